This design comes from an exercise in tuning for small area, a short achievable clock period and few clock cycles on the open sky130 flow, not from production work. The RTL was checked by simulation tests, not by an equivalence proof against the original design. Runs are listed by start time; runs that overlapped did not see each other's results, and the first one shown may already differ from the original design. Not every run is shown, and edits may drop behaviour that the tests do not exercise.

<file path="flow/constraint.sdc">
create_clock -name core_clock -period 13.5 [get_ports {i_clk}]
set_input_delay 2.7000 -clock core_clock [delete_from_list [all_inputs] [get_ports {i_clk}]]
set_output_delay 2.7000 -clock core_clock [all_outputs]
set_load 0.01 [all_outputs]
</file>
<file path="flow/config.mk">
export PLATFORM = sky130hd
export DESIGN_NAME = yuv_box_nearest_color_classifier
export DESIGN_NICKNAME = yuv_box_nearest_color_classifier
export VERILOG_FILES = /design/flow/design.v
export SDC_FILE = /design/flow/constraint.sdc
export NUM_CORES = 4
export LEC_CHECK = 0
export CAP_MARGIN = 20
export CORE_MARGIN = 2
export CORE_UTILIZATION = 40
export SLEW_MARGIN = 20
</file>
<file path="flow/run.sh">
#!/bin/bash
# synth_recipe.tcl (not shown) runs the flow's synth.tcl, then flattens the netlist and writes it again
# the make line also repeats each setting of config.mk as NAME=value (left out here)
make -C /OpenROAD-flow-scripts/flow DESIGN_CONFIG=/design/flow/config.mk WORK_HOME=/design/flow/orfs CLKGATE_MAP_FILE= SYNTH_SCRIPT=/design/flow/synth_recipe.tcl finish
</file>
<file path="flow/design.v">
package yuvb_pkg;
    localparam int NUM_COLORS_DEF  = 10;
    localparam int SAMPLE_STEP_DEF = 10;
    localparam int ENTRY_W = 4;
    localparam int BOUND_W = 10;
    localparam int PIX_W   = 8;
    localparam int CLASS_W = 4;
    localparam int LIMIT_W = 12;
    localparam int CFG_IDX_W  = 1;
    localparam int CFG_DATA_W = 12;
    localparam logic [CFG_IDX_W-1:0] CFG_DISTANCE_LIMIT = 1'd0;
    localparam logic [CFG_IDX_W-1:0] CFG_NEAREST_MODE   = 1'd1;
    localparam logic OP_LOAD     = 1'b0;
    localparam logic OP_CLASSIFY = 1'b1;
    localparam int COEF_YR   = 299;
    localparam int COEF_YG   = 587;
    localparam int COEF_YB   = 114;
    localparam int ROUND_Y   = 500;
    localparam int COEF_U    = 492;
    localparam int COEF_V    = 877;
    localparam int CHROMA_OFS = 128000;
    localparam int DIV_BASE  = 1000;
    localparam int DIV_SHIFT = 29;
    localparam int DIV_RECIP = (1 << DIV_SHIFT) / DIV_BASE;
    localparam int NUM_W     = 21;
    localparam int MAG_W     = 19;
    localparam int RECIP_W   = 20;
    localparam int PROD_W    = MAG_W + RECIP_W;
    localparam int Q_W       = 10;
    localparam int QUEUE_DEPTH = 2;
    typedef struct packed {
        logic signed [BOUND_W-1:0] y_min;
        logic signed [BOUND_W-1:0] y_max;
        logic signed [BOUND_W-1:0] u_min;
        logic signed [BOUND_W-1:0] u_max;
        logic signed [BOUND_W-1:0] v_min;
        logic signed [BOUND_W-1:0] v_max;
    } t_box;
    typedef struct packed {
        logic                      operation;
        logic [ENTRY_W-1:0]        entry;
        t_box                      box;
        logic signed [BOUND_W-1:0] y_pix;
        logic signed [BOUND_W-1:0] u_pix;
        logic signed [BOUND_W-1:0] v_pix;
    } t_cmd;
    typedef struct packed {
        logic [LIMIT_W-1:0] distance_limit;
        logic               nearest_mode;
    } t_cfg;
    typedef enum logic [1:0] {
        AX_Y,
        AX_U,
        AX_V
    } t_axis;
    typedef enum logic [2:0] {
        F_IDLE,
        F_NUM,
        F_MUL,
        F_FIX,
        F_PUSH
    } t_front_state;
    typedef enum logic [2:0] {
        B_IDLE,
        B_FETCH,
        B_INIT,
        B_SCAN,
        B_EVAL,
        B_DONE
    } t_back_state;
endpackage
module yuvb_queue (
    input  logic           i_clk,
    input  logic           i_rst_n,
    input  logic           i_push_valid,
    input  yuvb_pkg::t_cmd i_push_cmd,
    output logic           o_push_ready,
    output logic           o_pop_valid,
    output yuvb_pkg::t_cmd o_pop_cmd,
    input  logic           i_pop_ready
);
    localparam int PTR_W = $clog2(yuvb_pkg::QUEUE_DEPTH);
    localparam int CNT_W = $clog2(yuvb_pkg::QUEUE_DEPTH + 1);
    logic [94:0]      r_slot [0:yuvb_pkg::QUEUE_DEPTH-1];
    logic [PTR_W-1:0] r_wr_ptr, r_rd_ptr;
    logic [CNT_W-1:0] r_count;
    logic             w_push, w_pop;
    assign o_push_ready = (r_count != CNT_W'(yuvb_pkg::QUEUE_DEPTH));
    assign o_pop_valid  = (r_count != '0);
    assign o_pop_cmd    = r_slot[r_rd_ptr];
    assign w_push       = i_push_valid && o_push_ready;
    assign w_pop        = o_pop_valid && i_pop_ready;
    always_ff @(posedge i_clk) begin
        if (!i_rst_n) begin
            r_wr_ptr <= '0;
            r_rd_ptr <= '0;
            r_count  <= '0;
        end else begin
            if (w_push) begin
                r_wr_ptr <= (r_wr_ptr == PTR_W'(yuvb_pkg::QUEUE_DEPTH - 1)) ? '0 : r_wr_ptr + 1'b1;
            end
            if (w_pop) begin
                r_rd_ptr <= (r_rd_ptr == PTR_W'(yuvb_pkg::QUEUE_DEPTH - 1)) ? '0 : r_rd_ptr + 1'b1;
            end
            if (w_push && !w_pop) begin
                r_count <= r_count + 1'b1;
            end else if (w_pop && !w_push) begin
                r_count <= r_count - 1'b1;
            end
        end
    end
    always_ff @(posedge i_clk) begin
        if (w_push) begin
            r_slot[r_wr_ptr] <= i_push_cmd;
        end
    end
endmodule
module yuvb_front (
    input  logic           i_clk,
    input  logic           i_rst_n,
    input  logic           i_req_valid,
    output logic           o_req_ready,
    input  logic           i_req_operation,
    input  logic [yuvb_pkg::ENTRY_W-1:0]        i_req_entry,
    input  logic signed [yuvb_pkg::BOUND_W-1:0] i_req_y_min,
    input  logic signed [yuvb_pkg::BOUND_W-1:0] i_req_y_max,
    input  logic signed [yuvb_pkg::BOUND_W-1:0] i_req_u_min,
    input  logic signed [yuvb_pkg::BOUND_W-1:0] i_req_u_max,
    input  logic signed [yuvb_pkg::BOUND_W-1:0] i_req_v_min,
    input  logic signed [yuvb_pkg::BOUND_W-1:0] i_req_v_max,
    input  logic [yuvb_pkg::PIX_W-1:0]          i_req_red,
    input  logic [yuvb_pkg::PIX_W-1:0]          i_req_green,
    input  logic [yuvb_pkg::PIX_W-1:0]          i_req_blue,
    output logic           o_push_valid,
    output yuvb_pkg::t_cmd o_push_cmd,
    input  logic           i_push_ready
);
    yuvb_pkg::t_front_state r_state, n_state;
    yuvb_pkg::t_axis        r_axis;
    yuvb_pkg::t_cmd         r_cmd;
    logic [yuvb_pkg::PIX_W-1:0] r_red, r_green, r_blue;
    logic             r_neg;
    logic [yuvb_pkg::MAG_W-1:0] r_mag;
    logic [yuvb_pkg::Q_W-1:0]   r_q0;
    logic signed [yuvb_pkg::NUM_W-1:0]   w_num;
    logic [yuvb_pkg::PROD_W-1:0]         w_prod;
    logic [yuvb_pkg::MAG_W:0]            w_rem;
    logic [yuvb_pkg::Q_W-1:0]            w_q;
    logic signed [yuvb_pkg::BOUND_W-1:0] w_res;
    always_comb begin
        case (r_axis)
            yuvb_pkg::AX_Y: begin
                w_num = $signed(yuvb_pkg::NUM_W'(r_red)) * yuvb_pkg::NUM_W'(yuvb_pkg::COEF_YR)
                      + $signed(yuvb_pkg::NUM_W'(r_green)) * yuvb_pkg::NUM_W'(yuvb_pkg::COEF_YG)
                      + $signed(yuvb_pkg::NUM_W'(r_blue)) * yuvb_pkg::NUM_W'(yuvb_pkg::COEF_YB)
                      + yuvb_pkg::NUM_W'(yuvb_pkg::ROUND_Y);
            end
            yuvb_pkg::AX_U: begin
                w_num = yuvb_pkg::NUM_W'(yuvb_pkg::COEF_U) * ($signed(yuvb_pkg::NUM_W'(r_blue)) - yuvb_pkg::NUM_W'(r_cmd.y_pix))
                      + yuvb_pkg::NUM_W'(yuvb_pkg::CHROMA_OFS);
            end
            yuvb_pkg::AX_V: begin
                w_num = yuvb_pkg::NUM_W'(yuvb_pkg::COEF_V) * ($signed(yuvb_pkg::NUM_W'(r_red)) - yuvb_pkg::NUM_W'(r_cmd.y_pix))
                      + yuvb_pkg::NUM_W'(yuvb_pkg::CHROMA_OFS);
            end
            default: begin
                w_num = '0;
            end
        endcase
    end
    assign w_prod = yuvb_pkg::PROD_W'(r_mag) * yuvb_pkg::PROD_W'(yuvb_pkg::DIV_RECIP);
    assign w_rem  = (yuvb_pkg::MAG_W+1)'(r_mag) - (yuvb_pkg::MAG_W+1)'(r_q0) * (yuvb_pkg::MAG_W+1)'(yuvb_pkg::DIV_BASE);
    assign w_q    = r_q0 + yuvb_pkg::Q_W'(w_rem >= (yuvb_pkg::MAG_W+1)'(yuvb_pkg::DIV_BASE));
    assign w_res  = r_neg ? -$signed(yuvb_pkg::BOUND_W'(w_q)) : $signed(yuvb_pkg::BOUND_W'(w_q));
    always_comb begin
        n_state = r_state;
        case (r_state)
            yuvb_pkg::F_IDLE: begin
                if (i_req_valid) begin
                    n_state = (i_req_operation == yuvb_pkg::OP_CLASSIFY) ? yuvb_pkg::F_NUM : yuvb_pkg::F_PUSH;
                end
            end
            yuvb_pkg::F_NUM: begin
                n_state = yuvb_pkg::F_MUL;
            end
            yuvb_pkg::F_MUL: begin
                n_state = yuvb_pkg::F_FIX;
            end
            yuvb_pkg::F_FIX: begin
                n_state = (r_axis == yuvb_pkg::AX_V) ? yuvb_pkg::F_PUSH : yuvb_pkg::F_NUM;
            end
            yuvb_pkg::F_PUSH: begin
                if (i_push_ready) begin
                    n_state = yuvb_pkg::F_IDLE;
                end
            end
            default: begin
                n_state = yuvb_pkg::F_IDLE;
            end
        endcase
    end
    always_comb begin
        o_req_ready  = (r_state == yuvb_pkg::F_IDLE);
        o_push_valid = (r_state == yuvb_pkg::F_PUSH);
    end
    assign o_push_cmd = r_cmd;
    always_ff @(posedge i_clk) begin
        if (!i_rst_n) begin
            r_state <= yuvb_pkg::F_IDLE;
        end else begin
            r_state <= n_state;
        end
    end
    always_ff @(posedge i_clk) begin
        case (r_state)
            yuvb_pkg::F_IDLE: begin
                r_cmd.operation <= i_req_operation;
                r_cmd.entry     <= i_req_entry;
                r_cmd.box.y_min <= i_req_y_min;
                r_cmd.box.y_max <= i_req_y_max;
                r_cmd.box.u_min <= i_req_u_min;
                r_cmd.box.u_max <= i_req_u_max;
                r_cmd.box.v_min <= i_req_v_min;
                r_cmd.box.v_max <= i_req_v_max;
                r_red   <= i_req_red;
                r_green <= i_req_green;
                r_blue  <= i_req_blue;
                r_axis  <= yuvb_pkg::AX_Y;
            end
            yuvb_pkg::F_NUM: begin
                r_neg <= w_num[yuvb_pkg::NUM_W-1];
                r_mag <= yuvb_pkg::MAG_W'(w_num[yuvb_pkg::NUM_W-1] ? -w_num : w_num);
            end
            yuvb_pkg::F_MUL: begin
                r_q0 <= yuvb_pkg::Q_W'(w_prod >> yuvb_pkg::DIV_SHIFT);
            end
            yuvb_pkg::F_FIX: begin
                case (r_axis)
                    yuvb_pkg::AX_Y: begin
                        r_cmd.y_pix <= w_res;
                        r_axis      <= yuvb_pkg::AX_U;
                    end
                    yuvb_pkg::AX_U: begin
                        r_cmd.u_pix <= w_res;
                        r_axis      <= yuvb_pkg::AX_V;
                    end
                    default: begin
                        r_cmd.v_pix <= w_res;
                    end
                endcase
            end
            default: begin
            end
        endcase
    end
endmodule
module yuvb_back #(
    parameter int NUM_COLORS  = yuvb_pkg::NUM_COLORS_DEF,
    parameter int SAMPLE_STEP = yuvb_pkg::SAMPLE_STEP_DEF
) (
    input  logic           i_clk,
    input  logic           i_rst_n,
    input  yuvb_pkg::t_cfg i_cfg,
    input  logic           i_cmd_valid,
    input  yuvb_pkg::t_cmd i_cmd,
    output logic           o_cmd_ready,
    output logic           o_res_valid,
    input  logic           i_res_ready,
    output logic [yuvb_pkg::CLASS_W-1:0] o_res_class_index
);
    localparam int IW   = (NUM_COLORS > 1) ? $clog2(NUM_COLORS) : 1;
    localparam int T_W  = yuvb_pkg::BOUND_W + 2;
    localparam int D_W  = yuvb_pkg::BOUND_W;
    localparam int S_W  = yuvb_pkg::LIMIT_W;
    function automatic logic [D_W-1:0] f_absd(input logic signed [T_W-1:0] a,
                                              input logic signed [T_W-1:0] b);
        logic signed [T_W-1:0] d;
        d = a - b;
        f_absd = D_W'(d < 0 ? -d : d);
    endfunction
    function automatic logic [D_W-1:0] f_min(input logic [D_W-1:0] a,
                                             input logic [D_W-1:0] b);
        f_min = (a < b) ? a : b;
    endfunction
    yuvb_pkg::t_back_state r_state, n_state;
    logic [59:0]               r_table [0:NUM_COLORS-1];
    yuvb_pkg::t_box        r_box;
    logic signed [yuvb_pkg::BOUND_W-1:0] r_py, r_pu, r_pv;
    logic signed [T_W-1:0]     r_ty, r_tu, r_tv;
    logic [D_W-1:0]            r_dy, r_du, r_dv;
    logic [IW-1:0]             r_bidx, r_class;
    logic [S_W-1:0]            r_best;
    logic                      r_inside;
    logic                      r_out_valid;
    logic [yuvb_pkg::CLASS_W-1:0]        r_out_class;
    logic w_accept, w_load_hit, w_inside, w_last, w_out_free;
    logic w_act_y, w_act_u, w_act_v;
    logic w_sy, w_su, w_sv, w_any, w_take;
    logic [S_W-1:0] w_fy, w_fu, w_fv, w_d;
    assign w_accept   = i_cmd_valid && o_cmd_ready;
    assign w_load_hit = ({1'b0, i_cmd.entry} < (yuvb_pkg::ENTRY_W+1)'(NUM_COLORS));
    assign w_last     = (r_bidx == IW'(NUM_COLORS - 1));
    assign w_out_free = !r_out_valid || i_res_ready;
    assign w_inside = (r_py >= r_box.y_min) && (r_py <= r_box.y_max)
                   && (r_pu >= r_box.u_min) && (r_pu <= r_box.u_max)
                   && (r_pv >= r_box.v_min) && (r_pv <= r_box.v_max);
    assign w_act_y = (r_ty <= T_W'(r_box.y_max));
    assign w_act_u = (r_tu <= T_W'(r_box.u_max));
    assign w_act_v = (r_tv <= T_W'(r_box.v_max));
    always_comb begin
        w_sy = (r_box.y_min <= r_box.y_max);
        w_su = (r_box.u_min <= r_box.u_max);
        w_sv = (r_box.v_min <= r_box.v_max);
        w_fy = S_W'(f_min(f_absd(T_W'(r_py), T_W'(r_box.y_min)),
                          f_absd(T_W'(r_py), T_W'(r_box.y_max))))
             + S_W'(r_du) + S_W'(r_dv);
        w_fu = S_W'(f_min(f_absd(T_W'(r_pu), T_W'(r_box.u_min)),
                          f_absd(T_W'(r_pu), T_W'(r_box.u_max))))
             + S_W'(r_dy) + S_W'(r_dv);
        w_fv = S_W'(f_min(f_absd(T_W'(r_pv), T_W'(r_box.v_min)),
                          f_absd(T_W'(r_pv), T_W'(r_box.v_max))))
             + S_W'(r_dy) + S_W'(r_du);
        w_d   = '1;
        w_any = 1'b0;
        if (w_su && w_sv) begin
            w_d   = w_fy;
            w_any = 1'b1;
        end
        if (w_sy && w_sv && (w_fu < w_d)) begin
            w_d = w_fu;
        end
        if (w_sy && w_sv) begin
            w_any = 1'b1;
        end
        if (w_sy && w_su && (w_fv < w_d)) begin
            w_d = w_fv;
        end
        if (w_sy && w_su) begin
            w_any = 1'b1;
        end
        w_take = i_cfg.nearest_mode && w_any && (w_d < r_best)
              && (w_d <= i_cfg.distance_limit);
    end
    always_comb begin
        n_state = r_state;
        case (r_state)
            yuvb_pkg::B_IDLE: begin
                if (i_cmd_valid && (i_cmd.operation == yuvb_pkg::OP_CLASSIFY)) begin
                    n_state = yuvb_pkg::B_FETCH;
                end
            end
            yuvb_pkg::B_FETCH: begin
                n_state = yuvb_pkg::B_INIT;
            end
            yuvb_pkg::B_INIT: begin
                n_state = (w_inside || !i_cfg.nearest_mode) ? yuvb_pkg::B_EVAL : yuvb_pkg::B_SCAN;
            end
            yuvb_pkg::B_SCAN: begin
                if (!w_act_y && !w_act_u && !w_act_v) begin
                    n_state = yuvb_pkg::B_EVAL;
                end
            end
            yuvb_pkg::B_EVAL: begin
                n_state = w_last ? yuvb_pkg::B_DONE : yuvb_pkg::B_FETCH;
            end
            yuvb_pkg::B_DONE: begin
                if (w_out_free) begin
                    n_state = yuvb_pkg::B_IDLE;
                end
            end
            default: begin
                n_state = yuvb_pkg::B_IDLE;
            end
        endcase
    end
    always_comb begin
        o_cmd_ready       = (r_state == yuvb_pkg::B_IDLE);
        o_res_valid       = r_out_valid;
        o_res_class_index = r_out_class;
    end
    always_ff @(posedge i_clk) begin
        if (!i_rst_n) begin
            r_state     <= yuvb_pkg::B_IDLE;
            r_out_valid <= 1'b0;
        end else begin
            r_state <= n_state;
            if (r_state == yuvb_pkg::B_DONE && w_out_free) begin
                r_out_valid <= 1'b1;
            end else if (i_res_ready) begin
                r_out_valid <= 1'b0;
            end
        end
    end
    always_ff @(posedge i_clk) begin
        if (w_accept && (i_cmd.operation == yuvb_pkg::OP_LOAD) && w_load_hit) begin
            r_table[i_cmd.entry[IW-1:0]] <= i_cmd.box;
        end
        if (r_state == yuvb_pkg::B_FETCH) begin
            r_box <= r_table[r_bidx];
        end
    end
    always_ff @(posedge i_clk) begin
        case (r_state)
            yuvb_pkg::B_IDLE: begin
                r_py    <= i_cmd.y_pix;
                r_pu    <= i_cmd.u_pix;
                r_pv    <= i_cmd.v_pix;
                r_bidx  <= '0;
                r_class <= '0;
                r_best  <= '1;
            end
            yuvb_pkg::B_INIT: begin
                r_inside <= w_inside;
                r_ty     <= T_W'(r_box.y_min);
                r_tu     <= T_W'(r_box.u_min);
                r_tv     <= T_W'(r_box.v_min);
                r_dy     <= '1;
                r_du     <= '1;
                r_dv     <= '1;
            end
            yuvb_pkg::B_SCAN: begin
                if (w_act_y) begin
                    r_dy <= f_min(r_dy, f_absd(T_W'(r_py), r_ty));
                    r_ty <= r_ty + T_W'(SAMPLE_STEP);
                end
                if (w_act_u) begin
                    r_du <= f_min(r_du, f_absd(T_W'(r_pu), r_tu));
                    r_tu <= r_tu + T_W'(SAMPLE_STEP);
                end
                if (w_act_v) begin
                    r_dv <= f_min(r_dv, f_absd(T_W'(r_pv), r_tv));
                    r_tv <= r_tv + T_W'(SAMPLE_STEP);
                end
            end
            yuvb_pkg::B_EVAL: begin
                if (r_inside) begin
                    r_class <= r_bidx;
                    r_best  <= '0;
                end else if (w_take) begin
                    r_class <= r_bidx;
                    r_best  <= w_d;
                end
                r_bidx <= r_bidx + 1'b1;
            end
            yuvb_pkg::B_DONE: begin
                if (w_out_free) begin
                    r_out_class <= yuvb_pkg::CLASS_W'(r_class);
                end
            end
            default: begin
            end
        endcase
    end
endmodule
module yuv_box_nearest_color_classifier #(
    parameter int NUM_COLORS  = yuvb_pkg::NUM_COLORS_DEF,
    parameter int SAMPLE_STEP = yuvb_pkg::SAMPLE_STEP_DEF
) (
    input  logic                              i_clk,
    input  logic                              i_rst_n,
    input  logic                              i_req_valid,
    output logic                              o_req_ready,
    input  logic                              i_req_operation,
    input  logic [yuvb_pkg::ENTRY_W-1:0]      i_req_entry,
    input  logic [yuvb_pkg::BOUND_W-1:0]      i_req_y_min,
    input  logic [yuvb_pkg::BOUND_W-1:0]      i_req_y_max,
    input  logic [yuvb_pkg::BOUND_W-1:0]      i_req_u_min,
    input  logic [yuvb_pkg::BOUND_W-1:0]      i_req_u_max,
    input  logic [yuvb_pkg::BOUND_W-1:0]      i_req_v_min,
    input  logic [yuvb_pkg::BOUND_W-1:0]      i_req_v_max,
    input  logic [yuvb_pkg::PIX_W-1:0]        i_req_red,
    input  logic [yuvb_pkg::PIX_W-1:0]        i_req_green,
    input  logic [yuvb_pkg::PIX_W-1:0]        i_req_blue,
    output logic                              o_res_valid,
    input  logic                              i_res_ready,
    output logic [yuvb_pkg::CLASS_W-1:0]      o_res_class_index,
    input  logic                              i_cfg_wr_en,
    input  logic [yuvb_pkg::CFG_IDX_W-1:0]    i_cfg_index,
    input  logic [yuvb_pkg::CFG_DATA_W-1:0]   i_cfg_wdata
);
    yuvb_pkg::t_cfg r_cfg;
    logic w_push_valid, w_push_ready, w_pop_valid, w_pop_ready;
    yuvb_pkg::t_cmd w_push_cmd, w_pop_cmd;
    always_ff @(posedge i_clk) begin
        if (!i_rst_n) begin
            r_cfg.distance_limit <= '0;
            r_cfg.nearest_mode   <= 1'b1;
        end else if (i_cfg_wr_en) begin
            case (i_cfg_index)
                yuvb_pkg::CFG_DISTANCE_LIMIT: begin
                    r_cfg.distance_limit <= yuvb_pkg::LIMIT_W'(i_cfg_wdata);
                end
                yuvb_pkg::CFG_NEAREST_MODE: begin
                    r_cfg.nearest_mode <= i_cfg_wdata[0];
                end
                default: begin
                end
            endcase
        end
    end
    yuvb_front u_front (
        .i_clk        (i_clk),
        .i_rst_n      (i_rst_n),
        .i_req_valid     (i_req_valid),
        .o_req_ready     (o_req_ready),
        .i_req_operation (i_req_operation),
        .i_req_entry     (i_req_entry),
        .i_req_y_min     (i_req_y_min),
        .i_req_y_max     (i_req_y_max),
        .i_req_u_min     (i_req_u_min),
        .i_req_u_max     (i_req_u_max),
        .i_req_v_min     (i_req_v_min),
        .i_req_v_max     (i_req_v_max),
        .i_req_red       (i_req_red),
        .i_req_green     (i_req_green),
        .i_req_blue      (i_req_blue),
        .o_push_valid (w_push_valid),
        .o_push_cmd   (w_push_cmd),
        .i_push_ready (w_push_ready)
    );
    yuvb_queue u_queue (
        .i_clk        (i_clk),
        .i_rst_n      (i_rst_n),
        .i_push_valid (w_push_valid),
        .i_push_cmd   (w_push_cmd),
        .o_push_ready (w_push_ready),
        .o_pop_valid  (w_pop_valid),
        .o_pop_cmd    (w_pop_cmd),
        .i_pop_ready  (w_pop_ready)
    );
    yuvb_back #(
        .NUM_COLORS  (NUM_COLORS),
        .SAMPLE_STEP (SAMPLE_STEP)
    ) u_back (
        .i_clk       (i_clk),
        .i_rst_n     (i_rst_n),
        .i_cfg       (r_cfg),
        .i_cmd_valid (w_pop_valid),
        .i_cmd       (w_pop_cmd),
        .o_cmd_ready (w_pop_ready),
        .o_res_valid       (o_res_valid),
        .i_res_ready       (i_res_ready),
        .o_res_class_index (o_res_class_index)
    );
endmodule
</file>
==> results by group, run 1 <==
Critical path
  – CP startpoint: u_back.r_py[0]
  – Worst Setup End Kind: flop
  – Worst reg2reg startpoint: u_back.r_py[0]
  – CP max stage cell: fa_1
  – Startpoint types: flop
  – Worst setup path category: reg -> reg
  – Cell mode on critical path: a21o_1
  – Worst EP required: 13.93 ns
  – CP arrival: 13.21 ns
  – Worst Path Max Fanout: 10
  – Crit-path max cell delay: 0.41 ns

Global routing
  – First-pass GRT wire length: 270000 µm
  – Pin count of the biggest net entering global routing: 113
  – Initial antenna violation count: 2
  – Gr usage total: 0.190
  – Vias in the first global route: 45.2k
  – Final global-route overflow total: 0

Synthesis
  – Mapped Nets: 6933
  – Register area share after synthesis: 0.473
  – Predominant post-synthesis flop cell: edfxtp_1
  – Ys async rst share: 0
  – Post-Syn Area per Cell: 12.6 µm²
  – Flops & latches, synth: 1147
  – Yosys cell types: 103
  – Post-synth EDFFs: 1122
  – Cells after synthesis: 5761
  – Area of the mapped netlist: 0.0723 mm²
  – Synthesis Warnings: 4

Clock tree
  – Hold-fix buffers at CTS: 0
  – CTS tree: built
  – CTS Buf Count: 120
  – Worst-path clk slew: 0.06 ns
  – CTS Buffer Depth: 3
  – Clock Sinks: 1147
  – Clk latency of the worst-skew pair: 0.81 ns
  – H-tree depth: 3
  – CTS root buf: clkbuf_16

Status
  – Status: timing/DRC/antenna clean

Drt
  – WL final: 176000 µm
  – Initial DRT Pass Iterations: 7
  – Met3 WL: 8190 µm
  – Metal2 WL: 80700 µm
  – Wirelength per Cell: 20.9 µm
  – # DRC: 0
  – Initial DRC count: 3087
  – Vias per Instance: 5.32
  – Top layer in use: met4
  – DR vias: 44.8k
  – M1 WL: 82900 µm
  – Routed Antenna Nets: 0

STA
  – Fin crit period: 12.78 ns
  – Worst Slack Setup Final: 0.718 ns
  – Fin crit share: 0.947
  – Clock Skew: 0.0991 ns
  – Least-Margin Pin Slew: 1.39 ns
  – Relative slew slack: 0.0716
  – Endpoints failing setup: 0
  – Total negative slack: 0 ns
  – Max frequency: 78.2 MHz
  – Pins Over Slew Limit: 0
  – Hold Violations, Final: 0
  – Fin Hold WS: 0.411 ns

Layout
  – Diodes inserted: 0
  – Layout cell share with drive strength beyond 1: 0.0973
  – P&R area growth vs syn: 11.7%
  – Nets: 7127
  – # fillers: 16.3k

Placed design
  – PortBufs: 112
  – Dpl hpwl: 128000 µm
  – Global placer's final weighted congestion: 0.892
  – DP Worst Slack: 0.132 ns

Die
  – Die Area: 0.184 mm²
  – Io pins: 113
  – Core region area: 0.180 mm²
  – Initial Util: 0.402
  – Die X: 429 µm
  – Die Y-Extent: 429 µm
  – Row count: 156

Worst hold path
  – Hold_sp: u_front.r_cmd[82]
  – Hold Crit Class: reg -> reg

Job
  – Maxcap violations: 0
-- cells by family after synthesis --
kind of cell             synth area share
adder cells (fa/ha/maj)             0.210
multiplexers                       0.0692
buffers and inverters              0.0440
flip-flops                          0.473
AND/OR/NAND/NOR                    0.0702
XOR/XNOR                           0.0423
AO/OA/AOI/OAI                      0.0914
-- layout by cell type (no fill, tap or decap), types with 87 or more instances in the layout --
cell and instances:
a211oi_1 87, a21o_1 124, a21oi_1 267, clkbuf_16 120, clkdlybuf4s50_1 112, edfxtp_1 1122, fa_1 247, ha_1 812
inv_1 716, mux2_2 105, mux2i_1 109, mux4_2 120, nand2_1 224, nor2_1 229, o21ai_0 195, xnor2_1 193
xor2_1 152
-- cell usage after synthesis, types with 120 or more instances --
| cell type | count | area share |
|---|---|---|
| a21o_1 | 124 | 0.013 |
| a21oi_1 | 290 | 0.020 |
| edfxtp_1 | 1122 | 0.47 |
| fa_1 | 249 | 0.069 |
| ha_1 | 816 | 0.14 |
| inv_1 | 719 | 0.037 |
| mux4_2 | 120 | 0.037 |
| nand2_1 | 226 | 0.012 |
| nor2_1 | 243 | 0.013 |
| o21ai_0 | 202 | 0.014 |
| xnor2_1 | 195 | 0.024 |
| xor2_1 | 152 | 0.018 |
-- final timing paths --
check	endpoint	slack [ns]	depth (start not counted)
setup reg to reg	u_back.r_best[9]	0.72	69
hold reg to reg	u_queue.r_slot[0][82]	0.41	0
hold / removal	u_queue.r_slot[0][82]	0.41	0
setup / recovery	u_back.r_best[9]	0.72	69
-- metal layers --
metal	track usage	vias to the layer above
li1	-	21400
met1	0.273	22300
met2	0.306	994
met3	0.0205	202
met4	0.0542	0
met5	0	-
-- sequential cells by signal, summed over array words and instances (netlist names), 10 cells and up, named ones only --
signal,cells
u_back.r_dv,10
u_back.r_py,10
u_back.r_tv,12
u_back.r_pv,10
u_back.r_du,10
u_back.r_best,12
u_queue.r_slot,190
u_front.r_cmd,95
u_back.r_dy,10
u_front.r_q0,10
u_back.r_pu,10
r_cfg,13
u_back.r_table,600
u_back.r_ty,12
u_front.r_mag,19
u_back.r_tu,12
u_back.r_box,60
-- critical path: cells and delay by family (launching register included) --
| family | cells | cell delay (ns) |
|---|---|---|
| AO/OA/AOI/OAI | 29 | 5.20 |
| adder cells (fa/ha/maj) | 9 | 2.52 |
| AND/OR/NAND/NOR | 15 | 2.11 |
| buffers and inverters | 11 | 1.31 |
| multiplexers | 3 | 0.73 |
| flip-flops | 1 | 0.37 |
| XOR/XNOR | 2 | 0.24 |
-- final cells by class --
| type | count | area, µm² | share of cell area |
|---|---|---|---|
| clock buffer | 147 | 3110 | 0.0385 |
| clock inverter | 75 | 721 | 0.00892 |
| inverter | 721 | 2710 | 0.0335 |
| multi-input combinational | 3775 | 35300 | 0.437 |
| sequential | 1147 | 34200 | 0.423 |
| tap | 2370 | 2970 | 0.0367 |
| timing repair buffer | 190 | 1760 | 0.0218 |
-- what timing repair did --
item                       in CTS  in global routing
pin swaps                       0                 24
resized for setup               1                 62
setup endpoints to repair      10                 16
setup buffers                   1                 18
cloned                          0                  0
-- through the flow --
stage,area (µm²),cells,util
global placement,76500,8183,0.425
CTS,80400,8407,0.446
detailed placement,76600,8184,0.425
global route,80800,8425,0.448
finish,80800,8425,0.448
floorplan,72300,5761,-
Testbench counts, summed over its fixed seeds: cycles 246,259.
Power of run 1 is not shown: default switching activity piles up to over one toggle a cycle in this logic, so the estimate is an artifact.
==> run 2: changes to the inputs <==
==> flow/design.v (replaced) <==
package yuvb_pkg;
    localparam int NUM_COLORS = 10;
    localparam int BOUND_W    = 10;
    localparam int PIX_W      = 8;
    localparam int CLASS_W    = 4;
    localparam int LIMIT_W    = 12;
    localparam int KEY_W      = 13;
    localparam int RES_DELAY  = 9;
    localparam int CREDITS    = 16;
    localparam int CNT_W      = 5;
    function automatic logic [3:0] f_mod10(input logic [10:0] x);
        logic [4:0] s;
        logic [2:0] m5;
        s = 5'(x[0]) + 5'({x[1], 1'b0}) + 5'({x[2], 2'b0}) + 5'({x[3], 1'b0}) + 5'(x[3])
          + 5'(x[4]) + 5'({x[5], 1'b0}) + 5'({x[6], 2'b0}) + 5'({x[7], 1'b0}) + 5'(x[7])
          + 5'(x[8]) + 5'({x[9], 1'b0}) + 5'({x[10], 2'b0});
        case (s)
            5'd0, 5'd5, 5'd10, 5'd15, 5'd20, 5'd25, 5'd30: m5 = 3'd0;
            5'd1, 5'd6, 5'd11, 5'd16, 5'd21, 5'd26, 5'd31: m5 = 3'd1;
            5'd2, 5'd7, 5'd12, 5'd17, 5'd22, 5'd27:        m5 = 3'd2;
            5'd3, 5'd8, 5'd13, 5'd18, 5'd23, 5'd28:        m5 = 3'd3;
            default:                                       m5 = 3'd4;
        endcase
        f_mod10 = (m5[0] == x[0]) ? {1'b0, m5} : {1'b0, m5} + 4'd5;
    endfunction
endpackage
module yuvb_queue (
    input  logic       i_clk,
    input  logic       i_rst_n,
    input  logic       i_req_valid,
    input  logic       i_req_operation,
    output logic       o_req_ready,
    output logic       o_accept,
    input  logic       i_in_valid,
    input  logic [3:0] i_in_class,
    output logic       o_res_valid,
    input  logic       i_res_ready,
    output logic [3:0] o_res_class_index
);
    localparam int CR = yuvb_pkg::CREDITS;
    localparam int QD = CR - 1;
    localparam int CW = yuvb_pkg::CNT_W;
    localparam int DL = yuvb_pkg::RES_DELAY;
    logic          r_ready;
    logic [CW-1:0] r_cnt, w_cnt;
    logic          w_pop;
    assign o_accept = i_req_valid && r_ready;
    assign w_pop    = o_res_valid && i_res_ready;
    assign w_cnt    = r_cnt + CW'(o_accept && i_req_operation) - CW'(w_pop);
    always_ff @(posedge i_clk) begin
        if (!i_rst_n) begin
            r_cnt   <= '0;
            r_ready <= 1'b1;
        end else begin
            r_cnt   <= w_cnt;
            r_ready <= (w_cnt < CW'(CR));
        end
    end
    assign o_req_ready = r_ready;
    logic [DL-1:0] r_dv;
    logic [3:0]    r_dc [0:DL-1];
    logic          w_in_v;
    logic [3:0]    w_in_c;
    always_ff @(posedge i_clk) begin
        if (!i_rst_n) r_dv <= '0;
        else          r_dv <= {r_dv[DL-2:0], i_in_valid};
        r_dc[0] <= i_in_class;
        for (int k = 1; k < DL; k++) r_dc[k] <= r_dc[k-1];
    end
    assign w_in_v = r_dv[DL-1];
    assign w_in_c = r_dc[DL-1];
    logic [3:0]    r_q [0:QD-1];
    logic [CW-1:0] r_wr, r_rd, r_qn;
    logic       r_out_v;
    logic [3:0] r_out;
    logic       w_load_out, w_from_q, w_push;
    assign w_load_out = !r_out_v || i_res_ready;
    assign w_from_q   = w_load_out && (r_qn != '0);
    assign w_push     = w_in_v && !(w_load_out && (r_qn == '0));
    always_ff @(posedge i_clk) begin
        if (!i_rst_n) begin
            r_out_v <= 1'b0;
            r_wr    <= '0;
            r_rd    <= '0;
            r_qn    <= '0;
        end else begin
            if (w_load_out) r_out_v <= (r_qn != '0) || w_in_v;
            if (w_push) r_wr <= (r_wr == CW'(QD - 1)) ? '0 : r_wr + 1'b1;
            if (w_from_q) r_rd <= (r_rd == CW'(QD - 1)) ? '0 : r_rd + 1'b1;
            r_qn <= r_qn + CW'(w_push) - CW'(w_from_q);
        end
    end
    always_ff @(posedge i_clk) begin
        if (w_load_out) r_out <= (r_qn != '0) ? r_q[r_rd] : w_in_c;
        if (w_push) r_q[r_wr] <= w_in_c;
    end
    assign o_res_valid       = r_out_v;
    assign o_res_class_index = r_out;
endmodule
module yuvb_front (
    input  logic        i_clk,
    input  logic        i_rst_n,
    input  logic        i_accept,
    input  logic        i_req_operation,
    input  logic [3:0]  i_req_entry,
    input  logic [9:0]  i_req_y_min,
    input  logic [9:0]  i_req_y_max,
    input  logic [9:0]  i_req_u_min,
    input  logic [9:0]  i_req_u_max,
    input  logic [9:0]  i_req_v_min,
    input  logic [9:0]  i_req_v_max,
    input  logic [7:0]  i_req_red,
    input  logic [7:0]  i_req_green,
    input  logic [7:0]  i_req_blue,
    output logic        o_load,    
    output logic        o_cls,     
    output logic [3:0]  o_entry,
    output logic [29:0] o_x1,      
    output logic [29:0] o_x2,
    output logic [2:0]  o_ne,      
    output logic [11:0] o_m,       
    output logic [11:0] o_lm,      
    output logic [29:0] o_p,       
    output logic [11:0] o_pm       
);
    logic        r1_v, r1_op;
    logic [3:0]  r1_ent;
    logic [29:0] r1_lo, r1_hi;
    logic [7:0]  r1_r, r1_g, r1_b;
    always_ff @(posedge i_clk) begin
        if (!i_rst_n) r1_v <= 1'b0;
        else          r1_v <= i_accept;
        r1_op  <= i_req_operation;
        r1_ent <= i_req_entry;
        r1_lo  <= {i_req_v_min, i_req_u_min, i_req_y_min};
        r1_hi  <= {i_req_v_max, i_req_u_max, i_req_y_max};
        r1_r   <= i_req_red;
        r1_g   <= i_req_green;
        r1_b   <= i_req_blue;
    end
    logic [26:0] w_ynum;
    logic [7:0]  w_y;
    assign w_ynum = 27'(r1_r) * 27'd78381 + 27'(r1_g) * 27'd153879 + 27'(r1_b) * 27'd29884 + 27'd131200;
    assign w_y    = w_ynum[25:18];
    logic        r2_v, r2_op;
    logic [3:0]  r2_ent;
    logic [29:0] r2_x1, r2_x2;
    logic [2:0]  r2_ne;
    logic [11:0] r2_m, r2_lm;
    logic [7:0]  r2_y, r2_r, r2_b;
    logic [2:0]  w_ne;
    logic [29:0] w_x1, w_x2;
    logic [11:0] w_lm, w_m;
    for (genvar a = 0; a < 3; a++) begin : g_ax
        logic [9:0] lo, hi;
        logic [3:0] hm;
        logic [4:0] md;
        assign lo = r1_lo[a*10 +: 10];
        assign hi = r1_hi[a*10 +: 10];
        assign w_ne[a] = $signed(lo) <= $signed(hi);
        assign w_x1[a*10 +: 10] = w_ne[a] ? lo : hi;
        assign w_x2[a*10 +: 10] = w_ne[a] ? hi : lo;
        assign w_lm[a*4 +: 4] = yuvb_pkg::f_mod10({lo[9], lo} + 11'd520);
        assign hm = yuvb_pkg::f_mod10({hi[9], hi} + 11'd520);
        assign md = {1'b0, hm} - {1'b0, w_lm[a*4 +: 4]};
        assign w_m[a*4 +: 4] = md[4] ? md[3:0] + 4'd10 : md[3:0];
    end
    always_ff @(posedge i_clk) begin
        if (!i_rst_n) r2_v <= 1'b0;
        else          r2_v <= r1_v;
        r2_op  <= r1_op;
        r2_ent <= r1_ent;
        r2_ne  <= w_ne;
        r2_x1  <= w_x1;
        r2_x2  <= w_x2;
        r2_lm  <= w_lm;
        r2_m   <= w_m;
        r2_y   <= w_y;
        r2_r   <= r1_r;
        r2_b   <= r1_b;
    end
    logic signed [8:0]  w_bx, w_rx;
    logic signed [23:0] w_uprod;
    logic signed [18:0] w_vprod;
    logic [9:0] w_u, w_v;
    assign w_bx    = $signed({1'b0, r2_b}) - $signed({1'b0, r2_y});
    assign w_rx    = $signed({1'b0, r2_r}) - $signed({1'b0, r2_y});
    assign w_uprod = 24'(w_bx) * 24'sd8061;
    assign w_vprod = 19'(w_rx) * 19'sd449;
    assign w_u     = 10'd128 + 10'(w_uprod >>> 14);
    assign w_v     = 10'd128 + 10'(w_vprod >>> 9) + 10'(w_rx <= -9'sd146);
    logic        r3_v, r3_op;
    logic [3:0]  r3_ent;
    logic [29:0] r3_x1, r3_x2, r3_p;
    logic [2:0]  r3_ne;
    logic [11:0] r3_m, r3_lm, r3_pm;
    always_ff @(posedge i_clk) begin
        if (!i_rst_n) r3_v <= 1'b0;
        else          r3_v <= r2_v;
        r3_op  <= r2_op;
        r3_ent <= r2_ent;
        r3_ne  <= r2_ne;
        r3_x1  <= r2_x1;
        r3_x2  <= r2_x2;
        r3_m   <= r2_m;
        r3_lm  <= r2_lm;
        r3_p   <= {w_v, w_u, 2'b0, r2_y};
        r3_pm  <= {yuvb_pkg::f_mod10({w_v[9], w_v} + 11'd520),
                   yuvb_pkg::f_mod10({1'b0, w_u}),
                   yuvb_pkg::f_mod10({3'b0, r2_y})};
    end
    assign o_load  = r3_v && !r3_op && (r3_ent < 4'd10);
    assign o_cls   = r3_v && r3_op;
    assign o_entry = r3_ent;
    assign o_x1    = r3_x1;
    assign o_x2    = r3_x2;
    assign o_ne    = r3_ne;
    assign o_m     = r3_m;
    assign o_lm    = r3_lm;
    assign o_p     = r3_p;
    assign o_pm    = r3_pm;
endmodule
module yuvb_back (
    input  logic        i_clk,
    input  logic        i_rst_n,
    input  logic [11:0] i_limit,
    input  logic        i_nearest,
    input  logic        i_load,
    input  logic        i_cls,
    input  logic [3:0]  i_entry,
    input  logic [29:0] i_x1,
    input  logic [29:0] i_x2,
    input  logic [2:0]  i_ne,
    input  logic [11:0] i_m,
    input  logic [11:0] i_lm,
    input  logic [29:0] i_p,
    input  logic [11:0] i_pm,
    output logic        o_res_valid,
    output logic [3:0]  o_res_class
);
    localparam int NC = yuvb_pkg::NUM_COLORS;
    localparam int KW = yuvb_pkg::KEY_W;
    localparam int TW = 87;
    function automatic logic [18:0] f_axis(input logic [9:0] p, input logic [9:0] x1,
                                           input logic [9:0] x2, input logic ne,
                                           input logic [3:0] m, input logic [3:0] lm,
                                           input logic [3:0] pm);
        logic signed [10:0] a, w;
        logic below, above, inx, tail, a_small, w_small, near1, wz;
        logic [9:0] op;
        logic [3:0] c, h, din, as, ws, fs;
        logic signed [4:0] t;
        logic [3:0] r;
        a  = $signed({p[9], p}) - $signed({x1[9], x1});
        w  = $signed({p[9], p}) - $signed({x2[9], x2});
        below = a[10];
        wz    = (w == 11'sd0);
        above = !w[10] && !wz;
        inx   = !below && !above;
        tail  = (w + $signed({7'b0, m})) >= 11'sd0;
        t     = $signed({1'b0, pm}) - $signed({1'b0, lm});
        r     = t[4] ? 4'(t + 5'sd10) : 4'(t);
        if (tail)          din = w[3:0] + m;
        else if (r > 4'd5) din = 4'd10 - r;
        else               din = r;
        a_small = (a[10:4] == 7'd0);
        w_small = ((w[10:4] == 7'h7f) && (w[3:0] != 4'd0)) || wz;
        as = a_small ? a[3:0] : 4'hf;
        ws = w_small ? 4'(-w[3:0]) : 4'hf;
        fs = (as < ws) ? as : ws;
        near1 = (a <= $signed(~w));
        if (below) begin
            op = ~a[9:0];
            c  = 4'd1;
            h  = 4'd0;
        end else if (above) begin
            op = w[9:0];
            c  = ne ? m : 4'd0;
            h  = m;
        end else if (ne) begin
            op = {6'd0, din};
            c  = 4'd0;
            h  = (din > fs) ? din - fs : 4'd0;
        end else if (near1 || wz) begin
            op = a[9:0] & {10{!wz}};
            c  = 4'd0;
            h  = 4'd0;
        end else begin
            op = ~w[9:0];
            c  = 4'd1;
            h  = 4'd0;
        end
        f_axis = {inx, h, c, op};
    endfunction
    logic [TW-1:0] w_wdata;
    assign w_wdata = {i_ne, i_m, i_lm, i_x2, i_x1};
    logic [KW-1:0] w_key [0:NC-1];
    for (genvar e = 0; e < NC; e++) begin : g_box
        logic [TW-1:0] tab;
        logic [29:0] x1, x2;
        logic [11:0] m, lm;
        logic [2:0]  ne;
        logic [18:0] ax0, ax1, ax2;
        logic [11:0] sum, dd;
        logic [3:0]  hm;
        logic        w_in, any;
        logic [KW-1:0] key;
        always_ff @(posedge i_clk) begin
            if (i_load && (i_entry == 4'(e))) tab <= w_wdata;
        end
        assign x1 = tab[29:0];
        assign x2 = tab[59:30];
        assign lm = tab[71:60];
        assign m  = tab[83:72];
        assign ne = tab[86:84];
        assign ax0 = f_axis(i_p[9:0],   x1[9:0],   x2[9:0],   ne[0], m[3:0],  lm[3:0],  i_pm[3:0]);
        assign ax1 = f_axis(i_p[19:10], x1[19:10], x2[19:10], ne[1], m[7:4],  lm[7:4],  i_pm[7:4]);
        assign ax2 = f_axis(i_p[29:20], x1[29:20], x2[29:20], ne[2], m[11:8], lm[11:8], i_pm[11:8]);
        assign w_in = ne[0] && ne[1] && ne[2] && ax0[18] && ax1[18] && ax2[18];
        assign sum = 12'(ax0[9:0]) + 12'(ax1[9:0]) + 12'(ax2[9:0])
                   + 12'(ax0[13:10]) + 12'(ax1[13:10]) + 12'(ax2[13:10]);
        always_comb begin
            hm = ax0[17:14];
            if (ax1[17:14] > hm) hm = ax1[17:14];
            if (ax2[17:14] > hm) hm = ax2[17:14];
            if (!(ne[0] && ne[1] && ne[2])) hm = 4'd0;
        end
        assign any = (ne[0] && ne[1]) || (ne[0] && ne[2]) || (ne[1] && ne[2]);
        assign dd  = sum - 12'(hm);
        always_comb begin
            if (w_in)                key = '0;
            else if (i_nearest && any) key = {1'b1, dd};
            else                       key = '1;
        end
        assign w_key[e] = key;
    end
    logic          r4_v;
    logic [KW-1:0] r4_key [0:NC-1];
    always_ff @(posedge i_clk) begin
        if (!i_rst_n) r4_v <= 1'b0;
        else          r4_v <= i_cls;
        for (int e = 0; e < NC; e++) r4_key[e] <= w_key[e];
    end
    function automatic logic f_right(input logic [KW-1:0] kl, input logic [KW-1:0] kr);
        f_right = (kr < kl) || (kr == '0);
    endfunction
    logic [KW-1:0] k1 [0:4];
    logic [3:0]    i1 [0:4];
    for (genvar n = 0; n < 5; n++) begin : g_l1
        assign k1[n] = f_right(r4_key[2*n], r4_key[2*n+1]) ? r4_key[2*n+1] : r4_key[2*n];
        assign i1[n] = f_right(r4_key[2*n], r4_key[2*n+1]) ? 4'(2*n+1) : 4'(2*n);
    end
    logic [KW-1:0] k2 [0:1];
    logic [3:0]    i2 [0:1];
    for (genvar n = 0; n < 2; n++) begin : g_l2
        assign k2[n] = f_right(k1[2*n], k1[2*n+1]) ? k1[2*n+1] : k1[2*n];
        assign i2[n] = f_right(k1[2*n], k1[2*n+1]) ? i1[2*n+1] : i1[2*n];
    end
    logic [KW-1:0] k3, k4;
    logic [3:0]    i3, i4;
    assign k3 = f_right(k2[0], k2[1]) ? k2[1] : k2[0];
    assign i3 = f_right(k2[0], k2[1]) ? i2[1] : i2[0];
    assign k4 = f_right(k3, k1[4]) ? k1[4] : k3;
    assign i4 = f_right(k3, k1[4]) ? i1[4] : i3;
    logic w_hit;
    assign w_hit = (k4 == '0) || ((k4 != '1) && (k4[11:0] <= i_limit));
    assign o_res_valid = r4_v;
    assign o_res_class = w_hit ? i4 : 4'd0;
endmodule
module yuv_box_nearest_color_classifier (
    input  logic        i_clk,
    input  logic        i_rst_n,
    input  logic        i_req_valid,
    output logic        o_req_ready,
    input  logic        i_req_operation,
    input  logic [3:0]  i_req_entry,
    input  logic [9:0]  i_req_y_min,
    input  logic [9:0]  i_req_y_max,
    input  logic [9:0]  i_req_u_min,
    input  logic [9:0]  i_req_u_max,
    input  logic [9:0]  i_req_v_min,
    input  logic [9:0]  i_req_v_max,
    input  logic [7:0]  i_req_red,
    input  logic [7:0]  i_req_green,
    input  logic [7:0]  i_req_blue,
    output logic        o_res_valid,
    input  logic        i_res_ready,
    output logic [3:0]  o_res_class_index,
    input  logic        i_cfg_wr_en,
    input  logic [0:0]  i_cfg_index,
    input  logic [11:0] i_cfg_wdata
);
    logic [11:0] r_limit;
    logic        r_nearest;
    always_ff @(posedge i_clk) begin
        if (!i_rst_n) begin
            r_limit   <= '0;
            r_nearest <= 1'b1;
        end else if (i_cfg_wr_en) begin
            if (i_cfg_index == 1'b0) r_limit   <= i_cfg_wdata;
            else                     r_nearest <= i_cfg_wdata[0];
        end
    end
    logic        w_accept;
    logic        w_load, w_cls;
    logic [3:0]  w_entry;
    logic [29:0] w_x1, w_x2, w_p;
    logic [2:0]  w_ne;
    logic [11:0] w_m, w_lm, w_pm;
    logic        w_res_v;
    logic [3:0]  w_res_class;
    yuvb_queue u_queue (
        .i_clk             (i_clk),
        .i_rst_n           (i_rst_n),
        .i_req_valid       (i_req_valid),
        .i_req_operation   (i_req_operation),
        .o_req_ready       (o_req_ready),
        .o_accept          (w_accept),
        .i_in_valid        (w_res_v),
        .i_in_class        (w_res_class),
        .o_res_valid       (o_res_valid),
        .i_res_ready       (i_res_ready),
        .o_res_class_index (o_res_class_index)
    );
    yuvb_front u_front (
        .i_clk           (i_clk),
        .i_rst_n         (i_rst_n),
        .i_accept        (w_accept),
        .i_req_operation (i_req_operation),
        .i_req_entry     (i_req_entry),
        .i_req_y_min     (i_req_y_min),
        .i_req_y_max     (i_req_y_max),
        .i_req_u_min     (i_req_u_min),
        .i_req_u_max     (i_req_u_max),
        .i_req_v_min     (i_req_v_min),
        .i_req_v_max     (i_req_v_max),
        .i_req_red       (i_req_red),
        .i_req_green     (i_req_green),
        .i_req_blue      (i_req_blue),
        .o_load          (w_load),
        .o_cls           (w_cls),
        .o_entry         (w_entry),
        .o_x1            (w_x1),
        .o_x2            (w_x2),
        .o_ne            (w_ne),
        .o_m             (w_m),
        .o_lm            (w_lm),
        .o_p             (w_p),
        .o_pm            (w_pm)
    );
    yuvb_back u_back (
        .i_clk       (i_clk),
        .i_rst_n     (i_rst_n),
        .i_limit     (r_limit),
        .i_nearest   (r_nearest),
        .i_load      (w_load),
        .i_cls       (w_cls),
        .i_entry     (w_entry),
        .i_x1        (w_x1),
        .i_x2        (w_x2),
        .i_ne        (w_ne),
        .i_m         (w_m),
        .i_lm        (w_lm),
        .i_p         (w_p),
        .i_pm        (w_pm),
        .o_res_valid (w_res_v),
        .o_res_class (w_res_class)
    );
endmodule
==> run 2 against run 1 <==
  * Still clean
  * Die area grew 110%
  * Synthesized cell count grew to 3.0 times the previous value
  * Cell count grew to 2.7 times the previous value
  * Sequential share of layout area shrank 19 points
  * Largest cell class unchanged
  * Highest routed layer is now met5
==> results by group, run 2 <==
Synthesis
  – Post-synth top area cell: ha_1 (was edfxtp_1)
  – Cells after synthesis: 17.2k (was 5761)
  – Mapped Nets: 20.5k (was 6933)
  – Flops & latches, synth: 1488 (was 1147)
  – Post-Syn Area per Cell: 8.98 µm² (was 12.6 µm²)
  – Top cells by area, synth: ha_1 (21%), edfxtp_1 (18%), dfxtp_1 (7.2%), fa_1 (7.1%), inv_1 (6.1%) (was edfxtp_1 (47%), ha_1 (14%), fa_1 (6.9%), mux4_2 (3.7%), inv_1 (3.7%))
  – Yosys cell types: 115 (was 103)
  – Post-synth EDFFs: 934 (was 1122)
  – Synthesis Warnings: 11 (was 4)
  – Register area share after synthesis: 0.253 (was 0.473)
  – Yosys top cell area share: 0.211 (was 0.466)
  – Area of the mapped netlist: 0.155 mm² (was 0.0723 mm²)
  – Ys async rst share: 0 (unchanged)
  – Predominant post-synthesis flop cell: edfxtp_1 (unchanged)
  – Most common cell in the synthesized netlist: ha_1 (was edfxtp_1)
  – Synth top cells by count: ha_1 (2603), inv_1 (2520), a21oi_1 (1222) (was edfxtp_1 (1122), ha_1 (816), inv_1 (719))

Drt
  – WL final: 516000 µm (was 176000 µm)
  – Initial DRT Pass Iterations: 6 (was 7)
  – Routed Antenna Nets: 0 (unchanged)
  – Initial DRC count: 11.4k (was 3087)
  – Wirelength per Cell: 22.6 µm (was 20.9 µm)
  – Vias per Instance: 5.61 (was 5.32)
  – # DRC: 0 (unchanged)
  – DR vias: 128k (was 44.8k)

Clock tree
  – CTS Buffer Depth: 4 (was 3)
  – H-tree depth: 4 (was 3)
  – Worst-path clk slew: 0.06 ns (about the same)
  – CTS root buf: clkbuf_16 (unchanged)
  – CTS Buf Count: 184 (was 120)
  – CTS tree: built (unchanged)
  – Clk latency of the worst-skew pair: 0.94 ns (was 0.81 ns)
  – Clock Sinks: 1488 (was 1147)
  – Hold-fix buffers at CTS: 0 (unchanged)

Critical path
  – Reg2reg setup slack: 0.52 ns (was 0.72 ns)
  – Worst setup path category: reg -> reg (unchanged)
  – Startpoint types: flop (unchanged)
  – CP startpoint: u_back.r4_key[3][1] (was u_back.r_py[0])
  – Worst EP required: 14.33 ns (was 13.93 ns)
  – Worst Path Max Fanout: 18 (was 10)
  – CP max stage cell: mux2i_1 (was fa_1)
  – Worst Setup End Kind: flop (unchanged)
  – Worst reg2reg startpoint: u_back.r4_key[3][1] (was u_back.r_py[0])
  – Crit-path max cell delay: 0.95 ns (was 0.41 ns)
  – CP arrival: 13.80 ns (was 13.21 ns)

Placed design
  – Placed cell count: 22.4k (was 8184)
  – Global placer's final weighted congestion: 0.989 (was 0.892)
  – PortBufs: 112 (unchanged)
  – Dpl hpwl: 410000 µm (was 128000 µm)
  – Placed Area: 0.164 mm² (was 0.0766 mm²)

Global routing
  – Final global-route overflow total: 0 (unchanged)
  – First-pass GRT wire length: 760000 µm (was 270000 µm)
  – Initial antenna violation count: 87 (was 2)
  – Pin count of the biggest net entering global routing: 59 (was 113)
  – Gr usage total: 0.257 (was 0.190)
  – Vias in the first global route: 122k (was 45.2k)

Layout
  – Commonest cells after routing, fill and taps aside: ha_1 (2603), inv_1 (2514), a21oi_1 (1208), o21ai_0 (978), nand2_1 (958) (was edfxtp_1 (1122), ha_1 (812), inv_1 (716), a21oi_1 (267), fa_1 (247))
  – Largest register FFs: 870 (was 600)
  – Register Area: 0.0392 mm² (was 0.0342 mm²)
  – # fillers: 37.5k (was 16.3k)
  – P&R area growth vs syn: 10.7% (was 11.7%)
  – Layout cell share with drive strength beyond 1: 0.0651 (was 0.0973)
  – Post-Layout Cell Count: 22.8k (was 8425)
  – Nets: 20.8k (was 7127)
  – Footprint of the multi-input gates: 0.105 mm² (was 0.0353 mm²)
  – Finished Cell Area: 0.171 mm² (was 0.0808 mm²)
  – Commonest non-fill, non-tap cell in the layout: ha_1 (was edfxtp_1)

Status
  – Status: timing/DRC/antenna clean (unchanged)

Die
  – Initial Util: 0.401 (was 0.402)
  – Row count: 228 (was 156)
  – Io pins: 113 (unchanged)
  – Die Area: 0.391 mm² (was 0.184 mm²)
  – Die Y-Extent: 626 µm (was 429 µm)
  – Die X: 626 µm (was 429 µm)
  – Core region area: 0.385 mm² (was 0.180 mm²)

Worst hold path
  – Hold Crit Class: reg -> reg (unchanged)
  – Hold_sp: u_front.r2_m[5] (was u_front.r_cmd[82])

STA
  – Fin Hold WS: 0.302 ns (was 0.411 ns)
  – Fin crit share: 0.961 (was 0.947)
  – Max frequency: 77.1 MHz (was 78.2 MHz)
  – Relative slew slack: 0.214 (was 0.0716)
  – Hold Violations, Final: 0 (unchanged)
  – Endpoints failing setup: 0 (unchanged)
  – Fin crit period: 12.98 ns (was 12.78 ns)
  – Clock Skew: 0.105 ns (was 0.0991 ns)
  – Least-Margin Pin Slew: 1.18 ns (was 1.39 ns)
  – Pins Over Slew Limit: 0 (unchanged)

Job
  – Maxcap violations: 0 (unchanged)
## run 2: area by class of cell
| cell class | count | share of cell area |
|---|---|---|
| Multi-Input combinational cell | 12900 | 0.615 |
| Sequential cell | 1488 | 0.229 |
| Inverter | 2534 | 0.0556 |
| Tap cell | 5060 | 0.0370 |
| Clock buffer | 242 | 0.0316 |
| Timing Repair Buffer | 499 | 0.0245 |
| Clock inverter | 99 | 0.00624 |
| Antenna cell | 43 | 0.000629 |
## run 2: logic make-up (layout without fill, tap and decap cells)
group | after synthesis | after routing | synth area share
AO/OA/AOI/OAI | 4256 | 4256 | 0.177
AND/OR/NAND/NOR | 4019 | 4019 | 0.130
adder cells (fa/ha/maj) | 3153 | 3153 | 0.282
buffers and inverters | 2848 | 3374 | 0.0694
flip-flops | 1488 | 1488 | 0.253
XOR/XNOR | 949 | 949 | 0.0538
multiplexers | 501 | 501 | 0.0353
other | 0 | 43 | 0
## run 2: stage by stage
stage | util | setup TNS [ns] | setup slack (ns)
after floorplan | - | 0 | 0.877
after global placement | 0.426 | 0 | 0.501
after detailed placement | 0.426 | 0 | 0.408
after CTS | 0.443 | 0 | 0.416
after global routing | 0.444 | -0.166 | -0.112
final | 0.444 | 0 | 0.524
## run 2: timing repair
action | CTS | global route
setup endpoints to repair | 0 | 46
gates resized for setup | 0 | 88
setup buffers | 0 | 13
## run 2: layer usage
metal  vias up  share of wire  track usage
li1      61900              -            -
met1     60900           0.41        0.324
met2      4350           0.46        0.427
met3       998          0.066       0.0287
met4         2          0.062        0.143
met5         -       0.000021            0
## run 2: final timing paths
check / to / cells after the start
max: u_queue.r_dc[0][1] / 46
min: u_front.r3_m[5] / 0
max reg2reg: u_queue.r_dc[0][1] / 46
min reg2reg: u_front.r3_m[5] / 0
## run 2: worst max-delay path: cells and delay by family, from the launching register on
family | cells | cell delay [ns]
muxes | 3 | 1.90
adders and majority gates | 5 | 1.47
AOI/OAI and AO/OA | 25 | 6.42
and+or+nand+nor | 10 | 2.07
buffers and inverters | 3 | 0.67
DFF | 1 | 0.37
Testbench counts for the RTL of run 2, summed over its fixed seeds: cycles 2,816.
Power of run 2 is left out for the same reason.
==> run 3: changes to the inputs <==
--- a/flow/design.v
+++ b/flow/design.v
@@ -1,10 +1,6 @@
 package yuvb_pkg;
     localparam int NUM_COLORS = 10;
-    localparam int BOUND_W    = 10;
-    localparam int PIX_W      = 8;
-    localparam int CLASS_W    = 4;
-    localparam int LIMIT_W    = 12;
     localparam int KEY_W      = 13;
-    localparam int RES_DELAY  = 9;
+    localparam int RES_DELAY  = 5;
     localparam int CREDITS    = 16;
     localparam int CNT_W      = 5;
@@ -25,4 +21,61 @@
     endfunction
 endpackage
+module yuvb_add #(
+    parameter int N = 8
+) (
+    input  logic [N-1:0] i_a,
+    input  logic [N-1:0] i_b,
+    input  logic         i_ci,
+    output logic [N-1:0] o_s
+);
+    localparam int L = (N > 1) ? $clog2(N) : 1;
+    logic [(L+1)*N-1:0] g, p;
+    logic [N-1:0] x;
+    assign x = i_a ^ i_b;
+    always_comb begin
+        g[N-1:0] = i_a & i_b;
+        p[N-1:0] = x;
+        g[0] = g[0] | (x[0] & i_ci);
+        for (int l = 1; l <= L; l++) begin
+            for (int i = 0; i < N; i++) begin
+                if (i >= (1 << (l - 1))) begin
+                    g[l*N+i] = g[(l-1)*N+i] | (p[(l-1)*N+i] & g[(l-1)*N+i-(1 << (l - 1))]);
+                    p[l*N+i] = p[(l-1)*N+i] & p[(l-1)*N+i-(1 << (l - 1))];
+                end else begin
+                    g[l*N+i] = g[(l-1)*N+i];
+                    p[l*N+i] = p[(l-1)*N+i];
+                end
+            end
+        end
+    end
+    assign o_s = x ^ {g[L*N +: N-1], i_ci};
+endmodule
+module yuvb_lt #(
+    parameter int N = 8
+) (
+    input  logic [N-1:0] i_a,
+    input  logic [N-1:0] i_b,
+    output logic         o_lt
+);
+    localparam int L = (N > 1) ? $clog2(N) : 1;
+    logic [(L+1)*N-1:0] g, p;
+    always_comb begin
+        g[N-1:0] = i_a & ~i_b;
+        p[N-1:0] = ~(i_a ^ i_b);
+        g[0] = g[0] | p[0];
+        for (int l = 1; l <= L; l++) begin
+            for (int i = 0; i < N; i++) begin
+                if (i >= (1 << (l - 1))) begin
+                    g[l*N+i] = g[(l-1)*N+i] | (p[(l-1)*N+i] & g[(l-1)*N+i-(1 << (l - 1))]);
+                    p[l*N+i] = p[(l-1)*N+i] & p[(l-1)*N+i-(1 << (l - 1))];
+                end else begin
+                    g[l*N+i] = g[(l-1)*N+i];
+                    p[l*N+i] = p[(l-1)*N+i];
+                end
+            end
+        end
+    end
+    assign o_lt = !g[L*N+N-1];
+endmodule
 module yuvb_queue (
     input  logic       i_clk,
@@ -139,14 +192,74 @@
         r1_b   <= i_req_blue;
     end
-    logic [26:0] w_ynum;
-    logic [7:0]  w_y;
-    assign w_ynum = 27'(r1_r) * 27'd78381 + 27'(r1_g) * 27'd153879 + 27'(r1_b) * 27'd29884 + 27'd131200;
-    assign w_y    = w_ynum[25:18];
+    logic [25:0] w_ys, w_yc;
+    yuvb_ysum u_ysum (.i_r(r1_r), .i_g(r1_g), .i_b(r1_b), .o_s(w_ys), .o_c(w_yc));
     logic        r2_v, r2_op;
     logic [3:0]  r2_ent;
-    logic [29:0] r2_x1, r2_x2;
-    logic [2:0]  r2_ne;
-    logic [11:0] r2_m, r2_lm;
-    logic [7:0]  r2_y, r2_r, r2_b;
+    logic [29:0] r2_lo, r2_hi;
+    logic [7:0]  r2_r, r2_b;
+    logic [25:0] r2_ys, r2_yc;
+    always_ff @(posedge i_clk) begin
+        if (!i_rst_n) r2_v <= 1'b0;
+        else          r2_v <= r1_v;
+        r2_op  <= r1_op;
+        r2_ent <= r1_ent;
+        r2_lo  <= r1_lo;
+        r2_hi  <= r1_hi;
+        r2_r   <= r1_r;
+        r2_b   <= r1_b;
+        r2_ys  <= w_ys;
+        r2_yc  <= w_yc;
+    end
+    logic [25:0] w_ysum;
+    logic [7:0]  w_y;
+    logic [8:0]  w_r146;
+    logic        w_vlow;
+    yuvb_add #(.N(26)) u_yadd (.i_a(r2_ys), .i_b(r2_yc), .i_ci(1'b0), .o_s(w_ysum));
+    assign w_y    = w_ysum[25:18];
+    assign w_r146 = {1'b0, r2_r} + 9'd146;
+    yuvb_lt #(.N(9)) u_vlow (.i_a({1'b0, w_y}), .i_b(w_r146), .o_lt(w_vlow));
+    logic        r3_v, r3_op;
+    logic [3:0]  r3_ent;
+    logic [29:0] r3_lo, r3_hi;
+    logic [7:0]  r3_r, r3_b, r3_y;
+    logic [3:0]  r3_pmy;
+    logic        r3_corr;
+    always_ff @(posedge i_clk) begin
+        if (!i_rst_n) r3_v <= 1'b0;
+        else          r3_v <= r2_v;
+        r3_op   <= r2_op;
+        r3_ent  <= r2_ent;
+        r3_lo   <= r2_lo;
+        r3_hi   <= r2_hi;
+        r3_r    <= r2_r;
+        r3_b    <= r2_b;
+        r3_y    <= w_y;
+        r3_pmy  <= yuvb_pkg::f_mod10({3'b0, w_y});
+        r3_corr <= !w_vlow;
+    end
+    logic [21:0] w_us, w_uc, w_usum;
+    logic [19:0] w_vs, w_vc, w_vsum;
+    yuvb_usum u_usum (.i_b(r3_b), .i_ny(~r3_y), .o_s(w_us), .o_c(w_uc));
+    yuvb_vsum u_vsum (.i_r(r3_r), .i_ny(~r3_y), .i_corr(r3_corr), .o_s(w_vs), .o_c(w_vc));
+    yuvb_add #(.N(22)) u_uadd (.i_a(w_us), .i_b(w_uc), .i_ci(1'b0), .o_s(w_usum));
+    yuvb_add #(.N(20)) u_vadd (.i_a(w_vs), .i_b(w_vc), .i_ci(1'b0), .o_s(w_vsum));
+    logic        r4_v, r4_op;
+    logic [3:0]  r4_ent;
+    logic [29:0] r4_lo, r4_hi;
+    logic [7:0]  r4_y, r4_u;
+    logic [9:0]  r4_vv;
+    logic [3:0]  r4_pmy;
+    always_ff @(posedge i_clk) begin
+        if (!i_rst_n) r4_v <= 1'b0;
+        else          r4_v <= r3_v;
+        r4_op  <= r3_op;
+        r4_ent <= r3_ent;
+        r4_lo  <= r3_lo;
+        r4_hi  <= r3_hi;
+        r4_y   <= r3_y;
+        r4_u   <= w_usum[21:14];
+        r4_vv  <= w_vsum[18:9];
+        r4_pmy <= r3_pmy;
+    end
     logic [2:0]  w_ne;
     logic [29:0] w_x1, w_x2;
@@ -156,6 +269,6 @@
         logic [3:0] hm;
         logic [4:0] md;
-        assign lo = r1_lo[a*10 +: 10];
-        assign hi = r1_hi[a*10 +: 10];
+        assign lo = r4_lo[a*10 +: 10];
+        assign hi = r4_hi[a*10 +: 10];
         assign w_ne[a] = $signed(lo) <= $signed(hi);
         assign w_x1[a*10 +: 10] = w_ne[a] ? lo : hi;
@@ -166,58 +279,617 @@
         assign w_m[a*4 +: 4] = md[4] ? md[3:0] + 4'd10 : md[3:0];
     end
+    logic        r5_v, r5_op;
+    logic [3:0]  r5_ent;
+    logic [29:0] r5_x1, r5_x2, r5_p;
+    logic [2:0]  r5_ne;
+    logic [11:0] r5_m, r5_lm, r5_pm;
     always_ff @(posedge i_clk) begin
-        if (!i_rst_n) r2_v <= 1'b0;
-        else          r2_v <= r1_v;
-        r2_op  <= r1_op;
-        r2_ent <= r1_ent;
-        r2_ne  <= w_ne;
-        r2_x1  <= w_x1;
-        r2_x2  <= w_x2;
-        r2_lm  <= w_lm;
-        r2_m   <= w_m;
-        r2_y   <= w_y;
-        r2_r   <= r1_r;
-        r2_b   <= r1_b;
+        if (!i_rst_n) r5_v <= 1'b0;
+        else          r5_v <= r4_v;
+        r5_op  <= r4_op;
+        r5_ent <= r4_ent;
+        r5_ne  <= w_ne;
+        r5_x1  <= w_x1;
+        r5_x2  <= w_x2;
+        r5_m   <= w_m;
+        r5_lm  <= w_lm;
+        r5_p   <= {r4_vv, 2'b0, r4_u, 2'b0, r4_y};
+        r5_pm  <= {yuvb_pkg::f_mod10({r4_vv[9], r4_vv} + 11'd520),
+                   yuvb_pkg::f_mod10({3'b0, r4_u}),
+                   r4_pmy};
+    end
+    assign o_load  = r5_v && !r5_op && (r5_ent < 4'd10);
+    assign o_cls   = r5_v && r5_op;
+    assign o_entry = r5_ent;
+    assign o_x1    = r5_x1;
+    assign o_x2    = r5_x2;
+    assign o_ne    = r5_ne;
+    assign o_m     = r5_m;
+    assign o_lm    = r5_lm;
+    assign o_p     = r5_p;
+    assign o_pm    = r5_pm;
+endmodule
+module yuvb_ysum (
+    input  logic [7:0] i_r, input  logic [7:0] i_g, input  logic [7:0] i_b,
+    output logic [25:0] o_s,
+    output logic [25:0] o_c
+);
+    logic t1, t2, t3, t4, t5, t6, t7, t8, t9, t10, t11, t12, t13, t14, t15, t16, t17, t18, t19, t20, t21, t22, t23, t24, t25, t26, t27, t28, t29, t30, t31, t32, t33, t34, t35, t36, t37, t38, t39, t40, t41, t42, t43, t44, t45, t46, t47, t48, t49, t50, t51, t52, t53, t54, t55, t56, t57, t58, t59, t60, t61, t62, t63, t64, t65, t66, t67, t68, t69, t70, t71, t72, t73, t74, t75, t76, t77, t78, t79, t80, t81, t82, t83, t84, t85, t86, t87, t88, t89, t90, t91, t92, t93, t94, t95, t96, t97, t98, t99, t100, t101, t102, t103, t104, t105, t106, t107, t108, t109, t110, t111, t112, t113, t114, t115, t116, t117, t118, t119, t120, t121, t122, t123, t124, t125, t126, t127, t128, t129, t130, t131, t132, t133, t134, t135, t136, t137, t138, t139, t140, t141, t142, t143, t144, t145, t146, t147, t148, t149, t150, t151, t152, t153, t154, t155, t156, t157, t158, t159, t160, t161, t162, t163, t164, t165, t166, t167, t168, t169, t170, t171, t172, t173, t174, t175, t176, t177, t178, t179, t180, t181, t182, t183, t184, t185, t186, t187, t188, t189, t190, t191, t192, t193, t194, t195, t196, t197, t198, t199, t200, t201, t202, t203, t204, t205, t206, t207, t208, t209, t210, t211, t212, t213, t214, t215, t216, t217, t218, t219, t220, t221, t222, t223, t224, t225, t226, t227, t228, t229, t230, t231, t232, t233, t234, t235, t236, t237, t238, t239, t240, t241, t242, t243, t244, t245, t246, t247, t248, t249, t250, t251, t252, t253, t254, t255, t256, t257, t258, t259, t260, t261, t262, t263, t264, t265, t266, t267, t268, t269, t270, t271, t272, t273, t274, t275, t276, t277, t278, t279, t280, t281, t282, t283, t284, t285, t286, t287, t288, t289, t290, t291, t292, t293, t294, t295, t296, t297, t298, t299, t300, t301, t302, t303, t304, t305, t306, t307, t308, t309, t310, t311, t312, t313, t314, t315, t316, t317, t318;
+    assign t1 = i_r[6] ^ ~i_r[4];
+    assign t2 = i_r[6] & ~i_r[4];
+    assign t3 = i_r[7] ^ ~i_r[5] ^ ~i_r[3];
+    assign t4 = (i_r[7] & ~i_r[5]) | (i_r[7] & ~i_r[3]) | (~i_r[5] & ~i_r[3]);
+    assign t5 = ~i_r[6] ^ ~i_r[4] ^ i_r[2];
+    assign t6 = (~i_r[6] & ~i_r[4]) | (~i_r[6] & i_r[2]) | (~i_r[4] & i_r[2]);
+    assign t7 = ~i_r[7] ^ ~i_r[5] ^ i_r[3];
+    assign t8 = (~i_r[7] & ~i_r[5]) | (~i_r[7] & i_r[3]) | (~i_r[5] & i_r[3]);
+    assign t9 = i_r[0] ^ ~i_g[6];
+    assign t10 = i_r[0] & ~i_g[6];
+    assign t11 = ~i_r[6] ^ i_r[4] ^ i_r[1];
+    assign t12 = (~i_r[6] & i_r[4]) | (~i_r[6] & i_r[1]) | (i_r[4] & i_r[1]);
+    assign t13 = ~i_g[7] ^ i_g[5];
+    assign t14 = ~i_g[7] & i_g[5];
+    assign t15 = ~i_r[7] ^ i_r[5] ^ i_r[2];
+    assign t16 = (~i_r[7] & i_r[5]) | (~i_r[7] & i_r[2]) | (i_r[5] & i_r[2]);
+    assign t17 = i_r[6] ^ i_r[3] ^ ~i_r[0];
+    assign t18 = (i_r[6] & i_r[3]) | (i_r[6] & ~i_r[0]) | (i_r[3] & ~i_r[0]);
+    assign t19 = i_r[7] ^ i_r[4] ^ ~i_r[1];
+    assign t20 = (i_r[7] & i_r[4]) | (i_r[7] & ~i_r[1]) | (i_r[4] & ~i_r[1]);
+    assign t21 = i_g[5] ^ ~i_g[2];
+    assign t22 = i_g[5] & ~i_g[2];
+    assign t23 = i_r[5] ^ ~i_r[2] ^ i_r[0];
+    assign t24 = (i_r[5] & ~i_r[2]) | (i_r[5] & i_r[0]) | (~i_r[2] & i_r[0]);
+    assign t25 = i_g[6] ^ ~i_g[3];
+    assign t26 = i_g[6] & ~i_g[3];
+    assign t27 = i_r[6] ^ ~i_r[3] ^ i_r[1];
+    assign t28 = (i_r[6] & ~i_r[3]) | (i_r[6] & i_r[1]) | (~i_r[3] & i_r[1]);
+    assign t29 = i_g[7] ^ ~i_g[4] ^ ~i_g[2];
+    assign t30 = (i_g[7] & ~i_g[4]) | (i_g[7] & ~i_g[2]) | (~i_g[4] & ~i_g[2]);
+    assign t31 = i_g[0] ^ i_b[7];
+    assign t32 = i_g[0] & i_b[7];
+    assign t33 = i_r[7] ^ ~i_r[4] ^ i_r[2];
+    assign t34 = (i_r[7] & ~i_r[4]) | (i_r[7] & i_r[2]) | (~i_r[4] & i_r[2]);
+    assign t35 = i_r[0] ^ ~i_g[5] ^ ~i_g[3];
+    assign t36 = (i_r[0] & ~i_g[5]) | (i_r[0] & ~i_g[3]) | (~i_g[5] & ~i_g[3]);
+    assign t37 = i_g[1] ^ i_b[6];
+    assign t38 = i_g[1] & i_b[6];
+    assign t39 = ~i_r[5] ^ i_r[3] ^ i_r[1];
+    assign t40 = (~i_r[5] & i_r[3]) | (~i_r[5] & i_r[1]) | (i_r[3] & i_r[1]);
+    assign t41 = ~i_g[6] ^ ~i_g[4] ^ i_g[2];
+    assign t42 = (~i_g[6] & ~i_g[4]) | (~i_g[6] & i_g[2]) | (~i_g[4] & i_g[2]);
+    assign t43 = ~i_r[6] ^ i_r[4] ^ i_r[2];
+    assign t44 = (~i_r[6] & i_r[4]) | (~i_r[6] & i_r[2]) | (i_r[4] & i_r[2]);
+    assign t45 = ~i_r[7] ^ i_r[5];
+    assign t46 = ~i_r[7] & i_r[5];
+    assign t47 = i_r[5] ^ ~i_r[3] ^ ~i_r[1];
+    assign t48 = (i_r[5] & ~i_r[3]) | (i_r[5] & ~i_r[1]) | (~i_r[3] & ~i_r[1]);
+    assign t49 = ~i_r[2] ^ i_r[0] ^ ~i_g[6];
+    assign t50 = (~i_r[2] & i_r[0]) | (~i_r[2] & ~i_g[6]) | (i_r[0] & ~i_g[6]);
+    assign t51 = ~i_g[3] ^ i_g[1] ^ ~i_b[4];
+    assign t52 = (~i_g[3] & i_g[1]) | (~i_g[3] & ~i_b[4]) | (i_g[1] & ~i_b[4]);
+    assign t53 = i_r[1] ^ ~i_g[7] ^ ~i_g[4];
+    assign t54 = (i_r[1] & ~i_g[7]) | (i_r[1] & ~i_g[4]) | (~i_g[7] & ~i_g[4]);
+    assign t55 = i_g[2] ^ ~i_b[5] ^ ~i_b[1];
+    assign t56 = (i_g[2] & ~i_b[5]) | (i_g[2] & ~i_b[1]) | (~i_b[5] & ~i_b[1]);
+    assign t57 = 1'b1 ^ t2;
+    assign t58 = 1'b1 & t2;
+    assign t59 = ~i_g[5] ^ i_g[3] ^ i_g[0];
+    assign t60 = (~i_g[5] & i_g[3]) | (~i_g[5] & i_g[0]) | (i_g[3] & i_g[0]);
+    assign t61 = ~i_b[6] ^ ~i_b[2] ^ i_b[0];
+    assign t62 = (~i_b[6] & ~i_b[2]) | (~i_b[6] & i_b[0]) | (~i_b[2] & i_b[0]);
+    assign t63 = 1'b1 ^ t4 ^ t5;
+    assign t64 = (1'b1 & t4) | (1'b1 & t5) | (t4 & t5);
+    assign t65 = i_g[4] ^ i_g[1] ^ ~i_b[7];
+    assign t66 = (i_g[4] & i_g[1]) | (i_g[4] & ~i_b[7]) | (i_g[1] & ~i_b[7]);
+    assign t67 = ~i_b[3] ^ i_b[1] ^ 1'b1;
+    assign t68 = (~i_b[3] & i_b[1]) | (~i_b[3] & 1'b1) | (i_b[1] & 1'b1);
+    assign t69 = t6 ^ t7 ^ t9;
+    assign t70 = (t6 & t7) | (t6 & t9) | (t7 & t9);
+    assign t71 = i_g[2] ^ ~i_b[4] ^ i_b[2];
+    assign t72 = (i_g[2] & ~i_b[4]) | (i_g[2] & i_b[2]) | (~i_b[4] & i_b[2]);
+    assign t73 = i_b[0] ^ 1'b1 ^ t8;
+    assign t74 = (i_b[0] & 1'b1) | (i_b[0] & t8) | (1'b1 & t8);
+    assign t75 = t10 ^ t11 ^ t13;
+    assign t76 = (t10 & t11) | (t10 & t13) | (t11 & t13);
+    assign t77 = i_g[6] ^ i_g[3] ^ ~i_g[0];
+    assign t78 = (i_g[6] & i_g[3]) | (i_g[6] & ~i_g[0]) | (i_g[3] & ~i_g[0]);
+    assign t79 = ~i_b[5] ^ i_b[3] ^ i_b[1];
+    assign t80 = (~i_b[5] & i_b[3]) | (~i_b[5] & i_b[1]) | (i_b[3] & i_b[1]);
+    assign t81 = t12 ^ t14 ^ t15;
+    assign t82 = (t12 & t14) | (t12 & t15) | (t14 & t15);
+    assign t83 = i_g[7] ^ i_g[4] ^ ~i_g[1];
+    assign t84 = (i_g[7] & i_g[4]) | (i_g[7] & ~i_g[1]) | (i_g[4] & ~i_g[1]);
+    assign t85 = ~i_b[6] ^ i_b[4] ^ i_b[2];
+    assign t86 = (~i_b[6] & i_b[4]) | (~i_b[6] & i_b[2]) | (i_b[4] & i_b[2]);
+    assign t87 = ~i_b[0] ^ t16 ^ t17;
+    assign t88 = (~i_b[0] & t16) | (~i_b[0] & t17) | (t16 & t17);
+    assign t89 = ~i_g[0] ^ ~i_b[7] ^ i_b[5];
+    assign t90 = (~i_g[0] & ~i_b[7]) | (~i_g[0] & i_b[5]) | (~i_b[7] & i_b[5]);
+    assign t91 = i_b[3] ^ ~i_b[1] ^ 1'b1;
+    assign t92 = (i_b[3] & ~i_b[1]) | (i_b[3] & 1'b1) | (~i_b[1] & 1'b1);
+    assign t93 = t18 ^ t19 ^ t21;
+    assign t94 = (t18 & t19) | (t18 & t21) | (t19 & t21);
+    assign t95 = ~i_g[1] ^ i_b[6] ^ i_b[4];
+    assign t96 = (~i_g[1] & i_b[6]) | (~i_g[1] & i_b[4]) | (i_b[6] & i_b[4]);
+    assign t97 = ~i_b[2] ^ 1'b1 ^ t20;
+    assign t98 = (~i_b[2] & 1'b1) | (~i_b[2] & t20) | (1'b1 & t20);
+    assign t99 = t22 ^ t23 ^ t25;
+    assign t100 = (t22 & t23) | (t22 & t25) | (t23 & t25);
+    assign t101 = i_b[5] ^ ~i_b[3] ^ i_b[0];
+    assign t102 = (i_b[5] & ~i_b[3]) | (i_b[5] & i_b[0]) | (~i_b[3] & i_b[0]);
+    assign t103 = 1'b1 ^ t24 ^ t26;
+    assign t104 = (1'b1 & t24) | (1'b1 & t26) | (t24 & t26);
+    assign t105 = t27 ^ t29 ^ t31;
+    assign t106 = (t27 & t29) | (t27 & t31) | (t29 & t31);
+    assign t107 = ~i_b[4] ^ i_b[1] ^ 1'b1;
+    assign t108 = (~i_b[4] & i_b[1]) | (~i_b[4] & 1'b1) | (i_b[1] & 1'b1);
+    assign t109 = t28 ^ t30 ^ t32;
+    assign t110 = (t28 & t30) | (t28 & t32) | (t30 & t32);
+    assign t111 = t33 ^ t35 ^ t37;
+    assign t112 = (t33 & t35) | (t33 & t37) | (t35 & t37);
+    assign t113 = i_g[0] ^ i_b[7] ^ ~i_b[5];
+    assign t114 = (i_g[0] & i_b[7]) | (i_g[0] & ~i_b[5]) | (i_b[7] & ~i_b[5]);
+    assign t115 = i_b[2] ^ t34 ^ t36;
+    assign t116 = (i_b[2] & t34) | (i_b[2] & t36) | (t34 & t36);
+    assign t117 = t38 ^ t39 ^ t41;
+    assign t118 = (t38 & t39) | (t38 & t41) | (t39 & t41);
+    assign t119 = ~i_g[7] ^ ~i_g[5] ^ i_g[3];
+    assign t120 = (~i_g[7] & ~i_g[5]) | (~i_g[7] & i_g[3]) | (~i_g[5] & i_g[3]);
+    assign t121 = i_g[1] ^ ~i_b[6] ^ i_b[3];
+    assign t122 = (i_g[1] & ~i_b[6]) | (i_g[1] & i_b[3]) | (~i_b[6] & i_b[3]);
+    assign t123 = t40 ^ t42 ^ t43;
+    assign t124 = (t40 & t42) | (t40 & t43) | (t42 & t43);
+    assign t125 = i_r[3] ^ ~i_g[6] ^ i_g[4];
+    assign t126 = (i_r[3] & ~i_g[6]) | (i_r[3] & i_g[4]) | (~i_g[6] & i_g[4]);
+    assign t127 = i_g[2] ^ ~i_b[7] ^ i_b[4];
+    assign t128 = (i_g[2] & ~i_b[7]) | (i_g[2] & i_b[4]) | (~i_b[7] & i_b[4]);
+    assign t129 = 1'b1 ^ t44 ^ t45;
+    assign t130 = (1'b1 & t44) | (1'b1 & t45) | (t44 & t45);
+    assign t131 = i_r[6] ^ i_r[4] ^ ~i_g[7];
+    assign t132 = (i_r[6] & i_r[4]) | (i_r[6] & ~i_g[7]) | (i_r[4] & ~i_g[7]);
+    assign t133 = i_g[5] ^ i_g[3] ^ i_b[5];
+    assign t134 = (i_g[5] & i_g[3]) | (i_g[5] & i_b[5]) | (i_g[3] & i_b[5]);
+    assign t135 = 1'b1 ^ t46;
+    assign t136 = 1'b1 & t46;
+    assign t137 = i_r[7] ^ i_r[5] ^ i_g[6];
+    assign t138 = (i_r[7] & i_r[5]) | (i_r[7] & i_g[6]) | (i_r[5] & i_g[6]);
+    assign t139 = i_g[4] ^ i_b[6];
+    assign t140 = i_g[4] & i_b[6];
+    assign t141 = i_r[3] ^ ~i_r[1];
+    assign t142 = i_r[3] & ~i_r[1];
+    assign t143 = i_r[4] ^ ~i_r[2] ^ ~i_r[0];
+    assign t144 = (i_r[4] & ~i_r[2]) | (i_r[4] & ~i_r[0]) | (~i_r[2] & ~i_r[0]);
+    assign t145 = ~i_g[4] ^ ~i_g[1];
+    assign t146 = ~i_g[4] & ~i_g[1];
+    assign t147 = ~i_g[5] ^ ~i_g[2] ^ i_g[0];
+    assign t148 = (~i_g[5] & ~i_g[2]) | (~i_g[5] & i_g[0]) | (~i_g[2] & i_g[0]);
+    assign t149 = ~i_b[3] ^ 1'b1 ^ t47;
+    assign t150 = (~i_b[3] & 1'b1) | (~i_b[3] & t47) | (1'b1 & t47);
+    assign t151 = ~i_b[0] ^ 1'b1 ^ t1;
+    assign t152 = (~i_b[0] & 1'b1) | (~i_b[0] & t1) | (1'b1 & t1);
+    assign t153 = t48 ^ t49 ^ t51;
+    assign t154 = (t48 & t49) | (t48 & t51) | (t49 & t51);
+    assign t155 = t3 ^ t50 ^ t52;
+    assign t156 = (t3 & t50) | (t3 & t52) | (t50 & t52);
+    assign t157 = t53 ^ t55 ^ t57;
+    assign t158 = (t53 & t55) | (t53 & t57) | (t55 & t57);
+    assign t159 = t54 ^ t56 ^ t58;
+    assign t160 = (t54 & t56) | (t54 & t58) | (t56 & t58);
+    assign t161 = t59 ^ t61 ^ t63;
+    assign t162 = (t59 & t61) | (t59 & t63) | (t61 & t63);
+    assign t163 = t60 ^ t62 ^ t64;
+    assign t164 = (t60 & t62) | (t60 & t64) | (t62 & t64);
+    assign t165 = t65 ^ t67 ^ t69;
+    assign t166 = (t65 & t67) | (t65 & t69) | (t67 & t69);
+    assign t167 = t66 ^ t68 ^ t70;
+    assign t168 = (t66 & t68) | (t66 & t70) | (t68 & t70);
+    assign t169 = t71 ^ t73 ^ t75;
+    assign t170 = (t71 & t73) | (t71 & t75) | (t73 & t75);
+    assign t171 = t72 ^ t74 ^ t76;
+    assign t172 = (t72 & t74) | (t72 & t76) | (t74 & t76);
+    assign t173 = t77 ^ t79 ^ t81;
+    assign t174 = (t77 & t79) | (t77 & t81) | (t79 & t81);
+    assign t175 = t78 ^ t80 ^ t82;
+    assign t176 = (t78 & t80) | (t78 & t82) | (t80 & t82);
+    assign t177 = t83 ^ t85 ^ t87;
+    assign t178 = (t83 & t85) | (t83 & t87) | (t85 & t87);
+    assign t179 = t84 ^ t86 ^ t88;
+    assign t180 = (t84 & t86) | (t84 & t88) | (t86 & t88);
+    assign t181 = t89 ^ t91 ^ t93;
+    assign t182 = (t89 & t91) | (t89 & t93) | (t91 & t93);
+    assign t183 = t90 ^ t92 ^ t94;
+    assign t184 = (t90 & t92) | (t90 & t94) | (t92 & t94);
+    assign t185 = t95 ^ t97 ^ t99;
+    assign t186 = (t95 & t97) | (t95 & t99) | (t97 & t99);
+    assign t187 = t96 ^ t98 ^ t100;
+    assign t188 = (t96 & t98) | (t96 & t100) | (t98 & t100);
+    assign t189 = t101 ^ t103 ^ t105;
+    assign t190 = (t101 & t103) | (t101 & t105) | (t103 & t105);
+    assign t191 = t102 ^ t104 ^ t106;
+    assign t192 = (t102 & t104) | (t102 & t106) | (t104 & t106);
+    assign t193 = t107 ^ t109 ^ t111;
+    assign t194 = (t107 & t109) | (t107 & t111) | (t109 & t111);
+    assign t195 = t108 ^ t110 ^ t112;
+    assign t196 = (t108 & t110) | (t108 & t112) | (t110 & t112);
+    assign t197 = t113 ^ t115 ^ t117;
+    assign t198 = (t113 & t115) | (t113 & t117) | (t115 & t117);
+    assign t199 = t114 ^ t116 ^ t118;
+    assign t200 = (t114 & t116) | (t114 & t118) | (t116 & t118);
+    assign t201 = t119 ^ t121 ^ t123;
+    assign t202 = (t119 & t121) | (t119 & t123) | (t121 & t123);
+    assign t203 = t120 ^ t122 ^ t124;
+    assign t204 = (t120 & t122) | (t120 & t124) | (t122 & t124);
+    assign t205 = t125 ^ t127 ^ t129;
+    assign t206 = (t125 & t127) | (t125 & t129) | (t127 & t129);
+    assign t207 = t126 ^ t128 ^ t130;
+    assign t208 = (t126 & t128) | (t126 & t130) | (t128 & t130);
+    assign t209 = t131 ^ t133 ^ t135;
+    assign t210 = (t131 & t133) | (t131 & t135) | (t133 & t135);
+    assign t211 = 1'b1 ^ t132 ^ t134;
+    assign t212 = (1'b1 & t132) | (1'b1 & t134) | (t132 & t134);
+    assign t213 = t136 ^ t137 ^ t139;
+    assign t214 = (t136 & t137) | (t136 & t139) | (t137 & t139);
+    assign t215 = i_r[6] ^ i_g[7] ^ i_g[5];
+    assign t216 = (i_r[6] & i_g[7]) | (i_r[6] & i_g[5]) | (i_g[7] & i_g[5]);
+    assign t217 = i_b[7] ^ t138 ^ t140;
+    assign t218 = (i_b[7] & t138) | (i_b[7] & t140) | (t138 & t140);
+    assign t219 = i_r[7] ^ i_g[6];
+    assign t220 = i_r[7] & i_g[6];
+    assign t221 = i_r[2] ^ ~i_r[0];
+    assign t222 = i_r[2] & ~i_r[0];
+    assign t223 = ~i_g[3] ^ ~i_g[0] ^ ~i_b[1];
+    assign t224 = (~i_g[3] & ~i_g[0]) | (~i_g[3] & ~i_b[1]) | (~i_g[0] & ~i_b[1]);
+    assign t225 = ~i_b[2] ^ t142 ^ t143;
+    assign t226 = (~i_b[2] & t142) | (~i_b[2] & t143) | (t142 & t143);
+    assign t227 = t144 ^ t146 ^ t147;
+    assign t228 = (t144 & t146) | (t144 & t147) | (t146 & t147);
+    assign t229 = t148 ^ t150 ^ t151;
+    assign t230 = (t148 & t150) | (t148 & t151) | (t150 & t151);
+    assign t231 = t152 ^ t154 ^ t155;
+    assign t232 = (t152 & t154) | (t152 & t155) | (t154 & t155);
+    assign t233 = t156 ^ t158 ^ t159;
+    assign t234 = (t156 & t158) | (t156 & t159) | (t158 & t159);
+    assign t235 = t160 ^ t162 ^ t163;
+    assign t236 = (t160 & t162) | (t160 & t163) | (t162 & t163);
+    assign t237 = t164 ^ t166 ^ t167;
+    assign t238 = (t164 & t166) | (t164 & t167) | (t166 & t167);
+    assign t239 = t168 ^ t170 ^ t171;
+    assign t240 = (t168 & t170) | (t168 & t171) | (t170 & t171);
+    assign t241 = t172 ^ t174 ^ t175;
+    assign t242 = (t172 & t174) | (t172 & t175) | (t174 & t175);
+    assign t243 = t176 ^ t178 ^ t179;
+    assign t244 = (t176 & t178) | (t176 & t179) | (t178 & t179);
+    assign t245 = t180 ^ t182 ^ t183;
+    assign t246 = (t180 & t182) | (t180 & t183) | (t182 & t183);
+    assign t247 = t184 ^ t186 ^ t187;
+    assign t248 = (t184 & t186) | (t184 & t187) | (t186 & t187);
+    assign t249 = t188 ^ t190 ^ t191;
+    assign t250 = (t188 & t190) | (t188 & t191) | (t190 & t191);
+    assign t251 = t192 ^ t194 ^ t195;
+    assign t252 = (t192 & t194) | (t192 & t195) | (t194 & t195);
+    assign t253 = t196 ^ t198 ^ t199;
+    assign t254 = (t196 & t198) | (t196 & t199) | (t198 & t199);
+    assign t255 = t200 ^ t202 ^ t203;
+    assign t256 = (t200 & t202) | (t200 & t203) | (t202 & t203);
+    assign t257 = t204 ^ t206 ^ t207;
+    assign t258 = (t204 & t206) | (t204 & t207) | (t206 & t207);
+    assign t259 = t208 ^ t210 ^ t211;
+    assign t260 = (t208 & t210) | (t208 & t211) | (t210 & t211);
+    assign t261 = t212 ^ t214 ^ t215;
+    assign t262 = (t212 & t214) | (t212 & t215) | (t214 & t215);
+    assign t263 = 1'b1 ^ t216 ^ t218;
+    assign t264 = (1'b1 & t216) | (1'b1 & t218) | (t216 & t218);
+    assign t265 = i_g[7] ^ 1'b1;
+    assign t266 = i_g[7] & 1'b1;
+    assign t267 = i_r[0] ^ ~i_g[0];
+    assign t268 = i_r[0] & ~i_g[0];
+    assign t269 = i_r[1] ^ ~i_g[1];
+    assign t270 = i_r[1] & ~i_g[1];
+    assign t271 = ~i_g[2] ^ ~i_b[0] ^ t221;
+    assign t272 = (~i_g[2] & ~i_b[0]) | (~i_g[2] & t221) | (~i_b[0] & t221);
+    assign t273 = t141 ^ t222 ^ t223;
+    assign t274 = (t141 & t222) | (t141 & t223) | (t222 & t223);
+    assign t275 = t145 ^ t224 ^ t225;
+    assign t276 = (t145 & t224) | (t145 & t225) | (t224 & t225);
+    assign t277 = t149 ^ t226 ^ t227;
+    assign t278 = (t149 & t226) | (t149 & t227) | (t226 & t227);
+    assign t279 = t153 ^ t228 ^ t229;
+    assign t280 = (t153 & t228) | (t153 & t229) | (t228 & t229);
+    assign t281 = t157 ^ t230 ^ t231;
+    assign t282 = (t157 & t230) | (t157 & t231) | (t230 & t231);
+    assign t283 = t161 ^ t232 ^ t233;
+    assign t284 = (t161 & t232) | (t161 & t233) | (t232 & t233);
+    assign t285 = t165 ^ t234 ^ t235;
+    assign t286 = (t165 & t234) | (t165 & t235) | (t234 & t235);
+    assign t287 = t169 ^ t236 ^ t237;
+    assign t288 = (t169 & t236) | (t169 & t237) | (t236 & t237);
+    assign t289 = t173 ^ t238 ^ t239;
+    assign t290 = (t173 & t238) | (t173 & t239) | (t238 & t239);
+    assign t291 = t177 ^ t240 ^ t241;
+    assign t292 = (t177 & t240) | (t177 & t241) | (t240 & t241);
+    assign t293 = t181 ^ t242 ^ t243;
+    assign t294 = (t181 & t242) | (t181 & t243) | (t242 & t243);
+    assign t295 = t185 ^ t244 ^ t245;
+    assign t296 = (t185 & t244) | (t185 & t245) | (t244 & t245);
+    assign t297 = t189 ^ t246 ^ t247;
+    assign t298 = (t189 & t246) | (t189 & t247) | (t246 & t247);
+    assign t299 = t193 ^ t248 ^ t249;
+    assign t300 = (t193 & t248) | (t193 & t249) | (t248 & t249);
+    assign t301 = t197 ^ t250 ^ t251;
+    assign t302 = (t197 & t250) | (t197 & t251) | (t250 & t251);
+    assign t303 = t201 ^ t252 ^ t253;
+    assign t304 = (t201 & t252) | (t201 & t253) | (t252 & t253);
+    assign t305 = t205 ^ t254 ^ t255;
+    assign t306 = (t205 & t254) | (t205 & t255) | (t254 & t255);
+    assign t307 = t209 ^ t256 ^ t257;
+    assign t308 = (t209 & t256) | (t209 & t257) | (t256 & t257);
+    assign t309 = t213 ^ t258 ^ t259;
+    assign t310 = (t213 & t258) | (t213 & t259) | (t258 & t259);
+    assign t311 = t217 ^ t260 ^ t261;
+    assign t312 = (t217 & t260) | (t217 & t261) | (t260 & t261);
+    assign t313 = t219 ^ t262 ^ t263;
+    assign t314 = (t219 & t262) | (t219 & t263) | (t262 & t263);
+    assign t315 = t220 ^ t264 ^ t265;
+    assign t316 = (t220 & t264) | (t220 & t265) | (t264 & t265);
+    assign t317 = 1'b1 ^ t266;
+    assign t318 = 1'b1 & t266;
+    assign o_s = {t316, t314, t312, t310, t308, t306, t304, t302, t300, t298, t296, t294, t292, t290, t288, t286, t284, t282, t280, t278, t276, t274, t272, t270, t268, 1'b1};
+    assign o_c = {t317, t315, t313, t311, t309, t307, t305, t303, t301, t299, t297, t295, t293, t291, t289, t287, t285, t283, t281, t279, t277, t275, t273, t271, t269, t267};
+endmodule
+module yuvb_usum (
+    input  logic [7:0] i_b, input  logic [7:0] i_ny,
+    output logic [21:0] o_s,
+    output logic [21:0] o_c
+);
+    logic t1, t2, t3, t4, t5, t6, t7, t8, t9, t10, t11, t12, t13, t14, t15, t16, t17, t18, t19, t20, t21, t22, t23, t24, t25, t26, t27, t28, t29, t30, t31, t32, t33, t34, t35, t36, t37, t38, t39, t40, t41, t42, t43, t44, t45, t46, t47, t48, t49, t50, t51, t52, t53, t54, t55, t56, t57, t58, t59, t60, t61, t62, t63, t64, t65, t66, t67, t68, t69, t70, t71, t72, t73, t74, t75, t76, t77, t78, t79, t80, t81, t82, t83, t84, t85, t86, t87, t88, t89, t90, t91, t92, t93, t94, t95, t96, t97, t98, t99, t100, t101, t102, t103, t104, t105, t106;
+    assign t1 = i_b[7] ^ ~i_b[5];
+    assign t2 = i_b[7] & ~i_b[5];
+    assign t3 = i_b[2] ^ ~i_b[0];
+    assign t4 = i_b[2] & ~i_b[0];
+    assign t5 = i_b[3] ^ ~i_b[1];
+    assign t6 = i_b[3] & ~i_b[1];
+    assign t7 = i_b[4] ^ ~i_b[2];
+    assign t8 = i_b[4] & ~i_b[2];
+    assign t9 = i_b[5] ^ ~i_b[3];
+    assign t10 = i_b[5] & ~i_b[3];
+    assign t11 = i_b[6] ^ ~i_b[4];
+    assign t12 = i_b[6] & ~i_b[4];
+    assign t13 = ~i_b[0] ^ i_ny[7] ^ ~i_ny[5];
+    assign t14 = (~i_b[0] & i_ny[7]) | (~i_b[0] & ~i_ny[5]) | (i_ny[7] & ~i_ny[5]);
+    assign t15 = ~i_ny[0] ^ 1'b1;
+    assign t16 = ~i_ny[0] & 1'b1;
+    assign t17 = ~i_b[6] ^ ~i_b[1] ^ ~i_ny[6];
+    assign t18 = (~i_b[6] & ~i_b[1]) | (~i_b[6] & ~i_ny[6]) | (~i_b[1] & ~i_ny[6]);
+    assign t19 = ~i_ny[1] ^ 1'b1 ^ t2;
+    assign t20 = (~i_ny[1] & 1'b1) | (~i_ny[1] & t2) | (1'b1 & t2);
+    assign t21 = ~i_b[7] ^ ~i_b[2] ^ ~i_ny[7];
+    assign t22 = (~i_b[7] & ~i_b[2]) | (~i_b[7] & ~i_ny[7]) | (~i_b[2] & ~i_ny[7]);
+    assign t23 = ~i_ny[2] ^ 1'b1;
+    assign t24 = ~i_ny[2] & 1'b1;
+    assign t25 = i_ny[2] ^ ~i_ny[0];
+    assign t26 = i_ny[2] & ~i_ny[0];
+    assign t27 = i_ny[3] ^ ~i_ny[1] ^ t4;
+    assign t28 = (i_ny[3] & ~i_ny[1]) | (i_ny[3] & t4) | (~i_ny[1] & t4);
+    assign t29 = i_ny[4] ^ ~i_ny[2] ^ t6;
+    assign t30 = (i_ny[4] & ~i_ny[2]) | (i_ny[4] & t6) | (~i_ny[2] & t6);
+    assign t31 = i_ny[5] ^ ~i_ny[3] ^ t8;
+    assign t32 = (i_ny[5] & ~i_ny[3]) | (i_ny[5] & t8) | (~i_ny[3] & t8);
+    assign t33 = i_ny[6] ^ ~i_ny[4] ^ t10;
+    assign t34 = (i_ny[6] & ~i_ny[4]) | (i_ny[6] & t10) | (~i_ny[4] & t10);
+    assign t35 = t1 ^ t12 ^ t13;
+    assign t36 = (t1 & t12) | (t1 & t13) | (t12 & t13);
+    assign t37 = t14 ^ t16 ^ t17;
+    assign t38 = (t14 & t16) | (t14 & t17) | (t16 & t17);
+    assign t39 = t18 ^ t20 ^ t21;
+    assign t40 = (t18 & t20) | (t18 & t21) | (t20 & t21);
+    assign t41 = ~i_b[3] ^ ~i_ny[3] ^ t22;
+    assign t42 = (~i_b[3] & ~i_ny[3]) | (~i_b[3] & t22) | (~i_ny[3] & t22);
+    assign t43 = ~i_b[4] ^ ~i_ny[4];
+    assign t44 = ~i_b[4] & ~i_ny[4];
+    assign t45 = ~i_b[5] ^ ~i_ny[5];
+    assign t46 = ~i_b[5] & ~i_ny[5];
+    assign t47 = ~i_b[6] ^ i_b[0] ^ ~i_ny[6];
+    assign t48 = (~i_b[6] & i_b[0]) | (~i_b[6] & ~i_ny[6]) | (i_b[0] & ~i_ny[6]);
+    assign t49 = ~i_b[7] ^ i_b[1] ^ ~i_ny[7];
+    assign t50 = (~i_b[7] & i_b[1]) | (~i_b[7] & ~i_ny[7]) | (i_b[1] & ~i_ny[7]);
+    assign t51 = i_b[2] ^ i_ny[2];
+    assign t52 = i_b[2] & i_ny[2];
+    assign t53 = i_b[3] ^ i_ny[3];
+    assign t54 = i_b[3] & i_ny[3];
+    assign t55 = i_b[4] ^ i_ny[4];
+    assign t56 = i_b[4] & i_ny[4];
+    assign t57 = i_b[5] ^ i_ny[5];
+    assign t58 = i_b[5] & i_ny[5];
+    assign t59 = i_b[6] ^ i_ny[6];
+    assign t60 = i_b[6] & i_ny[6];
+    assign t61 = i_b[7] ^ i_ny[7];
+    assign t62 = i_b[7] & i_ny[7];
+    assign t63 = i_b[0] ^ i_ny[0];
+    assign t64 = i_b[0] & i_ny[0];
+    assign t65 = i_b[1] ^ i_ny[1];
+    assign t66 = i_b[1] & i_ny[1];
+    assign t67 = 1'b1 ^ t3 ^ t25;
+    assign t68 = (1'b1 & t3) | (1'b1 & t25) | (t3 & t25);
+    assign t69 = t5 ^ t26 ^ t27;
+    assign t70 = (t5 & t26) | (t5 & t27) | (t26 & t27);
+    assign t71 = t7 ^ t28 ^ t29;
+    assign t72 = (t7 & t28) | (t7 & t29) | (t28 & t29);
+    assign t73 = t9 ^ t30 ^ t31;
+    assign t74 = (t9 & t30) | (t9 & t31) | (t30 & t31);
+    assign t75 = t11 ^ t32 ^ t33;
+    assign t76 = (t11 & t32) | (t11 & t33) | (t32 & t33);
+    assign t77 = t15 ^ t34 ^ t35;
+    assign t78 = (t15 & t34) | (t15 & t35) | (t34 & t35);
+    assign t79 = t19 ^ t36 ^ t37;
+    assign t80 = (t19 & t36) | (t19 & t37) | (t36 & t37);
+    assign t81 = t23 ^ t38 ^ t39;
+    assign t82 = (t23 & t38) | (t23 & t39) | (t38 & t39);
+    assign t83 = t24 ^ t40 ^ t41;
+    assign t84 = (t24 & t40) | (t24 & t41) | (t40 & t41);
+    assign t85 = 1'b1 ^ t42 ^ t43;
+    assign t86 = (1'b1 & t42) | (1'b1 & t43) | (t42 & t43);
+    assign t87 = 1'b1 ^ t44 ^ t45;
+    assign t88 = (1'b1 & t44) | (1'b1 & t45) | (t44 & t45);
+    assign t89 = i_ny[0] ^ t46 ^ t47;
+    assign t90 = (i_ny[0] & t46) | (i_ny[0] & t47) | (t46 & t47);
+    assign t91 = i_ny[1] ^ t48 ^ t49;
+    assign t92 = (i_ny[1] & t48) | (i_ny[1] & t49) | (t48 & t49);
+    assign t93 = 1'b1 ^ t50 ^ t51;
+    assign t94 = (1'b1 & t50) | (1'b1 & t51) | (t50 & t51);
+    assign t95 = 1'b1 ^ t52 ^ t53;
+    assign t96 = (1'b1 & t52) | (1'b1 & t53) | (t52 & t53);
+    assign t97 = 1'b1 ^ t54 ^ t55;
+    assign t98 = (1'b1 & t54) | (1'b1 & t55) | (t54 & t55);
+    assign t99 = 1'b1 ^ t56 ^ t57;
+    assign t100 = (1'b1 & t56) | (1'b1 & t57) | (t56 & t57);
+    assign t101 = 1'b1 ^ t58 ^ t59;
+    assign t102 = (1'b1 & t58) | (1'b1 & t59) | (t58 & t59);
+    assign t103 = 1'b1 ^ t60 ^ t61;
+    assign t104 = (1'b1 & t60) | (1'b1 & t61) | (t60 & t61);
+    assign t105 = 1'b1 ^ t62;
+    assign t106 = 1'b1 & t62;
+    assign o_s = {t104, t102, t100, t98, t96, t94, t92, t90, t88, t86, t84, t82, t80, t78, t76, t74, t72, t70, t68, t66, t64, 1'b1};
+    assign o_c = {t105, t103, t101, t99, t97, t95, t93, t91, t89, t87, t85, t83, t81, t79, t77, t75, t73, t71, t69, t67, t65, t63};
+endmodule
+module yuvb_vsum (
+    input  logic [7:0] i_r, input  logic [7:0] i_ny, input  logic [0:0] i_corr,
+    output logic [19:0] o_s,
+    output logic [19:0] o_c
+);
+    logic t1, t2, t3, t4, t5, t6, t7, t8, t9, t10, t11, t12, t13, t14, t15, t16, t17, t18, t19, t20, t21, t22, t23, t24, t25, t26, t27, t28, t29, t30, t31, t32, t33, t34, t35, t36, t37, t38, t39, t40, t41, t42, t43, t44, t45, t46, t47, t48, t49, t50, t51, t52, t53, t54, t55, t56, t57, t58, t59, t60, t61, t62, t63, t64, t65, t66, t67, t68;
+    assign t1 = i_r[6] ^ ~i_r[0];
+    assign t2 = i_r[6] & ~i_r[0];
+    assign t3 = i_r[7] ^ ~i_r[1];
+    assign t4 = i_r[7] & ~i_r[1];
+    assign t5 = ~i_r[3] ^ i_r[0];
+    assign t6 = ~i_r[3] & i_r[0];
+    assign t7 = ~i_r[4] ^ i_r[1];
+    assign t8 = ~i_r[4] & i_r[1];
+    assign t9 = ~i_r[5] ^ i_r[2];
+    assign t10 = ~i_r[5] & i_r[2];
+    assign t11 = ~i_r[6] ^ i_r[3];
+    assign t12 = ~i_r[6] & i_r[3];
+    assign t13 = ~i_r[7] ^ i_r[4];
+    assign t14 = ~i_r[7] & i_r[4];
+    assign t15 = i_ny[6] ^ ~i_ny[0];
+    assign t16 = i_ny[6] & ~i_ny[0];
+    assign t17 = i_ny[7] ^ ~i_ny[1] ^ t2;
+    assign t18 = (i_ny[7] & ~i_ny[1]) | (i_ny[7] & t2) | (~i_ny[1] & t2);
+    assign t19 = ~i_r[2] ^ ~i_ny[2] ^ 1'b1;
+    assign t20 = (~i_r[2] & ~i_ny[2]) | (~i_r[2] & 1'b1) | (~i_ny[2] & 1'b1);
+    assign t21 = ~i_ny[3] ^ i_ny[0] ^ i_corr[0];
+    assign t22 = (~i_ny[3] & i_ny[0]) | (~i_ny[3] & i_corr[0]) | (i_ny[0] & i_corr[0]);
+    assign t23 = ~i_ny[4] ^ i_ny[1] ^ t6;
+    assign t24 = (~i_ny[4] & i_ny[1]) | (~i_ny[4] & t6) | (i_ny[1] & t6);
+    assign t25 = ~i_ny[5] ^ i_ny[2] ^ t8;
+    assign t26 = (~i_ny[5] & i_ny[2]) | (~i_ny[5] & t8) | (i_ny[2] & t8);
+    assign t27 = ~i_ny[6] ^ i_ny[3] ^ t10;
+    assign t28 = (~i_ny[6] & i_ny[3]) | (~i_ny[6] & t10) | (i_ny[3] & t10);
+    assign t29 = ~i_ny[7] ^ i_ny[4] ^ t12;
+    assign t30 = (~i_ny[7] & i_ny[4]) | (~i_ny[7] & t12) | (i_ny[4] & t12);
+    assign t31 = i_r[5] ^ i_ny[5] ^ 1'b1;
+    assign t32 = (i_r[5] & i_ny[5]) | (i_r[5] & 1'b1) | (i_ny[5] & 1'b1);
+    assign t33 = i_r[6] ^ i_ny[6];
+    assign t34 = i_r[6] & i_ny[6];
+    assign t35 = i_r[0] ^ i_ny[0];
+    assign t36 = i_r[0] & i_ny[0];
+    assign t37 = i_r[1] ^ i_ny[1];
+    assign t38 = i_r[1] & i_ny[1];
+    assign t39 = i_r[2] ^ i_ny[2];
+    assign t40 = i_r[2] & i_ny[2];
+    assign t41 = i_r[3] ^ i_ny[3];
+    assign t42 = i_r[3] & i_ny[3];
+    assign t43 = i_r[4] ^ i_ny[4];
+    assign t44 = i_r[4] & i_ny[4];
+    assign t45 = i_r[5] ^ i_ny[5];
+    assign t46 = i_r[5] & i_ny[5];
+    assign t47 = 1'b1 ^ t1 ^ t15;
+    assign t48 = (1'b1 & t1) | (1'b1 & t15) | (t1 & t15);
+    assign t49 = t3 ^ t16 ^ t17;
+    assign t50 = (t3 & t16) | (t3 & t17) | (t16 & t17);
+    assign t51 = t4 ^ t18 ^ t19;
+    assign t52 = (t4 & t18) | (t4 & t19) | (t18 & t19);
+    assign t53 = t5 ^ t20 ^ t21;
+    assign t54 = (t5 & t20) | (t5 & t21) | (t20 & t21);
+    assign t55 = t7 ^ t22 ^ t23;
+    assign t56 = (t7 & t22) | (t7 & t23) | (t22 & t23);
+    assign t57 = t9 ^ t24 ^ t25;
+    assign t58 = (t9 & t24) | (t9 & t25) | (t24 & t25);
+    assign t59 = t11 ^ t26 ^ t27;
+    assign t60 = (t11 & t26) | (t11 & t27) | (t26 & t27);
+    assign t61 = t13 ^ t28 ^ t29;
+    assign t62 = (t13 & t28) | (t13 & t29) | (t28 & t29);
+    assign t63 = t14 ^ t30 ^ t31;
+    assign t64 = (t14 & t30) | (t14 & t31) | (t30 & t31);
+    assign t65 = 1'b1 ^ t32 ^ t33;
+    assign t66 = (1'b1 & t32) | (1'b1 & t33) | (t32 & t33);
+    assign t67 = i_r[7] ^ i_ny[7] ^ t34;
+    assign t68 = (i_r[7] & i_ny[7]) | (i_r[7] & t34) | (i_ny[7] & t34);
+    assign o_s = {1'b1, 1'b1, 1'b1, t66, t64, t62, t60, t58, t56, t54, t52, t50, t48, t46, t44, t42, t40, t38, t36, 1'b1};
+    assign o_c = {1'b0, 1'b0, t68, t67, t65, t63, t61, t59, t57, t55, t53, t51, t49, t47, t45, t43, t41, t39, t37, t35};
+endmodule
+module yuvb_axis (
+    input  logic [9:0] i_p,
+    input  logic [9:0] i_x1,
+    input  logic [9:0] i_x2,
+    input  logic       i_ne,
+    input  logic [3:0] i_m,
+    input  logic [3:0] i_lm,
+    input  logic [3:0] i_pm,
+    output logic [9:0] o_op,    
+    output logic [3:0] o_c,
+    output logic [3:0] o_h,
+    output logic       o_inx    
+);
+    logic [10:0] a, w;
+    logic below, above, tail, a_small, w_small, near1, wz, nlt;
+    logic [3:0] din, as, ws, fs;
+    logic [4:0] t, tw;
+    logic [3:0] r;
+    yuvb_add #(.N(11)) u_a (.i_a({i_p[9], i_p}), .i_b(~{i_x1[9], i_x1}), .i_ci(1'b1), .o_s(a));
+    yuvb_add #(.N(11)) u_w (.i_a({i_p[9], i_p}), .i_b(~{i_x2[9], i_x2}), .i_ci(1'b1), .o_s(w));
+    yuvb_lt #(.N(11)) u_near (.i_a({w[10], ~w[9:0]}), .i_b({~a[10], a[9:0]}), .o_lt(nlt));
+    assign near1 = !nlt;
+    assign below = a[10];
+    assign wz    = (w == 11'd0);
+    assign above = !w[10] && !wz;
+    assign o_inx = !below && !above;
+    assign tw   = {1'b0, w[3:0]} + {1'b0, i_m};
+    assign tail = wz || ((w[10:4] == 7'h7f) && tw[4]);
+    assign t    = {1'b0, i_pm} - {1'b0, i_lm};
+    assign r    = t[4] ? 4'(t + 5'd10) : t[3:0];
+    always_comb begin
+        if (tail)          din = tw[3:0];
+        else if (r > 4'd5) din = 4'd10 - r;
+        else               din = r;
+    end
+    assign a_small = (a[10:4] == 7'd0);
+    assign w_small = ((w[10:4] == 7'h7f) && (w[3:0] != 4'd0)) || wz;
+    assign as = a_small ? a[3:0] : 4'hf;
+    assign ws = w_small ? 4'(-w[3:0]) : 4'hf;
+    assign fs = (as < ws) ? as : ws;
+    always_comb begin
+        if (below) begin
+            o_op = ~a[9:0];
+            o_c  = 4'd1;
+            o_h  = 4'd0;
+        end else if (above) begin
+            o_op = w[9:0];
+            o_c  = i_ne ? i_m : 4'd0;
+            o_h  = i_m;
+        end else if (i_ne) begin
+            o_op = {6'd0, din};
+            o_c  = 4'd0;
+            o_h  = (din > fs) ? din - fs : 4'd0;
+        end else if (near1 || wz) begin
+            o_op = a[9:0] & {10{!wz}};
+            o_c  = 4'd0;
+            o_h  = 4'd0;
+        end else begin
+            o_op = ~w[9:0];
+            o_c  = 4'd1;
+            o_h  = 4'd0;
+        end
     end
-    logic signed [8:0]  w_bx, w_rx;
-    logic signed [23:0] w_uprod;
-    logic signed [18:0] w_vprod;
-    logic [9:0] w_u, w_v;
-    assign w_bx    = $signed({1'b0, r2_b}) - $signed({1'b0, r2_y});
-    assign w_rx    = $signed({1'b0, r2_r}) - $signed({1'b0, r2_y});
-    assign w_uprod = 24'(w_bx) * 24'sd8061;
-    assign w_vprod = 19'(w_rx) * 19'sd449;
-    assign w_u     = 10'd128 + 10'(w_uprod >>> 14);
-    assign w_v     = 10'd128 + 10'(w_vprod >>> 9) + 10'(w_rx <= -9'sd146);
-    logic        r3_v, r3_op;
-    logic [3:0]  r3_ent;
-    logic [29:0] r3_x1, r3_x2, r3_p;
-    logic [2:0]  r3_ne;
-    logic [11:0] r3_m, r3_lm, r3_pm;
-    always_ff @(posedge i_clk) begin
-        if (!i_rst_n) r3_v <= 1'b0;
-        else          r3_v <= r2_v;
-        r3_op  <= r2_op;
-        r3_ent <= r2_ent;
-        r3_ne  <= r2_ne;
-        r3_x1  <= r2_x1;
-        r3_x2  <= r2_x2;
-        r3_m   <= r2_m;
-        r3_lm  <= r2_lm;
-        r3_p   <= {w_v, w_u, 2'b0, r2_y};
-        r3_pm  <= {yuvb_pkg::f_mod10({w_v[9], w_v} + 11'd520),
-                   yuvb_pkg::f_mod10({1'b0, w_u}),
-                   yuvb_pkg::f_mod10({3'b0, r2_y})};
-    end
-    assign o_load  = r3_v && !r3_op && (r3_ent < 4'd10);
-    assign o_cls   = r3_v && r3_op;
-    assign o_entry = r3_ent;
-    assign o_x1    = r3_x1;
-    assign o_x2    = r3_x2;
-    assign o_ne    = r3_ne;
-    assign o_m     = r3_m;
-    assign o_lm    = r3_lm;
-    assign o_p     = r3_p;
-    assign o_pm    = r3_pm;
 endmodule
 module yuvb_back (
@@ -242,68 +914,18 @@
     localparam int KW = yuvb_pkg::KEY_W;
     localparam int TW = 87;
-    function automatic logic [18:0] f_axis(input logic [9:0] p, input logic [9:0] x1,
-                                           input logic [9:0] x2, input logic ne,
-                                           input logic [3:0] m, input logic [3:0] lm,
-                                           input logic [3:0] pm);
-        logic signed [10:0] a, w;
-        logic below, above, inx, tail, a_small, w_small, near1, wz;
-        logic [9:0] op;
-        logic [3:0] c, h, din, as, ws, fs;
-        logic signed [4:0] t;
-        logic [3:0] r;
-        a  = $signed({p[9], p}) - $signed({x1[9], x1});
-        w  = $signed({p[9], p}) - $signed({x2[9], x2});
-        below = a[10];
-        wz    = (w == 11'sd0);
-        above = !w[10] && !wz;
-        inx   = !below && !above;
-        tail  = (w + $signed({7'b0, m})) >= 11'sd0;
-        t     = $signed({1'b0, pm}) - $signed({1'b0, lm});
-        r     = t[4] ? 4'(t + 5'sd10) : 4'(t);
-        if (tail)          din = w[3:0] + m;
-        else if (r > 4'd5) din = 4'd10 - r;
-        else               din = r;
-        a_small = (a[10:4] == 7'd0);
-        w_small = ((w[10:4] == 7'h7f) && (w[3:0] != 4'd0)) || wz;
-        as = a_small ? a[3:0] : 4'hf;
-        ws = w_small ? 4'(-w[3:0]) : 4'hf;
-        fs = (as < ws) ? as : ws;
-        near1 = (a <= $signed(~w));
-        if (below) begin
-            op = ~a[9:0];
-            c  = 4'd1;
-            h  = 4'd0;
-        end else if (above) begin
-            op = w[9:0];
-            c  = ne ? m : 4'd0;
-            h  = m;
-        end else if (ne) begin
-            op = {6'd0, din};
-            c  = 4'd0;
-            h  = (din > fs) ? din - fs : 4'd0;
-        end else if (near1 || wz) begin
-            op = a[9:0] & {10{!wz}};
-            c  = 4'd0;
-            h  = 4'd0;
-        end else begin
-            op = ~w[9:0];
-            c  = 4'd1;
-            h  = 4'd0;
-        end
-        f_axis = {inx, h, c, op};
-    endfunction
     logic [TW-1:0] w_wdata;
     assign w_wdata = {i_ne, i_m, i_lm, i_x2, i_x1};
-    logic [KW-1:0] w_key [0:NC-1];
+    logic          rA_v;
+    logic [11:0]   rA_s  [0:NC-1];
+    logic [3:0]    rA_h  [0:NC-1];
+    logic [NC-1:0] rA_in, rA_el;
     for (genvar e = 0; e < NC; e++) begin : g_box
         logic [TW-1:0] tab;
-        logic [29:0] x1, x2;
-        logic [11:0] m, lm;
-        logic [2:0]  ne;
-        logic [18:0] ax0, ax1, ax2;
-        logic [11:0] sum, dd;
+        logic [29:0] x1, x2, op;
+        logic [11:0] m, lm, c, h;
+        logic [2:0]  ne, inx;
         logic [3:0]  hm;
+        logic [11:0] s1, k1, s2, k2, s3, k3, sum;
         logic        w_in, any;
-        logic [KW-1:0] key;
         always_ff @(posedge i_clk) begin
             if (i_load && (i_entry == 4'(e))) tab <= w_wdata;
@@ -314,57 +936,107 @@
         assign m  = tab[83:72];
         assign ne = tab[86:84];
-        assign ax0 = f_axis(i_p[9:0],   x1[9:0],   x2[9:0],   ne[0], m[3:0],  lm[3:0],  i_pm[3:0]);
-        assign ax1 = f_axis(i_p[19:10], x1[19:10], x2[19:10], ne[1], m[7:4],  lm[7:4],  i_pm[7:4]);
-        assign ax2 = f_axis(i_p[29:20], x1[29:20], x2[29:20], ne[2], m[11:8], lm[11:8], i_pm[11:8]);
-        assign w_in = ne[0] && ne[1] && ne[2] && ax0[18] && ax1[18] && ax2[18];
-        assign sum = 12'(ax0[9:0]) + 12'(ax1[9:0]) + 12'(ax2[9:0])
-                   + 12'(ax0[13:10]) + 12'(ax1[13:10]) + 12'(ax2[13:10]);
+        for (genvar a = 0; a < 3; a++) begin : g_ax
+            yuvb_axis u_axis (
+                .i_p   (i_p[a*10 +: 10]),
+                .i_x1  (x1[a*10 +: 10]),
+                .i_x2  (x2[a*10 +: 10]),
+                .i_ne  (ne[a]),
+                .i_m   (m[a*4 +: 4]),
+                .i_lm  (lm[a*4 +: 4]),
+                .i_pm  (i_pm[a*4 +: 4]),
+                .o_op  (op[a*10 +: 10]),
+                .o_c   (c[a*4 +: 4]),
+                .o_h   (h[a*4 +: 4]),
+                .o_inx (inx[a])
+            );
+        end
+        logic [11:0] o0, o1, o2, c3;
+        assign o0 = {2'd0, op[9:0]};
+        assign o1 = {2'd0, op[19:10]};
+        assign o2 = {2'd0, op[29:20]};
+        assign s1 = o0 ^ o1 ^ o2;
+        assign k1 = ((o0 & o1) | (o0 & o2) | (o1 & o2)) << 1;
+        assign s2 = {8'd0, c[3:0] ^ c[7:4] ^ c[11:8]};
+        assign k2 = {8'd0, (c[3:0] & c[7:4]) | (c[3:0] & c[11:8]) | (c[7:4] & c[11:8])} << 1;
+        assign s3 = s1 ^ k1 ^ s2;
+        assign k3 = ((s1 & k1) | (s1 & s2) | (k1 & s2)) << 1;
+        assign c3 = ((s3 & k3) | (s3 & k2) | (k3 & k2)) << 1;
+        yuvb_add #(.N(12)) u_sum (.i_a(s3 ^ k3 ^ k2), .i_b(c3), .i_ci(1'b0), .o_s(sum));
         always_comb begin
-            hm = ax0[17:14];
-            if (ax1[17:14] > hm) hm = ax1[17:14];
-            if (ax2[17:14] > hm) hm = ax2[17:14];
+            hm = h[3:0];
+            if (h[7:4] > hm)  hm = h[7:4];
+            if (h[11:8] > hm) hm = h[11:8];
             if (!(ne[0] && ne[1] && ne[2])) hm = 4'd0;
         end
-        assign any = (ne[0] && ne[1]) || (ne[0] && ne[2]) || (ne[1] && ne[2]);
-        assign dd  = sum - 12'(hm);
-        always_comb begin
-            if (w_in)                key = '0;
-            else if (i_nearest && any) key = {1'b1, dd};
-            else                       key = '1;
+        assign w_in = ne[0] && ne[1] && ne[2] && inx[0] && inx[1] && inx[2];
+        assign any  = (ne[0] && ne[1]) || (ne[0] && ne[2]) || (ne[1] && ne[2]);
+        always_ff @(posedge i_clk) begin
+            rA_s[e]  <= sum;
+            rA_h[e]  <= hm;
+            rA_in[e] <= w_in;
+            rA_el[e] <= i_nearest && any;
         end
-        assign w_key[e] = key;
     end
-    logic          r4_v;
-    logic [KW-1:0] r4_key [0:NC-1];
     always_ff @(posedge i_clk) begin
-        if (!i_rst_n) r4_v <= 1'b0;
-        else          r4_v <= i_cls;
-        for (int e = 0; e < NC; e++) r4_key[e] <= w_key[e];
+        if (!i_rst_n) rA_v <= 1'b0;
+        else          rA_v <= i_cls;
     end
-    function automatic logic f_right(input logic [KW-1:0] kl, input logic [KW-1:0] kr);
-        f_right = (kr < kl) || (kr == '0);
-    endfunction
-    logic [KW-1:0] k1 [0:4];
-    logic [3:0]    i1 [0:4];
+    logic [KW-1:0] w_key [0:NC-1];
+    for (genvar e = 0; e < NC; e++) begin : g_key
+        logic [11:0] dd;
+        yuvb_add #(.N(12)) u_dd (.i_a(rA_s[e]), .i_b(~{8'd0, rA_h[e]}), .i_ci(1'b1), .o_s(dd));
+        assign w_key[e] = rA_in[e] ? '0 : rA_el[e] ? {1'b1, dd} : '1;
+    end
+    logic          rB_v;
+    logic [KW-1:0] rB_k [0:4];
+    logic [4:0]    rB_i;
     for (genvar n = 0; n < 5; n++) begin : g_l1
-        assign k1[n] = f_right(r4_key[2*n], r4_key[2*n+1]) ? r4_key[2*n+1] : r4_key[2*n];
-        assign i1[n] = f_right(r4_key[2*n], r4_key[2*n+1]) ? 4'(2*n+1) : 4'(2*n);
+        logic lt, rt;
+        yuvb_lt #(.N(KW)) u_lt (.i_a(w_key[2*n+1]), .i_b(w_key[2*n]), .o_lt(lt));
+        assign rt = lt || (w_key[2*n+1] == '0);
+        always_ff @(posedge i_clk) begin
+            rB_k[n] <= rt ? w_key[2*n+1] : w_key[2*n];
+            rB_i[n] <= rt;
+        end
+    end
+    always_ff @(posedge i_clk) begin
+        if (!i_rst_n) rB_v <= 1'b0;
+        else          rB_v <= rA_v;
     end
     logic [KW-1:0] k2 [0:1];
     logic [3:0]    i2 [0:1];
     for (genvar n = 0; n < 2; n++) begin : g_l2
-        assign k2[n] = f_right(k1[2*n], k1[2*n+1]) ? k1[2*n+1] : k1[2*n];
-        assign i2[n] = f_right(k1[2*n], k1[2*n+1]) ? i1[2*n+1] : i1[2*n];
+        logic lt, rt;
+        yuvb_lt #(.N(KW)) u_lt (.i_a(rB_k[2*n+1]), .i_b(rB_k[2*n]), .o_lt(lt));
+        assign rt = lt || (rB_k[2*n+1] == '0);
+        assign k2[n] = rt ? rB_k[2*n+1] : rB_k[2*n];
+        assign i2[n] = rt ? 4'(4*n + 2 + rB_i[2*n+1]) : 4'(4*n + rB_i[2*n]);
+    end
+    logic lt3, rt3;
+    yuvb_lt #(.N(KW)) u_lt3 (.i_a(k2[1]), .i_b(k2[0]), .o_lt(lt3));
+    assign rt3 = lt3 || (k2[1] == '0);
+    logic          rC_v;
+    logic [KW-1:0] rC_k3, rC_k4;
+    logic [3:0]    rC_i3;
+    logic          rC_i4;
+    always_ff @(posedge i_clk) begin
+        if (!i_rst_n) rC_v <= 1'b0;
+        else          rC_v <= rB_v;
+        rC_k3 <= rt3 ? k2[1] : k2[0];
+        rC_i3 <= rt3 ? i2[1] : i2[0];
+        rC_k4 <= rB_k[4];
+        rC_i4 <= rB_i[4];
     end
-    logic [KW-1:0] k3, k4;
-    logic [3:0]    i3, i4;
-    assign k3 = f_right(k2[0], k2[1]) ? k2[1] : k2[0];
-    assign i3 = f_right(k2[0], k2[1]) ? i2[1] : i2[0];
-    assign k4 = f_right(k3, k1[4]) ? k1[4] : k3;
-    assign i4 = f_right(k3, k1[4]) ? i1[4] : i3;
-    logic w_hit;
-    assign w_hit = (k4 == '0) || ((k4 != '1) && (k4[11:0] <= i_limit));
-    assign o_res_valid = r4_v;
-    assign o_res_class = w_hit ? i4 : 4'd0;
+    logic lt4, rt4, le3, le4, hit;
+    yuvb_lt #(.N(KW)) u_lt4 (.i_a(rC_k4), .i_b(rC_k3), .o_lt(lt4));
+    assign rt4 = lt4 || (rC_k4 == '0);
+    logic gt3, gt4;
+    yuvb_lt #(.N(12)) u_le3 (.i_a(i_limit), .i_b(rC_k3[11:0]), .o_lt(gt3));
+    yuvb_lt #(.N(12)) u_le4 (.i_a(i_limit), .i_b(rC_k4[11:0]), .o_lt(gt4));
+    assign le3 = (rC_k3 == '0) || ((rC_k3 != '1) && !gt3);
+    assign le4 = (rC_k4 == '0) || ((rC_k4 != '1) && !gt4);
+    assign hit = rt4 ? le4 : le3;
+    assign o_res_valid = rC_v;
+    assign o_res_class = !hit ? 4'd0 : rt4 ? 4'(8 + rC_i4) : rC_i3;
 endmodule
 module yuv_box_nearest_color_classifier (
--- a/flow/config.mk
+++ b/flow/config.mk
@@ -9,3 +9,4 @@
 export CORE_MARGIN = 2
 export CORE_UTILIZATION = 40
+export SETUP_SLACK_MARGIN = 5
 export SLEW_MARGIN = 20
==> run 3 against run 2 <==
  * Register-to-register slack better by 4.2 ns
  * Still clean on timing, DRC and antenna
  * Hold slack worse by 0.010 ns
  * First-iteration DRC count is 7.5% higher
  * Die area is 2.1% higher
  * Worst setup slack better by 4.2 ns
  * Via count is 0.44% higher
  * Non-clock buffer count is 46 higher
==> results by group, run 3 <==
Drt
  – Initial DRT Pass Iterations: 8 (was 6)
  – DR vias: 129k (was 128k)
  – Initial DRC count: 12.3k (was 11.4k)
  – M1 WL: 209000 µm (was 212000 µm)
  – Vias per Instance: 5.61 (about the same)
  – Met3 WL: 37000 µm (was 34200 µm)
  – Routed Antenna Nets: 0 (unchanged)
  – Wirelength per Cell: 22.7 µm (was 22.6 µm)
  – Top layer in use: met5 (unchanged)
  – Metal2 WL: 238000 µm (about the same)
  – WL final: 520000 µm (was 516000 µm)
  – # DRC: 0 (unchanged)

Clock tree
  – CTS Buffer Depth: 4 (unchanged)
  – Worst-path clk slew: 0.07 ns (was 0.06 ns)
  – CTS root buf: clkbuf_16 (unchanged)
  – Hold-fix buffers at CTS: 0 (unchanged)
  – H-tree depth: 4 (unchanged)
  – CTS Buf Count: 221 (was 184)
  – Clk latency of the worst-skew pair: 0.97 ns (was 0.94 ns)
  – CTS tree: built (unchanged)
  – Clock Sinks: 1826 (was 1488)

Synthesis
  – Synth top cells by count: inv_1 (2253), ha_1 (2217), nor2_1 (1177) (was ha_1 (2603), inv_1 (2520), a21oi_1 (1222))
  – Predominant post-synthesis flop cell: edfxtp_1 (unchanged)
  – Post-synth top area cell: edfxtp_1 (was ha_1)
  – Register area share after synthesis: 0.291 (was 0.253)
  – Most common cell in the synthesized netlist: inv_1 (was ha_1)
  – Flops & latches, synth: 1826 (was 1488)
  – Area of the mapped netlist: 0.158 mm² (was 0.155 mm²)
  – Yosys top cell area share: 0.178 (was 0.211)
  – Yosys cell types: 113 (was 115)
  – Cells after synthesis: 17.0k (was 17.2k)
  – Ys async rst share: 0 (unchanged)
  – Mapped Nets: 19.9k (was 20.5k)
  – Synthesis Warnings: 27 (was 11)
  – Post-synth EDFFs: 934 (unchanged)
  – Top cells by area, synth: edfxtp_1 (18%), ha_1 (18%), dfxtp_1 (11%), fa_1 (7.6%), inv_1 (5.4%) (was ha_1 (21%), edfxtp_1 (18%), dfxtp_1 (7.2%), fa_1 (7.1%), inv_1 (6.1%))
  – Post-Syn Area per Cell: 9.29 µm² (was 8.98 µm²)

Placed design
  – Placed cell count: 22.2k (was 22.4k)
  – Placed Area: 0.166 mm² (was 0.164 mm²)
  – Dpl hpwl: 396000 µm (was 410000 µm)
  – PortBufs: 112 (unchanged)
  – Global placer's final weighted congestion: 0.979 (was 0.989)

Layout
  – Post-Layout Cell Count: 22.9k (was 22.8k)
  – Commonest cells after routing, fill and taps aside: inv_1 (2234), ha_1 (2201), nor2_1 (1143), a21oi_1 (947), edfxtp_1 (934) (was ha_1 (2603), inv_1 (2514), a21oi_1 (1208), o21ai_0 (978), nand2_1 (958))
  – Nets: 20.4k (was 20.8k)
  – Finished Cell Area: 0.179 mm² (was 0.171 mm²)
  – Layout cell share with drive strength beyond 1: 0.100 (was 0.0651)
  – Commonest non-fill, non-tap cell in the layout: inv_1 (was ha_1)
  – Largest register FFs: 870 (unchanged)
  – P&R area growth vs syn: 13.3% (was 10.7%)
  – Final core utilization: 0.456 (was 0.444)

Critical path
  – Startpoint types: flop (unchanged)
  – Worst Path Buf+Inv: 3 (unchanged)
  – Crit-path max cell delay: 0.53 ns (was 0.95 ns)
  – Worst Setup End Kind: flop (unchanged)
  – Cell mode on critical path: nand2b_1
  – Critical path depth: 42 (was 46)
  – Worst Path Max Fanout: 20 (was 18)
  – Cell family with most CP delay: simple AND/OR/NAND/NOR gates (was compound AO/OA/AOI/OAI gates)
  – CP startpoint: u_front.r5_p[0] (was u_back.r4_key[3][1])
  – Reg2reg setup slack: 4.73 ns (was 0.52 ns)
  – Worst reg2reg startpoint: u_front.r5_p[0] (was u_back.r4_key[3][1])
  – CP max stage cell: or4_1 (was mux2i_1)
  – Worst EP required: 14.37 ns (was 14.33 ns)
  – R2R Path End: u_back.rA_h[7][1] (was u_queue.r_dc[0][1])
  – Critical Path End: u_back.rA_h[7][1] (was u_queue.r_dc[0][1])
  – Worst setup path category: reg -> reg (unchanged)
  – CP arrival: 9.64 ns (was 13.80 ns)
  – R2R cell count: 42 (was 46)

STA
  – Pins Over Slew Limit: 0 (unchanged)
  – Clock Skew: 0.0892 ns (was 0.105 ns)
  – Total negative slack: 0 ns (unchanged)
  – Least-Margin Pin Slew: 1.27 ns (was 1.18 ns)
  – Fin crit share: 0.649 (was 0.961)
  – Max frequency: 114 MHz (was 77.1 MHz)
  – Fin crit period: 8.77 ns (was 12.98 ns)
  – Unrepaired setup endpoints after global routing: yes
  – Endpoints failing setup: 0 (unchanged)
  – Relative slew slack: 0.152 (was 0.214)
  – Hold Violations, Final: 0 (unchanged)

Global routing
  – First-pass GRT wire length: 760000 µm (about the same)
  – Vias in the first global route: 122k (about the same)
  – Initial antenna violation count: 82 (was 87)
  – Gr usage total: 0.251 (was 0.257)
  – Final global-route overflow total: 0 (unchanged)
  – Pin count of the biggest net entering global routing: 61 (was 59)

Die
  – Core region area: 0.393 mm² (was 0.385 mm²)
  – Row count: 230 (was 228)
  – Die Area: 0.400 mm² (was 0.391 mm²)
  – Initial Util: 0.402 (was 0.401)
  – Die X: 632 µm (was 626 µm)
  – Die Y-Extent: 632 µm (was 626 µm)
  – Io pins: 113 (unchanged)

Worst hold path
  – Hold Crit Class: reg -> reg (unchanged)

Job
  – Maxcap violations: 0 (unchanged)

Status
  – Status: timing/DRC/antenna clean (unchanged)
## run 3: final cells by class
class                           count  area [µm²]
Antenna cell                       55         138
Clock buffer                      283        6380
Timing Repair Buffer              545        4770
Tap cell                         5220        6530
Multi-Input combinational cell  12600      105000
Inverter                         2272        8600
Clock inverter                    130        1300
Fill cell                       37800      214000
Sequential cell                  1826       46000
Timing Repair inverter              4        20.0
## run 3: worst min path at each step
stage	start	endpoint	slack, ns	depth (start not counted)
2_1_floorplan	u_front.r4_y[1]	u_front.r5_p[1]	0.31	0
3_3_place_gp	u_front.r2_b[3]	u_front.r3_b[3]	0.31	0
3_5_place_dp	u_front.r1_hi[26]	u_front.r2_hi[26]	0.31	0
4_1_cts	u_back.rB_k[4][2]	u_back.rC_k4[2]	0.29	0
5_1_grt	u_back.rB_k[4][2]	u_back.rC_k4[2]	0.29	0
6_report	u_back.rB_k[4][2]	u_back.rC_k4[2]	0.29	0
## run 3: worst register-to-register path: cells and delay by family (launching register included)
family	cells	cell delay [ns]
compound gates	15	2.63
fa+ha+maj	6	1.76
buf+inv	3	0.35
flops	1	0.30
mux	2	0.55
simple gates	16	3.11
## run 3: logic make-up after synthesis
group	synth area share
AOI/OAI and AO/OA	0.174
xor gates and xnor gates	0.0495
adders and majority gates	0.252
buffers and inverters	0.0609
DFF	0.291
muxes	0.0414
and+or+nand+nor	0.131
## run 3: what timing repair did
item / 4_1_cts / 5_1_grt
pin swaps: 35 / 124
setup endpoints to repair: 83 / 81
setup buffers: 61 / 183
cloned: 2 / 9
gates resized for setup: 252 / 419
## run 3: layer usage
layer,track usage,vias up
met1,0.313,61600
li1,-,61600
met3,0.0300,1048
met4,0.156,6
met2,0.414,4458
met5,0,-
## run 3: through the flow
stage,setup slack [ns],hold WS [ns]
after floorplan,5.01,0.309
after global placement,3.61,0.310
after detailed placement,3.60,0.312
after CTS,4.74,0.288
after global routing,4.23,0.285
final,4.73,0.292
Testbench counts for the RTL of run 3, summed over its fixed seeds: cycles 2,816.
Power of run 3 is left out for the same reason.
==> run 4: changes to the inputs <==
--- a/flow/design.v
+++ b/flow/design.v
@@ -2,6 +2,6 @@
     localparam int NUM_COLORS = 10;
     localparam int KEY_W      = 13;
-    localparam int RES_DELAY  = 5;
-    localparam int CREDITS    = 16;
+    localparam int IDLE_HOLD  = 6;
+    localparam int CREDITS    = 12;
     localparam int CNT_W      = 5;
     function automatic logic [3:0] f_mod10(input logic [10:0] x);
@@ -94,5 +94,4 @@
     localparam int QD = CR - 1;
     localparam int CW = yuvb_pkg::CNT_W;
-    localparam int DL = yuvb_pkg::RES_DELAY;
     logic          r_ready;
     logic [CW-1:0] r_cnt, w_cnt;
@@ -111,16 +110,20 @@
     end
     assign o_req_ready = r_ready;
-    logic [DL-1:0] r_dv;
-    logic [3:0]    r_dc [0:DL-1];
-    logic          w_in_v;
-    logic [3:0]    w_in_c;
+    logic [2:0] r_idle;
+    logic       w_release;
     always_ff @(posedge i_clk) begin
-        if (!i_rst_n) r_dv <= '0;
-        else          r_dv <= {r_dv[DL-2:0], i_in_valid};
-        r_dc[0] <= i_in_class;
-        for (int k = 1; k < DL; k++) r_dc[k] <= r_dc[k-1];
+        if (!i_rst_n || o_accept)                   r_idle <= '0;
+        else if (r_idle != 3'(yuvb_pkg::IDLE_HOLD)) r_idle <= r_idle + 1'b1;
     end
-    assign w_in_v = r_dv[DL-1];
-    assign w_in_c = r_dc[DL-1];
+    logic w_acc_cls;
+    assign w_acc_cls = o_accept && i_req_operation;
+    assign w_release = (r_cnt >= CW'(3))
+                    || ((r_cnt == CW'(2)) && (!w_pop || w_acc_cls))
+                    || ((r_cnt == CW'(1)) && w_acc_cls && !w_pop)
+                    || ((r_idle == 3'(yuvb_pkg::IDLE_HOLD)) && !o_accept);
+    logic          w_in_v;
+    logic [3:0]    w_in_c;
+    assign w_in_v = i_in_valid;
+    assign w_in_c = i_in_class;
     logic [3:0]    r_q [0:QD-1];
     logic [CW-1:0] r_wr, r_rd, r_qn;
@@ -128,5 +131,5 @@
     logic [3:0] r_out;
     logic       w_load_out, w_from_q, w_push;
-    assign w_load_out = !r_out_v || i_res_ready;
+    assign w_load_out = (!r_out_v || i_res_ready) && w_release;
     assign w_from_q   = w_load_out && (r_qn != '0);
     assign w_push     = w_in_v && !(w_load_out && (r_qn == '0));
@@ -138,5 +141,6 @@
             r_qn    <= '0;
         end else begin
-            if (w_load_out) r_out_v <= (r_qn != '0) || w_in_v;
+            if (w_load_out)       r_out_v <= (r_qn != '0) || w_in_v;
+            else if (i_res_ready) r_out_v <= 1'b0;
             if (w_push) r_wr <= (r_wr == CW'(QD - 1)) ? '0 : r_wr + 1'b1;
             if (w_from_q) r_rd <= (r_rd == CW'(QD - 1)) ? '0 : r_rd + 1'b1;
@@ -175,4 +179,5 @@
     output logic [11:0] o_lm,      
     output logic [29:0] o_p,       
+    output logic [29:0] o_pn,      
     output logic [11:0] o_pm       
 );
@@ -223,5 +228,4 @@
     logic [29:0] r3_lo, r3_hi;
     logic [7:0]  r3_r, r3_b, r3_y;
-    logic [3:0]  r3_pmy;
     logic        r3_corr;
     always_ff @(posedge i_clk) begin
@@ -235,5 +239,4 @@
         r3_b    <= r2_b;
         r3_y    <= w_y;
-        r3_pmy  <= yuvb_pkg::f_mod10({3'b0, w_y});
         r3_corr <= !w_vlow;
     end
@@ -250,4 +253,10 @@
     logic [9:0]  r4_vv;
     logic [3:0]  r4_pmy;
+    logic [11:0] r4_lm, r4_hm;
+    logic [11:0] w_lm4, w_hm4;
+    for (genvar a = 0; a < 3; a++) begin : g_res
+        assign w_lm4[a*4 +: 4] = yuvb_pkg::f_mod10({r3_lo[a*10+9], r3_lo[a*10 +: 10]} + 11'd520);
+        assign w_hm4[a*4 +: 4] = yuvb_pkg::f_mod10({r3_hi[a*10+9], r3_hi[a*10 +: 10]} + 11'd520);
+    end
     always_ff @(posedge i_clk) begin
         if (!i_rst_n) r4_v <= 1'b0;
@@ -260,5 +269,7 @@
         r4_u   <= w_usum[21:14];
         r4_vv  <= w_vsum[18:9];
-        r4_pmy <= r3_pmy;
+        r4_pmy <= yuvb_pkg::f_mod10({3'b0, r3_y});
+        r4_lm  <= w_lm4;
+        r4_hm  <= w_hm4;
     end
     logic [2:0]  w_ne;
@@ -274,6 +285,6 @@
         assign w_x1[a*10 +: 10] = w_ne[a] ? lo : hi;
         assign w_x2[a*10 +: 10] = w_ne[a] ? hi : lo;
-        assign w_lm[a*4 +: 4] = yuvb_pkg::f_mod10({lo[9], lo} + 11'd520);
-        assign hm = yuvb_pkg::f_mod10({hi[9], hi} + 11'd520);
+        assign w_lm[a*4 +: 4] = r4_lm[a*4 +: 4];
+        assign hm = r4_hm[a*4 +: 4];
         assign md = {1'b0, hm} - {1'b0, w_lm[a*4 +: 4]};
         assign w_m[a*4 +: 4] = md[4] ? md[3:0] + 4'd10 : md[3:0];
@@ -281,5 +292,5 @@
     logic        r5_v, r5_op;
     logic [3:0]  r5_ent;
-    logic [29:0] r5_x1, r5_x2, r5_p;
+    logic [29:0] r5_x1, r5_x2, r5_p, r5_pn;
     logic [2:0]  r5_ne;
     logic [11:0] r5_m, r5_lm, r5_pm;
@@ -295,4 +306,5 @@
         r5_lm  <= w_lm;
         r5_p   <= {r4_vv, 2'b0, r4_u, 2'b0, r4_y};
+        r5_pn  <= ~{r4_vv, 2'b0, r4_u, 2'b0, r4_y};
         r5_pm  <= {yuvb_pkg::f_mod10({r4_vv[9], r4_vv} + 11'd520),
                    yuvb_pkg::f_mod10({3'b0, r4_u}),
@@ -308,4 +320,5 @@
     assign o_lm    = r5_lm;
     assign o_p     = r5_p;
+    assign o_pn    = r5_pn;
     assign o_pm    = r5_pm;
 endmodule
@@ -843,7 +856,8 @@
 );
     logic [10:0] a, w;
-    logic below, above, tail, a_small, w_small, near1, wz, nlt;
-    logic [3:0] din, as, ws, fs;
-    logic [4:0] t, tw;
+    logic below, above, near1, wz, nlt, w16, tail, hq;
+    logic [3:0] q, din, tr;
+    logic [4:0] m2q;
+    logic [4:0] t;
     logic [3:0] r;
     yuvb_add #(.N(11)) u_a (.i_a({i_p[9], i_p}), .i_b(~{i_x1[9], i_x1}), .i_ci(1'b1), .o_s(a));
@@ -855,18 +869,14 @@
     assign above = !w[10] && !wz;
     assign o_inx = !below && !above;
-    assign tw   = {1'b0, w[3:0]} + {1'b0, i_m};
-    assign tail = wz || ((w[10:4] == 7'h7f) && tw[4]);
+    assign w16  = ((w[10:4] == 7'h7f) && (w[3:0] != 4'd0)) || wz;
+    assign q    = 4'(-w[3:0]);
+    assign tail = w16 && (q <= i_m);
     assign t    = {1'b0, i_pm} - {1'b0, i_lm};
     assign r    = t[4] ? 4'(t + 5'd10) : t[3:0];
-    always_comb begin
-        if (tail)          din = tw[3:0];
-        else if (r > 4'd5) din = 4'd10 - r;
-        else               din = r;
-    end
-    assign a_small = (a[10:4] == 7'd0);
-    assign w_small = ((w[10:4] == 7'h7f) && (w[3:0] != 4'd0)) || wz;
-    assign as = a_small ? a[3:0] : 4'hf;
-    assign ws = w_small ? 4'(-w[3:0]) : 4'hf;
-    assign fs = (as < ws) ? as : ws;
+    assign tr   = (r > 4'd5) ? 4'd10 - r : r;
+    assign din  = tail ? i_m - q : tr;
+    assign m2q  = {1'b0, i_m} - {1'b0, q[2:0], 1'b0};
+    assign hq   = w16 && (q < 4'd5) && !m2q[4] && (m2q != 5'd0)
+               && ((a[10:3] != 8'd0) || (a[2:0] >= q[2:0]));
     always_comb begin
         if (below) begin
@@ -881,5 +891,5 @@
             o_op = {6'd0, din};
             o_c  = 4'd0;
-            o_h  = (din > fs) ? din - fs : 4'd0;
+            o_h  = hq ? m2q[3:0] : 4'd0;
         end else if (near1 || wz) begin
             o_op = a[9:0] & {10{!wz}};
@@ -907,4 +917,5 @@
     input  logic [11:0] i_lm,
     input  logic [29:0] i_p,
+    input  logic [29:0] i_pn,      
     input  logic [11:0] i_pm,
     output logic        o_res_valid,
@@ -917,15 +928,14 @@
     assign w_wdata = {i_ne, i_m, i_lm, i_x2, i_x1};
     logic          rA_v;
-    logic [11:0]   rA_s  [0:NC-1];
-    logic [3:0]    rA_h  [0:NC-1];
+    logic [29:0]   rA_op [0:NC-1];    
+    logic [11:0]   rA_c  [0:NC-1];
+    logic [11:0]   rA_h  [0:NC-1];    
     logic [NC-1:0] rA_in, rA_el;
     for (genvar e = 0; e < NC; e++) begin : g_box
         logic [TW-1:0] tab;
-        logic [29:0] x1, x2, op;
+        logic [29:0] x1, x2, op, px;
         logic [11:0] m, lm, c, h;
         logic [2:0]  ne, inx;
-        logic [3:0]  hm;
-        logic [11:0] s1, k1, s2, k2, s3, k3, sum;
-        logic        w_in, any;
+        logic        w_in, any, full;
         always_ff @(posedge i_clk) begin
             if (i_load && (i_entry == 4'(e))) tab <= w_wdata;
@@ -936,7 +946,8 @@
         assign m  = tab[83:72];
         assign ne = tab[86:84];
+        assign px = (e < NC / 2) ? i_p : ~i_pn;
         for (genvar a = 0; a < 3; a++) begin : g_ax
             yuvb_axis u_axis (
-                .i_p   (i_p[a*10 +: 10]),
+                .i_p   (px[a*10 +: 10]),
                 .i_x1  (x1[a*10 +: 10]),
                 .i_x2  (x2[a*10 +: 10]),
@@ -951,27 +962,11 @@
             );
         end
-        logic [11:0] o0, o1, o2, c3;
-        assign o0 = {2'd0, op[9:0]};
-        assign o1 = {2'd0, op[19:10]};
-        assign o2 = {2'd0, op[29:20]};
-        assign s1 = o0 ^ o1 ^ o2;
-        assign k1 = ((o0 & o1) | (o0 & o2) | (o1 & o2)) << 1;
-        assign s2 = {8'd0, c[3:0] ^ c[7:4] ^ c[11:8]};
-        assign k2 = {8'd0, (c[3:0] & c[7:4]) | (c[3:0] & c[11:8]) | (c[7:4] & c[11:8])} << 1;
-        assign s3 = s1 ^ k1 ^ s2;
-        assign k3 = ((s1 & k1) | (s1 & s2) | (k1 & s2)) << 1;
-        assign c3 = ((s3 & k3) | (s3 & k2) | (k3 & k2)) << 1;
-        yuvb_add #(.N(12)) u_sum (.i_a(s3 ^ k3 ^ k2), .i_b(c3), .i_ci(1'b0), .o_s(sum));
-        always_comb begin
-            hm = h[3:0];
-            if (h[7:4] > hm)  hm = h[7:4];
-            if (h[11:8] > hm) hm = h[11:8];
-            if (!(ne[0] && ne[1] && ne[2])) hm = 4'd0;
-        end
-        assign w_in = ne[0] && ne[1] && ne[2] && inx[0] && inx[1] && inx[2];
+        assign full = ne[0] && ne[1] && ne[2];
+        assign w_in = full && inx[0] && inx[1] && inx[2];
         assign any  = (ne[0] && ne[1]) || (ne[0] && ne[2]) || (ne[1] && ne[2]);
         always_ff @(posedge i_clk) begin
-            rA_s[e]  <= sum;
-            rA_h[e]  <= hm;
+            rA_op[e] <= op;
+            rA_c[e]  <= c;
+            rA_h[e]  <= h & {12{full}};
             rA_in[e] <= w_in;
             rA_el[e] <= i_nearest && any;
@@ -982,20 +977,37 @@
         else          rA_v <= i_cls;
     end
-    logic [KW-1:0] w_key [0:NC-1];
-    for (genvar e = 0; e < NC; e++) begin : g_key
-        logic [11:0] dd;
-        yuvb_add #(.N(12)) u_dd (.i_a(rA_s[e]), .i_b(~{8'd0, rA_h[e]}), .i_ci(1'b1), .o_s(dd));
-        assign w_key[e] = rA_in[e] ? '0 : rA_el[e] ? {1'b1, dd} : '1;
-    end
     logic          rB_v;
-    logic [KW-1:0] rB_k [0:4];
-    logic [4:0]    rB_i;
-    for (genvar n = 0; n < 5; n++) begin : g_l1
-        logic lt, rt;
-        yuvb_lt #(.N(KW)) u_lt (.i_a(w_key[2*n+1]), .i_b(w_key[2*n]), .o_lt(lt));
-        assign rt = lt || (w_key[2*n+1] == '0);
+    logic [KW-1:0] rB_k [0:NC-1];
+    for (genvar e = 0; e < NC; e++) begin : g_key
+        logic [11:0] o0, o1, o2, o3, o4, o5, o6, s1, k1, s2, k2, s3, k3, s4, k4, s5, k5, dd;
+        logic [3:0]  h0, h1, h2, hm;
+        logic        g01, g02, g12;
+        assign h0  = rA_h[e][3:0];
+        assign h1  = rA_h[e][7:4];
+        assign h2  = rA_h[e][11:8];
+        assign g01 = h0 >= h1;
+        assign g02 = h0 >= h2;
+        assign g12 = h1 >= h2;
+        assign hm  = (g01 && g02) ? h0 : (!g01 && g12) ? h1 : h2;
+        assign o0 = {2'd0, rA_op[e][9:0]};
+        assign o1 = {2'd0, rA_op[e][19:10]};
+        assign o2 = {2'd0, rA_op[e][29:20]};
+        assign o3 = {8'd0, rA_c[e][3:0]};
+        assign o4 = {8'd0, rA_c[e][7:4]};
+        assign o5 = {8'd0, rA_c[e][11:8]};
+        assign o6 = ~{8'd0, hm};
+        assign s1 = o0 ^ o1 ^ o2;
+        assign k1 = ((o0 & o1) | (o0 & o2) | (o1 & o2)) << 1;
+        assign s2 = o3 ^ o4 ^ o5;
+        assign k2 = ((o3 & o4) | (o3 & o5) | (o4 & o5)) << 1;
+        assign s3 = s1 ^ k1 ^ s2;
+        assign k3 = ((s1 & k1) | (s1 & s2) | (k1 & s2)) << 1;
+        assign s4 = s3 ^ k3 ^ k2;
+        assign k4 = ((s3 & k3) | (s3 & k2) | (k3 & k2)) << 1;
+        assign s5 = s4 ^ k4 ^ o6;
+        assign k5 = ((s4 & k4) | (s4 & o6) | (k4 & o6)) << 1;
+        yuvb_add #(.N(12)) u_dd (.i_a(s5), .i_b(k5), .i_ci(1'b1), .o_s(dd));
         always_ff @(posedge i_clk) begin
-            rB_k[n] <= rt ? w_key[2*n+1] : w_key[2*n];
-            rB_i[n] <= rt;
+            rB_k[e] <= rA_in[e] ? '0 : rA_el[e] ? {1'b1, dd} : '1;
         end
     end
@@ -1004,39 +1016,57 @@
         else          rB_v <= rA_v;
     end
-    logic [KW-1:0] k2 [0:1];
-    logic [3:0]    i2 [0:1];
-    for (genvar n = 0; n < 2; n++) begin : g_l2
-        logic lt, rt;
+    function automatic logic f_right(input logic lt, input logic [KW-1:0] kr);
+        f_right = lt || (kr == '0);
+    endfunction
+    logic [KW-1:0] k1 [0:4];
+    logic [4:0]    i1;
+    for (genvar n = 0; n < 5; n++) begin : g_l1
+        logic lt;
         yuvb_lt #(.N(KW)) u_lt (.i_a(rB_k[2*n+1]), .i_b(rB_k[2*n]), .o_lt(lt));
-        assign rt = lt || (rB_k[2*n+1] == '0);
-        assign k2[n] = rt ? rB_k[2*n+1] : rB_k[2*n];
-        assign i2[n] = rt ? 4'(4*n + 2 + rB_i[2*n+1]) : 4'(4*n + rB_i[2*n]);
-    end
-    logic lt3, rt3;
-    yuvb_lt #(.N(KW)) u_lt3 (.i_a(k2[1]), .i_b(k2[0]), .o_lt(lt3));
-    assign rt3 = lt3 || (k2[1] == '0);
+        assign i1[n] = f_right(lt, rB_k[2*n+1]);
+        assign k1[n] = i1[n] ? rB_k[2*n+1] : rB_k[2*n];
+    end
+    logic [4:0] le1;
+    for (genvar n = 0; n < 5; n++) begin : g_le
+        logic gt;
+        yuvb_lt #(.N(12)) u_le (.i_a(i_limit), .i_b(k1[n][11:0]), .o_lt(gt));
+        assign le1[n] = (k1[n] == '0) || ((k1[n] != '1) && !gt);
+    end
     logic          rC_v;
-    logic [KW-1:0] rC_k3, rC_k4;
-    logic [3:0]    rC_i3;
-    logic          rC_i4;
+    logic [KW-1:0] rC_k [0:2];
+    logic [3:0]    rC_i [0:2];
+    logic [2:0]    rC_le;
+    for (genvar n = 0; n < 2; n++) begin : g_l2
+        logic lt, rt;
+        yuvb_lt #(.N(KW)) u_lt (.i_a(k1[2*n+1]), .i_b(k1[2*n]), .o_lt(lt));
+        assign rt = f_right(lt, k1[2*n+1]);
+        always_ff @(posedge i_clk) begin
+            rC_k[n] <= rt ? k1[2*n+1] : k1[2*n];
+            rC_i[n] <= rt ? 4'(4*n + 2 + i1[2*n+1]) : 4'(4*n + i1[2*n]);
+            rC_le[n] <= rt ? le1[2*n+1] : le1[2*n];
+        end
+    end
     always_ff @(posedge i_clk) begin
         if (!i_rst_n) rC_v <= 1'b0;
         else          rC_v <= rB_v;
-        rC_k3 <= rt3 ? k2[1] : k2[0];
-        rC_i3 <= rt3 ? i2[1] : i2[0];
-        rC_k4 <= rB_k[4];
-        rC_i4 <= rB_i[4];
-    end
-    logic lt4, rt4, le3, le4, hit;
-    yuvb_lt #(.N(KW)) u_lt4 (.i_a(rC_k4), .i_b(rC_k3), .o_lt(lt4));
-    assign rt4 = lt4 || (rC_k4 == '0);
-    logic gt3, gt4;
-    yuvb_lt #(.N(12)) u_le3 (.i_a(i_limit), .i_b(rC_k3[11:0]), .o_lt(gt3));
-    yuvb_lt #(.N(12)) u_le4 (.i_a(i_limit), .i_b(rC_k4[11:0]), .o_lt(gt4));
-    assign le3 = (rC_k3 == '0) || ((rC_k3 != '1) && !gt3);
-    assign le4 = (rC_k4 == '0) || ((rC_k4 != '1) && !gt4);
-    assign hit = rt4 ? le4 : le3;
+        rC_k[2] <= k1[4];
+        rC_i[2] <= 4'(8 + i1[4]);
+        rC_le[2] <= le1[4];
+    end
+    logic [2:0] le;
+    assign le = rC_le;
+    logic lt3, rt3, lt4, rt4;
+    logic [KW-1:0] k3;
+    yuvb_lt #(.N(KW)) u_lt3 (.i_a(rC_k[1]), .i_b(rC_k[0]), .o_lt(lt3));
+    assign rt3 = f_right(lt3, rC_k[1]);
+    assign k3  = rt3 ? rC_k[1] : rC_k[0];
+    yuvb_lt #(.N(KW)) u_lt4 (.i_a(rC_k[2]), .i_b(k3), .o_lt(lt4));
+    assign rt4 = f_right(lt4, rC_k[2]);
+    logic       hit;
+    logic [3:0] idx;
+    assign hit = rt4 ? le[2] : rt3 ? le[1] : le[0];
+    assign idx = rt4 ? rC_i[2] : rt3 ? rC_i[1] : rC_i[0];
     assign o_res_valid = rC_v;
-    assign o_res_class = !hit ? 4'd0 : rt4 ? 4'(8 + rC_i4) : rC_i3;
+    assign o_res_class = hit ? idx : 4'd0;
 endmodule
 module yuv_box_nearest_color_classifier (
@@ -1077,5 +1107,5 @@
     logic        w_load, w_cls;
     logic [3:0]  w_entry;
-    logic [29:0] w_x1, w_x2, w_p;
+    logic [29:0] w_x1, w_x2, w_p, w_pn;
     logic [2:0]  w_ne;
     logic [11:0] w_m, w_lm, w_pm;
@@ -1119,4 +1149,5 @@
         .o_lm            (w_lm),
         .o_p             (w_p),
+        .o_pn            (w_pn),
         .o_pm            (w_pm)
     );
@@ -1135,4 +1166,5 @@
         .i_lm        (w_lm),
         .i_p         (w_p),
+        .i_pn        (w_pn),
         .i_pm        (w_pm),
         .o_res_valid (w_res_v),
--- a/flow/config.mk
+++ b/flow/config.mk
@@ -8,5 +8,5 @@
 export CAP_MARGIN = 20
 export CORE_MARGIN = 2
-export CORE_UTILIZATION = 40
+export CORE_UTILIZATION = 50
 export SETUP_SLACK_MARGIN = 5
 export SLEW_MARGIN = 20
==> run 4 against run 3 <==
  * The layout now fails its checks (antenna violations)
  * Utilization up 9.7 points
  * First-iteration DRC count fell by 9.0%
  * Clock skew decreased by 0.042 ns
  * Hold slack improved by 0.026 ns
  * Critical path depth is 23 lower
  * Synthesized cell count increased by 3.3%
  * Cell count shrank 2.0%
  * Global-route usage up 5.5 points
  * Maximum frequency increased by 50%
  * Via count is 0.60% higher
  * Die area shrank 16%
  * Largest cell class unchanged
  * Count of clock-buffer cells in the layout up 71
==> results by group, run 4 <==
Status
  – Status: complete, but fails checks (was timing/DRC/antenna clean)
  – Layout check failures: antenna violations

STA
  – Hold Violations, Final: 0 (unchanged)
  – Endpoints failing setup: 0 (unchanged)
  – Pins Over Slew Limit: 0 (unchanged)
  – Max frequency: 171 MHz (was 114 MHz)
  – Unrepaired setup endpoints after global routing: no (was yes)
  – Fin crit share: 0.433 (was 0.649)
  – Fin crit period: 5.85 ns (was 8.77 ns)
  – Total negative slack: 0 ns (unchanged)
  – Relative slew slack: 0.115 (was 0.152)
  – Fin Hold WS: 0.318 ns (was 0.292 ns)
  – Clock Skew: 0.0467 ns (was 0.0892 ns)
  – Least-Margin Pin Slew: 1.32 ns (was 1.27 ns)

Drt
  – WL final: 527000 µm (was 520000 µm)
  – # DRC: 0 (unchanged)
  – Vias per Instance: 5.76 (was 5.61)
  – Initial DRC count: 11.2k (was 12.3k)
  – DR vias: 129k (about the same)
  – Routed Antenna Nets: 1 (was 0)
  – Wirelength per Cell: 23.4 µm (was 22.7 µm)
  – Initial DRT Pass Iterations: 9 (was 8)

Layout
  – Post-Layout Cell Count: 22.5k (was 22.9k)
  – P&R area growth vs syn: 9.93% (was 13.3%)
  – Nets: 20.9k (was 20.4k)
  – Largest register FFs: 870 (unchanged)
  – Commonest non-fill, non-tap cell in the layout: inv_1 (unchanged)
  – # fillers: 29.8k (was 37.8k)
  – Commonest cells after routing, fill and taps aside: inv_1 (2712), ha_1 (2308), dfxtp_1 (1336), a21oi_1 (1193), nor2_1 (1118) (was inv_1 (2234), ha_1 (2201), nor2_1 (1143), a21oi_1 (947), edfxtp_1 (934))
  – Layout cell share with drive strength beyond 1: 0.0569 (was 0.100)

Job
  – Maxcap violations: 0 (unchanged)

Clock tree
  – # resized after CTS: 0 (was 252)
  – Setup Buffers After CTS: 0 (was 61)
  – Clk latency of the worst-skew pair: 0.93 ns (was 0.97 ns)
  – Worst-path clk slew: 0.06 ns (was 0.07 ns)
  – H-tree depth: 5 (was 4)
  – CTS root buf: clkbuf_16 (unchanged)
  – Hold-fix buffers at CTS: 0 (unchanged)
  – CTS tree: built (unchanged)
  – Clock Sinks: 2291 (was 1826)
  – CTS Buf Count: 273 (was 221)
  – CTS Buffer Depth: 4 (unchanged)

Synthesis
  – Ys async rst share: 0 (unchanged)
  – Synthesis Warnings: 28 (was 27)
  – Register area share after synthesis: 0.331 (was 0.291)
  – Post-synth EDFFs: 918 (was 934)
  – Most common cell in the synthesized netlist: inv_1 (unchanged)
  – Top cells by area, synth: ha_1 (17%), edfxtp_1 (17%), dfxtp_1 (17%), fa_1 (7.3%), inv_1 (6.1%) (was edfxtp_1 (18%), ha_1 (18%), dfxtp_1 (11%), fa_1 (7.6%), inv_1 (5.4%))
  – Flops & latches, synth: 2291 (was 1826)
  – Synth top cells by count: inv_1 (2712), ha_1 (2308), dfxtp_1 (1373) (was inv_1 (2253), ha_1 (2217), nor2_1 (1177))
  – Predominant post-synthesis flop cell: dfxtp_1 (was edfxtp_1)
  – Yosys top cell area share: 0.174 (was 0.178)
  – Area of the mapped netlist: 0.166 mm² (was 0.158 mm²)
  – Mapped Nets: 20.6k (was 19.9k)
  – Post-Syn Area per Cell: 9.48 µm² (was 9.29 µm²)
  – Post-synth top area cell: ha_1 (was edfxtp_1)
  – Yosys cell types: 108 (was 113)
  – Cells after synthesis: 17.6k (was 17.0k)

Die
  – Core region area: 0.331 mm² (was 0.393 mm²)
  – Io pins: 113 (unchanged)
  – Die X: 581 µm (was 632 µm)
  – Row count: 211 (was 230)
  – Die Area: 0.337 mm² (was 0.400 mm²)
  – Initial Util: 0.503 (was 0.402)
  – Die Y-Extent: 581 µm (was 632 µm)

Critical path
  – CP arrival: 6.68 ns (was 9.64 ns)
  – CP max stage cell: dfxtp_1 (was or4_1)
  – Cell family with most CP delay: compound AO/OA/AOI/OAI gates (was simple AND/OR/NAND/NOR gates)
  – Worst Setup End Kind: flop (unchanged)
  – Startpoint types: flop (unchanged)
  – Worst setup path category: reg -> reg (unchanged)
  – Cell Chain, Critical Path: ha_1 -> inv_1 -> fa_1 -> a21o_1 -> a21oi_1 -> o21ai_0 -> o41ai_1 -> nor2_1 -> or2_2 -> inv_1 -> ha_1 -> a211oi_1 -> o211ai_1 -> a31oi_1 -> buf_4 -> mux2_2 -> o311ai_0 -> a21oi_1 -> a311oi_1
  – Worst Path Buf+Inv: 3 (unchanged)
  – Worst EP required: 14.33 ns (was 14.37 ns)
  – R2R cell count: 19 (was 42)
  – Critical path depth: 19 (was 42)
  – Crit-path max cell delay: 0.80 ns (was 0.53 ns)
  – Worst Path Max Fanout: 15 (was 20)

Global routing
  – Final global-route overflow total: 0 (unchanged)
  – Vias in the first global route: 123k (was 122k)
  – Gr usage total: 0.306 (was 0.251)
  – First-pass GRT wire length: 776000 µm (was 760000 µm)
  – Initial antenna violation count: 98 (was 82)
  – Pin count of the biggest net entering global routing: 65 (was 61)

Placed design
  – Placed cell count: 21.9k (was 22.2k)
  – Dpl hpwl: 405000 µm (was 396000 µm)
  – PortBufs: 112 (unchanged)
  – Global placer's final weighted congestion: 1.01 (was 0.979)

Worst hold path
  – WHS Path Cells: 0 (unchanged)
  – Hold Crit Class: reg -> reg (unchanged)
[run 4: area by class of cell]
cell class / count / area (µm²) / share of cell area
repair buffers: 282 / 2400 / 0.0131
well taps: 4366 / 5460 / 0.0299
clock buffers: 354 / 7850 / 0.0429
flip-flops and latches: 2291 / 55100 / 0.301
inverters: 2726 / 10200 / 0.0559
diodes: 71 / 178 / 0.000971
clock inverters: 142 / 1500 / 0.00819
multi-input cells: 12300 / 100000 / 0.548
[run 4: logic make-up (layout without fill, tap and decap cells)]
family                     Yosys count  count (layout)  synth area share
and+or+nand+nor                   3863            3863             0.115
buffers and inverters             3004            3504            0.0679
xor gates and xnor gates           831             831            0.0437
other                                0              71                 0
adders and majority gates         2918            2918             0.247
muxes                              453             453            0.0297
AOI/OAI and AO/OA                 4194            4194             0.166
DFF                               2291            2291             0.331
[run 4: metal layers]
metal / GRT usage / wire [µm] / vias to the layer above
met5: 0 / 46 / -
met4: 0.171 / 32600 / 8
met3: 0.0382 / 36200 / 973
met2: 0.491 / 238000 / 4338
met1: 0.399 / 221000 / 61600
li1: - / - / 62500
[run 4: final timing paths]
kind	startpoint	to	slack, ns
hold reg to reg	u_front.r4_pmy[2]	u_front.r5_pm[2]	0.32
setup reg to reg	u_front.r5_pn[10]	u_back.rA_op[6][10]	7.65
setup / recovery	u_front.r5_pn[10]	u_back.rA_op[6][10]	7.65
hold / removal	u_front.r4_pmy[2]	u_front.r5_pm[2]	0.32
[run 4: through the flow]
stage / instance area, µm² / setup slack, ns / util
6_report: 183000 / 7.65 / 0.553
5_1_grt: 183000 / 7.16 / 0.553
4_1_cts: 183000 / 7.54 / 0.552
3_5_place_dp: 173000 / 7.20 / 0.524
3_3_place_gp: 173000 / 7.22 / 0.524
2_1_floorplan: 166000 / 6.16 / -
[run 4: worst reg2reg max path: cells and delay by family, from the launching register on]
kind	cells	cell delay (ns)
adders and majority gates	3	1.07
AOI/OAI and AO/OA	10	2.31
DFF	1	0.80
muxes	1	0.35
buffers and inverters	3	0.73
and+or+nand+nor	2	0.51
Testbench counts for the RTL of run 4, summed over its fixed seeds: cycles 2,696.
Power of run 4 is left out for the same reason.
==> run 5: changes to the inputs <==
--- a/flow/design.v
+++ b/flow/design.v
@@ -3,6 +3,6 @@
     localparam int KEY_W      = 13;
     localparam int IDLE_HOLD  = 6;
-    localparam int CREDITS    = 12;
-    localparam int CNT_W      = 5;
+    localparam int CREDITS    = 11;
+    localparam int CNT_W      = 4;
     function automatic logic [3:0] f_mod10(input logic [10:0] x);
         logic [4:0] s;
@@ -37,12 +37,12 @@
         p[N-1:0] = x;
         g[0] = g[0] | (x[0] & i_ci);
-        for (int l = 1; l <= L; l++) begin
+        for (int l = 0; l < L; l++) begin
             for (int i = 0; i < N; i++) begin
-                if (i >= (1 << (l - 1))) begin
-                    g[l*N+i] = g[(l-1)*N+i] | (p[(l-1)*N+i] & g[(l-1)*N+i-(1 << (l - 1))]);
-                    p[l*N+i] = p[(l-1)*N+i] & p[(l-1)*N+i-(1 << (l - 1))];
+                if ((i >> l) & 1) begin
+                    g[(l+1)*N+i] = g[l*N+i] | (p[l*N+i] & g[l*N+(((i >> l) << l) - 1)]);
+                    p[(l+1)*N+i] = p[l*N+i] & p[l*N+(((i >> l) << l) - 1)];
                 end else begin
-                    g[l*N+i] = g[(l-1)*N+i];
-                    p[l*N+i] = p[(l-1)*N+i];
+                    g[(l+1)*N+i] = g[l*N+i];
+                    p[(l+1)*N+i] = p[l*N+i];
                 end
             end
==> flow/flow/run.sh (new file) <==
#!/bin/bash
set -euo pipefail
bash standard.sh SETUP_SLACK_MARGIN=8.5 finish > flow_make.log 2>&1
==> flow/standard.sh (new file) <==
#!/bin/bash
# synth_recipe.tcl (not shown) runs the flow's synth.tcl, then flattens the netlist and writes it again
# the make line also repeats each setting of config.mk as NAME=value (left out here)
make -C /OpenROAD-flow-scripts/flow DESIGN_CONFIG=/design/flow/config.mk WORK_HOME=/design/flow/orfs CLKGATE_MAP_FILE= SYNTH_SCRIPT=/design/flow/synth_recipe.tcl "${@:-finish}"
--- a/flow/config.mk
+++ b/flow/config.mk
@@ -9,4 +9,3 @@
 export CORE_MARGIN = 2
 export CORE_UTILIZATION = 50
-export SETUP_SLACK_MARGIN = 5
 export SLEW_MARGIN = 20
removed: flow/run.sh
==> run 5 against run 4 <==
  * Now clean on timing, DRC and antenna
  * Utilization up 0.63 points
  * Hold slack got worse by 0.0033 ns
  * Register-to-register slack improved by 0.89 ns
  * Critical endpoint is now u_back.rB_k[4][7]
==> results by group, run 5 <==
Synthesis
  – Post-synth EDFFs: 914 (was 918)
  – Most common cell in the synthesized netlist: inv_1 (unchanged)
  – Synth top cells by count: inv_1 (2662), ha_1 (2265), dfxtp_1 (1369) (was inv_1 (2712), ha_1 (2308), dfxtp_1 (1373))
  – Flops & latches, synth: 2283 (was 2291)
  – Mapped Nets: 19.4k (was 20.6k)
  – Ys async rst share: 0 (unchanged)
  – Post-Syn Area per Cell: 9.89 µm² (was 9.48 µm²)
  – Area of the mapped netlist: 0.161 mm² (was 0.166 mm²)
  – Post-synth top area cell: ha_1 (unchanged)
  – Register area share after synthesis: 0.342 (was 0.331)
  – Top cells by area, synth: ha_1 (18%), edfxtp_1 (17%), dfxtp_1 (17%), fa_1 (9.8%), inv_1 (6.2%) (was ha_1 (17%), edfxtp_1 (17%), dfxtp_1 (17%), fa_1 (7.3%), inv_1 (6.1%))
  – Yosys cell types: 110 (was 108)
  – Cells after synthesis: 16.2k (was 17.6k)
  – Predominant post-synthesis flop cell: dfxtp_1 (unchanged)
  – Synthesis Warnings: 28 (unchanged)
  – Yosys top cell area share: 0.177 (was 0.174)

Drt
  – Vias per Instance: 5.70 (was 5.76)
  – Routed Antenna Nets: 0 (was 1)
  – # DRC: 0 (unchanged)
  – Met3 WL: 34100 µm (was 36200 µm)
  – Top layer in use: met5 (unchanged)
  – Wirelength per Cell: 24.2 µm (was 23.4 µm)
  – Metal2 WL: 232000 µm (was 238000 µm)
  – WL final: 512000 µm (was 527000 µm)
  – Initial DRT Pass Iterations: 8 (was 9)
  – DR vias: 121k (was 129k)
  – Initial DRC count: 10.7k (was 11.2k)
  – M1 WL: 207000 µm (was 221000 µm)

Critical path
  – Crit-path max cell delay: 0.76 ns (was 0.80 ns)
  – Worst Setup End Kind: flop (unchanged)
  – Worst Path Max Fanout: 5 (was 15)
  – CP arrival: 5.67 ns (was 6.68 ns)
  – Startpoint types: flop (unchanged)
  – Cell Chain, Critical Path: inv_1 -> ha_1 -> nand2b_1 -> a21o_1 -> a21o_1 -> a21oi_1 -> nor2_2 -> or2_2 -> nor2_1 -> a221oi_2 -> ha_1 -> fa_1 -> a21o_1 -> a21o_1 -> a21o_1 -> a21oi_2 -> nor2b_1 -> nor2_1 -> xor2_1 -> a21oi_1 (was ha_1 -> inv_1 -> fa_1 -> a21o_1 -> a21oi_1 -> o21ai_0 -> o41ai_1 -> nor2_1 -> or2_2 -> inv_1 -> ha_1 -> a211oi_1 -> o211ai_1 -> a31oi_1 -> buf_4 -> mux2_2 -> o311ai_0 -> a21oi_1 -> a311oi_1)
  – CP max stage cell: a21oi_1 (was dfxtp_1)
  – Worst EP required: 14.21 ns (was 14.33 ns)
  – Cell mode on critical path: a21o_1
  – Worst setup path category: reg -> reg (unchanged)

Status
  – Status: timing/DRC/antenna clean (was complete, but fails checks)

Clock tree
  – Clk latency of the worst-skew pair: 0.94 ns (was 0.93 ns)
  – Clock Sinks: 2283 (was 2291)
  – H-tree depth: 5 (unchanged)
  – Worst-path clk slew: 0.06 ns (about the same)
  – CTS root buf: clkbuf_16 (unchanged)
  – Hold-fix buffers at CTS: 0 (unchanged)
  – CTS tree: built (unchanged)
  – CTS Buffer Depth: 4 (unchanged)
  – CTS Buf Count: 273 (unchanged)

Placed design
  – Dpl hpwl: 399000 µm (was 405000 µm)
  – Global placer's final weighted congestion: 0.973 (was 1.01)
  – PortBufs: 112 (unchanged)

Die
  – Die X: 571 µm (was 581 µm)
  – Die Area: 0.326 mm² (was 0.337 mm²)
  – Row count: 208 (was 211)
  – Initial Util: 0.501 (was 0.503)
  – Die Y-Extent: 571 µm (was 581 µm)
  – Core region area: 0.320 mm² (was 0.331 mm²)
  – Io pins: 113 (unchanged)

STA
  – Clock Skew: 0.0491 ns (was 0.0467 ns)
  – Hold Violations, Final: 0 (unchanged)
  – Total negative slack: 0 ns (unchanged)
  – Max frequency: 202 MHz (was 171 MHz)
  – Least-Margin Pin Slew: 1.24 ns (was 1.32 ns)
  – Relative slew slack: 0.163 (was 0.115)
  – Pins Over Slew Limit: 0 (unchanged)
  – Fin crit share: 0.367 (was 0.433)
  – Fin crit period: 4.96 ns (was 5.85 ns)
  – Endpoints failing setup: 0 (unchanged)
  – Unrepaired setup endpoints after global routing: yes (was no)

Layout
  – Nets: 19.8k (was 20.9k)
  – Largest register FFs: 870 (unchanged)
  – Commonest cells after routing, fill and taps aside: inv_1 (2639), ha_1 (2260), dfxtp_1 (1316), edfxtp_1 (914), nor2_1 (889) (was inv_1 (2712), ha_1 (2308), dfxtp_1 (1336), a21oi_1 (1193), nor2_1 (1118))
  – Commonest non-fill, non-tap cell in the layout: inv_1 (unchanged)
  – Layout cell share with drive strength beyond 1: 0.0775 (was 0.0569)
  – P&R area growth vs syn: 11.6% (was 9.93%)

Global routing
  – Initial antenna violation count: 97 (was 98)
  – Vias in the first global route: 115k (was 123k)
  – Gr usage total: 0.309 (was 0.306)
  – First-pass GRT wire length: 745000 µm (was 776000 µm)
  – Pin count of the biggest net entering global routing: 59 (was 65)
  – Final global-route overflow total: 0 (unchanged)

Job
  – Maxcap violations: 0 (unchanged)

Worst hold path
  – Hold Crit Class: reg -> reg (unchanged)
-- run 5: changes by cell type after synthesis, moves of 52 or more --
cell	previous run	this run
o21ai_0	745	612
nor2_1	1127	899
xnor2_1	519	371
xor2_1	312	366
nor3_1	335	273
a21oi_1	1193	917
nor2b_1	247	190
nand2b_1	282	230
o21a_1	229	168
fa_1	609	782
mux2i_1	302	242
a221oi_1	139	87
-- run 5: cell families (layout without fill, tap and decap cells) --
group | count (synthesis) | count (layout) | share of synthesized area
AO/OA/AOI/OAI | 3574 | 3575 | 0.149
XOR/XNOR | 739 | 739 | 0.0404
adder cells (fa/ha/maj) | 3047 | 3047 | 0.274
buffers and inverters | 2953 | 3551 | 0.0693
flip-flops | 2283 | 2283 | 0.342
multiplexers | 374 | 374 | 0.0258
other | 0 | 52 | 0
AND/OR/NAND/NOR | 3266 | 3266 | 0.100
-- run 5: area by class of cell --
cell class | instances | area, µm²
Antenna cell | 52 | 130
Clock buffer | 377 | 8090
Clock inverter | 123 | 1290
Fill cell | 28500 | 141000
Inverter | 2681 | 10200
Multi-Input combinational cell | 11000 | 96100
Sequential cell | 2283 | 54900
Tap cell | 4305 | 5390
Timing Repair Buffer | 368 | 3100
Timing Repair inverter | 2 | 12.5
-- run 5: through the flow --
step / worst slack (ns) / util / std cells / area, µm² / hold WS (ns)
global placement: 7.53 / 0.522 / 20500 / 167000 / 0.310
floorplan: 8.38 / - / 16200 / 161000 / 0.310
finish: 8.54 / 0.559 / 21200 / 179000 / 0.314
CTS: 8.33 / 0.553 / 21000 / 177000 / 0.317
global route: 8.29 / 0.559 / 21200 / 179000 / 0.320
detailed placement: 7.63 / 0.522 / 20500 / 167000 / 0.312
-- run 5: worst max-delay path: cells and delay by family (launching register included) --
| kind | cells | cell delay, ns |
|---|---|---|
| compound gates | 9 | 2.14 |
| xor+xnor | 1 | 0.10 |
| fa+ha+maj | 3 | 1.05 |
| buf+inv | 1 | 0.09 |
| flops | 1 | 0.40 |
| simple gates | 6 | 0.93 |
-- run 5: final timing paths --
kind,endpoint,slack [ns],cells past startpoint,startpoint
setup reg to reg,u_back.rB_k[4][7],8.54,20,u_back.rA_h[4][0]
hold / removal,u_front.r2_lo[2],0.31,0,u_front.r1_lo[2]
setup / recovery,u_back.rB_k[4][7],8.54,20,u_back.rA_h[4][0]
hold reg to reg,u_front.r2_lo[2],0.31,0,u_front.r1_lo[2]
-- run 5: repair_timing --
action,CTS,global route
resized for setup,125,255
pin swaps,11,56
setup buffers,16,93
setup endpoints to repair,314,397
gates cloned,0,5
-- run 5: metal layers --
metal / up-vias / track usage
li1: 57500 / -
met1: 58100 / 0.393
met2: 4246 / 0.494
met3: 1001 / 0.0378
met4: 6 / 0.205
met5: - / 0
Testbench counts for the RTL of run 5, summed over its fixed seeds: cycles 2,696.
Power of run 5 is left out for the same reason.
==> run 6: changes to the inputs <==
==> flow/run.sh (new file) <==
#!/bin/bash
# synth_recipe.tcl (not shown) runs the flow's synth.tcl, then flattens the netlist and writes it again
# the make line also repeats each setting of config.mk as NAME=value (left out here)
make -C /OpenROAD-flow-scripts/flow DESIGN_CONFIG=/design/flow/config.mk WORK_HOME=/design/flow/orfs CLKGATE_MAP_FILE= SYNTH_SCRIPT=/design/flow/synth_recipe.tcl finish
--- a/flow/config.mk
+++ b/flow/config.mk
@@ -8,4 +8,5 @@
 export CAP_MARGIN = 20
 export CORE_MARGIN = 2
-export CORE_UTILIZATION = 50
+export CORE_UTILIZATION = 40
+export SETUP_SLACK_MARGIN = 5
 export SLEW_MARGIN = 20
removed: flow/flow/run.sh
removed: flow/standard.sh
==> run 6 against run 5 <==
  * Critical path depth decreased by 2
  * Hold slack improved by 0.00066 ns
  * Non-clock buffer count decreased by 106
  * Routed wire length increased by 1.3%
  * Synthesized cell count unchanged
  * Design area decreased by 0.59%
  * Utilization decreased by 11 points
  * Worst setup slack got worse by 1.0 ns
  * Register-to-register slack got worse by 1.0 ns
  * Area after synthesis unchanged
==> results by group, run 6 <==
Status
  – Status: timing/DRC/antenna clean (unchanged)

Layout
  – P&R area growth vs syn: 11.0% (was 11.6%)
  – Commonest non-fill, non-tap cell in the layout: inv_1 (unchanged)
  – Layout cell share with drive strength beyond 1: 0.0561 (was 0.0775)
  – Nets: 19.7k (was 19.8k)
  – # fillers: 37.9k (was 28.5k)
  – Largest register FFs: 870 (unchanged)
  – Commonest cells after routing, fill and taps aside: inv_1 (2662), ha_1 (2265), dfxtp_1 (1351), a21oi_1 (914), edfxtp_1 (914) (was inv_1 (2639), ha_1 (2260), dfxtp_1 (1316), edfxtp_1 (914), nor2_1 (889))

STA
  – Total negative slack: 0 ns (unchanged)
  – Fin crit period: 5.97 ns (was 4.96 ns)
  – Relative slew slack: 0.165 (was 0.163)
  – Fin Hold WS: 0.315 ns (was 0.314 ns)
  – Unrepaired setup endpoints after global routing: no (was yes)
  – Pins Over Slew Limit: 0 (unchanged)
  – Max frequency: 168 MHz (was 202 MHz)
  – Endpoints failing setup: 0 (unchanged)
  – Clock Skew: 0.0597 ns (was 0.0491 ns)
  – Least-Margin Pin Slew: 1.25 ns (was 1.24 ns)
  – Fin crit share: 0.442 (was 0.367)
  – Hold Violations, Final: 0 (unchanged)

Critical path
  – Worst EP required: 14.29 ns (was 14.21 ns)
  – R2R Path End: u_back.rA_op[5][23] (was u_back.rB_k[4][7])
  – Cell Chain, Critical Path: inv_1 -> ha_1 -> a21o_1 -> a21o_1 -> a2111oi_0 -> nor3b_1 -> or2_2 -> fa_1 -> xor2_1 -> inv_1 -> ha_1 -> o21ai_0 -> a21oi_1 -> a211o_1 -> or3_1 -> a31oi_1 -> a221oi_1 -> mux2_2 (was inv_1 -> ha_1 -> nand2b_1 -> a21o_1 -> a21o_1 -> a21oi_1 -> nor2_2 -> or2_2 -> nor2_1 -> a221oi_2 -> ha_1 -> fa_1 -> a21o_1 -> a21o_1 -> a21o_1 -> a21oi_2 -> nor2b_1 -> nor2_1 -> xor2_1 -> a21oi_1)
  – Worst reg2reg startpoint: u_front.r5_pn[22] (was u_back.rA_h[4][0])
  – CP max stage cell: dfxtp_1 (was a21oi_1)
  – R2R cell count: 18 (was 20)
  – Crit-path max cell delay: 0.77 ns (was 0.76 ns)
  – Worst Setup End Kind: flop (unchanged)
  – Reg2reg setup slack: 7.53 ns (was 8.54 ns)
  – Startpoint types: flop (unchanged)
  – Worst Path Max Fanout: 18 (was 5)
  – CP arrival: 6.76 ns (was 5.67 ns)
  – Worst setup path category: reg -> reg (unchanged)

Clock tree
  – Worst-path clk slew: 0.06 ns (about the same)
  – CTS Buffer Depth: 4 (unchanged)
  – CTS Buf Count: 277 (was 273)
  – Clk latency of the worst-skew pair: 0.93 ns (was 0.94 ns)
  – # resized after CTS: 0 (was 125)
  – H-tree depth: 5 (unchanged)
  – Clock Sinks: 2283 (unchanged)
  – CTS tree: built (unchanged)
  – Hold-fix buffers at CTS: 0 (unchanged)
  – Setup Buffers After CTS: 0 (was 16)
  – CTS root buf: clkbuf_16 (unchanged)

Worst hold path
  – Hold worst-path end: u_front.r2_lo[10] (was u_front.r2_lo[2])
  – Hold_sp: u_front.r1_lo[10] (was u_front.r1_lo[2])
  – Hold Crit Class: reg -> reg (unchanged)
  – WHS Path Cells: 0 (unchanged)

Drt
  – WL final: 519000 µm (was 512000 µm)
  – # DRC: 0 (unchanged)
  – DR vias: 121k (about the same)
  – Initial DRT Pass Iterations: 9 (was 8)
  – Wirelength per Cell: 23.5 µm (was 24.2 µm)
  – Routed Antenna Nets: 0 (unchanged)
  – Initial DRC count: 11.2k (was 10.7k)
  – Vias per Instance: 5.47 (was 5.70)

Global routing
  – Gr usage total: 0.250 (was 0.309)
  – Final global-route overflow total: 0 (unchanged)
  – Pin count of the biggest net entering global routing: 59 (unchanged)
  – Vias in the first global route: 117k (was 115k)
  – First-pass GRT wire length: 760000 µm (was 745000 µm)
  – Initial antenna violation count: 88 (was 97)

Synthesis
  – Register area share after synthesis: 0.342 (unchanged)
  – Post-synth EDFFs: 914 (unchanged)
  – Area of the mapped netlist: 0.161 mm² (unchanged)
  – Ys async rst share: 0 (unchanged)
  – Synthesis Warnings: 28 (unchanged)
  – Mapped Nets: 19.4k (unchanged)
  – Most common cell in the synthesized netlist: inv_1 (unchanged)
  – Flops & latches, synth: 2283 (unchanged)
  – Yosys top cell area share: 0.177 (unchanged)
  – Post-synth top area cell: ha_1 (unchanged)
  – Cells after synthesis: 16.2k (unchanged)
  – Top cells by area, synth: ha_1 (18%), edfxtp_1 (17%), dfxtp_1 (17%), fa_1 (9.8%), inv_1 (6.2%) (unchanged)
  – Post-Syn Area per Cell: 9.89 µm² (unchanged)
  – Synth top cells by count: inv_1 (2662), ha_1 (2265), dfxtp_1 (1369) (unchanged)
  – Predominant post-synthesis flop cell: dfxtp_1 (unchanged)
  – Yosys cell types: 110 (unchanged)

Die
  – Initial Util: 0.402 (was 0.501)
  – Die Area: 0.406 mm² (was 0.326 mm²)
  – Die X: 638 µm (was 571 µm)
  – Row count: 232 (was 208)
  – Io pins: 113 (unchanged)
  – Die Y-Extent: 638 µm (was 571 µm)
  – Core region area: 0.399 mm² (was 0.320 mm²)

Placed design
  – Dpl hpwl: 407000 µm (was 399000 µm)
  – PortBufs: 112 (unchanged)
  – Global placer's final weighted congestion: 0.977 (was 0.973)

Job
  – Maxcap violations: 0 (unchanged)
[run 6: cell counts after synthesis]
No cell type changed its count.
[run 6: worst max-delay path by stage]
stage,from,endpoint,slack (ns),cells after the start
finish,u_front.r5_pn[22],u_back.rA_op[5][23],7.53,18
global route,u_front.r5_pn[22],u_back.rA_op[5][23],7.04,18
floorplan,u_front.r5_op,u_back.g_box[4].tab[0],6.02,3
global placement,u_front.r5_pn[22],u_back.rA_h[6][10],5.94,14
detailed placement,u_front.r5_pn[22],u_back.rA_op[5][23],7.57,18
CTS,u_front.r5_p[20],u_back.rA_in[0],7.57,20
[run 6: worst max-delay path, delay by kind of cell, from the launching register on]
kind	cells	cell delay, ns
AO/OA/AOI/OAI	8	2.04
adder cells (fa/ha/maj)	3	1.10
AND/OR/NAND/NOR	3	0.85
flip-flops	1	0.77
buffers and inverters	2	0.53
multiplexers	1	0.30
XOR/XNOR	1	0.29
[run 6: cells by family after synthesis]
logic type | after synthesis | share of synthesized area
flops | 2283 | 0.342
fa+ha+maj | 3047 | 0.274
xor+xnor | 739 | 0.0404
buf+inv | 2953 | 0.0693
simple gates | 3266 | 0.100
mux | 374 | 0.0258
compound gates | 3574 | 0.149
[run 6: routing by layer]
layer / track usage / part of all wire / up-vias
li1: - / - / 57300
met1: 0.319 / 0.41 / 58000
met2: 0.400 / 0.45 / 4267
met3: 0.0320 / 0.069 / 988
met4: 0.164 / 0.075 / 6
met5: 0 / 0.00012 / -
[run 6: per-stage QoR]
stage	util	setup slack, ns	cells	cell area, µm²
global placement	0.422	5.94	21500	168000
finish	0.446	7.53	22100	178000
CTS	0.446	7.57	22000	178000
detailed placement	0.422	7.57	21500	169000
floorplan	-	6.02	16200	161000
global route	0.446	7.04	22000	178000
[run 6: area by class of cell]
type	instances	area [µm²]	share of cell area
multi-input combinational	11000	94700	0.532
sequential	2283	54900	0.308
inverter	2681	10100	0.0565
clock buffer	370	7950	0.0446
tap	5265	6590	0.0370
timing repair buffer	262	2260	0.0127
clock inverter	137	1520	0.00851
antenna	53	133	0.000745
Power of run 6 is left out for the same reason.
==> run 7: changes to the inputs <==
==> flow/flow/run.sh (new file) <==
#!/bin/bash
set -euo pipefail
bash standard.sh SETUP_SLACK_MARGIN=9 finish > flow_make.log 2>&1
==> flow/standard.sh (new file) <==
#!/bin/bash
# synth_recipe.tcl (not shown) runs the flow's synth.tcl, then flattens the netlist and writes it again
# the make line also repeats each setting of config.mk as NAME=value (left out here)
make -C /OpenROAD-flow-scripts/flow DESIGN_CONFIG=/design/flow/config.mk WORK_HOME=/design/flow/orfs CLKGATE_MAP_FILE= SYNTH_SCRIPT=/design/flow/synth_recipe.tcl "${@:-finish}"
--- a/flow/config.mk
+++ b/flow/config.mk
@@ -8,5 +8,4 @@
 export CAP_MARGIN = 20
 export CORE_MARGIN = 2
-export CORE_UTILIZATION = 40
-export SETUP_SLACK_MARGIN = 5
+export CORE_UTILIZATION = 50
 export SLEW_MARGIN = 20
removed: flow/run.sh
==> run 7 against run 6 <==
  * Maximum frequency up 28%
  * Non-clock buffer count rose by 494
  * Flip-flop and latch count did not move
  * Count of clock-buffer cells in the layout rose by 5
  * Critical path depth rose by 1
  * Sequential share of layout area fell by 1.5 points
  * Worst setup slack better by 1.3 ns
  * Hold slack got worse by 0.0079 ns
  * Clock skew is 0.00097 ns lower
==> results by group, run 7 <==
Status
  – Status: timing/DRC/antenna clean (unchanged)

Clock tree
  – CTS Buffer Depth: 4 (unchanged)
  – Hold-fix buffers at CTS: 0 (unchanged)
  – CTS tree: built (unchanged)
  – H-tree depth: 5 (unchanged)
  – Clk latency of the worst-skew pair: 0.95 ns (was 0.93 ns)
  – CTS root buf: clkbuf_16 (unchanged)
  – Clock Sinks: 2283 (unchanged)
  – Worst-path clk slew: 0.06 ns (about the same)
  – CTS Buf Count: 277 (unchanged)

STA
  – Relative slew slack: 0.144 (was 0.165)
  – Max frequency: 214 MHz (was 168 MHz)
  – Clock Skew: 0.0587 ns (was 0.0597 ns)
  – Unrepaired setup endpoints after global routing: yes (was no)
  – Fin crit share: 0.347 (was 0.442)
  – Pins Over Slew Limit: 0 (unchanged)
  – Total negative slack: 0 ns (unchanged)
  – Hold Violations, Final: 0 (unchanged)
  – Endpoints failing setup: 0 (unchanged)
  – Fin crit period: 4.68 ns (was 5.97 ns)
  – Least-Margin Pin Slew: 1.28 ns (was 1.25 ns)

Drt
  – WL final: 525000 µm (was 519000 µm)
  – # DRC: 0 (unchanged)
  – Initial DRC count: 11.4k (was 11.2k)
  – Routed Antenna Nets: 0 (unchanged)
  – DR vias: 124k (was 121k)
  – Vias per Instance: 5.71 (was 5.47)
  – Initial DRT Pass Iterations: 8 (was 9)
  – Wirelength per Cell: 24.3 µm (was 23.5 µm)

Critical path
  – R2R Path End: u_back.rB_k[4][9] (was u_back.rA_op[5][23])
  – Worst Path Max Fanout: 3 (was 18)
  – Reg2reg setup slack: 8.82 ns (was 7.53 ns)
  – CP arrival: 5.45 ns (was 6.76 ns)
  – Worst EP required: 14.27 ns (was 14.29 ns)
  – Worst Setup End Kind: flop (unchanged)
  – Startpoint types: flop (unchanged)
  – Worst setup path category: reg -> reg (unchanged)
  – R2R cell count: 19 (was 18)
  – Worst reg2reg startpoint: u_back.rA_op[4][22] (was u_front.r5_pn[22])

Synthesis
  – Post-synth EDFFs: 914 (unchanged)
  – Synth top cells by count: inv_1 (2662), ha_1 (2265), dfxtp_1 (1369) (unchanged)
  – Predominant post-synthesis flop cell: dfxtp_1 (unchanged)
  – Synthesis Warnings: 28 (unchanged)
  – Flops & latches, synth: 2283 (unchanged)
  – Mapped Nets: 19.4k (unchanged)
  – Yosys cell types: 110 (unchanged)
  – Top cells by area, synth: ha_1 (18%), edfxtp_1 (17%), dfxtp_1 (17%), fa_1 (9.8%), inv_1 (6.2%) (unchanged)
  – Post-Syn Area per Cell: 9.89 µm² (unchanged)
  – Yosys top cell area share: 0.177 (unchanged)
  – Register area share after synthesis: 0.342 (unchanged)
  – Area of the mapped netlist: 0.161 mm² (unchanged)
  – Post-synth top area cell: ha_1 (unchanged)
  – Cells after synthesis: 16.2k (unchanged)
  – Ys async rst share: 0 (unchanged)
  – Most common cell in the synthesized netlist: inv_1 (unchanged)

Worst hold path
  – Hold_sp: u_front.r1_lo[8] (was u_front.r1_lo[10])
  – WHS Path Cells: 0 (unchanged)
  – Hold worst-path end: u_front.r2_lo[8] (was u_front.r2_lo[10])
  – Hold Crit Class: reg -> reg (unchanged)

Job
  – Maxcap violations: 0 (unchanged)

Layout
  – Nets: 20.2k (was 19.7k)
  – Commonest non-fill, non-tap cell in the layout: inv_1 (unchanged)
  – Register Area: 0.0552 mm² (was 0.0549 mm²)
  – Commonest cells after routing, fill and taps aside: inv_1 (2550), ha_1 (2181), dfxtp_1 (1216), edfxtp_1 (914), nor2_1 (867) (was inv_1 (2662), ha_1 (2265), dfxtp_1 (1351), a21oi_1 (914), edfxtp_1 (914))
  – Layout cell share with drive strength beyond 1: 0.152 (was 0.0561)
  – P&R area growth vs syn: 17.3% (was 11.0%)
  – Footprint of the multi-input gates: 0.101 mm² (was 0.0947 mm²)
  – Largest register FFs: 870 (unchanged)
  – # fillers: 27.5k (was 37.9k)

Global routing
  – Pin count of the biggest net entering global routing: 63 (was 59)
  – Vias in the first global route: 118k (was 117k)
  – Final global-route overflow total: 0 (unchanged)
  – Gr usage total: 0.313 (was 0.250)
  – First-pass GRT wire length: 754000 µm (was 760000 µm)
  – Initial antenna violation count: 97 (was 88)

Die
  – Io pins: 113 (unchanged)
  – Initial Util: 0.501 (was 0.402)
  – Row count: 208 (was 232)
  – Core region area: 0.320 mm² (was 0.399 mm²)
  – Die Area: 0.326 mm² (was 0.406 mm²)
  – Die Y-Extent: 571 µm (was 638 µm)
  – Die X: 571 µm (was 638 µm)

Placed design
  – Global placer's final weighted congestion: 0.987 (was 0.977)
  – Dpl hpwl: 399000 µm (was 407000 µm)
  – PortBufs: 112 (unchanged)
==> run 7: cell counts after synthesis <==
Identical to the previous run, type by type.
==> run 7: cell type report <==
class                           instances  area share
Timing Repair inverter                  5    0.000159
Clock inverter                        130     0.00753
Multi-Input combinational cell      11000       0.537
Inverter                             2681      0.0544
Sequential cell                      2283       0.293
Tap cell                             4305      0.0286
Antenna cell                           94     0.00125
Clock buffer                          375      0.0431
Timing Repair Buffer                  756      0.0350
==> run 7: critical path: stages, from the launching register on <==
cell	delay (ns)
dfxtp_2	0.32
inv_2	0.03
fa_1	0.52
inv_1	0.05
fa_1	0.46
fa_1	0.51
inv_1	0.05
fa_1	0.51
inv_2	0.05
ha_4	0.25
a21o_1	0.10
a21o_1	0.13
a21o_1	0.13
a21oi_2	0.07
o21ai_2	0.20
buf_4	0.15
inv_2	0.03
fa_2	0.39
xor2_2	0.17
a21oi_4	0.39
==> run 7: repair_timing <==
action	in CTS	in global routing
pin swaps	241	582
endpoints found under the setup margin	596	540
setup buffers	231	265
cloned	11	13
resized for setup	669	1006
hold endpoints to repair	0	0
==> run 7: per-layer routing <==
metal	global-route usage	up-vias	part of all wire
li1	-	58400	-
met1	0.392	59400	0.39
met2	0.506	4684	0.46
met3	0.0416	1138	0.071
met4	0.205	4	0.077
met5	0	-	0.000051
==> run 7: metrics by stage <==
step,instances,instance area [µm²],setup WS [ns],hold slack (ns),utilization
finish,21600,188000,8.82,0.307,0.588
global route,21600,188000,8.70,0.314,0.588
CTS,21300,181000,8.86,0.308,0.566
detailed placement,20500,167000,7.72,0.312,0.523
global placement,20500,167000,7.68,0.310,0.523
floorplan,16200,161000,8.38,0.310,-
==> run 7: worst max path at each step <==
stage                     slack (ns)                      to                start  depth (start not counted)
after global placement          7.68      u_back.rB_k[4][10]    u_back.rA_h[4][8]                         20
after detailed placement        7.72     u_back.rA_op[1][16]     u_front.r5_p[11]                         16
after global routing            8.70      u_back.rB_k[4][11]    u_back.rA_h[4][8]                         21
after floorplan                 8.38  u_back.g_box[5].tab[0]        u_front.r5_op                          3
after CTS                       8.86     u_back.rA_op[5][23]    u_front.r5_pn[20]                         19
final                           8.82       u_back.rB_k[4][9]  u_back.rA_op[4][22]                         19
==> run 7: kinds of logic (layout without fill, tap and decap cells) <==
kind of cell,count (synthesis),after routing,share of synthesized area
AO/OA/AOI/OAI,3574,3580,0.149
XOR/XNOR,739,739,0.0404
adder cells (fa/ha/maj),3047,3047,0.274
buffers and inverters,2953,3947,0.0693
flip-flops,2283,2283,0.342
multiplexers,374,374,0.0258
other,0,94,0
AND/OR/NAND/NOR,3266,3271,0.100
Power of run 7 is left out for the same reason.

static timing again, ports no longer ideal:
How much do the figures lean on ideal ports? The routed layouts below were timed once more, with nothing changed but the port constraints.
Step 1 (the two cells are an assumption about what drives the block):
set clk [get_ports {i_clk}]
set_driving_cell -lib_cell sky130_fd_sc_hd__clkbuf_16 $clk
set_driving_cell -lib_cell sky130_fd_sc_hd__buf_2 [delete_from_list [all_inputs] $clk]
Step 2 times the ports against the registers' clock, not the clock port: input delays grow and output delays shrink by t, the midpoint of the rising clock arrivals with the driver on.
a / b / c = no drivers / after step 1 / after step 2; a / b = the first two.
run	shift t [ns]	setup WS [ns]	worst setup path after step 2	worst slew at a driven data input, ns
run 1	0.847	0.718 / 0.718 / 0.718	register to register	0.07
run 2	0.993	0.524 / 0.524 / 0.524	register to register	0.12
run 3	1.047	4.734 / 4.734 / 4.734	register to register	0.11
run 4	1.022	7.654 / 7.654 / 7.122	input to register	0.05
run 5	1.022	8.544 / 8.544 / 7.939	input to register	0.10
run 6	1.014	7.532 / 7.532 / 7.532	register to register	0.05
run 7	1.035	8.822 / 8.822 / 8.213	input to register	0.09
The setup slack of run 7, which loses most, moves by 0.000 ns with the drivers and by -0.609 ns with both steps.
